Background: an optimization exercise with open tools, aiming at small area, a short achievable clock period and few clock cycles per item. Do not read the settings as production practice.
In this exercise RTL edits were held to simulation tests only and were not proved equivalent to the original.
Order is by start time. A run may have started before the one above it ended, and the first run may already hold edits.
Not every run is shown, and edits may drop behaviour that the tests do not exercise.
Power figures rest on the tool's default switching activity, not on a simulated workload.

### flow/constraint.sdc
create_clock -name core_clock -period 25.0 [get_ports {clk}]
set_input_delay 5.0000 -clock core_clock [delete_from_list [all_inputs] [get_ports {clk}]]
set_output_delay 5.0000 -clock core_clock [all_outputs]
set_load 0.01 [all_outputs]
### flow/run.sh
#!/bin/bash
# synth_recipe.tcl (not shown) runs the flow's synth.tcl, then flattens the netlist and writes it again
# the make line also repeats each setting of config.mk as NAME=value (left out here)
make -C /OpenROAD-flow-scripts/flow DESIGN_CONFIG=/design/flow/config.mk WORK_HOME=/design/flow/orfs CLKGATE_MAP_FILE= SYNTH_SCRIPT=/design/flow/synth_recipe.tcl finish
### flow/design.v
package exu_pkg;
    typedef union packed {
        logic [2*32-1:0] word;                  
        struct packed {
            logic [32-1:0] hi;                  
            logic [32-1:0] lo;                  
        } halves;
    } hilo_word_t;
endpackage
module alu_int (
    input  logic [6-1:0]    operator,
    input  logic [32-1:0]  operand1,
    input  logic [32-1:0]  operand2,
    output logic [32-1:0]  alu_result,
    output logic                    overflow
);
    localparam int MSB = 32 - 1;
    logic                       is_sub;
    logic [32-1:0]     operand2_mux;
    logic [32-1:0]     sum;
    logic [5-1:0]    shamt;
    logic                       add_ovf;
    logic                       sub_ovf;
    logic                       less_signed;
    logic                       less_unsigned;
    function automatic logic [32-1:0] lead_zeros(input logic [32-1:0] v);
        logic [32-1:0] cnt;
        logic                   found;
        cnt = '0;
        found = 1'b0;
        for (int i = MSB; i >= 0; i = i - 1) begin
            if (v[i]) begin
                found = 1'b1;
            end else if (!found) begin
                cnt = cnt + 1'b1;
            end
        end
        lead_zeros = cnt;
    endfunction
    assign is_sub = (operator == 6'h22) || (operator == 6'h23)
        || (operator == 6'h2a);
    assign operand2_mux = is_sub ? (~operand2 + 1'b1) : operand2;    
    assign sum = operand1 + operand2_mux;
    assign add_ovf = (operand1[MSB] == operand2[MSB]) && (sum[MSB] != operand1[MSB]);
    assign sub_ovf = (operand1[MSB] != operand2[MSB]) && (sum[MSB] != operand1[MSB]);
    assign overflow = ((operator == 6'h20 || operator == 6'h08) && add_ovf)
        || (operator == 6'h22 && sub_ovf);
    assign less_signed = (operand1[MSB] && !operand2[MSB])
        || ((operand1[MSB] == operand2[MSB]) && sum[MSB]);
    assign less_unsigned = (operand1 < operand2);
    assign shamt = operand1[5-1:0];
    always_comb begin
        case (operator)
            6'h24:    alu_result = operand1 & operand2;
            6'h25:     alu_result = operand1 | operand2;
            6'h27:    alu_result = ~(operand1 | operand2);
            6'h26:    alu_result = operand1 ^ operand2;
            6'h00:    alu_result = operand2 << shamt;
            6'h02:    alu_result = operand2 >> shamt;
            6'h03:    alu_result = $unsigned($signed(operand2) >>> shamt);
            6'h20, 6'h21, 6'h08, 6'h09,
            6'h22, 6'h23: begin
                alu_result = sum;
            end
            6'h2a:    alu_result = {{MSB{1'b0}}, less_signed};
            6'h2b:   alu_result = {{MSB{1'b0}}, less_unsigned};
            6'h3c:    alu_result = lead_zeros(operand1);
            6'h3d:    alu_result = lead_zeros(~operand1);     
            default:        alu_result = '0;
        endcase
    end
endmodule
module muldiv_unit (
    input  logic                    clk,
    input  logic                    rst_n,
    input  logic [6-1:0]    operator,
    input  logic [32-1:0]  operand1,
    input  logic [32-1:0]  operand2,
    input  logic                    div_start,
    input  logic                    div_signed,
    output exu_pkg::hilo_word_t     mul_result,
    output logic                    div_busy,
    output logic                    div_done,
    output exu_pkg::hilo_word_t     div_result
);
    localparam int W = 32;
    localparam int CNT_W = $clog2(32 + 1);
    logic               mul_signed;
    logic               mul_neg;
    logic [2*W-1:0]     mul_a;
    logic [2*W-1:0]     mul_b;
    logic [2*W-1:0]     mul_mag;
    logic               start_dvd_neg;
    logic               start_dvs_neg;
    logic [W-1:0]       rem_q;
    logic [W-1:0]       quo_q;
    logic [W-1:0]       dvs_q;
    logic               dvd_neg_q;
    logic               quo_neg_q;
    logic               dvs_zero_q;
    logic [CNT_W-1:0]   cnt_q;
    logic [W:0]         rem_shift;
    logic [W:0]         trial;
    assign mul_signed = (operator == 6'h18);
    assign mul_a = {{W{1'b0}}, (mul_signed && operand1[W-1]) ? -operand1 : operand1};
    assign mul_b = {{W{1'b0}}, (mul_signed && operand2[W-1]) ? -operand2 : operand2};
    assign mul_mag = mul_a * mul_b;
    assign mul_neg = mul_signed && (operand1[W-1] ^ operand2[W-1]);
    assign mul_result.word = mul_neg ? -mul_mag : mul_mag;
    assign start_dvd_neg = div_signed && operand1[W-1];
    assign start_dvs_neg = div_signed && operand2[W-1];
    assign rem_shift = {rem_q, quo_q[W-1]};
    assign trial = rem_shift - {1'b0, dvs_q};
    always_ff @(posedge clk) begin
        if (!rst_n) begin
            div_busy <= 1'b0;
            div_done <= 1'b0;
            cnt_q <= '0;
        end else begin
            div_done <= 1'b0;
            if (div_start) begin
                div_busy <= 1'b1;
                cnt_q <= '0;
            end else if (div_busy) begin
                cnt_q <= cnt_q + 1'b1;
                if (cnt_q == CNT_W'(32 - 1)) begin
                    div_busy <= 1'b0;        
                    div_done <= 1'b1;
                end
            end
        end
    end
    always_ff @(posedge clk) begin
        if (div_start) begin
            rem_q <= '0;
            quo_q <= start_dvd_neg ? -operand1 : operand1;   
            dvs_q <= start_dvs_neg ? -operand2 : operand2;
            dvd_neg_q <= start_dvd_neg;
            quo_neg_q <= start_dvd_neg ^ start_dvs_neg;
            dvs_zero_q <= (operand2 == '0);
        end else if (div_busy) begin
            if (!trial[W]) begin
                rem_q <= trial[W-1:0];
                quo_q <= {quo_q[W-2:0], 1'b1};
            end else begin
                rem_q <= rem_shift[W-1:0];
                quo_q <= {quo_q[W-2:0], 1'b0};
            end
        end
    end
    always_comb begin
        div_result.halves.hi = dvd_neg_q ? -rem_q : rem_q;
        if (dvs_zero_q) begin
            div_result.halves.lo = '1;
        end else begin
            div_result.halves.lo = quo_neg_q ? -quo_q : quo_q;
        end
    end
endmodule
module hilo_regs (
    input  logic                    clk,
    input  logic                    rst_n,
    input  logic                    hilo_we,
    input  exu_pkg::hilo_word_t     hilo_wdata,
    output logic [32-1:0]  hi,
    output logic [32-1:0]  lo
);
    always_ff @(posedge clk) begin
        if (!rst_n) begin
            hi <= '0;
            lo <= '0;
        end else if (hilo_we) begin
            hi <= hilo_wdata.halves.hi;
            lo <= hilo_wdata.halves.lo;
        end
    end
endmodule
module exu_ctrl (
    input  logic                    clk,
    input  logic                    rst_n,
    input  logic                    in_valid,
    input  logic [6-1:0]    operator,
    input  logic [32-1:0]  operand1,
    input  logic [5-1:0]  in_write_addr,
    input  logic                    in_write_enable,
    input  logic [32-1:0]  alu_result,
    input  logic                    overflow,
    input  exu_pkg::hilo_word_t     mul_result,
    input  logic                    div_busy,
    input  logic                    div_done,
    input  exu_pkg::hilo_word_t     div_result,
    input  logic [32-1:0]  hi,
    input  logic [32-1:0]  lo,
    output logic                    in_ready,
    output logic                    div_start,
    output logic                    div_signed,
    output logic                    hilo_we,
    output exu_pkg::hilo_word_t     hilo_wdata,
    output logic                    out_valid,
    output logic [5-1:0]  write_addr,
    output logic                    write_enable,
    output logic [32-1:0]  write_data
);
    logic                       accept;
    logic                       is_div;
    logic                       is_hilo_write;
    logic [32-1:0]     result_sel;
    assign in_ready = !(div_busy || div_done);
    assign accept = in_valid && in_ready;
    assign is_div = (operator == 6'h1a) || (operator == 6'h1b);
    assign is_hilo_write = (operator == 6'h18) || (operator == 6'h19)
        || (operator == 6'h11) || (operator == 6'h13);
    assign div_start = accept && is_div;
    assign div_signed = accept && (operator == 6'h1a);
    assign hilo_we = (accept && is_hilo_write) || div_done;
    always_comb begin
        hilo_wdata = mul_result;
        if (div_done) begin
            hilo_wdata = div_result;
        end else if (operator == 6'h11) begin
            hilo_wdata.halves.hi = operand1;
            hilo_wdata.halves.lo = lo;       
        end else if (operator == 6'h13) begin
            hilo_wdata.halves.hi = hi;
            hilo_wdata.halves.lo = operand1;
        end
    end
    always_comb begin
        case (operator)
            6'h10:   result_sel = hi;
            6'h12:   result_sel = lo;
            default:        result_sel = alu_result;
        endcase
    end
    always_ff @(posedge clk) begin
        if (!rst_n) begin
            out_valid <= 1'b0;
            write_enable <= 1'b0;
        end else begin
            out_valid <= (accept && !is_div) || div_done;      
            write_enable <= accept && !is_div && !is_hilo_write
                && in_write_enable && !overflow;
        end
    end
    always_ff @(posedge clk) begin
        if (accept) begin
            write_addr <= in_write_addr;
            write_data <= result_sel;
        end
    end
endmodule
module exu_top (
    input  logic                    clk,
    input  logic                    rst_n,
    input  logic                    in_valid,
    input  logic [6-1:0]    operator,
    input  logic [32-1:0]  operand1,
    input  logic [32-1:0]  operand2,
    input  logic [5-1:0]  in_write_addr,
    input  logic                    in_write_enable,
    output logic                    in_ready,
    output logic                    out_valid,
    output logic [5-1:0]  write_addr,
    output logic                    write_enable,
    output logic [32-1:0]  write_data
);
    logic [32-1:0]     alu_result;
    logic                       overflow;
    exu_pkg::hilo_word_t        mul_result;
    exu_pkg::hilo_word_t        div_result;
    logic                       div_start;
    logic                       div_signed;
    logic                       div_busy;
    logic                       div_done;
    logic                       hilo_we;
    exu_pkg::hilo_word_t        hilo_wdata;
    logic [32-1:0]     hi;
    logic [32-1:0]     lo;
    alu_int alu_int_i (
        .operator       (operator),
        .operand1       (operand1),
        .operand2       (operand2),
        .alu_result     (alu_result),
        .overflow       (overflow)
    );
    muldiv_unit muldiv_unit_i (
        .clk            (clk),
        .rst_n          (rst_n),
        .operator       (operator),
        .operand1       (operand1),
        .operand2       (operand2),
        .div_start      (div_start),
        .div_signed     (div_signed),
        .mul_result     (mul_result),
        .div_busy       (div_busy),
        .div_done       (div_done),
        .div_result     (div_result)
    );
    hilo_regs hilo_regs_i (
        .clk            (clk),
        .rst_n          (rst_n),
        .hilo_we        (hilo_we),
        .hilo_wdata     (hilo_wdata),
        .hi             (hi),
        .lo             (lo)
    );
    exu_ctrl exu_ctrl_i (
        .clk            (clk),
        .rst_n          (rst_n),
        .in_valid       (in_valid),
        .operator       (operator),
        .operand1       (operand1),
        .in_write_addr  (in_write_addr),
        .in_write_enable(in_write_enable),
        .alu_result     (alu_result),
        .overflow       (overflow),
        .mul_result     (mul_result),
        .div_busy       (div_busy),
        .div_done       (div_done),
        .div_result     (div_result),
        .hi             (hi),
        .lo             (lo),
        .in_ready       (in_ready),
        .div_start      (div_start),
        .div_signed     (div_signed),
        .hilo_we        (hilo_we),
        .hilo_wdata     (hilo_wdata),
        .out_valid      (out_valid),
        .write_addr     (write_addr),
        .write_enable   (write_enable),
        .write_data     (write_data)
    );
endmodule
### flow/config.mk
export PLATFORM = sky130hd
export DESIGN_NAME = exu_top
export DESIGN_NICKNAME = exu_top
export VERILOG_FILES = /design/flow/design.v
export SDC_FILE = /design/flow/constraint.sdc
export NUM_CORES = 4
export LEC_CHECK = 0
export CAP_MARGIN = 20
export CORE_MARGIN = 2
export CORE_UTILIZATION = 40
export SLEW_MARGIN = 20
==> run notes, run 1 <==
Yosys:
- The number of nets produced by synthesis is roughly 9700.
- In the synthesized netlist, the number of instances is around 8300.
- In the synthesized netlist the dominant register cell turns out to be sky130_fd_sc_hd__dfxtp_1.
- The fraction of registers with async set or reset after synthesis is 0.
- The average instance in the mapped netlist occupies just under 8 µm².
- The area of the mapped netlist is ~65000 µm².
- The number of distinct library cells after synthesis is between 100 and 150.
- The yosys synthesis warning count is 4.
- The sequential fraction of the synthesis area is 0.0803.
- Synthesis inferred 210 register bits.
- Yosys mapped a number of flops with a built-in enable equal to approximately 100.

STA:
- The clock period minus worst slack is approximately 23000 ps.
- Setup violations remaining at the end of the flow were counted as 0.
- The least setup slack across all paths after layout is approximately 1500 ps.
- The clock tree skew after final layout is about 18 ps.
- The worst pin sits at a relative slew slack of 0.182.
- The count of endpoints failing hold in the final timing report is 0.
- The transition at the pin with the smallest max-transition slack is 1230 ps.
- Setup repair after global routing left no endpoint under its margin.
- The total negative slack is 0 ps.
- The number of pins exceeding their max-slew limit in the final report is 0.
- Of the available clock period, the critical path in the final layout requires 0.940.
- The fmax is between 40 and 50 MHz.

Cells and area:
- In the layout the commonest cells are 1347 x sky130_fd_sc_hd__nand2_1, 1149 x sky130_fd_sc_hd__inv_1, 898 x sky130_fd_sc_hd__fa_1.
- The area of all sequential standard cells is 5250 µm².
- The final layout net count is just under 10000.
- The fraction of the core area covered by cells at the end of the flow is 0.437.
- Of the cells placed in the final design, the portion with a size suffix greater than 1 is 0.0708.
- The total of fill cells in the finished design is about 16000.
- The commonest non-fill, non-tap cell in the layout is sky130_fd_sc_hd__nand2_1.
- Summing all multi-input logic gate instances after layout gives 54800 µm².
- The synthesis-to-layout area growth is 8.56%.

Drt:
- The first routing iteration left between 5000 and 6000 violations.
- The total number of vias is around 61000.
- After detailed routing, the number of vias per cell comes to between 5 and 6.
- Dividing the detail-routed wire length by the instance count gives about 26 µm.
- After detailed routing, the total wire length is 269 mm.
- The post-detailed-route count of antenna-violating nets is 0.
- After detailed routing, the number of remaining DRC violations is 0.
- For this run, the detailed router's first-pass iteration total came to 7.

Placed design:
- The congestion estimate from routability-driven global placement came to approximately 1.0.
- The HPWL reported at the end of detailed placement is approximately 210 mm.
- During placement, the flow inserted port buffers numbering 118.
- Timing analysis after detailed placement gives a worst setup slack of around 29 ps.

Clocking:
- Counting along the longest clock path gives a buffer depth of 3.
- The CTS tree is built.
- The tree is rooted in a sky130_fd_sc_hd__clkbuf_16.
- After clock tree synthesis, the clock-pin slew on the worst setup and hold paths is ~60 ps.
- The maximum level of the CTS H-tree is 1.
- For this design, the CTS-stage hold fixing added 0 buffers.
- Counting the buffers created by CTS gives 26.
- The clock latency on the worst-skew pair is just under 600 ps.
- The clock sink count is 210.

Hold path:
- The type of the most critical hold path is reg2reg.
- The worst hold path begins at muldiv_unit_i.cnt_q[5]$_SDFFE_PP0P_.
- The path with the worst hold slack has its endpoint at muldiv_unit_i.div_done$_SDFF_PP0_.
- Counting instances, the worst hold path has a depth of 1.

Floorplanning:
- The die is between 400 and 500 µm tall.
- The floorplan row count is around 150.
- The area of the placeable core is roughly 160000 µm².
- The floorplan step set the die width to approximately 410 µm.
- The floorplan step defined a die boundary enclosing ~170000 µm².
- The initial utilization of the core area, before any placement, comes to 0.402.
- The I/O pin count is between 100 and 150.

Global routing:
- Entering global routing, the biggest net connects 65 pins.
- The global-route usage over all layers is 0.319.
- The first-pass GRT wire length is between 400 and 500 mm.
- After global routing the overflow that remains totals 0.
- The initial antenna violation count came to 10.
- The via count of the first global-routing pass is roughly 60000.

Worst setup path:
- The register-to-register setup slack is 17140 ps.
- The type of element capturing the critical path is a flip-flop.
- The cell count of the worst reg-to-reg path is 32.
- The type of origin of the critical path is a primary input.
- The kind of cell with the highest combined delay along the critical path is adder cells.
- Along the worst path, the maximum fanout reaches 21.
- In this run the critical register-to-register path is launched from muldiv_unit_i.quo_q[31]$_DFFE_PP_.
- The buffers plus inverters on the worst setup path is 6.
- The slowest stage of the critical path is the sky130_fd_sc_hd__a2111oi_0 cell.
- Tracing the worst setup path back leads to its startpoint at operand1[31].
- The data required time of the critical path is roughly 25000 ps.
- The delay of the slowest cell on the worst path is 410 ps.
- The critical path is of the in2reg type.
- The cell count along the critical path is 95.
- In this design, the critical path's most frequently occurring cell is sky130_fd_sc_hd__ha_1.
- The endpoint identified for the worst register-to-register timing path is muldiv_unit_i.rem_q[12]$_SDFFE_PP0P_.
- For the worst setup path, the data arrival time is about 24000 ps.

Job:
- The tool flagged a number of max-cap violations equal to 0.

Outcome:
- The run finished with no timing, DRC or antenna violations.
==> area by class of cell <==
class                   instances  area share
diodes                          4    0.000141
clock buffers                  29     0.00977
clock inverters                19     0.00243
inverters                    1189      0.0629
multi-input cells            6456       0.772
flip-flops and latches        210      0.0740
well taps                    2175      0.0384
repair buffers                342      0.0402
==> per-stage QoR <==
step,instance area (µm²),cells,hold WS [ps]
after floorplan,65300,8278,436
after global placement,69900,10370,446
after detailed placement,69900,10371,457
after CTS,70800,10419,466
after global routing,70900,10420,492
final,70900,10424,461
==> sequential cells by signal, indices dropped and copies added, names as in the netlist <==
| register | count |
|---|---|
| exu_ctrl_i.out_valid | 1 |
| exu_ctrl_i.write_addr | 5 |
| exu_ctrl_i.write_data | 32 |
| exu_ctrl_i.write_enable | 1 |
| hilo_regs_i.hi | 32 |
| hilo_regs_i.lo | 32 |
| muldiv_unit_i.cnt_q | 6 |
| muldiv_unit_i.div_busy | 1 |
| muldiv_unit_i.div_done | 1 |
| muldiv_unit_i.dvd_neg_q | 1 |
| muldiv_unit_i.dvs_q | 32 |
| muldiv_unit_i.dvs_zero_q | 1 |
| muldiv_unit_i.quo_neg_q | 1 |
| muldiv_unit_i.quo_q | 32 |
| muldiv_unit_i.rem_q | 32 |
==> worst max-delay path by stage <==
stage	to	slack (ps)
floorplan	exu_ctrl_i.write_data[7]$_DFFE_PP_	1760
global placement	exu_ctrl_i.write_data[7]$_DFFE_PP_	90
detailed placement	exu_ctrl_i.write_data[7]$_DFFE_PP_	30
CTS	exu_ctrl_i.write_data[7]$_DFFE_PP_	520
global route	exu_ctrl_i.write_data[7]$_DFFE_PP_	30
finish	exu_ctrl_i.write_data[8]$_DFFE_PP_	1500
==> cell usage after synthesis (all sizes together) (106+ instances only) <==
cell type  count  area [µm²]
nand2       1351        5080
inv         1161        4360
fa           898       18000
nor2         694        2610
ha           485        6070
xnor2        470        4390
o21ai        390        1960
clkbuf       363        1360
a21oi        311        1580
xor2         176        1650
mux2i        150        1500
nor3         135         686
nand3        128         641
dfxtp        106        2120
==> logic make-up (layout without fill, tap and decap cells) <==
logic type | count (synthesis) | count (layout) | share of synthesized area
compound gates | 1369 | 1369 | 0.136
xor+xnor | 654 | 654 | 0.0952
fa+ha+maj | 1383 | 1383 | 0.368
buf+inv | 1612 | 1579 | 0.0933
flops | 210 | 210 | 0.0803
mux | 203 | 203 | 0.0327
other cells | 0 | 4 | 0
simple gates | 2847 | 2847 | 0.194
==> layer usage <==
layer  share of wire  global-route usage  vias up
met4           0.064               0.167       12
met2            0.44               0.504     2699
li1                -                   -    26942
met3           0.081              0.0550      632
met1            0.41               0.419    30387
met5         0.00026                   0        -
==> repair_timing <==
| action | CTS | global route |
|---|---|---|
| setup buffers | 0 | 1 |
| resized for setup | 0 | 30 |
| setup endpoints to repair | 0 | 9 |
Testbench counts, summed over its fixed seeds: cycles 54,368, items 24,000.
Power of run 1 is not shown: default switching activity piles up to over one toggle a cycle in this logic, so the estimate is an artifact.
==> run 2: changes to the inputs <==
==> flow/design.v (replaced) <==
package exu_pkg;
    function automatic logic [5:0] clz32(input logic [31:0] v);
        logic        z16, z8, z4, z2, z1;
        logic [15:0] x16;
        logic [7:0]  x8;
        logic [3:0]  x4;
        logic [1:0]  x2;
        z16 = (v[31:16] == 16'b0);
        x16 = z16 ? v[15:0] : v[31:16];
        z8 = (x16[15:8] == 8'b0);
        x8 = z8 ? x16[7:0] : x16[15:8];
        z4 = (x8[7:4] == 4'b0);
        x4 = z4 ? x8[3:0] : x8[7:4];
        z2 = (x4[3:2] == 2'b0);
        x2 = z2 ? x4[1:0] : x4[3:2];
        z1 = !x2[1];
        if (v == 32'b0) begin
            clz32 = 6'd32;
        end else begin
            clz32 = {1'b0, z16, z8, z4, z2, z1};
        end
    endfunction
    function automatic logic [31:0] rev32(input logic [31:0] v);
        for (int i = 0; i < 32; i++) begin
            rev32[i] = v[31-i];
        end
    endfunction
endpackage
module alu_int (
    input  logic [6-1:0]    operator,
    input  logic [32-1:0]  operand1,
    input  logic [32-1:0]  operand2,
    input  logic                    mf_sel,          
    input  logic [32-1:0]  mf_val,
    input  logic                    mf_neg,          
    input  logic                    sh_div,          
    input  logic [4:0]              sh_div_amt,
    input  logic                    clz_inv,         
    output logic [32-1:0]  alu_result,
    output logic [32-1:0]  shift_out,
    output logic [5:0]              clz_out,
    output logic                    overflow
);
    logic                       op_shift, op_addi, op_addsub, op_logic, op_slt, op_clz;
    logic                       inv;
    logic [32-1:0]     add_a, add_b;
    logic [32:0]       sum;
    logic                       less;
    logic                       sh_left;
    logic [32-1:0]     sh_in, sh_mid;
    logic [4:0]                 shamt;
    logic                       sh_fill;
    logic [32-1:0]     lg;
    assign op_shift  = !operator[5] && !operator[4] && !operator[3];
    assign op_addi   = !operator[5] && !operator[4] &&  operator[3];
    assign op_addsub =  operator[5] && !operator[4] && !operator[3] && !operator[2];
    assign op_logic  =  operator[5] && !operator[4] && !operator[3] &&  operator[2];
    assign op_slt    =  operator[5] && !operator[4] &&  operator[3];
    assign op_clz    =  operator[5] &&  operator[4];
    assign inv = (op_addsub && operator[1]) || op_slt || (mf_sel && mf_neg);
    assign add_a = mf_sel ? '0 : operand1;
    assign add_b = (mf_sel ? mf_val : operand2) ^ {32{inv}};
    assign sum = {1'b0, add_a} + {1'b0, add_b} + {{32{1'b0}}, inv};
    assign overflow = (op_addi || op_addsub) && !operator[0]
        && (operand1[31] == add_b[31]) && (sum[31] != operand1[31]);
    assign less = operator[0] ? !sum[32]
        : ((operand1[31] != operand2[31]) ? operand1[31] : sum[31]);
    assign sh_left = sh_div || !operator[1];
    assign sh_in = sh_left ? exu_pkg::rev32(operand2) : operand2;
    assign shamt = sh_div ? sh_div_amt : operand1[4:0];
    assign sh_fill = !sh_div && operator[1] && operator[0] && operand2[31];
    assign sh_mid = 32'($signed({sh_fill, sh_in}) >>> shamt);
    assign shift_out = sh_left ? exu_pkg::rev32(sh_mid) : sh_mid;
    assign clz_out = exu_pkg::clz32(operand1 ^ {32{clz_inv}});
    always_comb begin
        case (operator[1:0])
            2'b00:   lg = operand1 & operand2;
            2'b01:   lg = operand1 | operand2;
            2'b10:   lg = operand1 ^ operand2;
            default: lg = ~(operand1 | operand2);
        endcase
    end
    always_comb begin
        if (op_shift)       alu_result = shift_out;
        else if (op_logic)  alu_result = lg;
        else if (op_slt)    alu_result = {31'b0, less};
        else if (op_clz)    alu_result = {26'b0, clz_out};
        else                alu_result = sum[31:0];
    end
endmodule
module muldiv_unit (
    input  logic [32:0]             mcand,           
    input  logic [7:0]              chunk,
    input  logic                    chunk_prev,      
    input  logic [32:0]             acc,
    input  logic                    mul_corr,        
    output logic [40:0]             mul_t,
    input  logic [31:0]             rem,
    input  logic [33:0]             dvs,             
    input  logic                    dvs_pos,
    output logic [31:0]             rem_next,
    output logic [1:0]              quo_bits
);
    logic [40:0] pp [4];
    logic [40:0] negs;
    logic [8:0]  cc;
    always_comb begin
        cc = {chunk, chunk_prev};
        negs = '0;
        for (int j = 0; j < 4; j++) begin
            logic x2, x1, x0, one, two, neg;
            logic [33:0] r;
            x0 = cc[2*j];
            x1 = cc[2*j+1];
            x2 = cc[2*j+2];
            neg = x2;
            one = x1 ^ x0;
            two = (x2 && !x1 && !x0) || (!x2 && x1 && x0);
            for (int i = 0; i < 34; i++) begin
                logic ai, aim1;
                ai = (i < 33) ? mcand[i] : mcand[32];
                aim1 = (i > 0) ? mcand[i-1] : 1'b0;
                r[i] = ((one && ai) || (two && aim1)) ^ neg;
            end
            pp[j] = {{7{r[33]}}, r} << (2*j);
            negs[2*j] = neg;
        end
    end
    assign mul_t = {{8{acc[32]}}, acc} + pp[0] + pp[1] + pp[2] + pp[3]
        + (negs | (mul_corr ? {mcand, 8'b0} : 41'b0));
    logic [35:0] t1, t2;
    logic [31:0] r1;
    assign t1 = {4'b0, rem} + {dvs[33], dvs, dvs_pos} + {35'b0, dvs_pos};
    assign r1 = t1[35] ? rem : t1[31:0];
    assign t2 = {4'b0, r1} + {{2{dvs[33]}}, dvs} + {35'b0, dvs_pos};
    assign rem_next = t2[35] ? r1 : t2[31:0];
    assign quo_bits = {!t1[35], !t2[35]};
endmodule
module exu_top (
    input  logic                    clk,
    input  logic                    rst_n,
    input  logic                    in_valid,
    input  logic [6-1:0]    operator,
    input  logic [32-1:0]  operand1,
    input  logic [32-1:0]  operand2,
    input  logic [5-1:0]  in_write_addr,
    input  logic                    in_write_enable,
    output logic                    in_ready,
    output logic                    out_valid,
    output logic [5-1:0]  write_addr,
    output logic                    write_enable,
    output logic [32-1:0]  write_data
);
    logic                       v1;
    logic [6-1:0]       op1;
    logic [32-1:0]     a1;
    logic [32-1:0]     b1;
    logic [5-1:0]     wa1;
    logic                       we1;
    logic                       rdy_q;
    logic [31:0]                hi;
    logic [31:0]                lo;
    logic                       hx;          
    logic                       hneg;        
    logic                       lneg;        
    logic [33:0]                m;           
    logic                       dpos;        
    logic                       mul_mode;
    logic                       mul_u;
    logic                       bprev;
    logic [4:0]                 cnt;         
    logic busy, s1_unit, go, accept;
    logic is_mf, is_mt, is_mul, is_div, sgn;
    assign in_ready = rdy_q;
    assign busy = |cnt;
    assign accept = in_valid && rdy_q;
    assign s1_unit = !op1[5] && op1[4];
    assign go = v1 && !(s1_unit && busy);
    assign is_mf  = s1_unit && !op1[3] && !op1[0];
    assign is_mt  = s1_unit && !op1[3] &&  op1[0];
    assign is_mul = s1_unit &&  op1[3] && !op1[1];
    assign is_div = s1_unit &&  op1[3] &&  op1[1];
    assign sgn = !op1[0];
    logic [31:0] alu_result, shift_out;
    logic [5:0]  clz_a, clz_b;
    logic        overflow;
    logic        a_neg, b_neg;
    logic [6:0]  dsh;            
    logic        clz_inv;
    assign a_neg = is_div && sgn && a1[31];
    assign b_neg = is_div && sgn && b1[31];
    assign clz_inv = (op1[5] && op1[4] && op1[0]) || a_neg;
    alu_int alu_int_i (
        .operator   (op1),
        .operand1   (a1),
        .operand2   (b1),
        .mf_sel     (is_mf),
        .mf_val     (op1[1] ? lo : hi),
        .mf_neg     (op1[1] ? lneg : hneg),
        .sh_div     (is_div),
        .sh_div_amt ({dsh[4:1], 1'b0}),
        .clz_inv    (clz_inv),
        .alu_result (alu_result),
        .shift_out  (shift_out),
        .clz_out    (clz_a),
        .overflow   (overflow)
    );
    logic [31:0] abs_a;
    logic [33:0] dvs_start;
    logic [1:0]  dvs_top;
    assign clz_b = exu_pkg::clz32(b1 ^ {32{b_neg}});
    assign dsh = {1'b0, clz_b} - {1'b0, clz_a} + {6'b0, a_neg};
    assign abs_a = (a1 ^ {32{a_neg}}) + {31'b0, a_neg};
    logic [33:0] b_ext, b_sh;
    assign b_ext = {{2{b_neg}}, b1};
    assign b_sh = b_ext << {dsh[4:1], 1'b0};
    assign dvs_top = b_sh[33:32];
    assign dvs_start = b_neg ? {dvs_top, shift_out} : ~{dvs_top, shift_out};
    logic [32:0] mcand;
    logic [31:0] mchunk_src;
    logic [40:0] mul_t;
    logic [31:0] rem_next;
    logic [1:0]  quo_bits;
    logic        mul_first;
    assign mul_first = !busy;
    assign mcand = mul_first ? {sgn && a1[31], a1} : m[32:0];
    assign mchunk_src = mul_first ? b1 : lo;
    muldiv_unit muldiv_unit_i (
        .mcand      (mcand),
        .chunk      (mchunk_src[7:0]),
        .chunk_prev (mul_first ? 1'b0 : bprev),
        .acc        (mul_first ? 33'b0 : {hx, hi}),
        .mul_corr   (cnt == 5'd1 && mul_u && mchunk_src[7]),
        .mul_t      (mul_t),
        .rem        (hi),
        .dvs        (m),
        .dvs_pos    (dpos),
        .rem_next   (rem_next),
        .quo_bits   (quo_bits)
    );
    logic [4:0] cnt_next;
    logic       v1_next, unit_next;
    always_comb begin
        cnt_next = busy ? cnt - 5'd1 : 5'd0;
        if (go && is_mul) begin
            cnt_next = 5'd3;
        end else if (go && is_div && !clz_b[5] && !dsh[6]) begin
            cnt_next = {1'b0, dsh[4:1]} + 5'd1;
        end
    end
    assign v1_next = accept || (v1 && !go);
    assign unit_next = accept ? (!operator[5] && operator[4]) : s1_unit;
    always_ff @(posedge clk) begin
        if (!rst_n) begin
            v1 <= 1'b0;
            rdy_q <= 1'b1;
            cnt <= '0;
            out_valid <= 1'b0;
            write_enable <= 1'b0;
        end else begin
            v1 <= v1_next;
            rdy_q <= !(v1_next && unit_next && (cnt_next != 5'd0));
            cnt <= cnt_next;
            out_valid <= go;
            write_enable <= go && we1 && !(s1_unit && !is_mf) && !overflow;
        end
    end
    always_ff @(posedge clk) begin
        if (rdy_q) begin
            op1 <= operator;
            a1 <= operand1;
            b1 <= operand2;
            wa1 <= in_write_addr;
            we1 <= in_write_enable;
        end
        write_addr <= wa1;
        write_data <= alu_result;
    end
    always_ff @(posedge clk) begin
        if (!rst_n) begin
            hi <= '0;
            lo <= '0;
            hneg <= 1'b0;
            lneg <= 1'b0;
        end else if (busy) begin
            if (mul_mode) begin
                hi <= mul_t[39:8];
                hx <= mul_t[40];
                lo <= {mul_t[7:0], lo[31:8]};
                bprev <= lo[7];
            end else begin
                hi <= rem_next;
                lo <= {lo[29:0], quo_bits};
                m <= {{2{m[33]}}, m[33:2]};
            end
        end else if (go && is_mul) begin
            hi <= mul_t[39:8];
            hx <= mul_t[40];
            lo <= {mul_t[7:0], b1[31:8]};
            bprev <= b1[7];
            m <= {sgn && a1[31], sgn && a1[31], a1};
            mul_u <= !sgn;
            mul_mode <= 1'b1;
            hneg <= 1'b0;
            lneg <= 1'b0;
        end else if (go && is_div) begin
            mul_mode <= 1'b0;
            if (clz_b[5]) begin
                if (b_neg) begin
                    hi <= '0;
                    lo <= a1;
                    hneg <= 1'b0;
                    lneg <= 1'b1;
                end else begin
                    hi <= a1;
                    lo <= '1;
                    hneg <= 1'b0;
                    lneg <= 1'b0;
                end
            end else if (dsh[6]) begin
                hi <= a1;
                lo <= '0;
                hneg <= 1'b0;
                lneg <= 1'b0;
            end else begin
                hi <= abs_a;
                lo <= '0;
                hneg <= a_neg;
                lneg <= a_neg ^ b_neg;
                m <= dvs_start;
                dpos <= !b_neg;
            end
        end else if (go && is_mt) begin
            if (op1[1]) begin
                lo <= a1;
                lneg <= 1'b0;
            end else begin
                hi <= a1;
                hneg <= 1'b0;
            end
        end
    end
endmodule
--- a/flow/config.mk
+++ b/flow/config.mk
@@ -6,4 +6,5 @@
 export NUM_CORES = 4
 export LEC_CHECK = 0
+export ABC_AREA = 1
 export CAP_MARGIN = 20
 export CORE_MARGIN = 2
==> run notes, run 2 <==
STA:
- The number of pins exceeding their max-slew limit in the final report is 0 (unchanged).
- The total negative slack was 0 ps (unchanged).
- The clock period minus worst slack was 11300 ps (was 23500 ps).
- The fmax was 88.5 MHz (was 42.6 MHz).
- The headroom to the max-slew limit is 0.307 (was 0.182).
- The transition at the pin with the smallest max-transition slack is 1030 ps (was 1230 ps).
- The number of failing setup endpoints in the final timing report is 0 (unchanged).
- The clock tree skew after final layout is 25.4 ps (was 18.4 ps).
- Setup repair after global routing missed its margin: false (unchanged).
- The part of the cycle the worst path needs was 0.452 (was 0.940).
- The count of endpoints failing hold in the final timing report is 0 (unchanged).

Floorplanning:
- The area of the placeable core is 82200 µm² (was 162000 µm²).
- The I/O pin count is 119 (unchanged).
- The vertical extent of the die is 293 µm (was 408 µm).
- The die extent in x is 293 µm (was 408 µm).
- The floorplan row count came to 105 (was 148).
- The die area was 85700 µm² (was 167000 µm²).
- The starting density of the core was 0.405 (was 0.402).

Worst setup path:
- The most common cell type on the critical path is sky130_fd_sc_hd__o21ai_0 (was sky130_fd_sc_hd__ha_1).
- The delay of the slowest cell on the worst path was 760 ps (was 410 ps).
- The type of origin of the critical path is a flip-flop (was primary input).
- The data arrival time of the critical path is 11800 ps (was 23790 ps).
- The biggest fanout along the worst timing path came to 35 (was 21).
- The register-to-register setup slack is 13700 ps (was 17140 ps).
- The type of element capturing the critical path was a flip-flop (unchanged).
- The buffers plus inverters on the worst setup path was 7 (was 6).
- The dominant delay contributor by cell family on the critical path is compound AO/OA/AOI/OAI gates (was adder cells).
- The type of the worst setup path is reg2reg (was in2reg).
- The worst-path cell with the longest stage delay is sky130_fd_sc_hd__inv_1 (was sky130_fd_sc_hd__a2111oi_0).
- The startpoint of the worst register-to-register path is cnt[0]$_SDFF_PN0_ (was muldiv_unit_i.quo_q[31]$_DFFE_PP_).
- The data required time of the critical path is 25500 ps (was 25290 ps).
- The cell count of the worst reg-to-reg path was 47 (was 32).
- The endpoint of the worst-slack reg-to-reg timing path was hi[30]$_SDFFE_PN0P_ (was muldiv_unit_i.rem_q[12]$_SDFFE_PP0P_).

Yosys:
- The fraction of registers with async set or reset after synthesis was 0 (unchanged).
- The yosys synthesis warning count is 4 (unchanged).
- The synthesis-stage register bit count came to 227 (was 210).
- Top post-synthesis cells by count: 1193 x sky130_fd_sc_hd__nand2_1, 598 x sky130_fd_sc_hd__inv_1, 436 x sky130_fd_sc_hd__o21ai_0, 413 x sky130_fd_sc_hd__nand3_1, 291 x sky130_fd_sc_hd__a21oi_1 (was 1348 x sky130_fd_sc_hd__nand2_1, 1152 x sky130_fd_sc_hd__inv_1, 898 x sky130_fd_sc_hd__fa_1, 693 x sky130_fd_sc_hd__nor2_1, 485 x sky130_fd_sc_hd__ha_1).
- The share of Yosys cell area claimed by the top area cell type came to 0.134 (was 0.275).
- The synthesized instance count came to 5066 (was 8278).
- The number of nets produced by synthesis is 5510 (was 9740).
- The most instantiated flip-flop cell in the synthesis netlist is sky130_fd_sc_hd__edfxtp_1 (was sky130_fd_sc_hd__dfxtp_1).
- The leading area contributor after synthesis is sky130_fd_sc_hd__nand2_1 (was sky130_fd_sc_hd__fa_1).
- The average instance area after synthesis is 6.58 µm² (was 7.89 µm²).
- The number of flops mapped to enable cells by yosys is 115 (was 104).
- The number of distinct library cells after synthesis is 63 (was 121).
- The area of the mapped netlist came to 33300 µm² (was 65300 µm²).
- Most area-consuming cells after synthesis: sky130_fd_sc_hd__nand2_1 13%, sky130_fd_sc_hd__edfxtp_1 10%, sky130_fd_sc_hd__ha_1 9.6%, sky130_fd_sc_hd__xor2_1 7.5%, sky130_fd_sc_hd__inv_1 6.7% (was sky130_fd_sc_hd__fa_1 28%, sky130_fd_sc_hd__ha_1 9.3%, sky130_fd_sc_hd__nand2_1 7.7%, sky130_fd_sc_hd__inv_1 6.6%, sky130_fd_sc_hd__xnor2_1 5.9%).
- The most common cell in the synthesized netlist is sky130_fd_sc_hd__nand2_1 (unchanged).
- The sequential fraction of the synthesis area came to 0.171 (was 0.0803).

Placed design:
- The HPWL reported at the end of detailed placement is 117 mm (was 212 mm).
- The routability congestion estimate is 1.03 (was 1.04).
- The number of buffers inserted by port buffering is 118 (unchanged).

Drt:
- The total wirelength of the detailed-routed design is 149 mm (was 269 mm).
- The routed length per placed instance is 24.3 µm (was 25.8 µm).
- The number of remaining DRC errors is 0 (unchanged).
- The post-detailed-route count of antenna-violating nets came to 0 (unchanged).
- The total iterations of the first detailed-routing run was 7 (unchanged).
- The total number of vias is 36276 (was 60672).
- The number of design-rule violations left by the first detailed-router iteration is 4644 (was 5215).
- The number of vias per cell after detailed routing is 5.92 (was 5.82).

Outcome:
- Result of the run: timing/DRC/antenna clean (unchanged).

Clocking:
- The CTS tree is built (unchanged).
- The clock sink count is 227 (was 210).
- The maximum level of the CTS H-tree was 1 (unchanged).
- The post-CTS setup buffer count was 0 (unchanged).
- The maximum buffer depth of the clock tree is 3 (unchanged).
- The number of buffers added by the clock tree synthesis step came to 27 (was 26).
- The number of hold buffers added after cts is 0 (unchanged).
- The clock latency on the worst-skew pair is 610 ps (was 590 ps).
- The clock slew seen by the registers of the worst setup and hold paths is 60 ps (about the same).
- The number of resized instances in the post-cts repair step is 0 (unchanged).
- The root buffer cell was sky130_fd_sc_hd__clkbuf_16 (unchanged).

Hold path:
- The worst hold path endpoint is write_addr[4]$_DFF_P_ (was muldiv_unit_i.div_done$_SDFF_PP0_).
- The cell count of the worst hold path is 0 (was 1).
- The type of the most critical hold path is reg2reg (unchanged).
- The hold path startpoint is wa1[4]$_DFFE_PP_ (was muldiv_unit_i.cnt_q[5]$_SDFFE_PP0P_).

Cells and area:
- The share of layout cells above drive strength 1 is 0.0402 (was 0.0708).
- The commonest non-fill, non-tap cell in the layout is sky130_fd_sc_hd__nand2_1 (unchanged).
- The fraction of the core area covered by cells at the end of the flow came to 0.442 (was 0.437).
- The final layout net count is 5476 (was 9687).
- Most frequent cells in the layout: 1192 x sky130_fd_sc_hd__nand2_1, 598 x sky130_fd_sc_hd__inv_1, 435 x sky130_fd_sc_hd__o21ai_0 (was 1347 x sky130_fd_sc_hd__nand2_1, 1149 x sky130_fd_sc_hd__inv_1, 898 x sky130_fd_sc_hd__fa_1).
- The total of fill cells in the finished design is 8749 (was 16484).
- The synthesis-to-layout area growth is 9.14% (was 8.56%).
- m holds more flip-flops than any other register.
- The number of flip-flops under the largest register name is 34.

Global routing:
- The initial antenna violation count is 3 (was 10).
- The global-route usage over all layers is 0.338 (was 0.319).
- The via count of the first global-routing pass is 33915 (was 61665).
- The total overflow reported by the global router was 0 (unchanged).
- The maximum number of pins on one net before global-route repair is 87 (was 65).
- The first-pass GRT wire length is 219 mm (was 403 mm).

Job:
- The number of max-capacitance violations reported was 0 (unchanged).
[run 2: changes by cell type in the layout (fill, tap and decap cells not counted), sizes merged, moves of 76 or more]
| cell | change |
|---|---|
| a211oi | -80 |
| and2 | -76 |
| buf | -166 |
| fa | -788 |
| ha | -230 |
| inv | -552 |
| mux2i | -148 |
| nand2 | -150 |
| nand3 | +291 |
| nor2 | -400 |
| nor3 | -106 |
| o22ai | +130 |
| xnor2 | -369 |
| xor2 | +108 |
[run 2: cell families (layout without fill, tap and decap cells)]
logic type | after synthesis | after routing | synth area share
compound gates | 1187 | 1187 | 0.208
xor+xnor | 385 | 385 | 0.101
buf+inv | 876 | 863 | 0.102
mux | 2 | 2 | 0.000601
flops | 227 | 227 | 0.171
other cells | 0 | 2 | 0
simple gates | 2024 | 2024 | 0.255
fa+ha+maj | 365 | 365 | 0.162
[run 2: routing by layer]
metal	part of all wire	vias to the layer above	global-route usage
met2	0.44	1980	0.533
met5	0.00017	-	0
li1	-	16957	-
met4	0.066	4	0.190
met3	0.095	378	0.0529
met1	0.40	16957	0.439
[run 2: how the worst max path moves through the flow]
stage	startpoint	to	cells after the start
finish	cnt[0]$_SDFF_PN0_	hi[30]$_SDFFE_PN0P_	47
global route	cnt[0]$_SDFF_PN0_	hi[30]$_SDFFE_PN0P_	47
CTS	cnt[0]$_SDFF_PN0_	hi[30]$_SDFFE_PN0P_	47
detailed placement	cnt[0]$_SDFF_PN0_	hi[30]$_SDFFE_PN0P_	47
global placement	cnt[0]$_SDFF_PN0_	hi[30]$_SDFFE_PN0P_	47
floorplan	cnt[0]$_SDFF_PN0_	hi[30]$_SDFFE_PN0P_	45
[run 2: area by class of cell]
| type | count | area, µm² | area share |
|---|---|---|---|
| Antenna cell | 2 | 5.00 | 0.000138 |
| Inverter | 630 | 2370 | 0.0651 |
| Sequential cell | 227 | 5700 | 0.157 |
| Tap cell | 1070 | 1340 | 0.0368 |
| Multi-Input combinational cell | 3963 | 24300 | 0.669 |
| Timing Repair Buffer | 183 | 1670 | 0.0459 |
| Clock buffer | 31 | 704 | 0.0194 |
| Clock inverter | 19 | 259 | 0.00712 |
[run 2: metrics by stage]
step	hold slack (ps)	instances	worst slack, ps	area [µm²]
after floorplan	323	5066	16220	33300
after global placement	324	6073	14140	35400
after detailed placement	328	6073	13860	35400
after CTS	343	6123	13800	36400
after global routing	349	6123	12800	36400
final	343	6125	13700	36400
Testbench counts for the RTL of run 2, summed over its fixed seeds: cycles 29,491, items 24,000.
Power of run 2 is left out for the same reason.
==> run 3: changes to the inputs <==
--- a/flow/design.v
+++ b/flow/design.v
@@ -34,9 +34,6 @@
     input  logic [32-1:0]  mf_val,
     input  logic                    mf_neg,          
-    input  logic                    sh_div,          
-    input  logic [4:0]              sh_div_amt,
     input  logic                    clz_inv,         
     output logic [32-1:0]  alu_result,
-    output logic [32-1:0]  shift_out,
     output logic [5:0]              clz_out,
     output logic                    overflow
@@ -46,7 +43,8 @@
     logic [32-1:0]     add_a, add_b;
     logic [32:0]       sum;
+    logic [32+1:0]     sum_x;
     logic                       less;
     logic                       sh_left;
-    logic [32-1:0]     sh_in, sh_mid;
+    logic [32-1:0]     sh_in, sh_mid, shift_out;
     logic [4:0]                 shamt;
     logic                       sh_fill;
@@ -61,13 +59,14 @@
     assign add_a = mf_sel ? '0 : operand1;
     assign add_b = (mf_sel ? mf_val : operand2) ^ {32{inv}};
-    assign sum = {1'b0, add_a} + {1'b0, add_b} + {{32{1'b0}}, inv};
+    assign sum_x = {1'b0, add_a, 1'b1} + {1'b0, add_b, inv};
+    assign sum = sum_x[32+1:1];
     assign overflow = (op_addi || op_addsub) && !operator[0]
         && (operand1[31] == add_b[31]) && (sum[31] != operand1[31]);
     assign less = operator[0] ? !sum[32]
         : ((operand1[31] != operand2[31]) ? operand1[31] : sum[31]);
-    assign sh_left = sh_div || !operator[1];
+    assign sh_left = !operator[1];
     assign sh_in = sh_left ? exu_pkg::rev32(operand2) : operand2;
-    assign shamt = sh_div ? sh_div_amt : operand1[4:0];
-    assign sh_fill = !sh_div && operator[1] && operator[0] && operand2[31];
+    assign shamt = operand1[4:0];
+    assign sh_fill = operator[1] && operator[0] && operand2[31];
     assign sh_mid = 32'($signed({sh_fill, sh_in}) >>> shamt);
     assign shift_out = sh_left ? exu_pkg::rev32(sh_mid) : sh_mid;
@@ -102,7 +101,19 @@
     output logic [1:0]              quo_bits
 );
-    logic [40:0] pp [4];
-    logic [40:0] negs;
-    logic [8:0]  cc;
+    localparam int MW = 41;
+    localparam logic [MW-1:0] SIGN_K = -(41'(1) << 33) - (41'(1) << 35) - (41'(1) << 37)
+        - (41'(1) << 39);
+    function automatic logic [2*MW-1:0] csa(input logic [MW-1:0] x, input logic [MW-1:0] y,
+                                            input logic [MW-1:0] z);
+        logic [MW-1:0] s, c;
+        s = x ^ y ^ z;
+        c = (x & y) | (x & z) | (y & z);
+        csa = {s, c[MW-2:0], 1'b0};
+    endfunction
+    logic [MW-1:0] pp [4];
+    logic [MW-1:0] negs;
+    logic [MW-1:0] acc_row;
+    logic [MW-1:0] s1, c1, s2, c2, s3, c3, s4, c4;
+    logic [8:0]    cc;
     always_comb begin
         cc = {chunk, chunk_prev};
@@ -123,17 +134,24 @@
                 r[i] = ((one && ai) || (two && aim1)) ^ neg;
             end
-            pp[j] = {{7{r[33]}}, r} << (2*j);
+            pp[j] = MW'({~r[33], r[32:0]}) << (2*j);
             negs[2*j] = neg;
         end
+        acc_row = {SIGN_K[MW-1:34], ~acc[32], acc[32:0]};
+        if (mul_corr) begin
+            negs[MW-1:8] = mcand;
+        end
+        {s1, c1} = csa(pp[0], pp[1], pp[2]);
+        {s2, c2} = csa(pp[3], acc_row, negs);
+        {s3, c3} = csa(s1, c1, s2);
+        {s4, c4} = csa(s3, c3, c2);
     end
-    assign mul_t = {{8{acc[32]}}, acc} + pp[0] + pp[1] + pp[2] + pp[3]
-        + (negs | (mul_corr ? {mcand, 8'b0} : 41'b0));
-    logic [35:0] t1, t2;
+    assign mul_t = s4 + c4;
+    logic [36:0] t1, t2;
     logic [31:0] r1;
-    assign t1 = {4'b0, rem} + {dvs[33], dvs, dvs_pos} + {35'b0, dvs_pos};
-    assign r1 = t1[35] ? rem : t1[31:0];
-    assign t2 = {4'b0, r1} + {{2{dvs[33]}}, dvs} + {35'b0, dvs_pos};
-    assign rem_next = t2[35] ? r1 : t2[31:0];
-    assign quo_bits = {!t1[35], !t2[35]};
+    assign t1 = {5'b0, rem, 1'b1} + {dvs[33], dvs, dvs_pos, dvs_pos};
+    assign r1 = t1[36] ? rem : t1[32:1];
+    assign t2 = {5'b0, r1, 1'b1} + {{2{dvs[33]}}, dvs, dvs_pos};
+    assign rem_next = t2[36] ? r1 : t2[32:1];
+    assign quo_bits = {!t1[36], !t2[36]};
 endmodule
 module exu_top (
@@ -159,4 +177,6 @@
     logic                       we1;
     logic                       rdy_q;
+    logic                       inv_a1;      
+    logic                       inv_b1;      
     logic [31:0]                hi;
     logic [31:0]                lo;
@@ -170,8 +190,11 @@
     logic                       bprev;
     logic [4:0]                 cnt;         
+    logic                       idle_q;      
+    logic                       hz;          
+    logic                       lz;          
     logic busy, s1_unit, go, accept;
     logic is_mf, is_mt, is_mul, is_div, sgn;
     assign in_ready = rdy_q;
-    assign busy = |cnt;
+    assign busy = !idle_q;
     assign accept = in_valid && rdy_q;
     assign s1_unit = !op1[5] && op1[4];
@@ -182,5 +205,5 @@
     assign is_div = s1_unit &&  op1[3] &&  op1[1];
     assign sgn = !op1[0];
-    logic [31:0] alu_result, shift_out;
+    logic [31:0] alu_result;
     logic [5:0]  clz_a, clz_b;
     logic        overflow;
@@ -188,7 +211,7 @@
     logic [6:0]  dsh;            
     logic        clz_inv;
-    assign a_neg = is_div && sgn && a1[31];
-    assign b_neg = is_div && sgn && b1[31];
-    assign clz_inv = (op1[5] && op1[4] && op1[0]) || a_neg;
+    assign a_neg = is_div && inv_a1;
+    assign b_neg = inv_b1;
+    assign clz_inv = inv_a1;
     alu_int alu_int_i (
         .operator   (op1),
@@ -196,25 +219,19 @@
         .operand2   (b1),
         .mf_sel     (is_mf),
-        .mf_val     (op1[1] ? lo : hi),
+        .mf_val     (op1[1] ? (lo & {32{!lz}}) : (hi & {32{!hz}})),
         .mf_neg     (op1[1] ? lneg : hneg),
-        .sh_div     (is_div),
-        .sh_div_amt ({dsh[4:1], 1'b0}),
         .clz_inv    (clz_inv),
         .alu_result (alu_result),
-        .shift_out  (shift_out),
         .clz_out    (clz_a),
         .overflow   (overflow)
     );
     logic [31:0] abs_a;
-    logic [33:0] dvs_start;
-    logic [1:0]  dvs_top;
+    logic [33:0] dvs_shifted;
+    logic        div_align;   
+    logic [3:0]  dsh_q;       
     assign clz_b = exu_pkg::clz32(b1 ^ {32{b_neg}});
     assign dsh = {1'b0, clz_b} - {1'b0, clz_a} + {6'b0, a_neg};
     assign abs_a = (a1 ^ {32{a_neg}}) + {31'b0, a_neg};
-    logic [33:0] b_ext, b_sh;
-    assign b_ext = {{2{b_neg}}, b1};
-    assign b_sh = b_ext << {dsh[4:1], 1'b0};
-    assign dvs_top = b_sh[33:32];
-    assign dvs_start = b_neg ? {dvs_top, shift_out} : ~{dvs_top, shift_out};
+    assign dvs_shifted = (m << {dsh_q, 1'b0}) | (dpos ? ((34'b1 << {dsh_q, 1'b0}) - 34'd1) : 34'b0);
     logic [32:0] mcand;
     logic [31:0] mchunk_src;
@@ -223,5 +240,5 @@
     logic [1:0]  quo_bits;
     logic        mul_first;
-    assign mul_first = !busy;
+    assign mul_first = idle_q;
     assign mcand = mul_first ? {sgn && a1[31], a1} : m[32:0];
     assign mchunk_src = mul_first ? b1 : lo;
@@ -246,5 +263,5 @@
             cnt_next = 5'd3;
         end else if (go && is_div && !clz_b[5] && !dsh[6]) begin
-            cnt_next = {1'b0, dsh[4:1]} + 5'd1;
+            cnt_next = {1'b0, dsh[4:1]} + 5'd2;
         end
     end
@@ -256,12 +273,26 @@
             rdy_q <= 1'b1;
             cnt <= '0;
+            idle_q <= 1'b1;
             out_valid <= 1'b0;
             write_enable <= 1'b0;
+            hz <= 1'b1;
+            lz <= 1'b1;
         end else begin
             v1 <= v1_next;
             rdy_q <= !(v1_next && unit_next && (cnt_next != 5'd0));
             cnt <= cnt_next;
+            idle_q <= (cnt_next == 5'd0);
             out_valid <= go;
             write_enable <= go && we1 && !(s1_unit && !is_mf) && !overflow;
+            if (go && (is_mul || is_div)) begin
+                hz <= 1'b0;
+                lz <= 1'b0;
+            end else if (go && is_mt) begin
+                if (op1[1]) begin
+                    lz <= 1'b0;
+                end else begin
+                    hz <= 1'b0;
+                end
+            end
         end
     end
@@ -273,4 +304,6 @@
             wa1 <= in_write_addr;
             we1 <= in_write_enable;
+            inv_a1 <= (operator == 6'h3d) || (operator == 6'h1a && operand1[31]);
+            inv_b1 <= (operator == 6'h1a) && operand2[31];
         end
         write_addr <= wa1;
@@ -278,10 +311,6 @@
     end
     always_ff @(posedge clk) begin
-        if (!rst_n) begin
-            hi <= '0;
-            lo <= '0;
-            hneg <= 1'b0;
-            lneg <= 1'b0;
-        end else if (busy) begin
+        if (busy) begin
+            div_align <= 1'b0;
             if (mul_mode) begin
                 hi <= mul_t[39:8];
@@ -289,4 +318,6 @@
                 lo <= {mul_t[7:0], lo[31:8]};
                 bprev <= lo[7];
+            end else if (div_align) begin
+                m <= dvs_shifted;
             end else begin
                 hi <= rem_next;
@@ -306,4 +337,8 @@
         end else if (go && is_div) begin
             mul_mode <= 1'b0;
+            m <= b_neg ? {2'b11, b1} : {2'b11, ~b1};
+            dpos <= !b_neg;
+            dsh_q <= dsh[4:1];
+            div_align <= 1'b1;
             if (clz_b[5]) begin
                 if (b_neg) begin
@@ -328,6 +363,4 @@
                 hneg <= a_neg;
                 lneg <= a_neg ^ b_neg;
-                m <= dvs_start;
-                dpos <= !b_neg;
             end
         end else if (go && is_mt) begin
==> run notes, run 3 <==
STA:
- The count of endpoints failing hold in the final timing report is 0 (unchanged).
- The fmax came to 135 MHz (was 88.5 MHz).
- The number of failing setup endpoints in the final timing report came to 0 (unchanged).
- The part of the cycle the worst path needs is 0.297 (was 0.452).
- The clock tree skew after final layout is 39.0 ps (was 25.4 ps).
- The headroom to the max-slew limit was 0.151 (was 0.307).
- The transition at the pin with the smallest max-transition slack is 1260 ps (was 1030 ps).
- Setup repair after global routing missed its margin: false (unchanged).
- The number of pins exceeding their max-slew limit in the final report is 0 (unchanged).
- The worst-case hold slack is 341 ps (was 343 ps).
- The total negative slack is 0 ps (unchanged).
- The clock period minus worst slack is 7430 ps (was 11300 ps).

Worst setup path:
- The register-to-register setup slack came to 17570 ps (was 13700 ps).
- The delay of the slowest cell on the worst path came to 560 ps (was 760 ps).
- The cell count of the worst reg-to-reg path is 27 (was 47).
- The most common cell type on the critical path is sky130_fd_sc_hd__nand2_1 (was sky130_fd_sc_hd__o21ai_0).
- The cell count along the critical path came to 27 (was 47).
- The critical path launch point was b1[7]$_DFFE_PP_ (was cnt[0]$_SDFF_PN0_).
- The dominant delay contributor by cell family on the critical path is adder cells (was compound AO/OA/AOI/OAI gates).
- The startpoint of the worst register-to-register path is b1[7]$_DFFE_PP_ (was cnt[0]$_SDFF_PN0_).
- The biggest fanout along the worst timing path is 32 (was 35).
- The data required time of the critical path is 25320 ps (was 25500 ps).
- The type of origin of the critical path is a flip-flop (unchanged).
- The data arrival time of the critical path is 7750 ps (was 11800 ps).
- The timing endpoint of the critical path is hi[16]$_DFFE_PP_ (was hi[30]$_SDFFE_PN0P_).
- The type of element capturing the critical path is a flip-flop (unchanged).
- The endpoint of the worst-slack reg-to-reg timing path is hi[16]$_DFFE_PP_ (was hi[30]$_SDFFE_PN0P_).
- The type of the worst setup path was reg2reg (unchanged).
- The worst-path cell with the longest stage delay was sky130_fd_sc_hd__edfxtp_1 (was sky130_fd_sc_hd__inv_1).
- The buffers plus inverters on the worst setup path is 6 (was 7).

Drt:
- The total number of vias is 36816 (was 36276).
- The post-detailed-route count of antenna-violating nets is 0 (unchanged).
- The total wirelength of the detailed-routed design is 161 mm (was 149 mm).
- The total iterations of the first detailed-routing run is 6 (was 7).
- The routed length per placed instance is 27.2 µm (was 24.3 µm).
- The number of design-rule violations left by the first detailed-router iteration is 5528 (was 4644).
- The number of remaining DRC errors is 0 (unchanged).
- The number of vias per cell after detailed routing is 6.23 (was 5.92).

Yosys:
- The number of flops mapped to enable cells by yosys is 187 (was 115).
- The synthesized instance count came to 4818 (was 5066).
- The synthesis-stage register bit count is 237 (was 227).
- The yosys synthesis warning count is 4 (unchanged).
- The sequential fraction of the synthesis area came to 0.197 (was 0.171).
- Top post-synthesis cells by count: 1007 x sky130_fd_sc_hd__nand2_1, 583 x sky130_fd_sc_hd__inv_1, 435 x sky130_fd_sc_hd__o21ai_0, 361 x sky130_fd_sc_hd__a21oi_1, 354 x sky130_fd_sc_hd__nor2_1 (was 1193 x sky130_fd_sc_hd__nand2_1, 598 x sky130_fd_sc_hd__inv_1, 436 x sky130_fd_sc_hd__o21ai_0, 413 x sky130_fd_sc_hd__nand3_1, 291 x sky130_fd_sc_hd__a21oi_1).
- The most common cell in the synthesized netlist is sky130_fd_sc_hd__nand2_1 (unchanged).
- The share of Yosys cell area claimed by the top area cell type is 0.167 (was 0.134).
- The fraction of registers with async set or reset after synthesis is 0 (unchanged).
- Most area-consuming cells after synthesis: sky130_fd_sc_hd__edfxtp_1 17%, sky130_fd_sc_hd__nand2_1 11%, sky130_fd_sc_hd__ha_1 8.8%, sky130_fd_sc_hd__fa_1 7.6%, sky130_fd_sc_hd__xor2_1 6.7% (was sky130_fd_sc_hd__nand2_1 13%, sky130_fd_sc_hd__edfxtp_1 10%, sky130_fd_sc_hd__ha_1 9.6%, sky130_fd_sc_hd__xor2_1 7.5%, sky130_fd_sc_hd__inv_1 6.7%).
- The number of nets produced by synthesis was 5262 (was 5510).
- The average instance area after synthesis is 6.97 µm² (was 6.58 µm²).
- The most instantiated flip-flop cell in the synthesis netlist was sky130_fd_sc_hd__edfxtp_1 (unchanged).
- The leading area contributor after synthesis is sky130_fd_sc_hd__edfxtp_1 (was sky130_fd_sc_hd__nand2_1).
- The number of distinct library cells after synthesis is 73 (was 63).
- The area of the mapped netlist came to 33600 µm² (was 33300 µm²).

Clocking:
- The CTS tree is built (unchanged).
- The maximum buffer depth of the clock tree was 3 (unchanged).
- The clock sink count is 237 (was 227).
- The number of hold buffers added after cts came to 0 (unchanged).
- The root buffer cell was sky130_fd_sc_hd__clkbuf_16 (unchanged).
- The number of buffers added by the clock tree synthesis step was 29 (was 27).
- The post-CTS setup buffer count is 0 (unchanged).
- The number of resized instances in the post-cts repair step is 0 (unchanged).
- The maximum level of the CTS H-tree came to 1 (unchanged).
- The clock slew seen by the registers of the worst setup and hold paths is 60 ps (about the same).
- The clock latency on the worst-skew pair came to 620 ps (was 610 ps).

Job:
- The number of max-capacitance violations reported was 0 (unchanged).

Cells and area:
- The final layout net count was 5250 (was 5476).
- Most frequent cells in the layout: 1007 x sky130_fd_sc_hd__nand2_1, 581 x sky130_fd_sc_hd__inv_1, 434 x sky130_fd_sc_hd__o21ai_0 (was 1192 x sky130_fd_sc_hd__nand2_1, 598 x sky130_fd_sc_hd__inv_1, 435 x sky130_fd_sc_hd__o21ai_0).
- The commonest non-fill, non-tap cell in the layout is sky130_fd_sc_hd__nand2_1 (unchanged).
- The largest register by flop count is m (unchanged).
- The synthesis-to-layout area growth was 9.34% (was 9.14%).
- The number of flip-flops under the largest register name is 34 (unchanged).
- The share of layout cells above drive strength 1 is 0.0516 (was 0.0402).

Global routing:
- The total overflow reported by the global router is 0 (unchanged).
- The first-pass GRT wire length came to 230 mm (was 219 mm).
- The via count of the first global-routing pass was 33749 (was 33915).
- The initial antenna violation count is 9 (was 3).
- The global-route usage over all layers is 0.361 (was 0.338).
- The maximum number of pins on one net before global-route repair is 92 (was 87).

Hold path:
- The type of the most critical hold path is reg2reg (unchanged).

Floorplanning:
- The floorplan row count is 106 (was 105).
- The area of the placeable core is 83400 µm² (was 82200 µm²).
- The die extent in x is 294 µm (was 293 µm).
- The I/O pin count is 119 (unchanged).
- The vertical extent of the die is 294 µm (was 293 µm).
- The starting density of the core is 0.403 (was 0.405).
- The die area is 86300 µm² (was 85700 µm²).

Placed design:
- The number of buffers inserted by port buffering is 118 (unchanged).
- The routability congestion estimate is 1.06 (was 1.03).
- The HPWL reported at the end of detailed placement was 127 mm (was 117 mm).

Outcome:
- Result of the run: timing/DRC/antenna clean (unchanged).
run 3: cell count changes after synthesis, moves of 28 or more:
cell                       delta
sky130_fd_sc_hd__xnor2_1     -30
sky130_fd_sc_hd__edfxtp_1    +72
sky130_fd_sc_hd__xor2_1      -28
sky130_fd_sc_hd__o221ai_1    +31
sky130_fd_sc_hd__a21oi_1     +70
sky130_fd_sc_hd__nand3_1    -272
sky130_fd_sc_hd__nand2_1    -186
sky130_fd_sc_hd__nor2_1      +68
sky130_fd_sc_hd__dfxtp_1     -62
run 3: through the flow:
stage / setup WS [ps] / std cells / utilization / area, µm²
2_1_floorplan: 17940 / 4818 / - / 33600
3_3_place_gp: 17750 / 5855 / 0.429 / 35700
3_5_place_dp: 17720 / 5855 / 0.429 / 35700
4_1_cts: 17700 / 5909 / 0.440 / 36700
5_1_grt: 17140 / 5909 / 0.440 / 36700
6_report: 17570 / 5914 / 0.440 / 36700
run 3: kinds of logic after synthesis:
kind of cell | count (synthesis) | synth area share
adders and majority gates | 365 | 0.165
AOI/OAI and AO/OA | 1342 | 0.239
xor gates and xnor gates | 329 | 0.0862
muxes | 22 | 0.00655
buffers and inverters | 843 | 0.0980
DFF | 237 | 0.197
and+or+nand+nor | 1680 | 0.209
run 3: area by class of cell:
class | count | area, µm²
fillers | 8728 | 46700
multi-input cells | 3738 | 23700
repair buffers | 194 | 1750
clock buffers | 31 | 753
well taps | 1080 | 1350
diodes | 5 | 12.5
inverters | 606 | 2280
flip-flops and latches | 237 | 6620
clock inverters | 23 | 221
run 3: how the worst min path moves through the flow:
stage	from	endpoint	slack, ps	cells past startpoint
2_1_floorplan	wa1[0]$_DFFE_PP_	write_addr[0]$_DFF_P_	320	0
3_5_place_dp	wa1[4]$_DFFE_PP_	write_addr[4]$_DFF_P_	330	0
5_1_grt	wa1[0]$_DFFE_PP_	write_addr[0]$_DFF_P_	360	0
4_1_cts	wa1[3]$_DFFE_PP_	write_addr[3]$_DFF_P_	340	0
3_3_place_gp	wa1[3]$_DFFE_PP_	write_addr[3]$_DFF_P_	330	0
6_report	wa1[3]$_DFFE_PP_	write_addr[3]$_DFF_P_	340	0
run 3: layer usage:
metal | global-route usage | wire (µm) | vias up
li1 | - | - | 16461
met1 | 0.475 | 63100 | 17224
met2 | 0.523 | 65600 | 2543
met3 | 0.0824 | 18800 | 580
met4 | 0.248 | 13200 | 8
met5 | 0 | 50 | -
Testbench counts for the RTL of run 3, summed over its fixed seeds: cycles 29,878, items 24,000.
Power of run 3 is left out for the same reason.
==> run 4: changes to the inputs <==
--- a/flow/design.v
+++ b/flow/design.v
@@ -26,4 +26,62 @@
         end
     endfunction
+    function automatic logic [64:0] bk_add(input logic [63:0] a, input logic [63:0] b, input int n);
+        logic [63:0] g, p, gg, pp, s;
+        g = a & b;
+        p = a ^ b;
+        gg = g;
+        pp = p;
+        for (int d = 1; d < 64; d = d * 2) begin
+            for (int i = 2 * d - 1; i < 64; i = i + 2 * d) begin
+                if (i < n) begin
+                    gg[i] = gg[i] | (pp[i] & gg[i-d]);
+                    pp[i] = pp[i] & pp[i-d];
+                end
+            end
+        end
+        for (int d = 32; d >= 1; d = d / 2) begin
+            for (int i = 3 * d - 1; i < 64; i = i + 2 * d) begin
+                if (i < n) begin
+                    gg[i] = gg[i] | (pp[i] & gg[i-d]);
+                    pp[i] = pp[i] & pp[i-d];
+                end
+            end
+        end
+        s[0] = p[0];
+        for (int i = 1; i < 64; i++) begin
+            s[i] = p[i] ^ gg[i-1];
+        end
+        bk_add = {gg[n-1], s};
+    endfunction
+    function automatic logic [31:0] inc32(input logic [31:0] v, input logic inc);
+        logic [31:0] pre;
+        logic [31:0] c;
+        pre = v;
+        for (int d = 0; d < 5; d++) begin
+            for (int i = 0; i < 32; i++) begin
+                if ((i >> d) % 2 == 1) begin
+                    pre[i] = pre[i] && pre[((i >> d) << d) - 1];
+                end
+            end
+        end
+        c[0] = inc;
+        for (int i = 1; i < 32; i++) begin
+            c[i] = inc && pre[i-1];
+        end
+        inc32 = v ^ c;
+    endfunction
+    function automatic logic [11:0] booth_dec(input logic [7:0] chunk, input logic prev);
+        logic [8:0] cc;
+        cc = {chunk, prev};
+        for (int j = 0; j < 4; j++) begin
+            logic x2, x1, x0;
+            x0 = cc[2*j];
+            x1 = cc[2*j+1];
+            x2 = cc[2*j+2];
+            booth_dec[3*j]   = x1 ^ x0;
+            booth_dec[3*j+1] = (x2 && !x1 && !x0) || (!x2 && x1 && x0);
+            booth_dec[3*j+2] = x2;
+        end
+    endfunction
 endpackage
 module alu_int (
@@ -43,5 +101,4 @@
     logic [32-1:0]     add_a, add_b;
     logic [32:0]       sum;
-    logic [32+1:0]     sum_x;
     logic                       less;
     logic                       sh_left;
@@ -59,6 +116,7 @@
     assign add_a = mf_sel ? '0 : operand1;
     assign add_b = (mf_sel ? mf_val : operand2) ^ {32{inv}};
-    assign sum_x = {1'b0, add_a, 1'b1} + {1'b0, add_b, inv};
-    assign sum = sum_x[32+1:1];
+    logic [64:0] bk;
+    assign bk = exu_pkg::bk_add(64'({add_a, 1'b1}), 64'({add_b, inv}), 33);
+    assign sum = {bk[64], bk[32:1]};
     assign overflow = (op_addi || op_addsub) && !operator[0]
         && (operand1[31] == add_b[31]) && (sum[31] != operand1[31]);
@@ -72,10 +130,13 @@
     assign shift_out = sh_left ? exu_pkg::rev32(sh_mid) : sh_mid;
     assign clz_out = exu_pkg::clz32(operand1 ^ {32{clz_inv}});
+    logic [32-1:0] lg_and, lg_xor;
+    assign lg_and = add_a & add_b;
+    assign lg_xor = add_a ^ add_b;
     always_comb begin
         case (operator[1:0])
-            2'b00:   lg = operand1 & operand2;
-            2'b01:   lg = operand1 | operand2;
-            2'b10:   lg = operand1 ^ operand2;
-            default: lg = ~(operand1 | operand2);
+            2'b00:   lg = lg_and;
+            2'b01:   lg = lg_and | lg_xor;
+            2'b10:   lg = lg_xor;
+            default: lg = ~(lg_and | lg_xor);
         endcase
     end
@@ -90,6 +151,5 @@
 module muldiv_unit (
     input  logic [32:0]             mcand,           
-    input  logic [7:0]              chunk,
-    input  logic                    chunk_prev,      
+    input  logic [11:0]             bctl,            
     input  logic [32:0]             acc,
     input  logic                    mul_corr,        
@@ -99,5 +159,5 @@
     input  logic                    dvs_pos,
     output logic [31:0]             rem_next,
-    output logic [1:0]              quo_bits
+    output logic                    quo_bit
 );
     localparam int MW = 41;
@@ -115,17 +175,12 @@
     logic [MW-1:0] acc_row;
     logic [MW-1:0] s1, c1, s2, c2, s3, c3, s4, c4;
-    logic [8:0]    cc;
     always_comb begin
-        cc = {chunk, chunk_prev};
         negs = '0;
         for (int j = 0; j < 4; j++) begin
-            logic x2, x1, x0, one, two, neg;
+            logic one, two, neg;
             logic [33:0] r;
-            x0 = cc[2*j];
-            x1 = cc[2*j+1];
-            x2 = cc[2*j+2];
-            neg = x2;
-            one = x1 ^ x0;
-            two = (x2 && !x1 && !x0) || (!x2 && x1 && x0);
+            one = bctl[3*j];
+            two = bctl[3*j+1];
+            neg = bctl[3*j+2];
             for (int i = 0; i < 34; i++) begin
                 logic ai, aim1;
@@ -147,11 +202,8 @@
     end
     assign mul_t = s4 + c4;
-    logic [36:0] t1, t2;
-    logic [31:0] r1;
-    assign t1 = {5'b0, rem, 1'b1} + {dvs[33], dvs, dvs_pos, dvs_pos};
-    assign r1 = t1[36] ? rem : t1[32:1];
-    assign t2 = {5'b0, r1, 1'b1} + {{2{dvs[33]}}, dvs, dvs_pos};
-    assign rem_next = t2[36] ? r1 : t2[32:1];
-    assign quo_bits = {!t1[36], !t2[36]};
+    logic [64:0] t1;
+    assign t1 = exu_pkg::bk_add(64'({4'b0, rem, 1'b1}), 64'({dvs[33], dvs, dvs_pos}), 36);
+    assign rem_next = t1[35] ? rem : t1[32:1];
+    assign quo_bit = !t1[35];
 endmodule
 module exu_top (
@@ -176,7 +228,7 @@
     logic [5-1:0]     wa1;
     logic                       we1;
-    logic                       rdy_q;
     logic                       inv_a1;      
     logic                       inv_b1;      
+    logic                       rdy_q;
     logic [31:0]                hi;
     logic [31:0]                lo;
@@ -184,18 +236,23 @@
     logic                       hneg;        
     logic                       lneg;        
+    logic                       hz;          
+    logic                       lz;          
     logic [33:0]                m;           
+    logic                       msgn;        
+    logic [11:0]                bctl;        
+    logic                       mcorr;       
     logic                       dpos;        
+    logic                       div_align;   
+    logic [4:0]                 dsh_q;       
     logic                       mul_mode;
     logic                       mul_u;
-    logic                       bprev;
-    logic [4:0]                 cnt;         
+    logic [5:0]                 cnt;         
     logic                       idle_q;      
-    logic                       hz;          
-    logic                       lz;          
-    logic busy, s1_unit, go, accept;
+    logic busy, s1_unit, go, accept, s1_load;
     logic is_mf, is_mt, is_mul, is_div, sgn;
     assign in_ready = rdy_q;
     assign busy = !idle_q;
-    assign accept = in_valid && rdy_q;
+    assign accept = in_valid && s1_load;
+    assign s1_load = !(v1 && s1_unit && busy);
     assign s1_unit = !op1[5] && op1[4];
     assign go = v1 && !(s1_unit && busy);
@@ -209,9 +266,6 @@
     logic        overflow;
     logic        a_neg, b_neg;
-    logic [6:0]  dsh;            
-    logic        clz_inv;
     assign a_neg = is_div && inv_a1;
     assign b_neg = inv_b1;
-    assign clz_inv = inv_a1;
     alu_int alu_int_i (
         .operator   (op1),
@@ -221,32 +275,27 @@
         .mf_val     (op1[1] ? (lo & {32{!lz}}) : (hi & {32{!hz}})),
         .mf_neg     (op1[1] ? lneg : hneg),
-        .clz_inv    (clz_inv),
+        .clz_inv    (inv_a1),
         .alu_result (alu_result),
         .clz_out    (clz_a),
         .overflow   (overflow)
     );
+    logic [6:0]  dsh;            
     logic [31:0] abs_a;
     logic [33:0] dvs_shifted;
-    logic        div_align;   
-    logic [3:0]  dsh_q;       
+    logic        b_zero, b_m1;
     assign clz_b = exu_pkg::clz32(b1 ^ {32{b_neg}});
+    assign b_zero = (b1 == 32'b0);
+    assign b_m1 = b_neg && (b1 == 32'hffffffff);
     assign dsh = {1'b0, clz_b} - {1'b0, clz_a} + {6'b0, a_neg};
-    assign abs_a = (a1 ^ {32{a_neg}}) + {31'b0, a_neg};
-    assign dvs_shifted = (m << {dsh_q, 1'b0}) | (dpos ? ((34'b1 << {dsh_q, 1'b0}) - 34'd1) : 34'b0);
-    logic [32:0] mcand;
-    logic [31:0] mchunk_src;
+    assign abs_a = exu_pkg::inc32(a1 ^ {32{a_neg}}, a_neg);
+    assign dvs_shifted = (m << dsh_q) | (dpos ? ((34'b1 << dsh_q) - 34'd1) : 34'b0);
     logic [40:0] mul_t;
     logic [31:0] rem_next;
-    logic [1:0]  quo_bits;
-    logic        mul_first;
-    assign mul_first = idle_q;
-    assign mcand = mul_first ? {sgn && a1[31], a1} : m[32:0];
-    assign mchunk_src = mul_first ? b1 : lo;
+    logic        quo_bit;
     muldiv_unit muldiv_unit_i (
-        .mcand      (mcand),
-        .chunk      (mchunk_src[7:0]),
-        .chunk_prev (mul_first ? 1'b0 : bprev),
-        .acc        (mul_first ? 33'b0 : {hx, hi}),
-        .mul_corr   (cnt == 5'd1 && mul_u && mchunk_src[7]),
+        .mcand      ({msgn, m[31:0]}),
+        .bctl       (bctl),
+        .acc        (idle_q ? 33'b0 : {hx, hi}),
+        .mul_corr   (mcorr),
         .mul_t      (mul_t),
         .rem        (hi),
@@ -254,18 +303,19 @@
         .dvs_pos    (dpos),
         .rem_next   (rem_next),
-        .quo_bits   (quo_bits)
+        .quo_bit    (quo_bit)
     );
-    logic [4:0] cnt_next;
-    logic       v1_next, unit_next;
+    logic [5:0] cnt_next;
+    logic       v1_next, unit_next, busy_next;
     always_comb begin
-        cnt_next = busy ? cnt - 5'd1 : 5'd0;
+        cnt_next = busy ? cnt - 6'd1 : 6'd0;
         if (go && is_mul) begin
-            cnt_next = 5'd3;
-        end else if (go && is_div && !clz_b[5] && !dsh[6]) begin
-            cnt_next = {1'b0, dsh[4:1]} + 5'd2;
+            cnt_next = 6'd3;
+        end else if (go && is_div) begin
+            cnt_next = (clz_b[5] || dsh[6]) ? 6'd1 : {1'b0, dsh[4:0]} + 6'd2;
         end
     end
     assign v1_next = accept || (v1 && !go);
     assign unit_next = accept ? (!operator[5] && operator[4]) : s1_unit;
+    assign busy_next = (go && (is_mul || is_div)) || (busy && cnt != 6'd1);
     always_ff @(posedge clk) begin
         if (!rst_n) begin
@@ -280,7 +330,7 @@
         end else begin
             v1 <= v1_next;
-            rdy_q <= !(v1_next && unit_next && (cnt_next != 5'd0));
+            rdy_q <= !(v1_next && unit_next && busy_next);
             cnt <= cnt_next;
-            idle_q <= (cnt_next == 5'd0);
+            idle_q <= !busy_next;
             out_valid <= go;
             write_enable <= go && we1 && !(s1_unit && !is_mf) && !overflow;
@@ -298,5 +348,5 @@
     end
     always_ff @(posedge clk) begin
-        if (rdy_q) begin
+        if (s1_load) begin
             op1 <= operator;
             a1 <= operand1;
@@ -310,4 +360,33 @@
         write_data <= alu_result;
     end
+    logic        mul_cont;
+    logic [31:0] next_src;
+    assign mul_cont = (go && is_mul) || (busy && mul_mode && cnt != 6'd1);
+    assign next_src = idle_q ? b1 : lo;
+    always_ff @(posedge clk) begin
+        if (mul_cont) begin
+            bctl <= exu_pkg::booth_dec(next_src[15:8], next_src[7]);
+        end else if (s1_load) begin
+            bctl <= exu_pkg::booth_dec(operand2[7:0], 1'b0);
+        end else begin
+            bctl <= exu_pkg::booth_dec(b1[7:0], 1'b0);
+        end
+        mcorr <= busy && mul_mode && cnt == 6'd2 && mul_u && lo[15];
+        if (!busy_next) begin
+            if (s1_load) begin
+                m <= {2'b0, operand1};
+                msgn <= (operator == 6'h18) && operand1[31];
+            end else begin
+                m <= {2'b0, a1};
+                msgn <= (op1 == 6'h18) && a1[31];
+            end
+        end else if (busy) begin
+            if (!mul_mode) begin
+                m <= div_align ? dvs_shifted : {m[33], m[33:1]};
+            end
+        end else if (go && is_div) begin
+            m <= b_neg ? {2'b11, b1} : {2'b11, ~b1};
+        end
+    end
     always_ff @(posedge clk) begin
         if (busy) begin
@@ -317,11 +396,7 @@
                 hx <= mul_t[40];
                 lo <= {mul_t[7:0], lo[31:8]};
-                bprev <= lo[7];
-            end else if (div_align) begin
-                m <= dvs_shifted;
-            end else begin
+            end else if (!div_align) begin
                 hi <= rem_next;
-                lo <= {lo[29:0], quo_bits};
-                m <= {{2{m[33]}}, m[33:2]};
+                lo <= {lo[30:0], quo_bit};
             end
         end else if (go && is_mul) begin
@@ -329,6 +404,4 @@
             hx <= mul_t[40];
             lo <= {mul_t[7:0], b1[31:8]};
-            bprev <= b1[7];
-            m <= {sgn && a1[31], sgn && a1[31], a1};
             mul_u <= !sgn;
             mul_mode <= 1'b1;
@@ -337,31 +410,11 @@
         end else if (go && is_div) begin
             mul_mode <= 1'b0;
-            m <= b_neg ? {2'b11, b1} : {2'b11, ~b1};
             dpos <= !b_neg;
-            dsh_q <= dsh[4:1];
+            dsh_q <= dsh[4:0];
             div_align <= 1'b1;
-            if (clz_b[5]) begin
-                if (b_neg) begin
-                    hi <= '0;
-                    lo <= a1;
-                    hneg <= 1'b0;
-                    lneg <= 1'b1;
-                end else begin
-                    hi <= a1;
-                    lo <= '1;
-                    hneg <= 1'b0;
-                    lneg <= 1'b0;
-                end
-            end else if (dsh[6]) begin
-                hi <= a1;
-                lo <= '0;
-                hneg <= 1'b0;
-                lneg <= 1'b0;
-            end else begin
-                hi <= abs_a;
-                lo <= '0;
-                hneg <= a_neg;
-                lneg <= a_neg ^ b_neg;
-            end
+            hi <= b_m1 ? 32'b0 : abs_a;
+            lo <= b_zero ? 32'hffffffff : (b_m1 ? abs_a : 32'b0);
+            hneg <= a_neg;
+            lneg <= !b_zero && (a_neg ^ b_neg);
         end else if (go && is_mt) begin
             if (op1[1]) begin
==> flow/flow/run.sh (new file) <==
#!/bin/bash
# The standard layout, with the port buffers made from buf_4 cells instead of the
# delay-buffer cells buffer_ports picks by default.
set -euo pipefail
export BUFFER_PORTS_ARGS="-buffer_cell sky130_fd_sc_hd__buf_4"
bash standard.sh > standard.log 2>&1
==> flow/standard.sh (new file) <==
#!/bin/bash
# synth_recipe.tcl (not shown) runs the flow's synth.tcl, then flattens the netlist and writes it again
# the make line also repeats each setting of config.mk as NAME=value (left out here)
make -C /OpenROAD-flow-scripts/flow DESIGN_CONFIG=/design/flow/config.mk WORK_HOME=/design/flow/orfs CLKGATE_MAP_FILE= SYNTH_SCRIPT=/design/flow/synth_recipe.tcl "${@:-finish}"
removed: flow/run.sh
==> run notes, run 4 <==
Worst setup path:
- Walking the worst path, the cells encountered are clkinv_1, o22ai_1, xor2_1, fa_1, fa_1, inv_1, fa_1, inv_1, ha_1, o21ai_0, inv_1, a21oi_1, o21ai_0, a21oi_1, inv_1, a21oi_1, o21ai_0, xnor2_1, o22ai_1, o21bai_1.
- The buffers plus inverters on the worst setup path is 5 (was 6).
- The delay of the slowest cell on the worst path is 600 ps (was 560 ps).
- The biggest fanout along the worst timing path is 9 (was 32).
- The timing endpoint of the critical path is hi[12]$_DFFE_PP_ (was hi[16]$_DFFE_PP_).
- The most common cell type on the critical path is sky130_fd_sc_hd__inv_1 (was sky130_fd_sc_hd__nand2_1).
- The startpoint of the worst register-to-register path is m[2]$_DFFE_PP_ (was b1[7]$_DFFE_PP_).
- The cell count along the critical path is 20 (was 27).
- The data required time of the critical path is 25330 ps (was 25320 ps).
- The type of the worst setup path is reg2reg (unchanged).
- The endpoint of the worst-slack reg-to-reg timing path is hi[12]$_DFFE_PP_ (was hi[16]$_DFFE_PP_).
- The cell count of the worst reg-to-reg path is 20 (was 27).
- The type of element capturing the critical path is a flip-flop (unchanged).
- The type of origin of the critical path is a flip-flop (unchanged).
- The critical path launch point was m[2]$_DFFE_PP_ (was b1[7]$_DFFE_PP_).
- The dominant delay contributor by cell family on the critical path is compound AO/OA/AOI/OAI gates (was adder cells).
- The data arrival time of the critical path is 6660 ps (was 7750 ps).
- The register-to-register setup slack is 18680 ps (was 17570 ps).
- The worst-path cell with the longest stage delay is sky130_fd_sc_hd__edfxtp_1 (unchanged).

Clocking:
- The post-CTS setup buffer count is 0 (unchanged).
- The number of resized instances in the post-cts repair step is 0 (unchanged).
- The maximum buffer depth of the clock tree was 3 (unchanged).
- The clock slew seen by the registers of the worst setup and hold paths is 60 ps (about the same).
- The CTS tree is built (unchanged).
- The maximum level of the CTS H-tree was 2 (was 1).
- The clock sink count is 252 (was 237).
- The clock latency on the worst-skew pair is 610 ps (was 620 ps).
- The root buffer cell is sky130_fd_sc_hd__clkbuf_16 (unchanged).
- The number of hold buffers added after cts is 0 (unchanged).
- The number of buffers added by the clock tree synthesis step was 35 (was 29).

Placed design:
- The worst-case setup slack after placement was 18740 ps (was 17720 ps).
- The number of cells after detailed placement was 5650 (was 5855).
- The HPWL reported at the end of detailed placement is 120 mm (was 127 mm).
- The number of buffers inserted by port buffering is 118 (unchanged).
- The routability congestion estimate is 1.05 (was 1.06).

Cells and area:
- The largest register by flop count is m (unchanged).
- The area of all sequential standard cells is 6930 µm² (was 6620 µm²).
- The number of flip-flops under the largest register name is 34 (unchanged).
- The share of layout cells above drive strength 1 came to 0.0818 (was 0.0516).
- The commonest non-fill, non-tap cell in the layout is sky130_fd_sc_hd__nand2_1 (unchanged).
- The total area of multi-input combinational cells was 22400 µm² (was 23700 µm²).
- The synthesis-to-layout area growth came to 9.22% (was 9.34%).
- Most frequent cells in the layout: 1005 x sky130_fd_sc_hd__nand2_1, 575 x sky130_fd_sc_hd__inv_1, 406 x sky130_fd_sc_hd__o21ai_0 (was 1007 x sky130_fd_sc_hd__nand2_1, 581 x sky130_fd_sc_hd__inv_1, 434 x sky130_fd_sc_hd__o21ai_0).
- The total of fill cells in the finished design was 8511 (was 8728).
- The number of standard cells in the layout, taps in and fillers out is 5717 (was 5914).
- The final layout net count is 5041 (was 5250).

STA:
- The total negative slack is 0 ps (unchanged).
- The fmax is 158 MHz (was 135 MHz).
- The headroom to the max-slew limit is 0.224 (was 0.151).
- The least setup slack across all paths after layout is 18680 ps (was 17570 ps).
- The transition at the pin with the smallest max-transition slack is 1160 ps (was 1260 ps).
- The number of failing setup endpoints in the final timing report is 0 (unchanged).
- The worst-case hold slack is 345 ps (was 341 ps).
- The part of the cycle the worst path needs is 0.253 (was 0.297).
- The number of pins exceeding their max-slew limit in the final report is 0 (unchanged).
- The count of endpoints failing hold in the final timing report was 0 (unchanged).
- The clock tree skew after final layout is 32.4 ps (was 39.0 ps).
- The clock period minus worst slack came to 6320 ps (was 7430 ps).
- Setup repair after global routing missed its margin: false (unchanged).

Outcome:
- Result of the run: timing/DRC/antenna clean (unchanged).

Global routing:
- The via count of the first global-routing pass was 32090 (was 33749).
- The global-route usage over all layers was 0.352 (was 0.361).
- The initial antenna violation count is 4 (was 9).
- The maximum number of pins on one net before global-route repair is 103 (was 92).
- The first-pass GRT wire length is 220 mm (was 230 mm).
- The total overflow reported by the global router is 0 (unchanged).

Yosys:
- The leading area contributor after synthesis is sky130_fd_sc_hd__edfxtp_1 (unchanged).
- The most common cell in the synthesized netlist is sky130_fd_sc_hd__nand2_1 (unchanged).
- The area of the mapped netlist is 32800 µm² (was 33600 µm²).
- The yosys synthesis warning count is 4 (unchanged).
- Most area-consuming cells after synthesis: sky130_fd_sc_hd__edfxtp_1 17%, sky130_fd_sc_hd__nand2_1 12%, sky130_fd_sc_hd__fa_1 9.7%, sky130_fd_sc_hd__inv_1 6.6%, sky130_fd_sc_hd__ha_1 6.6% (was sky130_fd_sc_hd__edfxtp_1 17%, sky130_fd_sc_hd__nand2_1 11%, sky130_fd_sc_hd__ha_1 8.8%, sky130_fd_sc_hd__fa_1 7.6%, sky130_fd_sc_hd__xor2_1 6.7%).
- The synthesized instance count is 4656 (was 4818).
- The average instance area after synthesis was 7.04 µm² (was 6.97 µm²).
- The most instantiated flip-flop cell in the synthesis netlist was sky130_fd_sc_hd__edfxtp_1 (unchanged).
- The synthesis-stage register bit count is 252 (was 237).
- The share of Yosys cell area claimed by the top area cell type is 0.172 (was 0.167).
- The sequential fraction of the synthesis area is 0.211 (was 0.197).
- The number of distinct library cells after synthesis is 75 (was 73).
- Top post-synthesis cells by count: 1006 x sky130_fd_sc_hd__nand2_1, 579 x sky130_fd_sc_hd__inv_1, 406 x sky130_fd_sc_hd__o21ai_0, 305 x sky130_fd_sc_hd__nor2_1, 247 x sky130_fd_sc_hd__a21oi_1 (was 1007 x sky130_fd_sc_hd__nand2_1, 583 x sky130_fd_sc_hd__inv_1, 435 x sky130_fd_sc_hd__o21ai_0, 361 x sky130_fd_sc_hd__a21oi_1, 354 x sky130_fd_sc_hd__nor2_1).
- The fraction of registers with async set or reset after synthesis is 0 (unchanged).
- The number of flops mapped to enable cells by yosys came to 188 (was 187).
- The number of nets produced by synthesis was 5067 (was 5262).

Job:
- The number of max-capacitance violations reported was 0 (unchanged).

Drt:
- The number of design-rule violations left by the first detailed-router iteration was 4462 (was 5528).
- The number of vias per cell after detailed routing is 6.02 (was 6.23).
- The number of remaining DRC errors is 0 (unchanged).
- The total wirelength of the detailed-routed design was 153 mm (was 161 mm).
- The post-detailed-route count of antenna-violating nets came to 0 (unchanged).
- The total number of vias is 34427 (was 36816).
- The routed length per placed instance is 26.7 µm (was 27.2 µm).
- The total iterations of the first detailed-routing run is 9 (was 6).

Floorplanning:
- The vertical extent of the die was 290 µm (was 294 µm).
- The area of the placeable core came to 80800 µm² (was 83400 µm²).
- The I/O pin count was 119 (unchanged).
- The floorplan row count is 104 (was 106).
- The starting density of the core is 0.406 (was 0.403).
- The die area came to 84300 µm² (was 86300 µm²).
- The die extent in x is 290 µm (was 294 µm).

Power and ir drop:
- Across the VDD grid, the largest voltage drop is about 52 µV.
- The sum of internal, switching and leakage power is around 2600 µW.
- Summed over all cells, the static leakage comes to around 0.016 µW.
- The power density over cell area is 73.5 nW/µm².

Hold path:
- The type of the most critical hold path was reg2reg (unchanged).
## run 4: cell types whose count changed in the layout (fill, tap and decap cells not counted), sizes merged, moves of 23 or more
cell           change
o21ai             -23
o221ai            -28
ha                -64
a21oi            -115
clkdlybuf4s50    -118
clkinv            +27
nand3             +44
fa                +31
buf              +128
xnor2             -29
nor2              -43
## run 4: kinds of logic after synthesis
logic type      after synthesis  synth area share
simple gates               1680             0.217
compound gates             1170             0.214
buf+inv                     898             0.106
fa+ha+maj                   332             0.163
xor+xnor                    297            0.0810
flops                       252             0.211
mux                          27           0.00824
## run 4: how the worst min path moves through the flow
stage,depth (start not counted),to,start
2_1_floorplan,0,write_addr[0]$_DFF_P_,wa1[0]$_DFFE_PN_
3_3_place_gp,0,write_addr[1]$_DFF_P_,wa1[1]$_DFFE_PN_
3_5_place_dp,0,write_addr[2]$_DFF_P_,wa1[2]$_DFFE_PN_
4_1_cts,0,write_addr[0]$_DFF_P_,wa1[0]$_DFFE_PN_
5_1_grt,0,write_addr[3]$_DFF_P_,wa1[3]$_DFFE_PN_
6_report,0,write_addr[0]$_DFF_P_,wa1[0]$_DFFE_PN_
## run 4: through the flow
stage	util	cell area, µm²
6_report	0.443	35800
5_1_grt	0.443	35800
4_1_cts	0.442	35800
3_5_place_dp	0.428	34600
3_3_place_gp	0.428	34600
2_1_floorplan	-	32800
## run 4: per-layer routing
metal	GRT usage	wire, µm
met2	0.518	63500
met4	0.196	10100
met5	0	13
met3	0.0773	17100
met1	0.477	62000
## run 4: where the power goes
part	leakage [µW]	internal (µW)	total [µW]	switching [µW]
Sequential	0.00242	485	519	34.0
Clock	0.000564	291	535	244
Combinational	0.0133	538	1580	1040
Total	0.0163	1310	2630	1320
## run 4: layout make-up
class	instances	area share
Antenna cell	1	0.0000699
Clock buffer	41	0.0254
Clock inverter	22	0.00737
Inverter	631	0.0662
Multi-Input combinational cell	3506	0.627
Sequential cell	252	0.194
Tap cell	1060	0.0370
Timing Repair Buffer	204	0.0434
Testbench counts for the RTL of run 4, summed over its fixed seeds: cycles 32,061, items 24,000.
==> run 5: changes to the inputs <==
--- a/flow/design.v
+++ b/flow/design.v
@@ -93,4 +93,8 @@
     input  logic                    mf_neg,          
     input  logic                    clz_inv,         
+    input  logic                    sh_div,          
+    input  logic                    sh_div_neg,      
+    input  logic [4:0]              sh_div_amt,
+    output logic [33:0]             sh_div_out,
     output logic [32-1:0]  alu_result,
     output logic [5:0]              clz_out,
@@ -103,5 +107,6 @@
     logic                       less;
     logic                       sh_left;
-    logic [32-1:0]     sh_in, sh_mid, shift_out;
+    logic [32+1:0]     sh_in, sh_mid;
+    logic [32-1:0]     shift_out;
     logic [4:0]                 shamt;
     logic                       sh_fill;
@@ -123,10 +128,11 @@
     assign less = operator[0] ? !sum[32]
         : ((operand1[31] != operand2[31]) ? operand1[31] : sum[31]);
-    assign sh_left = !operator[1];
-    assign sh_in = sh_left ? exu_pkg::rev32(operand2) : operand2;
-    assign shamt = operand1[4:0];
-    assign sh_fill = operator[1] && operator[0] && operand2[31];
-    assign sh_mid = 32'($signed({sh_fill, sh_in}) >>> shamt);
-    assign shift_out = sh_left ? exu_pkg::rev32(sh_mid) : sh_mid;
+    assign sh_left = sh_div || !operator[1];
+    assign sh_in = sh_left ? {exu_pkg::rev32(operand2), sh_div_neg, sh_div_neg} : {operand2, 2'b00};
+    assign shamt = sh_div ? sh_div_amt : operand1[4:0];
+    assign sh_fill = !sh_div && operator[1] && operator[0] && operand2[31];
+    assign sh_mid = 34'($signed({sh_fill, sh_in}) >>> shamt);
+    assign shift_out = sh_left ? exu_pkg::rev32(sh_mid[33:2]) : sh_mid[33:2];
+    assign sh_div_out = {sh_mid[0], sh_mid[1], shift_out};
     assign clz_out = exu_pkg::clz32(operand1 ^ {32{clz_inv}});
     logic [32-1:0] lg_and, lg_xor;
@@ -243,7 +249,8 @@
     logic                       mcorr;       
     logic                       dpos;        
-    logic                       div_align;   
-    logic [4:0]                 dsh_q;       
     logic                       mul_mode;
+    logic                       div_ph;      
+    logic [4:0]                 dsh_q;       
+    logic                       dfast_q;     
     logic                       mul_u;
     logic [5:0]                 cnt;         
@@ -254,7 +261,7 @@
     assign busy = !idle_q;
     assign accept = in_valid && s1_load;
-    assign s1_load = !(v1 && s1_unit && busy);
+    assign s1_load = !v1 || go;
     assign s1_unit = !op1[5] && op1[4];
-    assign go = v1 && !(s1_unit && busy);
+    assign go = v1 && !(s1_unit && busy) && !(is_div && !div_ph);
     assign is_mf  = s1_unit && !op1[3] && !op1[0];
     assign is_mt  = s1_unit && !op1[3] &&  op1[0];
@@ -276,4 +283,8 @@
         .mf_neg     (op1[1] ? lneg : hneg),
         .clz_inv    (inv_a1),
+        .sh_div     (is_div),
+        .sh_div_neg (b_neg),
+        .sh_div_amt (dsh_q),
+        .sh_div_out (dvs_start),
         .alu_result (alu_result),
         .clz_out    (clz_a),
@@ -282,5 +293,5 @@
     logic [6:0]  dsh;            
     logic [31:0] abs_a;
-    logic [33:0] dvs_shifted;
+    logic [33:0] dvs_start;      
     logic        b_zero, b_m1;
     assign clz_b = exu_pkg::clz32(b1 ^ {32{b_neg}});
@@ -289,5 +300,4 @@
     assign dsh = {1'b0, clz_b} - {1'b0, clz_a} + {6'b0, a_neg};
     assign abs_a = exu_pkg::inc32(a1 ^ {32{a_neg}}, a_neg);
-    assign dvs_shifted = (m << dsh_q) | (dpos ? ((34'b1 << dsh_q) - 34'd1) : 34'b0);
     logic [40:0] mul_t;
     logic [31:0] rem_next;
@@ -306,5 +316,5 @@
     );
     logic [5:0] cnt_next;
-    logic       v1_next, unit_next, busy_next;
+    logic       v1_next, unit_next, busy_next, div_next, div_ph_next;
     always_comb begin
         cnt_next = busy ? cnt - 6'd1 : 6'd0;
@@ -312,13 +322,16 @@
             cnt_next = 6'd3;
         end else if (go && is_div) begin
-            cnt_next = (clz_b[5] || dsh[6]) ? 6'd1 : {1'b0, dsh[4:0]} + 6'd2;
+            cnt_next = dfast_q ? 6'd0 : {1'b0, dsh_q} + 6'd1;
         end
     end
     assign v1_next = accept || (v1 && !go);
     assign unit_next = accept ? (!operator[5] && operator[4]) : s1_unit;
-    assign busy_next = (go && (is_mul || is_div)) || (busy && cnt != 6'd1);
+    assign div_next = accept ? (!operator[5] && operator[4] && operator[3] && operator[1]) : is_div;
+    assign div_ph_next = !accept && v1 && is_div;
+    assign busy_next = (go && (is_mul || (is_div && !dfast_q))) || (busy && cnt != 6'd1);
     always_ff @(posedge clk) begin
         if (!rst_n) begin
             v1 <= 1'b0;
+            div_ph <= 1'b0;
             rdy_q <= 1'b1;
             cnt <= '0;
@@ -330,9 +343,10 @@
         end else begin
             v1 <= v1_next;
-            rdy_q <= !(v1_next && unit_next && busy_next);
+            rdy_q <= !(v1_next && ((unit_next && busy_next) || (div_next && !div_ph_next)));
             cnt <= cnt_next;
             idle_q <= !busy_next;
             out_valid <= go;
             write_enable <= go && we1 && !(s1_unit && !is_mf) && !overflow;
+            div_ph <= div_ph_next;
             if (go && (is_mul || is_div)) begin
                 hz <= 1'b0;
@@ -359,4 +373,8 @@
         write_addr <= wa1;
         write_data <= alu_result;
+        if (!div_ph) begin
+            dsh_q <= dsh[4:0];
+            dfast_q <= clz_b[5] || dsh[6];
+        end
     end
     logic        mul_cont;
@@ -383,18 +401,17 @@
         end else if (busy) begin
             if (!mul_mode) begin
-                m <= div_align ? dvs_shifted : {m[33], m[33:1]};
+                m <= {m[33], m[33:1]};
             end
         end else if (go && is_div) begin
-            m <= b_neg ? {2'b11, b1} : {2'b11, ~b1};
+            m <= b_neg ? dvs_start : ~dvs_start;
         end
     end
     always_ff @(posedge clk) begin
         if (busy) begin
-            div_align <= 1'b0;
             if (mul_mode) begin
                 hi <= mul_t[39:8];
                 hx <= mul_t[40];
                 lo <= {mul_t[7:0], lo[31:8]};
-            end else if (!div_align) begin
+            end else begin
                 hi <= rem_next;
                 lo <= {lo[30:0], quo_bit};
@@ -411,6 +428,4 @@
             mul_mode <= 1'b0;
             dpos <= !b_neg;
-            dsh_q <= dsh[4:0];
-            div_align <= 1'b1;
             hi <= b_m1 ? 32'b0 : abs_a;
             lo <= b_zero ? 32'hffffffff : (b_m1 ? abs_a : 32'b0);
==> run notes, run 5 <==
STA:
- The headroom to the max-slew limit is 0.183 (was 0.224).
- The clock period minus worst slack was 6070 ps (was 6320 ps).
- The transition at the pin with the smallest max-transition slack is 1210 ps (was 1160 ps).
- The fmax is 165 MHz (was 158 MHz).
- The part of the cycle the worst path needs came to 0.243 (was 0.253).
- The least setup slack across all paths after layout is 18930 ps (was 18680 ps).
- Setup repair after global routing missed its margin: false (unchanged).
- The count of endpoints failing hold in the final timing report was 0 (unchanged).
- The number of failing setup endpoints in the final timing report is 0 (unchanged).
- The number of pins exceeding their max-slew limit in the final report came to 0 (unchanged).
- The total negative slack was 0 ps (unchanged).
- The clock tree skew after final layout is 42.2 ps (was 32.4 ps).

Global routing:
- The total overflow reported by the global router is 0 (unchanged).
- The global-route usage over all layers is 0.319 (was 0.352).
- The via count of the first global-routing pass is 28463 (was 32090).
- The first-pass GRT wire length came to 188 mm (was 220 mm).
- The maximum number of pins on one net before global-route repair is 95 (was 103).
- The initial antenna violation count was 1 (was 4).

Clocking:
- The number of buffers added by the clock tree synthesis step came to 30 (was 35).
- The maximum buffer depth of the clock tree came to 3 (unchanged).
- The maximum level of the CTS H-tree is 1 (was 2).
- The clock sink count is 253 (was 252).
- The number of hold buffers added after cts is 0 (unchanged).
- The CTS tree was built (unchanged).
- The root buffer cell is sky130_fd_sc_hd__clkbuf_16 (unchanged).
- The clock slew seen by the registers of the worst setup and hold paths is 70 ps (was 60 ps).
- The number of resized instances in the post-cts repair step is 0 (unchanged).
- The post-CTS setup buffer count is 0 (unchanged).
- The clock latency on the worst-skew pair came to 620 ps (was 610 ps).

Drt:
- The total number of vias is 30764 (was 34427).
- The routed length per placed instance is 24.5 µm (was 26.7 µm).
- The post-detailed-route count of antenna-violating nets came to 0 (unchanged).
- The detailed route wirelength on metal3 is 13.3 mm (was 17.1 mm).
- The uppermost signal routing layer after detailed routing was met5 (unchanged).
- The total iterations of the first detailed-routing run came to 6 (was 9).
- The number of vias per cell after detailed routing is 5.88 (was 6.02).
- The routed length on met1 came to 52.9 mm (was 62.0 mm).
- The total wirelength of the detailed-routed design was 128 mm (was 153 mm).
- The met2 wire length came to 54.7 mm (was 63.5 mm).
- The number of remaining DRC errors is 0 (unchanged).
- The number of design-rule violations left by the first detailed-router iteration came to 4166 (was 4462).

Yosys:
- The number of flops mapped to enable cells by yosys is 189 (was 188).
- The share of Yosys cell area claimed by the top area cell type was 0.185 (was 0.172).
- The yosys synthesis warning count is 4 (unchanged).
- The sequential fraction of the synthesis area is 0.227 (was 0.211).
- The synthesis-stage register bit count is 253 (was 252).
- The most common cell in the synthesized netlist is sky130_fd_sc_hd__nand2_1 (unchanged).
- The most instantiated flip-flop cell in the synthesis netlist is sky130_fd_sc_hd__edfxtp_1 (unchanged).
- The leading area contributor after synthesis is sky130_fd_sc_hd__edfxtp_1 (unchanged).
- The number of nets produced by synthesis is 4661 (was 5067).
- Most area-consuming cells after synthesis: sky130_fd_sc_hd__edfxtp_1 19%, sky130_fd_sc_hd__nand2_1 12%, sky130_fd_sc_hd__fa_1 10%, sky130_fd_sc_hd__xor2_1 7.6%, sky130_fd_sc_hd__ha_1 7.0% (was sky130_fd_sc_hd__edfxtp_1 17%, sky130_fd_sc_hd__nand2_1 12%, sky130_fd_sc_hd__fa_1 9.7%, sky130_fd_sc_hd__inv_1 6.6%, sky130_fd_sc_hd__ha_1 6.6%).
- The area of the mapped netlist is 30600 µm² (was 32800 µm²).
- The synthesized instance count is 4251 (was 4656).
- The average instance area after synthesis was 7.21 µm² (was 7.04 µm²).
- Top post-synthesis cells by count: 978 x sky130_fd_sc_hd__nand2_1, 549 x sky130_fd_sc_hd__inv_1, 328 x sky130_fd_sc_hd__o21ai_0, 267 x sky130_fd_sc_hd__xor2_1, 226 x sky130_fd_sc_hd__nor2_1 (was 1006 x sky130_fd_sc_hd__nand2_1, 579 x sky130_fd_sc_hd__inv_1, 406 x sky130_fd_sc_hd__o21ai_0, 305 x sky130_fd_sc_hd__nor2_1, 247 x sky130_fd_sc_hd__a21oi_1).
- The fraction of registers with async set or reset after synthesis came to 0 (unchanged).
- The number of distinct library cells after synthesis was 68 (was 75).

Cells and area:
- Most frequent cells in the layout: 976 x sky130_fd_sc_hd__nand2_1, 548 x sky130_fd_sc_hd__inv_1, 327 x sky130_fd_sc_hd__o21ai_0 (was 1005 x sky130_fd_sc_hd__nand2_1, 575 x sky130_fd_sc_hd__inv_1, 406 x sky130_fd_sc_hd__o21ai_0).
- The final layout net count is 4639 (was 5041).
- The share of layout cells above drive strength 1 came to 0.0724 (was 0.0818).
- The commonest non-fill, non-tap cell in the layout is sky130_fd_sc_hd__nand2_1 (unchanged).
- The total inserted antenna cells is 0 (was 1).
- The synthesis-to-layout area growth was 8.61% (was 9.22%).
- The number of flip-flops under the largest register name was 34 (unchanged).
- The largest register by flop count is m (unchanged).

Power and ir drop:
- The power density over cell area was 113 nW/µm² (was 73.5 nW/µm²).
- The cell leakage power is 0.0154 µW (was 0.0163 µW).
- The maximum vdd drop is 80.0 µV (was 52.3 µV).
- The sum of internal, switching and leakage power is 3770 µW (was 2630 µW).

Floorplanning:
- The die extent in x is 281 µm (was 290 µm).
- The floorplan row count is 101 (was 104).
- The area of the placeable core is 75800 µm² (was 80800 µm²).
- The I/O pin count is 119 (unchanged).
- The vertical extent of the die is 281 µm (was 290 µm).
- The starting density of the core is 0.404 (was 0.406).
- The die area is 78800 µm² (was 84300 µm²).

Worst setup path:
- The buffers plus inverters on the worst setup path is 1 (was 5).
- The type of element capturing the critical path is an output pin (was flip-flop).
- The biggest fanout along the worst timing path is 1 (was 9).
- The type of origin of the critical path was a flip-flop (unchanged).
- The data required time of the critical path is 20000 ps (was 25330 ps).
- The type of the worst setup path is reg2out (was reg2reg).
- The data arrival time of the critical path was 1070 ps (was 6660 ps).
- Ordered list of cells on the worst path: buf_4 (was clkinv_1, o22ai_1, xor2_1, fa_1, fa_1, inv_1, fa_1, inv_1, ha_1, o21ai_0, inv_1, a21oi_1, o21ai_0, a21oi_1, inv_1, a21oi_1, o21ai_0, xnor2_1, o22ai_1, o21bai_1).
- The register-to-register setup slack is 18930 ps (was 18680 ps).
- The dominant delay contributor by cell family on the critical path is flip-flops (was compound AO/OA/AOI/OAI gates).
- The endpoint of the worst-slack reg-to-reg timing path is dfast_q$_DFFE_PN_ (was hi[12]$_DFFE_PP_).
- The cell count of the worst reg-to-reg path was 27 (was 20).
- The delay of the slowest cell on the worst path is 330 ps (was 600 ps).
- The worst-path cell with the longest stage delay was sky130_fd_sc_hd__dfxtp_1 (was sky130_fd_sc_hd__edfxtp_1).
- The startpoint of the worst register-to-register path is inv_b1$_DFFE_PN_ (was m[2]$_DFFE_PP_).

Hold path:
- The type of the most critical hold path is reg2reg (unchanged).
- The hold path startpoint is wa1[2]$_DFFE_PN_ (was wa1[0]$_DFFE_PN_).
- The worst hold path endpoint is write_addr[2]$_DFF_P_ (was write_addr[0]$_DFF_P_).
- The cell count of the worst hold path is 0 (unchanged).

Job:
- The number of max-capacitance violations reported is 0 (unchanged).

Placed design:
- The number of buffers inserted by port buffering is 118 (unchanged).
- The HPWL reported at the end of detailed placement is 100 mm (was 120 mm).
- The routability congestion estimate is 1.04 (was 1.05).
- The worst-case setup slack after placement is 19080 ps (was 18740 ps).

Outcome:
- Result of the run: timing/DRC/antenna clean (unchanged).
-- run 5: cell types whose count changed after synthesis, sizes merged, moves of 24 or more --
cell	delta
nand2	-34
inv	-33
clkbuf	-44
mux2i	-24
nor2	-90
a21oi	-52
a221oi	+27
o21ai	-41
-- run 5: layout make-up --
class	instances	area, µm²
fillers	7956	42600
multi-input cells	3176	20500
flip-flops and latches	253	6960
inverters	602	2260
repair buffers	166	1250
well taps	978	1220
clock buffers	41	915
clock inverters	15	128
-- run 5: metal layers --
metal  global-route usage  vias up
li1                     -    14219
met1                0.437    14501
met2                0.481     1721
met3               0.0636      321
met4                0.153        2
met5                    0        -
-- run 5: metrics by stage --
stage / hold WS, ps / cells / area (µm²) / util
floorplan: 323 / 4251 / 30600 / -
global placement: 326 / 5175 / 32200 / 0.425
global route: 347 / 5231 / 33300 / 0.439
CTS: 347 / 5231 / 33300 / 0.439
detailed placement: 334 / 5175 / 32200 / 0.425
finish: 343 / 5231 / 33300 / 0.439
-- run 5: cells by family after synthesis --
kind of cell,Yosys count,synth area share
buffers and inverters,822,0.104
muxes,3,0.000980
AOI/OAI and AO/OA,1000,0.195
and+or+nand+nor,1543,0.211
DFF,253,0.227
xor gates and xnor gates,299,0.0873
adders and majority gates,331,0.174
-- run 5: worst max path at each step --
stage | cells past startpoint | start | to
global placement | 7 | operator[5] | rdy_q$_SDFF_PN1_
CTS | 1 | rdy_q$_SDFF_PN1_ | in_ready
finish | 1 | rdy_q$_SDFF_PN1_ | in_ready
detailed placement | 27 | inv_b1$_DFFE_PN_ | dfast_q$_DFFE_PN_
floorplan | 7 | in_valid | rdy_q$_SDFF_PN1_
global route | 27 | inv_b1$_DFFE_PN_ | dfast_q$_DFFE_PN_
-- run 5: where the power goes --
part | switching, µW | total [µW] | internal, µW
Sequential | 73.6 | 592 | 518
Combinational | 1780 | 2700 | 924
Clock | 204 | 471 | 267
Testbench counts for the RTL of run 5, summed over its fixed seeds: cycles 32,200, items 24,000.
==> run 6: changes to the inputs <==
--- a/flow/design.v
+++ b/flow/design.v
@@ -89,7 +89,7 @@
     input  logic [32-1:0]  operand1,
     input  logic [32-1:0]  operand2,
-    input  logic                    mf_sel,          
-    input  logic [32-1:0]  mf_val,
-    input  logic                    mf_neg,          
+    input  logic                    pass_sel,        
+    input  logic [32-1:0]  pass_val,
+    input  logic                    pass_neg,
     input  logic                    clz_inv,         
     input  logic                    sh_div,          
@@ -98,4 +98,5 @@
     output logic [33:0]             sh_div_out,
     output logic [32-1:0]  alu_result,
+    output logic [32-1:0]  sum_out,
     output logic [5:0]              clz_out,
     output logic                    overflow
@@ -118,10 +119,11 @@
     assign op_slt    =  operator[5] && !operator[4] &&  operator[3];
     assign op_clz    =  operator[5] &&  operator[4];
-    assign inv = (op_addsub && operator[1]) || op_slt || (mf_sel && mf_neg);
-    assign add_a = mf_sel ? '0 : operand1;
-    assign add_b = (mf_sel ? mf_val : operand2) ^ {32{inv}};
+    assign inv = (op_addsub && operator[1]) || op_slt || (pass_sel && pass_neg);
+    assign add_a = pass_sel ? '0 : operand1;
+    assign add_b = (pass_sel ? pass_val : operand2) ^ {32{inv}};
     logic [64:0] bk;
     assign bk = exu_pkg::bk_add(64'({add_a, 1'b1}), 64'({add_b, inv}), 33);
     assign sum = {bk[64], bk[32:1]};
+    assign sum_out = sum[31:0];
     assign overflow = (op_addi || op_addsub) && !operator[0]
         && (operand1[31] == add_b[31]) && (sum[31] != operand1[31]);
@@ -256,4 +258,5 @@
     logic [5:0]                 cnt;         
     logic                       idle_q;      
+    logic                       acc_zero;    
     logic busy, s1_unit, go, accept, s1_load;
     logic is_mf, is_mt, is_mul, is_div, sgn;
@@ -270,4 +273,5 @@
     assign sgn = !op1[0];
     logic [31:0] alu_result;
+    logic [31:0] pass_out;       
     logic [5:0]  clz_a, clz_b;
     logic        overflow;
@@ -279,7 +283,7 @@
         .operand1   (a1),
         .operand2   (b1),
-        .mf_sel     (is_mf),
-        .mf_val     (op1[1] ? (lo & {32{!lz}}) : (hi & {32{!hz}})),
-        .mf_neg     (op1[1] ? lneg : hneg),
+        .pass_sel   (s1_unit),
+        .pass_val   (is_mf ? (op1[1] ? (lo & {32{!lz}}) : (hi & {32{!hz}})) : a1),
+        .pass_neg   (is_mf ? (op1[1] ? lneg : hneg) : a_neg),
         .clz_inv    (inv_a1),
         .sh_div     (is_div),
@@ -288,9 +292,9 @@
         .sh_div_out (dvs_start),
         .alu_result (alu_result),
+        .sum_out    (pass_out),
         .clz_out    (clz_a),
         .overflow   (overflow)
     );
     logic [6:0]  dsh;            
-    logic [31:0] abs_a;
     logic [33:0] dvs_start;      
     logic        b_zero, b_m1;
@@ -299,5 +303,4 @@
     assign b_m1 = b_neg && (b1 == 32'hffffffff);
     assign dsh = {1'b0, clz_b} - {1'b0, clz_a} + {6'b0, a_neg};
-    assign abs_a = exu_pkg::inc32(a1 ^ {32{a_neg}}, a_neg);
     logic [40:0] mul_t;
     logic [31:0] rem_next;
@@ -306,5 +309,5 @@
         .mcand      ({msgn, m[31:0]}),
         .bctl       (bctl),
-        .acc        (idle_q ? 33'b0 : {hx, hi}),
+        .acc        (acc_zero ? 33'b0 : {hx, hi}),
         .mul_corr   (mcorr),
         .mul_t      (mul_t),
@@ -391,4 +394,5 @@
         end
         mcorr <= busy && mul_mode && cnt == 6'd2 && mul_u && lo[15];
+        acc_zero <= !mul_cont;
         if (!busy_next) begin
             if (s1_load) begin
@@ -428,14 +432,14 @@
             mul_mode <= 1'b0;
             dpos <= !b_neg;
-            hi <= b_m1 ? 32'b0 : abs_a;
-            lo <= b_zero ? 32'hffffffff : (b_m1 ? abs_a : 32'b0);
+            hi <= b_m1 ? 32'b0 : pass_out;
+            lo <= b_zero ? 32'hffffffff : (b_m1 ? pass_out : 32'b0);
             hneg <= a_neg;
             lneg <= !b_zero && (a_neg ^ b_neg);
         end else if (go && is_mt) begin
             if (op1[1]) begin
-                lo <= a1;
+                lo <= pass_out;
                 lneg <= 1'b0;
             end else begin
-                hi <= a1;
+                hi <= pass_out;
                 hneg <= 1'b0;
             end
==> flow/flow/run.sh (replaced) <==
#!/bin/bash
# The standard layout, with two changes to how it is made:
# - the port buffers are buf_2 cells instead of the delay-buffer cells that
#   buffer_ports picks by default;
# - the timing repair after clock tree synthesis and global routing aims for
#   19 ns of setup slack on the 25 ns clock, so that it works on the paths that
#   set the achieved period. The constraints are the design's, unchanged.
set -euo pipefail
export BUFFER_PORTS_ARGS="-buffer_cell sky130_fd_sc_hd__buf_2"
export SETUP_SLACK_MARGIN=19.0
bash standard.sh > standard.log 2>&1
==> run notes, run 6 <==
Outcome:
- Result of the run: timing/DRC/antenna clean (unchanged).

Clocking:
- The maximum level of the CTS H-tree came to 1 (unchanged).
- The root buffer cell is sky130_fd_sc_hd__clkbuf_16 (unchanged).
- The CTS tree is built (unchanged).
- The clock slew seen by the registers of the worst setup and hold paths is 70 ps (about the same).
- The number of buffers added by the clock tree synthesis step is 31 (was 30).
- The number of hold buffers added after cts was 0 (unchanged).
- The clock latency on the worst-skew pair is 610 ps (was 620 ps).
- The maximum buffer depth of the clock tree is 3 (unchanged).
- The clock sink count is 254 (was 253).

STA:
- The part of the cycle the worst path needs is 0.246 (was 0.243).
- Setup repair after global routing missed its margin: true (was false).
- The clock period minus worst slack is 6160 ps (was 6070 ps).
- The headroom to the max-slew limit was 0.190 (was 0.183).
- The number of pins exceeding their max-slew limit in the final report is 0 (unchanged).
- The clock tree skew after final layout is 16.6 ps (was 42.2 ps).
- The number of failing setup endpoints in the final timing report was 0 (unchanged).
- The fmax came to 162 MHz (was 165 MHz).
- The transition at the pin with the smallest max-transition slack is 1200 ps (was 1210 ps).
- The count of endpoints failing hold in the final timing report is 0 (unchanged).
- The worst-case hold slack is 342 ps (was 343 ps).
- The total negative slack is 0 ps (unchanged).

Yosys:
- The sequential fraction of the synthesis area is 0.234 (was 0.227).
- The number of distinct library cells after synthesis is 62 (was 68).
- The synthesis-stage register bit count is 254 (was 253).
- The area of the mapped netlist is 29800 µm² (was 30600 µm²).
- The share of Yosys cell area claimed by the top area cell type is 0.191 (was 0.185).
- The number of nets produced by synthesis is 4491 (was 4661).
- Most area-consuming cells after synthesis: sky130_fd_sc_hd__edfxtp_1 19%, sky130_fd_sc_hd__nand2_1 12%, sky130_fd_sc_hd__fa_1 11%, sky130_fd_sc_hd__ha_1 7.2%, sky130_fd_sc_hd__xor2_1 6.4% (was sky130_fd_sc_hd__edfxtp_1 19%, sky130_fd_sc_hd__nand2_1 12%, sky130_fd_sc_hd__fa_1 10%, sky130_fd_sc_hd__xor2_1 7.6%, sky130_fd_sc_hd__ha_1 7.0%).
- The average instance area after synthesis is 7.30 µm² (was 7.21 µm²).
- The most common cell in the synthesized netlist is sky130_fd_sc_hd__nand2_1 (unchanged).
- The most instantiated flip-flop cell in the synthesis netlist is sky130_fd_sc_hd__edfxtp_1 (unchanged).
- The fraction of registers with async set or reset after synthesis was 0 (unchanged).
- The number of flops mapped to enable cells by yosys is 189 (unchanged).
- The leading area contributor after synthesis is sky130_fd_sc_hd__edfxtp_1 (unchanged).
- Top post-synthesis cells by count: 969 x sky130_fd_sc_hd__nand2_1, 489 x sky130_fd_sc_hd__inv_1, 247 x sky130_fd_sc_hd__nand3_1, 240 x sky130_fd_sc_hd__nor2_1, 226 x sky130_fd_sc_hd__o21ai_0 (was 978 x sky130_fd_sc_hd__nand2_1, 549 x sky130_fd_sc_hd__inv_1, 328 x sky130_fd_sc_hd__o21ai_0, 267 x sky130_fd_sc_hd__xor2_1, 226 x sky130_fd_sc_hd__nor2_1).
- The yosys synthesis warning count is 4 (unchanged).
- The synthesized instance count is 4082 (was 4251).

Power and ir drop:
- The cell leakage power was 0.0149 µW (was 0.0154 µW).
- The maximum vdd drop came to 107 µV (was 80.0 µV).
- The power density over cell area is 132 nW/µm² (was 113 nW/µm²).
- The sum of internal, switching and leakage power was 4300 µW (was 3770 µW).

Placed design:
- The HPWL reported at the end of detailed placement is 106 mm (was 100 mm).
- The routability congestion estimate is 1.05 (was 1.04).
- The cell area after placement is 31100 µm² (was 32200 µm²).
- The number of buffers inserted by port buffering is 118 (unchanged).

Worst setup path:
- The startpoint of the worst register-to-register path is m[9]$_DFFE_PP_ (was inv_b1$_DFFE_PN_).
- The worst-path cell with the longest stage delay is sky130_fd_sc_hd__dfxtp_4 (was sky130_fd_sc_hd__dfxtp_1).
- The timing endpoint of the critical path is write_data[28] (was in_ready).
- The critical path launch point is write_data[28]$_DFF_P_ (was rdy_q$_SDFF_PN1_).
- The cell count along the critical path is 1 (unchanged).
- The type of the worst setup path is reg2out (unchanged).
- The biggest fanout along the worst timing path is 1 (unchanged).
- Ordered list of cells on the worst path: buf_6 (was buf_4).
- The data arrival time of the critical path is 1160 ps (was 1070 ps).
- The register-to-register setup slack is 19180 ps (was 18930 ps).
- The dominant delay contributor by cell family on the critical path is flip-flops (unchanged).
- The delay of the slowest cell on the worst path is 430 ps (was 330 ps).
- The data required time of the critical path is 20000 ps (about the same).
- The type of origin of the critical path is a flip-flop (unchanged).
- The cell count of the worst reg-to-reg path is 21 (was 27).
- The type of element capturing the critical path was an output pin (unchanged).
- The buffers plus inverters on the worst setup path came to 1 (unchanged).
- The endpoint of the worst-slack reg-to-reg timing path is hi[26]$_DFFE_PP_ (was dfast_q$_DFFE_PN_).

Floorplanning:
- The starting density of the core is 0.402 (was 0.404).
- The area of the placeable core came to 74100 µm² (was 75800 µm²).
- The I/O pin count is 119 (unchanged).
- The vertical extent of the die came to 277 µm (was 281 µm).
- The die area is 76700 µm² (was 78800 µm²).
- The floorplan row count is 100 (was 101).
- The die extent in x came to 277 µm (was 281 µm).

Cells and area:
- The total inserted antenna cells came to 0 (unchanged).
- The largest register by flop count is m (unchanged).
- The synthesis-to-layout area growth is 9.58% (was 8.61%).
- The share of layout cells above drive strength 1 is 0.0872 (was 0.0724).
- Most frequent cells in the layout: 967 x sky130_fd_sc_hd__nand2_1, 488 x sky130_fd_sc_hd__inv_1, 247 x sky130_fd_sc_hd__nand3_1 (was 976 x sky130_fd_sc_hd__nand2_1, 548 x sky130_fd_sc_hd__inv_1, 327 x sky130_fd_sc_hd__o21ai_0).
- The number of flip-flops under the largest register name was 34 (unchanged).
- The final layout net count is 4515 (was 4639).
- The commonest non-fill, non-tap cell in the layout is sky130_fd_sc_hd__nand2_1 (unchanged).
- The finished layout cell area came to 32600 µm² (was 33300 µm²).

Hold path:
- The type of the most critical hold path is reg2reg (unchanged).
- The cell count of the worst hold path came to 0 (unchanged).

Drt:
- The number of design-rule violations left by the first detailed-router iteration is 4034 (was 4166).
- The total iterations of the first detailed-routing run is 6 (unchanged).
- The total number of vias was 30905 (was 30764).
- The routed length per placed instance is 26.6 µm (was 24.5 µm).
- The post-detailed-route count of antenna-violating nets is 0 (unchanged).
- The number of vias per cell after detailed routing is 6.06 (was 5.88).
- The number of remaining DRC errors was 0 (unchanged).
- The total wirelength of the detailed-routed design is 136 mm (was 128 mm).

Global routing:
- The first-pass GRT wire length is 195 mm (was 188 mm).
- The initial antenna violation count is 4 (was 1).
- The global-route usage over all layers is 0.342 (was 0.319).
- The via count of the first global-routing pass came to 28272 (was 28463).
- The total overflow reported by the global router is 0 (unchanged).
- The maximum number of pins on one net before global-route repair came to 81 (was 95).

Job:
- The number of max-capacitance violations reported was 0 (unchanged).
-- run 6: changes by cell type after synthesis, sizes merged, moves of 30 or more --
cell / before / now
o21ai: 383 / 292
o2111ai: 41 / 11
nand3: 184 / 249
inv: 563 / 505
a221oi: 61 / 93
xor2: 273 / 219
-- run 6: cell type report --
class	count	area (µm²)
Fill cell	7737	41400
Multi-Input combinational cell	3079	19900
Sequential cell	254	7050
Inverter	543	2090
Timing Repair Buffer	197	1410
Tap cell	969	1210
Clock buffer	41	853
Clock inverter	16	104
-- run 6: cells by family after synthesis --
kind of cell / after synthesis / synth area share
flip-flops: 254 / 0.234
AND/OR/NAND/NOR: 1562 / 0.217
adder cells (fa/ha/maj): 330 / 0.179
XOR/XNOR: 256 / 0.0753
AO/OA/AOI/OAI: 929 / 0.195
multiplexers: 1 / 0.000336
buffers and inverters: 750 / 0.100
-- run 6: how the worst min path moves through the flow --
| stage | endpoint | slack, ps | startpoint |
|---|---|---|---|
| after CTS | write_addr[0]$_DFF_P_ | 340 | wa1[0]$_DFFE_PN_ |
| after floorplan | write_addr[0]$_DFF_P_ | 320 | wa1[0]$_DFFE_PN_ |
| after global routing | write_addr[1]$_DFF_P_ | 350 | wa1[1]$_DFFE_PN_ |
| final | write_addr[1]$_DFF_P_ | 340 | wa1[1]$_DFFE_PN_ |
| after global placement | write_addr[0]$_DFF_P_ | 330 | wa1[0]$_DFFE_PN_ |
| after detailed placement | write_addr[2]$_DFF_P_ | 330 | wa1[2]$_DFFE_PN_ |
-- run 6: stage by stage --
step	util	setup WS, ps	cells
4_1_cts	0.436	18850	5073
2_1_floorplan	-	19300	4082
5_1_grt	0.441	18840	5099
6_report	0.441	18840	5099
3_3_place_gp	0.420	18450	5015
3_5_place_dp	0.420	18440	5015
-- run 6: layer usage --
layer,routed length (µm),global-route usage,share of wire
met1,55100,0.471,0.41
met2,57000,0.511,0.42
met3,15400,0.0694,0.11
met4,8060,0.164,0.059
met5,9,0,0.000066
-- run 6: repair_timing --
action | 4_1_cts | 5_1_grt
gates cloned | 1 | 0
endpoints found under the setup margin | 86 | 74
gates resized for setup | 68 | 44
setup buffers | 0 | 26
pin swaps | 1 | 1
-- run 6: report_power, final --
group	leakage, µW	switching, µW	internal (µW)	total (µW)
registers	0.00243	93.8	554	648
clock network	0.000467	205	240	446
logic	0.0120	2140	1060	3210
Testbench counts for the RTL of run 6, summed over its fixed seeds: cycles 32,200, items 24,000.
==> run 7: changes to the inputs <==
--- a/flow/design.v
+++ b/flow/design.v
@@ -54,21 +54,4 @@
         bk_add = {gg[n-1], s};
     endfunction
-    function automatic logic [31:0] inc32(input logic [31:0] v, input logic inc);
-        logic [31:0] pre;
-        logic [31:0] c;
-        pre = v;
-        for (int d = 0; d < 5; d++) begin
-            for (int i = 0; i < 32; i++) begin
-                if ((i >> d) % 2 == 1) begin
-                    pre[i] = pre[i] && pre[((i >> d) << d) - 1];
-                end
-            end
-        end
-        c[0] = inc;
-        for (int i = 1; i < 32; i++) begin
-            c[i] = inc && pre[i-1];
-        end
-        inc32 = v ^ c;
-    endfunction
     function automatic logic [11:0] booth_dec(input logic [7:0] chunk, input logic prev);
         logic [8:0] cc;
@@ -163,4 +146,5 @@
     input  logic                    mul_corr,        
     output logic [40:0]             mul_t,
+    input  logic                    div_sel,         
     input  logic [31:0]             rem,
     input  logic [33:0]             dvs,             
@@ -209,9 +193,12 @@
         {s4, c4} = csa(s3, c3, c2);
     end
-    assign mul_t = s4 + c4;
-    logic [64:0] t1;
-    assign t1 = exu_pkg::bk_add(64'({4'b0, rem, 1'b1}), 64'({dvs[33], dvs, dvs_pos}), 36);
-    assign rem_next = t1[35] ? rem : t1[32:1];
-    assign quo_bit = !t1[35];
+    logic [64:0] cpa;
+    logic [40:0] cpa_a, cpa_b;
+    assign cpa_a = div_sel ? {5'b0, rem, 1'b1} : s4;
+    assign cpa_b = div_sel ? {{6{dvs[33]}}, dvs, dvs_pos} : c4;
+    assign cpa = exu_pkg::bk_add(64'(cpa_a), 64'(cpa_b), 41);
+    assign mul_t = cpa[40:0];
+    assign rem_next = cpa[35] ? rem : cpa[32:1];
+    assign quo_bit = !cpa[35];
 endmodule
 module exu_top (
@@ -259,4 +246,5 @@
     logic                       idle_q;      
     logic                       acc_zero;    
+    logic                       dstep_q;     
     logic busy, s1_unit, go, accept, s1_load;
     logic is_mf, is_mt, is_mul, is_div, sgn;
@@ -312,4 +300,5 @@
         .mul_corr   (mcorr),
         .mul_t      (mul_t),
+        .div_sel    (dstep_q),
         .rem        (hi),
         .dvs        (m),
@@ -385,14 +374,11 @@
     assign mul_cont = (go && is_mul) || (busy && mul_mode && cnt != 6'd1);
     assign next_src = idle_q ? b1 : lo;
+    logic [8:0] bsrc;
+    assign bsrc = mul_cont ? next_src[15:7] : {s1_load ? operand2[7:0] : b1[7:0], 1'b0};
     always_ff @(posedge clk) begin
-        if (mul_cont) begin
-            bctl <= exu_pkg::booth_dec(next_src[15:8], next_src[7]);
-        end else if (s1_load) begin
-            bctl <= exu_pkg::booth_dec(operand2[7:0], 1'b0);
-        end else begin
-            bctl <= exu_pkg::booth_dec(b1[7:0], 1'b0);
-        end
+        bctl <= exu_pkg::booth_dec(bsrc[8:1], bsrc[0]);
         mcorr <= busy && mul_mode && cnt == 6'd2 && mul_u && lo[15];
         acc_zero <= !mul_cont;
+        dstep_q <= (go && is_div && !dfast_q) || (busy && !mul_mode && cnt != 6'd1);
         if (!busy_next) begin
             if (s1_load) begin
==> run notes, run 7 <==
Power and ir drop:
- The net switching power is 2440 µW (about the same).
- The cell leakage power is 0.0146 µW (was 0.0149 µW).
- The maximum vdd drop is 245 µV (was 107 µV).
- The net switching share of the total power is 0.544 (was 0.568).
- The combinational fraction of design power is 0.745 (was 0.746).
- The power share of the clock group came to 0.113 (was 0.104).
- The register share of total power is 0.142 (was 0.151).
- The cell internal power dissipation is 2040 µW (was 1860 µW).
- The power density over cell area is 140 nW/µm² (was 132 nW/µm²).

Worst setup path:
- The type of the worst setup path is reg2out (unchanged).
- The worst-path cell with the longest stage delay was sky130_fd_sc_hd__dfxtp_4 (unchanged).
- The data arrival time of the critical path is 1080 ps (was 1160 ps).
- The type of origin of the critical path is a flip-flop (unchanged).
- The data required time of the critical path is 20000 ps (about the same).
- The biggest fanout along the worst timing path was 1 (unchanged).
- The delay of the slowest cell on the worst path came to 390 ps (was 430 ps).
- The dominant delay contributor by cell family on the critical path is flip-flops (unchanged).
- Ordered list of cells on the worst path: buf_6 (unchanged).
- The buffers plus inverters on the worst setup path is 1 (unchanged).
- The type of element capturing the critical path is an output pin (unchanged).

Floorplanning:
- The die area came to 73500 µm² (was 76700 µm²).
- The starting density of the core is 0.406 (was 0.402).
- The die extent in x came to 271 µm (was 277 µm).
- The area of the placeable core is 70300 µm² (was 74100 µm²).
- The vertical extent of the die came to 271 µm (was 277 µm).
- The floorplan row count is 97 (was 100).
- The I/O pin count is 119 (unchanged).

Yosys:
- The basic-gate share of the synthesized area counting and, or, nand and nor cells is 0.213 (was 0.217).
- The most common cell in the synthesized netlist is sky130_fd_sc_hd__nand2_1 (unchanged).
- The number of nets produced by synthesis is 4270 (was 4491).
- The post-synthesis share of cell area spent on xor and xnor gates was 0.0786 (was 0.0753).
- The combinational family with the most area after synthesis is simple AND/OR/NAND/NOR gates (unchanged).
- The synthesis-stage register bit count is 255 (was 254).
- Most area-consuming cells after synthesis: sky130_fd_sc_hd__edfxtp_1 20%, sky130_fd_sc_hd__nand2_1 13%, sky130_fd_sc_hd__fa_1 11%, sky130_fd_sc_hd__xor2_1 6.6%, sky130_fd_sc_hd__inv_1 6.2% (was sky130_fd_sc_hd__edfxtp_1 19%, sky130_fd_sc_hd__nand2_1 12%, sky130_fd_sc_hd__fa_1 11%, sky130_fd_sc_hd__ha_1 7.2%, sky130_fd_sc_hd__xor2_1 6.4%).
- The area of the mapped netlist is 28500 µm² (was 29800 µm²).
- The share of Yosys cell area claimed by the top area cell type is 0.199 (was 0.191).
- The yosys synthesis warning count is 4 (unchanged).
- The fraction of registers with async set or reset after synthesis is 0 (unchanged).
- The compound-cell area share of the yosys netlist is 0.185 (was 0.195).
- The sequential fraction of the synthesis area was 0.245 (was 0.234).
- The synthesized instance count was 3889 (was 4082).
- The share of synthesized cell area in full adder, half adder and majority cells was 0.175 (was 0.179).
- The number of distinct library cells after synthesis is 64 (was 62).
- The leading area contributor after synthesis is sky130_fd_sc_hd__edfxtp_1 (unchanged).
- The number of flops mapped to enable cells by yosys is 189 (unchanged).
- The average instance area after synthesis is 7.34 µm² (was 7.30 µm²).
- The most instantiated flip-flop cell in the synthesis netlist was sky130_fd_sc_hd__edfxtp_1 (unchanged).
- Top post-synthesis cells by count: 984 x sky130_fd_sc_hd__nand2_1, 473 x sky130_fd_sc_hd__inv_1, 248 x sky130_fd_sc_hd__o21ai_0, 215 x sky130_fd_sc_hd__xor2_1, 213 x sky130_fd_sc_hd__nand3_1 (was 969 x sky130_fd_sc_hd__nand2_1, 489 x sky130_fd_sc_hd__inv_1, 247 x sky130_fd_sc_hd__nand3_1, 240 x sky130_fd_sc_hd__nor2_1, 226 x sky130_fd_sc_hd__o21ai_0).
- The multiplexer share of the synthesized area is 0.00105 (was 0.000336).

STA:
- The count of endpoints failing hold in the final timing report is 0 (unchanged).
- The part of the cycle the worst path needs came to 0.243 (was 0.246).
- The least setup slack across all paths after layout is 18920 ps (was 18840 ps).
- The transition at the pin with the smallest max-transition slack is 1280 ps (was 1200 ps).
- The number of failing setup endpoints in the final timing report was 0 (unchanged).
- The fmax is 164 MHz (was 162 MHz).
- The clock tree skew after final layout was 30.4 ps (was 16.6 ps).
- The total negative slack is 0 ps (unchanged).
- The clock period minus worst slack was 6080 ps (was 6160 ps).
- Setup repair after global routing missed its margin: true (unchanged).
- The number of pins exceeding their max-slew limit in the final report came to 0 (unchanged).
- The headroom to the max-slew limit was 0.137 (was 0.190).

Cells and area:
- Most frequent cells in the layout: 977 x sky130_fd_sc_hd__nand2_1, 468 x sky130_fd_sc_hd__inv_1, 236 x sky130_fd_sc_hd__o21ai_0 (was 967 x sky130_fd_sc_hd__nand2_1, 488 x sky130_fd_sc_hd__inv_1, 247 x sky130_fd_sc_hd__nand3_1).
- The share of layout cells above drive strength 1 is 0.109 (was 0.0872).
- The largest register by flop count is m (unchanged).
- The area of all sequential standard cells came to 7070 µm² (was 7050 µm²).
- The total of fill cells in the finished design was 7192 (was 7737).
- The number of flip-flops under the largest register name is 34 (unchanged).
- The total area of multi-input combinational cells came to 18900 µm² (was 19900 µm²).
- The finished layout cell area is 32100 µm² (was 32600 µm²).
- The commonest non-fill, non-tap cell in the layout is sky130_fd_sc_hd__nand2_1 (unchanged).
- The final layout net count was 4308 (was 4515).
- The synthesis-to-layout area growth is 12.3% (was 9.58%).

Clocking:
- The clock slew seen by the registers of the worst setup and hold paths is 60 ps (was 70 ps).
- The maximum buffer depth of the clock tree was 3 (unchanged).
- The clock sink count is 255 (was 254).
- The number of buffers added by the clock tree synthesis step is 34 (was 31).
- The root buffer cell is sky130_fd_sc_hd__clkbuf_16 (unchanged).
- The maximum level of the CTS H-tree is 2 (was 1).
- The clock latency on the worst-skew pair is 580 ps (was 610 ps).
- The CTS tree is built (unchanged).
- The number of hold buffers added after cts is 0 (unchanged).

Drt:
- The total iterations of the first detailed-routing run is 7 (was 6).
- The number of design-rule violations left by the first detailed-router iteration is 4421 (was 4034).
- The detailed route wirelength on metal3 was 15.5 mm (was 15.4 mm).
- The number of vias per cell after detailed routing was 5.96 (was 6.06).
- The routed length per placed instance was 26.0 µm (was 26.6 µm).
- The routed length on met1 came to 51.6 mm (was 55.1 mm).
- The uppermost signal routing layer after detailed routing is met5 (unchanged).
- The post-detailed-route count of antenna-violating nets was 0 (unchanged).
- The met2 wire length came to 51.6 mm (was 57.0 mm).
- The number of remaining DRC errors came to 0 (unchanged).
- The total number of vias is 29192 (was 30905).
- The total wirelength of the detailed-routed design is 127 mm (was 136 mm).

Placed design:
- The cell area after placement came to 29700 µm² (was 31100 µm²).
- The routability congestion estimate is 1.05 (about the same).
- The number of buffers inserted by port buffering is 118 (unchanged).
- The worst-case setup slack after placement is 17360 ps (was 18440 ps).
- The HPWL reported at the end of detailed placement was 96.2 mm (was 106 mm).

Job:
- The number of max-capacitance violations reported came to 0 (unchanged).

Global routing:
- The via count of the first global-routing pass is 26413 (was 28272).
- The first-pass GRT wire length is 182 mm (was 195 mm).
- The initial antenna violation count is 6 (was 4).
- The maximum number of pins on one net before global-route repair came to 96 (was 81).
- The global-route usage over all layers is 0.335 (was 0.342).
- The total overflow reported by the global router is 0 (unchanged).

Outcome:
- Result of the run: timing/DRC/antenna clean (unchanged).

Hold path:
- The type of the most critical hold path is reg2reg (unchanged).
run 7: final timing paths:
path / slack [ps] / cells past startpoint / from / endpoint
worst max register to register: 19090 / 22 / op1[4]$_DFFE_PN_ / write_data[21]$_DFF_P_
worst min register to register: 340 / 0 / wa1[4]$_DFFE_PN_ / write_addr[4]$_DFF_P_
worst max-delay path: 18920 / 1 / write_data[28]$_DFF_P_ / write_data[28]
worst min-delay path: 340 / 0 / wa1[4]$_DFFE_PN_ / write_addr[4]$_DFF_P_
run 7: layout make-up:
class / count / area share
Multi-Input combinational cell: 2885 / 0.591
Sequential cell: 255 / 0.221
Inverter: 530 / 0.0655
Timing Repair Buffer: 215 / 0.0507
Tap cell: 940 / 0.0367
Clock buffer: 40 / 0.0272
Clock inverter: 22 / 0.00691
Timing Repair inverter: 6 / 0.00141
Antenna cell: 2 / 0.000156
run 7: repair_timing:
action | 4_1_cts | 5_1_grt
gates resized for setup | 85 | 94
endpoints found under the hold margin | 0 | 0
pin swaps | 5 | 13
setup buffers | 11 | 48
gates cloned | 6 | 3
endpoints found under the setup margin | 138 | 112
run 7: metal layers:
layer,track usage,up-vias
met5,0,-
met4,0.178,10
met3,0.0890,326
met2,0.470,1896
met1,0.466,13837
li1,-,13123
run 7: cells by family after synthesis:
kind of cell / after synthesis
adders and majority gates: 302
AOI/OAI and AO/OA: 845
buffers and inverters: 752
muxes: 3
DFF: 255
xor gates and xnor gates: 256
and+or+nand+nor: 1476
run 7: stage by stage:
step	power [µW]	util	cells	hold slack (ps)
2_1_floorplan	2570	-	3889	323
3_3_place_gp	3600	0.423	4763	324
5_1_grt	4800	0.456	4893	347
3_5_place_dp	3600	0.423	4763	329
4_1_cts	4210	0.444	4842	345
6_report	4480	0.456	4895	342
run 7: power groups by stage:
stage | logic, µW | clock network, µW | registers (µW)
after CTS | 3070 | 505 | 629
after floorplan | 1970 | 0 | 603
after global placement | 2970 | 0 | 629
final | 3340 | 506 | 635
after global routing | 3640 | 520 | 638
after detailed placement | 2970 | 0 | 628
Testbench counts for the RTL of run 7, summed over its fixed seeds: cycles 32,200, items 24,000.
==> run 8: changes to the inputs <==
--- a/flow/design.v
+++ b/flow/design.v
@@ -247,5 +247,5 @@
     logic                       acc_zero;    
     logic                       dstep_q;     
-    logic busy, s1_unit, go, accept, s1_load;
+    logic busy, s1_unit, go, accept, s1_load, mul_last;
     logic is_mf, is_mt, is_mul, is_div, sgn;
     assign in_ready = rdy_q;
@@ -254,5 +254,6 @@
     assign s1_load = !v1 || go;
     assign s1_unit = !op1[5] && op1[4];
-    assign go = v1 && !(s1_unit && busy) && !(is_div && !div_ph);
+    assign mul_last = busy && mul_mode && cnt == 6'd1;
+    assign go = v1 && !(s1_unit && busy && !(is_mf && mul_last)) && !(is_div && !div_ph);
     assign is_mf  = s1_unit && !op1[3] && !op1[0];
     assign is_mt  = s1_unit && !op1[3] &&  op1[0];
@@ -308,5 +309,5 @@
     );
     logic [5:0] cnt_next;
-    logic       v1_next, unit_next, busy_next, div_next, div_ph_next;
+    logic       v1_next, unit_next, busy_next, div_next, div_ph_next, mf_next, mul_last_next;
     always_comb begin
         cnt_next = busy ? cnt - 6'd1 : 6'd0;
@@ -321,4 +322,6 @@
     assign div_next = accept ? (!operator[5] && operator[4] && operator[3] && operator[1]) : is_div;
     assign div_ph_next = !accept && v1 && is_div;
+    assign mf_next = accept ? (!operator[5] && operator[4] && !operator[3] && !operator[0]) : is_mf;
+    assign mul_last_next = busy && mul_mode && cnt == 6'd2;
     assign busy_next = (go && (is_mul || (is_div && !dfast_q))) || (busy && cnt != 6'd1);
     always_ff @(posedge clk) begin
@@ -335,5 +338,6 @@
         end else begin
             v1 <= v1_next;
-            rdy_q <= !(v1_next && ((unit_next && busy_next) || (div_next && !div_ph_next)));
+            rdy_q <= !(v1_next && ((unit_next && busy_next && !(mf_next && mul_last_next))
+                || (div_next && !div_ph_next)));
             cnt <= cnt_next;
             idle_q <= !busy_next;
@@ -364,5 +368,9 @@
         end
         write_addr <= wa1;
-        write_data <= alu_result;
+        if (is_mf && mul_last) begin
+            write_data <= op1[1] ? {mul_t[7:0], lo[31:8]} : mul_t[39:8];
+        end else begin
+            write_data <= alu_result;
+        end
         if (!div_ph) begin
             dsh_q <= dsh[4:0];
==> run notes, run 8 <==
Hold path:
- The type of the most critical hold path is reg2reg (unchanged).
- The cell count of the worst hold path came to 0 (unchanged).
- The worst hold path endpoint is write_addr[1]$_DFF_P_ (was write_addr[4]$_DFF_P_).
- The hold path startpoint is wa1[1]$_DFFE_PN_ (was wa1[4]$_DFFE_PN_).

Worst setup path:
- The delay of the slowest cell on the worst path is 400 ps (was 390 ps).
- The critical path launch point is write_data[31]$_DFF_P_ (was write_data[28]$_DFF_P_).
- The type of the worst setup path was reg2out (unchanged).
- The data arrival time of the critical path is 1080 ps (about the same).
- The worst-path cell with the longest stage delay is sky130_fd_sc_hd__dfxtp_4 (unchanged).
- The endpoint of the worst-slack reg-to-reg timing path is write_data[18]$_DFF_P_ (was write_data[21]$_DFF_P_).
- The biggest fanout along the worst timing path was 1 (unchanged).
- The startpoint of the worst register-to-register path is m[16]$_DFFE_PP_ (was op1[4]$_DFFE_PN_).
- The type of element capturing the critical path is an output pin (unchanged).
- The data required time of the critical path was 20000 ps (about the same).
- The type of origin of the critical path is a flip-flop (unchanged).
- The dominant delay contributor by cell family on the critical path is flip-flops (unchanged).
- The cell count of the worst reg-to-reg path is 20 (was 22).
- The register-to-register setup slack was 19100 ps (was 19090 ps).
- The buffers plus inverters on the worst setup path is 1 (unchanged).
- Ordered list of cells on the worst path: buf_6 (unchanged).

Cells and area:
- The total of fill cells in the finished design is 7528 (was 7192).
- The final layout net count is 4386 (was 4308).
- The number of flip-flops under the largest register name is 34 (unchanged).
- Most frequent cells in the layout: 958 x sky130_fd_sc_hd__nand2_1, 499 x sky130_fd_sc_hd__inv_1, 214 x sky130_fd_sc_hd__xor2_1 (was 977 x sky130_fd_sc_hd__nand2_1, 468 x sky130_fd_sc_hd__inv_1, 236 x sky130_fd_sc_hd__o21ai_0).
- The synthesis-to-layout area growth is 12.4% (was 12.3%).
- The share of layout cells above drive strength 1 came to 0.129 (was 0.109).
- The largest register by flop count is m (unchanged).
- The commonest non-fill, non-tap cell in the layout is sky130_fd_sc_hd__nand2_1 (unchanged).

Placed design:
- The number of buffers inserted by port buffering is 118 (unchanged).
- The HPWL reported at the end of detailed placement is 97.4 mm (was 96.2 mm).
- The routability congestion estimate was 1.03 (was 1.05).

Yosys:
- The number of distinct library cells after synthesis came to 61 (was 64).
- The synthesis-stage register bit count is 255 (unchanged).
- The leading area contributor after synthesis is sky130_fd_sc_hd__edfxtp_1 (unchanged).
- The synthesized instance count is 3947 (was 3889).
- The area of the mapped netlist is 29200 µm² (was 28500 µm²).
- The number of nets produced by synthesis is 4328 (was 4270).
- Top post-synthesis cells by count: 962 x sky130_fd_sc_hd__nand2_1, 514 x sky130_fd_sc_hd__inv_1, 218 x sky130_fd_sc_hd__xor2_1, 189 x sky130_fd_sc_hd__edfxtp_1, 187 x sky130_fd_sc_hd__nor2_1 (was 984 x sky130_fd_sc_hd__nand2_1, 473 x sky130_fd_sc_hd__inv_1, 248 x sky130_fd_sc_hd__o21ai_0, 215 x sky130_fd_sc_hd__xor2_1, 213 x sky130_fd_sc_hd__nand3_1).
- Most area-consuming cells after synthesis: sky130_fd_sc_hd__edfxtp_1 19%, sky130_fd_sc_hd__nand2_1 12%, sky130_fd_sc_hd__fa_1 11%, sky130_fd_sc_hd__inv_1 6.6%, sky130_fd_sc_hd__xor2_1 6.5% (was sky130_fd_sc_hd__edfxtp_1 20%, sky130_fd_sc_hd__nand2_1 13%, sky130_fd_sc_hd__fa_1 11%, sky130_fd_sc_hd__xor2_1 6.6%, sky130_fd_sc_hd__inv_1 6.2%).
- The most instantiated flip-flop cell in the synthesis netlist is sky130_fd_sc_hd__edfxtp_1 (unchanged).
- The sequential fraction of the synthesis area is 0.240 (was 0.245).
- The number of flops mapped to enable cells by yosys was 189 (unchanged).
- The fraction of registers with async set or reset after synthesis came to 0 (unchanged).
- The most common cell in the synthesized netlist was sky130_fd_sc_hd__nand2_1 (unchanged).
- The share of Yosys cell area claimed by the top area cell type came to 0.195 (was 0.199).
- The yosys synthesis warning count is 4 (unchanged).
- The average instance area after synthesis came to 7.39 µm² (was 7.34 µm²).

Drt:
- The post-detailed-route count of antenna-violating nets is 0 (unchanged).
- The total iterations of the first detailed-routing run is 6 (was 7).
- The number of vias per cell after detailed routing is 5.93 (was 5.96).
- The number of remaining DRC errors is 0 (unchanged).
- The number of design-rule violations left by the first detailed-router iteration is 4256 (was 4421).
- The total wirelength of the detailed-routed design is 129 mm (was 127 mm).
- The routed length per placed instance is 25.9 µm (was 26.0 µm).
- The total number of vias is 29592 (was 29192).

Global routing:
- The global-route usage over all layers came to 0.335 (about the same).
- The initial antenna violation count came to 4 (was 6).
- The via count of the first global-routing pass was 27110 (was 26413).
- The maximum number of pins on one net before global-route repair came to 89 (was 96).
- The total overflow reported by the global router was 0 (unchanged).
- The first-pass GRT wire length was 185 mm (was 182 mm).

Clocking:
- The maximum buffer depth of the clock tree is 3 (unchanged).
- The number of buffers added by the clock tree synthesis step came to 36 (was 34).
- The number of hold buffers added after cts came to 0 (unchanged).
- The clock slew seen by the registers of the worst setup and hold paths was 50 ps (was 60 ps).
- The clock latency on the worst-skew pair is 570 ps (was 580 ps).
- The maximum level of the CTS H-tree came to 2 (unchanged).
- The CTS tree is built (unchanged).
- The root buffer cell is sky130_fd_sc_hd__clkbuf_16 (unchanged).
- The clock sink count is 255 (unchanged).

STA:
- The clock tree skew after final layout is 24.7 ps (was 30.4 ps).
- The number of failing setup endpoints in the final timing report is 0 (unchanged).
- The headroom to the max-slew limit is 0.300 (was 0.137).
- The number of pins exceeding their max-slew limit in the final report came to 0 (unchanged).
- The clock period minus worst slack is 6080 ps (about the same).
- The transition at the pin with the smallest max-transition slack is 1050 ps (was 1280 ps).
- The fmax is 165 MHz (was 164 MHz).
- The total negative slack is 0 ps (unchanged).
- The part of the cycle the worst path needs is 0.243 (about the same).
- Setup repair after global routing missed its margin: true (unchanged).
- The count of endpoints failing hold in the final timing report is 0 (unchanged).

Floorplanning:
- The vertical extent of the die was 274 µm (was 271 µm).
- The I/O pin count is 119 (unchanged).
- The die extent in x was 274 µm (was 271 µm).
- The floorplan row count came to 99 (was 97).
- The area of the placeable core is 72600 µm² (was 70300 µm²).
- The starting density of the core was 0.402 (was 0.406).
- The die area came to 75100 µm² (was 73500 µm²).

Outcome:
- Result of the run: timing/DRC/antenna clean (unchanged).

Job:
- The number of max-capacitance violations reported is 0 (unchanged).
==> run 8: cell types whose count changed after synthesis, moves of 34 or more <==
| cell | delta |
|---|---|
| sky130_fd_sc_hd__o21ai_0 | -76 |
| sky130_fd_sc_hd__inv_1 | +41 |
| sky130_fd_sc_hd__a21oi_1 | +34 |
| sky130_fd_sc_hd__o21ai_1 | +84 |
| sky130_fd_sc_hd__a22oi_1 | +35 |
| sky130_fd_sc_hd__a221oi_1 | -56 |
| sky130_fd_sc_hd__nand3_1 | -79 |
==> run 8: logic make-up (layout without fill, tap and decap cells) <==
kind of cell,count (synthesis),in the layout,synth area share
AO/OA/AOI/OAI,935,935,0.202
multiplexers,3,3,0.00103
flip-flops,255,255,0.240
other,0,2,0
AND/OR/NAND/NOR,1399,1403,0.198
adder cells (fa/ha/maj),302,302,0.171
XOR/XNOR,256,256,0.0769
buffers and inverters,797,875,0.110
==> run 8: final cells by class <==
class	instances	area [µm²]	share of cell area
multi-input cells	2899	19300	0.589
flip-flops and latches	255	7060	0.215
inverters	566	2220	0.0678
repair buffers	244	1850	0.0564
well taps	959	1200	0.0366
clock buffers	51	1040	0.0317
clock inverters	11	81.3	0.00248
repair inverters	3	20.0	0.000611
diodes	2	5.00	0.000153
==> run 8: repair_timing <==
action / CTS / global route
setup buffers: 24 / 45
endpoints found under the setup margin: 117 / 92
resized for setup: 99 / 82
pin swaps: 6 / 14
hold endpoints to repair: 0 / 0
gates cloned: 4 / 5
==> run 8: metrics by stage <==
stage / cell area, µm² / instances / setup slack, ps / hold WS (ps) / util
after floorplan: 29200 / 3947 / 19120 / 323 / -
after global placement: 30400 / 4848 / 17440 / 323 / 0.418
after detailed placement: 30400 / 4848 / 17430 / 329 / 0.418
after CTS: 32000 / 4938 / 18930 / 341 / 0.441
after global routing: 32800 / 4988 / 18920 / 339 / 0.451
final: 32800 / 4990 / 18920 / 336 / 0.451
==> run 8: layer usage <==
layer,global-route usage,share of wire
met1,0.452,0.39
met2,0.492,0.41
met3,0.0867,0.13
met4,0.170,0.065
met5,0,0.00032
==> run 8: how the worst max path moves through the flow <==
stage,end,cells after the start
2_1_floorplan,hi[0]$_DFFE_PP_,27
3_3_place_gp,hi[21]$_DFFE_PP_,27
3_5_place_dp,hi[22]$_DFFE_PP_,27
4_1_cts,write_data[24],1
5_1_grt,write_data[29],1
6_report,write_data[31],1
Testbench counts for the RTL of run 8, summed over its fixed seeds: cycles 31,478, items 24,000.
Power of run 8 is not shown: the default activity estimate is doubtful for this run.
==> run 9: changes to the inputs <==
--- a/flow/design.v
+++ b/flow/design.v
@@ -247,5 +247,5 @@
     logic                       acc_zero;    
     logic                       dstep_q;     
-    logic busy, s1_unit, go, accept, s1_load, mul_last;
+    logic busy, s1_unit, go, accept, s1_load;
     logic is_mf, is_mt, is_mul, is_div, sgn;
     assign in_ready = rdy_q;
@@ -254,6 +254,5 @@
     assign s1_load = !v1 || go;
     assign s1_unit = !op1[5] && op1[4];
-    assign mul_last = busy && mul_mode && cnt == 6'd1;
-    assign go = v1 && !(s1_unit && busy && !(is_mf && mul_last)) && !(is_div && !div_ph);
+    assign go = v1 && !(s1_unit && busy) && !(is_div && !div_ph);
     assign is_mf  = s1_unit && !op1[3] && !op1[0];
     assign is_mt  = s1_unit && !op1[3] &&  op1[0];
@@ -309,5 +308,5 @@
     );
     logic [5:0] cnt_next;
-    logic       v1_next, unit_next, busy_next, div_next, div_ph_next, mf_next, mul_last_next;
+    logic       v1_next, unit_next, busy_next, div_next, div_ph_next;
     always_comb begin
         cnt_next = busy ? cnt - 6'd1 : 6'd0;
@@ -322,6 +321,4 @@
     assign div_next = accept ? (!operator[5] && operator[4] && operator[3] && operator[1]) : is_div;
     assign div_ph_next = !accept && v1 && is_div;
-    assign mf_next = accept ? (!operator[5] && operator[4] && !operator[3] && !operator[0]) : is_mf;
-    assign mul_last_next = busy && mul_mode && cnt == 6'd2;
     assign busy_next = (go && (is_mul || (is_div && !dfast_q))) || (busy && cnt != 6'd1);
     always_ff @(posedge clk) begin
@@ -338,6 +335,5 @@
         end else begin
             v1 <= v1_next;
-            rdy_q <= !(v1_next && ((unit_next && busy_next && !(mf_next && mul_last_next))
-                || (div_next && !div_ph_next)));
+            rdy_q <= !(v1_next && ((unit_next && busy_next) || (div_next && !div_ph_next)));
             cnt <= cnt_next;
             idle_q <= !busy_next;
@@ -368,9 +364,5 @@
         end
         write_addr <= wa1;
-        if (is_mf && mul_last) begin
-            write_data <= op1[1] ? {mul_t[7:0], lo[31:8]} : mul_t[39:8];
-        end else begin
-            write_data <= alu_result;
-        end
+        write_data <= alu_result;
         if (!div_ph) begin
             dsh_q <= dsh[4:0];
==> flow/flow/run.sh (replaced) <==
#!/bin/bash
# The standard layout, with two changes to how it is made:
# - the port buffers are buf_1 cells instead of the delay-buffer cells that
#   buffer_ports picks by default;
# - the timing repair after clock tree synthesis and global routing aims for
#   19.1 ns of setup slack on the 25 ns clock, so that it works on the paths that
#   set the achieved period. The constraints are the design's, unchanged.
set -euo pipefail
export BUFFER_PORTS_ARGS="-buffer_cell sky130_fd_sc_hd__buf_1"
export SETUP_SLACK_MARGIN=19.1
bash standard.sh > standard.log 2>&1
--- a/flow/config.mk
+++ b/flow/config.mk
@@ -9,4 +9,4 @@
 export CAP_MARGIN = 20
 export CORE_MARGIN = 2
-export CORE_UTILIZATION = 40
+export CORE_UTILIZATION = 50
 export SLEW_MARGIN = 20
==> run notes, run 9 <==
Yosys:
- The fraction of registers with async set or reset after synthesis came to 0 (unchanged).
- The average instance area after synthesis is 7.34 µm² (was 7.39 µm²).
- Top post-synthesis cells by count: 984 x sky130_fd_sc_hd__nand2_1, 473 x sky130_fd_sc_hd__inv_1, 248 x sky130_fd_sc_hd__o21ai_0, 215 x sky130_fd_sc_hd__xor2_1, 213 x sky130_fd_sc_hd__nand3_1 (was 962 x sky130_fd_sc_hd__nand2_1, 514 x sky130_fd_sc_hd__inv_1, 218 x sky130_fd_sc_hd__xor2_1, 189 x sky130_fd_sc_hd__edfxtp_1, 187 x sky130_fd_sc_hd__nor2_1).
- The sequential fraction of the synthesis area was 0.245 (was 0.240).
- The number of distinct library cells after synthesis is 64 (was 61).
- Most area-consuming cells after synthesis: sky130_fd_sc_hd__edfxtp_1 20%, sky130_fd_sc_hd__nand2_1 13%, sky130_fd_sc_hd__fa_1 11%, sky130_fd_sc_hd__xor2_1 6.6%, sky130_fd_sc_hd__inv_1 6.2% (was sky130_fd_sc_hd__edfxtp_1 19%, sky130_fd_sc_hd__nand2_1 12%, sky130_fd_sc_hd__fa_1 11%, sky130_fd_sc_hd__inv_1 6.6%, sky130_fd_sc_hd__xor2_1 6.5%).
- The most common cell in the synthesized netlist was sky130_fd_sc_hd__nand2_1 (unchanged).
- The synthesized instance count is 3889 (was 3947).
- The number of flops mapped to enable cells by yosys is 189 (unchanged).
- The share of Yosys cell area claimed by the top area cell type is 0.199 (was 0.195).
- The yosys synthesis warning count is 4 (unchanged).
- The number of nets produced by synthesis was 4270 (was 4328).
- The synthesis-stage register bit count was 255 (unchanged).
- The leading area contributor after synthesis is sky130_fd_sc_hd__edfxtp_1 (unchanged).
- The area of the mapped netlist is 28500 µm² (was 29200 µm²).
- The most instantiated flip-flop cell in the synthesis netlist is sky130_fd_sc_hd__edfxtp_1 (unchanged).

Cells and area:
- The number of flip-flops under the largest register name is 34 (unchanged).
- The commonest non-fill, non-tap cell in the layout is sky130_fd_sc_hd__nand2_1 (unchanged).
- The finished layout cell area is 31900 µm² (was 32800 µm²).
- The synthesis-to-layout area growth came to 11.8% (was 12.4%).
- The fraction of the core area covered by cells at the end of the flow was 0.566 (was 0.451).
- Most frequent cells in the layout: 970 x sky130_fd_sc_hd__nand2_1, 464 x sky130_fd_sc_hd__inv_1, 232 x sky130_fd_sc_hd__o21ai_0 (was 958 x sky130_fd_sc_hd__nand2_1, 499 x sky130_fd_sc_hd__inv_1, 214 x sky130_fd_sc_hd__xor2_1).
- The largest register by flop count is m (unchanged).
- The final layout net count is 4311 (was 4386).
- The share of layout cells above drive strength 1 came to 0.101 (was 0.129).

Clocking:
- The maximum buffer depth of the clock tree is 3 (unchanged).
- The clock slew seen by the registers of the worst setup and hold paths came to 80 ps (was 50 ps).
- The clock latency on the worst-skew pair came to 590 ps (was 570 ps).
- The maximum level of the CTS H-tree came to 2 (unchanged).
- The number of hold buffers added after cts is 0 (unchanged).
- The number of buffers added by the clock tree synthesis step is 34 (was 36).
- The CTS tree is built (unchanged).
- The root buffer cell was sky130_fd_sc_hd__clkbuf_16 (unchanged).
- The clock sink count is 255 (unchanged).

Drt:
- The total iterations of the first detailed-routing run is 6 (unchanged).
- The number of remaining DRC errors is 0 (unchanged).
- The post-detailed-route count of antenna-violating nets is 0 (unchanged).
- The number of design-rule violations left by the first detailed-router iteration is 4618 (was 4256).
- The total number of vias is 30107 (was 29592).
- The routed length per placed instance is 27.7 µm (was 25.9 µm).
- The total wirelength of the detailed-routed design is 131 mm (was 129 mm).
- The number of vias per cell after detailed routing is 6.39 (was 5.93).

Worst setup path:
- The worst-path cell with the longest stage delay is sky130_fd_sc_hd__dfxtp_4 (unchanged).
- The biggest fanout along the worst timing path was 1 (unchanged).
- The delay of the slowest cell on the worst path came to 430 ps (was 400 ps).
- The type of the worst setup path was reg2out (unchanged).
- The data arrival time of the critical path is 1140 ps (was 1080 ps).
- Ordered list of cells on the worst path: buf_6 (unchanged).
- The type of origin of the critical path was a flip-flop (unchanged).
- The buffers plus inverters on the worst setup path is 1 (unchanged).
- The type of element capturing the critical path was an output pin (unchanged).
- The dominant delay contributor by cell family on the critical path is flip-flops (unchanged).
- The data required time of the critical path is 20000 ps (about the same).

Placed design:
- The routability congestion estimate came to 1.07 (was 1.03).
- The HPWL reported at the end of detailed placement came to 98.9 mm (was 97.4 mm).
- The number of buffers inserted by port buffering came to 118 (unchanged).
- The cell area after placement is 29300 µm² (was 30400 µm²).

Floorplanning:
- The starting density of the core is 0.506 (was 0.402).
- The die extent in x is 243 µm (was 274 µm).
- The floorplan row count came to 87 (was 99).
- The area of the placeable core was 56400 µm² (was 72600 µm²).
- The vertical extent of the die came to 243 µm (was 274 µm).
- The I/O pin count is 119 (unchanged).
- The die area came to 59000 µm² (was 75100 µm²).

Hold path:
- The type of the most critical hold path is reg2reg (unchanged).

Global routing:
- The total overflow reported by the global router is 0 (unchanged).
- The first-pass GRT wire length was 188 mm (was 185 mm).
- The initial antenna violation count was 5 (was 4).
- The global-route usage over all layers was 0.431 (was 0.335).
- The via count of the first global-routing pass was 27796 (was 27110).
- The maximum number of pins on one net before global-route repair is 110 (was 89).

Power and ir drop:
- Dividing total power by cell area gives a power density of about 150 nW/µm².
- In this run the static leakage power is 0.0145 µW.
- The maximum vdd drop is between 100 and 150 µV.

STA:
- The transition at the pin with the smallest max-transition slack is 1310 ps (was 1050 ps).
- The number of failing setup endpoints in the final timing report is 0 (unchanged).
- The headroom to the max-slew limit is 0.120 (was 0.300).
- Setup repair after global routing missed its margin: true (unchanged).
- The total negative slack is 0 ps (unchanged).
- The fmax came to 163 MHz (was 165 MHz).
- The clock period minus worst slack is 6140 ps (was 6080 ps).
- The number of pins exceeding their max-slew limit in the final report was 0 (unchanged).
- The clock tree skew after final layout is 50.2 ps (was 24.7 ps).
- The count of endpoints failing hold in the final timing report is 0 (unchanged).
- The part of the cycle the worst path needs is 0.246 (was 0.243).

Job:
- The number of max-capacitance violations reported was 0 (unchanged).

Outcome:
- Result of the run: timing/DRC/antenna clean (unchanged).
==> run 9: cell types whose count changed in the layout (fill, tap and decap cells not counted), moves of 55 or more <==
cell and delta:
sky130_fd_sc_hd__o21ai_1 -82, sky130_fd_sc_hd__nand3_1 +78, sky130_fd_sc_hd__buf_1 +78, sky130_fd_sc_hd__o21ai_0 +71, sky130_fd_sc_hd__buf_2 -77, sky130_fd_sc_hd__a221oi_1 +55
==> run 9: repair_timing <==
item,in CTS,in global routing
pin swaps,7,28
gates resized for setup,145,114
cloned,9,2
setup endpoints to repair,144,111
setup buffers,20,40
==> run 9: metrics by stage <==
stage	total power (µW)	hold slack (ps)	cells	worst slack, ps
after CTS	4300	340	4670	18850
after floorplan	2570	323	3889	19190
after global placement	3640	324	4579	17700
final	4660	339	4715	18860
after detailed placement	3660	327	4579	17620
after global routing	4930	345	4712	18860
==> run 9: worst paths after layout <==
| path | start | end | slack (ps) | cells past startpoint |
|---|---|---|---|---|
| worst max-delay path | write_data[30]$_DFF_P_ | write_data[30] | 18860 | 1 |
| worst min-delay path | wa1[4]$_DFFE_PN_ | write_addr[4]$_DFF_P_ | 340 | 0 |
| worst max register to register | op1[4]$_DFFE_PN_ | write_data[24]$_DFF_P_ | 19180 | 23 |
| worst min register to register | wa1[4]$_DFFE_PN_ | write_addr[4]$_DFF_P_ | 340 | 0 |
==> run 9: layout make-up <==
| class | count | area (µm²) |
|---|---|---|
| Antenna cell | 3 | 7.51 |
| Clock buffer | 44 | 960 |
| Clock inverter | 18 | 171 |
| Fill cell | 5474 | 24500 |
| Inverter | 530 | 2080 |
| Multi-Input combinational cell | 2886 | 19200 |
| Sequential cell | 255 | 7060 |
| Tap cell | 756 | 946 |
| Timing Repair Buffer | 216 | 1420 |
| Timing Repair inverter | 7 | 50.0 |
==> run 9: where the power goes <==
part | total [µW] | leakage (µW) | internal [µW] | switching, µW
Sequential | 639 | 0.00244 | 557 | 82.6
Clock | 515 | 0.000561 | 295 | 220
Combinational | 3510 | 0.0115 | 1250 | 2260
==> run 9: kinds of logic after synthesis <==
logic type | Yosys count | synth area share
XOR/XNOR | 256 | 0.0786
flip-flops | 255 | 0.245
buffers and inverters | 752 | 0.102
AND/OR/NAND/NOR | 1476 | 0.213
AO/OA/AOI/OAI | 845 | 0.185
adder cells (fa/ha/maj) | 302 | 0.175
multiplexers | 3 | 0.00105
==> run 9: per-layer routing <==
metal  GRT usage  routed length, µm  vias to the layer above
met2       0.613              52700                     2232
met1       0.578              49700                    14281
li1            -                  -                    13138
met3       0.110              17000                      454
met5           0                  8                        -
met4       0.286              11300                        2
Testbench counts for the RTL of run 9, summed over its fixed seeds: cycles 32,200, items 24,000.
==> run 10: changes to the inputs <==
--- a/flow/design.v
+++ b/flow/design.v
@@ -239,7 +239,5 @@
     logic                       dpos;        
     logic                       mul_mode;
-    logic                       div_ph;      
-    logic [4:0]                 dsh_q;       
-    logic                       dfast_q;     
+    logic                       div_hold;    
     logic                       mul_u;
     logic [5:0]                 cnt;         
@@ -254,5 +252,5 @@
     assign s1_load = !v1 || go;
     assign s1_unit = !op1[5] && op1[4];
-    assign go = v1 && !(s1_unit && busy) && !(is_div && !div_ph);
+    assign go = v1 && !(s1_unit && busy);
     assign is_mf  = s1_unit && !op1[3] && !op1[0];
     assign is_mt  = s1_unit && !op1[3] &&  op1[0];
@@ -277,5 +275,5 @@
         .sh_div     (is_div),
         .sh_div_neg (b_neg),
-        .sh_div_amt (dsh_q),
+        .sh_div_amt (dsh[4:0]),
         .sh_div_out (dvs_start),
         .alu_result (alu_result),
@@ -286,9 +284,10 @@
     logic [6:0]  dsh;            
     logic [33:0] dvs_start;      
-    logic        b_zero, b_m1;
+    logic        b_zero, b_m1, dfast;
     assign clz_b = exu_pkg::clz32(b1 ^ {32{b_neg}});
     assign b_zero = (b1 == 32'b0);
     assign b_m1 = b_neg && (b1 == 32'hffffffff);
     assign dsh = {1'b0, clz_b} - {1'b0, clz_a} + {6'b0, a_neg};
+    assign dfast = clz_b[5] || dsh[6];       
     logic [40:0] mul_t;
     logic [31:0] rem_next;
@@ -308,5 +307,5 @@
     );
     logic [5:0] cnt_next;
-    logic       v1_next, unit_next, busy_next, div_next, div_ph_next;
+    logic       v1_next, unit_next, busy_next;
     always_comb begin
         cnt_next = busy ? cnt - 6'd1 : 6'd0;
@@ -314,16 +313,13 @@
             cnt_next = 6'd3;
         end else if (go && is_div) begin
-            cnt_next = dfast_q ? 6'd0 : {1'b0, dsh_q} + 6'd1;
+            cnt_next = dfast ? 6'd1 : {1'b0, dsh[4:0]} + 6'd1;
         end
     end
     assign v1_next = accept || (v1 && !go);
     assign unit_next = accept ? (!operator[5] && operator[4]) : s1_unit;
-    assign div_next = accept ? (!operator[5] && operator[4] && operator[3] && operator[1]) : is_div;
-    assign div_ph_next = !accept && v1 && is_div;
-    assign busy_next = (go && (is_mul || (is_div && !dfast_q))) || (busy && cnt != 6'd1);
+    assign busy_next = (go && (is_mul || is_div)) || (busy && cnt != 6'd1);
     always_ff @(posedge clk) begin
         if (!rst_n) begin
             v1 <= 1'b0;
-            div_ph <= 1'b0;
             rdy_q <= 1'b1;
             cnt <= '0;
@@ -335,10 +331,9 @@
         end else begin
             v1 <= v1_next;
-            rdy_q <= !(v1_next && ((unit_next && busy_next) || (div_next && !div_ph_next)));
+            rdy_q <= !(v1_next && unit_next && busy_next);
             cnt <= cnt_next;
             idle_q <= !busy_next;
             out_valid <= go;
             write_enable <= go && we1 && !(s1_unit && !is_mf) && !overflow;
-            div_ph <= div_ph_next;
             if (go && (is_mul || is_div)) begin
                 hz <= 1'b0;
@@ -365,8 +360,4 @@
         write_addr <= wa1;
         write_data <= alu_result;
-        if (!div_ph) begin
-            dsh_q <= dsh[4:0];
-            dfast_q <= clz_b[5] || dsh[6];
-        end
     end
     logic        mul_cont;
@@ -380,5 +371,5 @@
         mcorr <= busy && mul_mode && cnt == 6'd2 && mul_u && lo[15];
         acc_zero <= !mul_cont;
-        dstep_q <= (go && is_div && !dfast_q) || (busy && !mul_mode && cnt != 6'd1);
+        dstep_q <= (go && is_div && !dfast) || (busy && !mul_mode && !div_hold && cnt != 6'd1);
         if (!busy_next) begin
             if (s1_load) begin
@@ -390,5 +381,5 @@
             end
         end else if (busy) begin
-            if (!mul_mode) begin
+            if (!mul_mode && !div_hold) begin
                 m <= {m[33], m[33:1]};
             end
@@ -403,5 +394,5 @@
                 hx <= mul_t[40];
                 lo <= {mul_t[7:0], lo[31:8]};
-            end else begin
+            end else if (!div_hold) begin
                 hi <= rem_next;
                 lo <= {lo[30:0], quo_bit};
@@ -417,4 +408,5 @@
         end else if (go && is_div) begin
             mul_mode <= 1'b0;
+            div_hold <= dfast;
             dpos <= !b_neg;
             hi <= b_m1 ? 32'b0 : pass_out;
==> flow/flow/run.sh (replaced) <==
#!/bin/bash
# The standard layout, with two changes to how it is made:
# - the port buffers are buf_2 cells instead of the delay-buffer cells that
#   buffer_ports picks by default;
# - the timing repair after clock tree synthesis and global routing aims for
#   19 ns of setup slack on the 25 ns clock, so that it works on the paths that
#   set the achieved period. The constraints are the design's, unchanged.
set -euo pipefail
export BUFFER_PORTS_ARGS="-buffer_cell sky130_fd_sc_hd__buf_2"
export SETUP_SLACK_MARGIN=19.0
bash standard.sh > standard.log 2>&1
--- a/flow/config.mk
+++ b/flow/config.mk
@@ -9,4 +9,4 @@
 export CAP_MARGIN = 20
 export CORE_MARGIN = 2
-export CORE_UTILIZATION = 50
+export CORE_UTILIZATION = 40
 export SLEW_MARGIN = 20
==> run notes, run 10 <==
Drt:
- The number of remaining DRC errors came to 0 (unchanged).
- The post-detailed-route count of antenna-violating nets is 0 (unchanged).
- The number of vias per cell after detailed routing is 6.01 (was 6.39).
- The number of design-rule violations left by the first detailed-router iteration is 4617 (was 4618).
- The total wirelength of the detailed-routed design is 134 mm (was 131 mm).
- The routed length per placed instance is 27.0 µm (was 27.7 µm).
- The total iterations of the first detailed-routing run is 10 (was 6).
- The total number of vias is 29834 (was 30107).

Clocking:
- The clock sink count is 249 (was 255).
- The CTS tree is built (unchanged).
- The maximum level of the CTS H-tree came to 1 (was 2).
- The maximum buffer depth of the clock tree is 3 (unchanged).
- The number of buffers added by the clock tree synthesis step is 30 (was 34).
- The number of hold buffers added after cts was 0 (unchanged).
- The clock latency on the worst-skew pair was 620 ps (was 590 ps).
- The root buffer cell was sky130_fd_sc_hd__clkbuf_16 (unchanged).
- The clock slew seen by the registers of the worst setup and hold paths was 70 ps (was 80 ps).

Outcome:
- Result of the run: timing/DRC/antenna clean (unchanged).

Hold path:
- The worst hold path endpoint is write_addr[0]$_DFF_P_ (was write_addr[4]$_DFF_P_).
- The cell count of the worst hold path came to 0 (unchanged).
- The hold path startpoint is wa1[0]$_DFFE_PN_ (was wa1[4]$_DFFE_PN_).
- The type of the most critical hold path is reg2reg (unchanged).

STA:
- The headroom to the max-slew limit came to 0.202 (was 0.120).
- The total negative slack is 0 ps (unchanged).
- The clock tree skew after final layout is 23.2 ps (was 50.2 ps).
- The least setup slack across all paths after layout is 18940 ps (was 18860 ps).
- The number of pins exceeding their max-slew limit in the final report came to 0 (unchanged).
- The count of endpoints failing hold in the final timing report is 0 (unchanged).
- The fmax is 165 MHz (was 163 MHz).
- The clock period minus worst slack is 6060 ps (was 6140 ps).
- The number of failing setup endpoints in the final timing report is 0 (unchanged).
- Setup repair after global routing missed its margin: true (unchanged).
- The transition at the pin with the smallest max-transition slack is 1180 ps (was 1310 ps).
- The part of the cycle the worst path needs is 0.242 (was 0.246).

Power and ir drop:
- The cell leakage power is 0.0154 µW (was 0.0145 µW).
- The sum of internal, switching and leakage power is 3150 µW (was 4660 µW).
- The combinational fraction of design power is 0.679 (was 0.752).
- The net switching power is 1560 µW (was 2560 µW).
- The maximum vdd drop was 85.1 µV (was 131 µV).
- The power share of the clock group is 0.149 (was 0.111).
- The register share of total power came to 0.172 (was 0.137).
- The power density over cell area came to 93.7 nW/µm² (was 146 nW/µm²).
- The net switching share of the total power was 0.495 (was 0.549).
- The cell internal power dissipation is 1590 µW (was 2100 µW).

Global routing:
- The via count of the first global-routing pass is 27342 (was 27796).
- The maximum number of pins on one net before global-route repair came to 100 (was 110).
- The global-route usage over all layers is 0.348 (was 0.431).
- The first-pass GRT wire length is 189 mm (was 188 mm).
- The total overflow reported by the global router was 0 (unchanged).
- The initial antenna violation count was 7 (was 5).

Yosys:
- The share of Yosys cell area claimed by the top area cell type is 0.195 (was 0.199).
- The synthesized instance count is 3844 (was 3889).
- The number of distinct library cells after synthesis is 58 (was 64).
- The yosys synthesis warning count is 4 (unchanged).
- The sequential fraction of the synthesis area was 0.241 (was 0.245).
- Top post-synthesis cells by count: 923 x sky130_fd_sc_hd__nand2_1, 477 x sky130_fd_sc_hd__inv_1, 294 x sky130_fd_sc_hd__o21ai_0, 226 x sky130_fd_sc_hd__nand3_1, 216 x sky130_fd_sc_hd__xor2_1 (was 984 x sky130_fd_sc_hd__nand2_1, 473 x sky130_fd_sc_hd__inv_1, 248 x sky130_fd_sc_hd__o21ai_0, 215 x sky130_fd_sc_hd__xor2_1, 213 x sky130_fd_sc_hd__nand3_1).
- The area of the mapped netlist is 28300 µm² (was 28500 µm²).
- The synthesis-stage register bit count was 249 (was 255).
- The leading area contributor after synthesis is sky130_fd_sc_hd__edfxtp_1 (unchanged).
- The number of nets produced by synthesis came to 4225 (was 4270).
- The fraction of registers with async set or reset after synthesis is 0 (unchanged).
- The most common cell in the synthesized netlist was sky130_fd_sc_hd__nand2_1 (unchanged).
- The most instantiated flip-flop cell in the synthesis netlist is sky130_fd_sc_hd__edfxtp_1 (unchanged).
- The average instance area after synthesis is 7.36 µm² (was 7.34 µm²).
- Most area-consuming cells after synthesis: sky130_fd_sc_hd__edfxtp_1 20%, sky130_fd_sc_hd__nand2_1 12%, sky130_fd_sc_hd__fa_1 11%, sky130_fd_sc_hd__xor2_1 6.7%, sky130_fd_sc_hd__inv_1 6.3% (was sky130_fd_sc_hd__edfxtp_1 20%, sky130_fd_sc_hd__nand2_1 13%, sky130_fd_sc_hd__fa_1 11%, sky130_fd_sc_hd__xor2_1 6.6%, sky130_fd_sc_hd__inv_1 6.2%).
- The number of flops mapped to enable cells by yosys was 184 (was 189).

Worst setup path:
- The type of element capturing the critical path is an output pin (unchanged).
- The register-to-register setup slack is 19060 ps (was 19180 ps).
- The buffers plus inverters on the worst setup path is 1 (unchanged).
- The biggest fanout along the worst timing path was 1 (unchanged).
- The dominant delay contributor by cell family on the critical path is flip-flops (unchanged).
- The data arrival time of the critical path is 1060 ps (was 1140 ps).
- The type of origin of the critical path is a flip-flop (unchanged).
- The type of the worst setup path is reg2out (unchanged).
- The startpoint of the worst register-to-register path is op1[1]$_DFFE_PN_ (was op1[4]$_DFFE_PN_).
- The data required time of the critical path is 20000 ps (about the same).
- The worst-path cell with the longest stage delay is sky130_fd_sc_hd__dfxtp_2 (was sky130_fd_sc_hd__dfxtp_4).
- The endpoint of the worst-slack reg-to-reg timing path is write_data[26]$_DFF_P_ (was write_data[24]$_DFF_P_).
- The delay of the slowest cell on the worst path is 330 ps (was 430 ps).
- Ordered list of cells on the worst path: buf_6 (unchanged).
- The cell count of the worst reg-to-reg path came to 18 (was 23).

Floorplanning:
- The die area is 72900 µm² (was 59000 µm²).
- The floorplan row count is 97 (was 87).
- The starting density of the core is 0.404 (was 0.506).
- The area of the placeable core is 70000 µm² (was 56400 µm²).
- The die extent in x came to 270 µm (was 243 µm).
- The I/O pin count is 119 (unchanged).
- The vertical extent of the die was 270 µm (was 243 µm).

Placed design:
- The HPWL reported at the end of detailed placement was 97.7 mm (was 98.9 mm).
- The worst-case setup slack after placement is 17720 ps (was 17620 ps).
- The number of buffers inserted by port buffering is 118 (unchanged).
- The routability congestion estimate is 1.05 (was 1.07).

Cells and area:
- The total area of multi-input combinational cells is 19500 µm² (was 19200 µm²).
- The largest register by flop count is m (unchanged).
- The commonest non-fill, non-tap cell in the layout is sky130_fd_sc_hd__nand2_1 (unchanged).
- Most frequent cells in the layout: 902 x sky130_fd_sc_hd__nand2_1, 464 x sky130_fd_sc_hd__inv_1, 266 x sky130_fd_sc_hd__o21ai_0 (was 970 x sky130_fd_sc_hd__nand2_1, 464 x sky130_fd_sc_hd__inv_1, 232 x sky130_fd_sc_hd__o21ai_0).
- The area of all sequential standard cells is 6880 µm² (was 7060 µm²).
- The total of fill cells in the finished design is 7056 (was 5474).
- The fraction of the core area covered by cells at the end of the flow is 0.480 (was 0.566).
- The number of flip-flops under the largest register name is 34 (unchanged).
- The share of layout cells above drive strength 1 is 0.164 (was 0.101).
- The synthesis-to-layout area growth is 18.9% (was 11.8%).
- The final layout net count is 4377 (was 4311).

Job:
- The number of max-capacitance violations reported is 0 (unchanged).
## run 10: cell types whose count changed after synthesis, sizes merged, moves of 5 or more
| cell | delta |
|---|---|
| nand2 | -63 |
| o21ai | +32 |
| nor2 | -18 |
| nand3 | +13 |
| a31oi | -7 |
| nand3b | +6 |
| a221oi | -5 |
| clkbuf | -5 |
| edfxtp | -5 |
| nor3 | +5 |
## run 10: layout make-up
cell class,instances,share of cell area
Sequential cell,249,0.204
Timing Repair Buffer,332,0.0861
Inverter,529,0.0650
Antenna cell,4,0.000298
Timing Repair inverter,3,0.000595
Clock buffer,32,0.0235
Clock inverter,24,0.00673
Tap cell,940,0.0350
Multi-Input combinational cell,2851,0.578
## run 10: logic make-up (layout without fill, tap and decap cells)
kind of cell             after synthesis  count (layout)  synth area share
multiplexers                           2               2          0.000708
XOR/XNOR                             257             257            0.0804
AND/OR/NAND/NOR                     1412            1416             0.208
buffers and inverters                748             920             0.103
other                                  0               4                 0
AO/OA/AOI/OAI                        874             874             0.190
flip-flops                           249             249             0.241
adder cells (fa/ha/maj)              302             302             0.177
## run 10: what timing repair did
item | in CTS | in global routing
setup endpoints to repair | 178 | 168
cloned | 6 | 13
resized for setup | 162 | 217
pin swaps | 18 | 65
setup buffers | 62 | 91
## run 10: worst max path at each step
stage | start | end | cells after the start
6_report | write_data[2]$_DFF_P_ | write_data[2] | 1
5_1_grt | write_data[7]$_DFF_P_ | write_data[7] | 1
4_1_cts | write_data[24]$_DFF_P_ | write_data[24] | 1
3_5_place_dp | inv_b1$_DFFE_PN_ | m[16]$_DFFE_PP_ | 31
3_3_place_gp | inv_b1$_DFFE_PN_ | m[23]$_DFFE_PP_ | 31
2_1_floorplan | bctl[8]$_DFF_P_ | hi[0]$_DFFE_PP_ | 23
## run 10: routing by layer
metal,routed length (µm),vias up,global-route usage
met4,10800,2,0.219
met3,16100,392,0.0920
li1,-,13270,-
met5,11,-,0
met1,51800,14229,0.462
met2,55200,1941,0.503
## run 10: power groups by stage
stage	logic, µW	clock network (µW)	registers (µW)
global route	2320	484	545
detailed placement	1790	0	548
finish	2140	469	544
CTS	1900	470	542
global placement	1780	0	549
floorplan	1210	0	533
## run 10: metrics by stage
stage | hold slack (ps) | instance area (µm²) | std cells
3_5_place_dp | 331 | 29600 | 4732
2_1_floorplan | 323 | 28300 | 3844
5_1_grt | 349 | 33600 | 4960
4_1_cts | 338 | 31800 | 4856
6_report | 344 | 33600 | 4964
3_3_place_gp | 327 | 29600 | 4732
Testbench counts for the RTL of run 10, summed over its fixed seeds: cycles 31,651, items 24,000.
==> run 11: changes to the inputs <==
==> flow/design.v: back to that of run 8 <==
==> flow/flow/run.sh (replaced) <==
#!/bin/bash
# The standard layout, with two changes to how it is made:
# - the port buffers are buf_1 cells instead of the delay-buffer cells that
#   buffer_ports picks by default;
# - the timing repair after clock tree synthesis and global routing aims for
#   19 ns of setup slack on the 25 ns clock, so that it works on the paths that
#   set the achieved period. The constraints are the design's, unchanged.
set -euo pipefail
export BUFFER_PORTS_ARGS="-buffer_cell sky130_fd_sc_hd__buf_1"
export SETUP_SLACK_MARGIN=19.0
bash standard.sh > standard.log 2>&1
==> run notes, run 11 <==
Outcome:
- Result of the run: timing/DRC/antenna clean (unchanged).

Floorplanning:
- The floorplan row count is 99 (was 97).
- The die extent in x is 274 µm (was 270 µm).
- The starting density of the core was 0.402 (was 0.404).
- The die area is 75100 µm² (was 72900 µm²).
- The area of the placeable core came to 72600 µm² (was 70000 µm²).
- The I/O pin count came to 119 (unchanged).
- The vertical extent of the die was 274 µm (was 270 µm).

Yosys:
- The yosys synthesis warning count was 4 (unchanged).
- The synthesized instance count is 3947 (was 3844).
- The synthesis-stage register bit count is 255 (was 249).
- The average instance area after synthesis is 7.39 µm² (was 7.36 µm²).
- The fraction of registers with async set or reset after synthesis was 0 (unchanged).
- The most common cell in the synthesized netlist is sky130_fd_sc_hd__nand2_1 (unchanged).
- The compound-cell area share of the yosys netlist is 0.202 (was 0.190).
- The share of Yosys cell area claimed by the top area cell type was 0.195 (about the same).
- The area of the mapped netlist is 29200 µm² (was 28300 µm²).
- The most instantiated flip-flop cell in the synthesis netlist was sky130_fd_sc_hd__edfxtp_1 (unchanged).
- Most area-consuming cells after synthesis: sky130_fd_sc_hd__edfxtp_1 19%, sky130_fd_sc_hd__nand2_1 12%, sky130_fd_sc_hd__fa_1 11%, sky130_fd_sc_hd__inv_1 6.6%, sky130_fd_sc_hd__xor2_1 6.5% (was sky130_fd_sc_hd__edfxtp_1 20%, sky130_fd_sc_hd__nand2_1 12%, sky130_fd_sc_hd__fa_1 11%, sky130_fd_sc_hd__xor2_1 6.7%, sky130_fd_sc_hd__inv_1 6.3%).
- The leading area contributor after synthesis is sky130_fd_sc_hd__edfxtp_1 (unchanged).
- The share of synthesized cell area in full adder, half adder and majority cells is 0.171 (was 0.177).
- The number of nets produced by synthesis was 4328 (was 4225).
- The basic-gate share of the synthesized area counting and, or, nand and nor cells is 0.198 (was 0.208).
- The sequential fraction of the synthesis area is 0.240 (was 0.241).
- The number of distinct library cells after synthesis is 61 (was 58).
- The post-synthesis share of cell area spent on xor and xnor gates came to 0.0769 (was 0.0804).
- Top post-synthesis cells by count: 962 x sky130_fd_sc_hd__nand2_1, 514 x sky130_fd_sc_hd__inv_1, 218 x sky130_fd_sc_hd__xor2_1, 189 x sky130_fd_sc_hd__edfxtp_1, 187 x sky130_fd_sc_hd__nor2_1 (was 923 x sky130_fd_sc_hd__nand2_1, 477 x sky130_fd_sc_hd__inv_1, 294 x sky130_fd_sc_hd__o21ai_0, 226 x sky130_fd_sc_hd__nand3_1, 216 x sky130_fd_sc_hd__xor2_1).
- The number of flops mapped to enable cells by yosys is 189 (was 184).
- The combinational family with the most area after synthesis was compound AO/OA/AOI/OAI gates (was simple AND/OR/NAND/NOR gates).
- The multiplexer share of the synthesized area is 0.00103 (was 0.000708).

Placed design:
- The routability congestion estimate was 1.03 (was 1.05).
- The worst-case setup slack after placement is 17340 ps (was 17720 ps).
- The number of buffers inserted by port buffering is 118 (unchanged).
- The HPWL reported at the end of detailed placement is 97.0 mm (was 97.7 mm).

Global routing:
- The total overflow reported by the global router is 0 (unchanged).
- The initial antenna violation count is 5 (was 7).
- The maximum number of pins on one net before global-route repair is 88 (was 100).
- The via count of the first global-routing pass is 27198 (was 27342).
- The global-route usage over all layers is 0.332 (was 0.348).
- The first-pass GRT wire length was 183 mm (was 189 mm).

STA:
- The part of the cycle the worst path needs is 0.243 (was 0.242).
- The count of endpoints failing hold in the final timing report was 0 (unchanged).
- The fmax is 165 MHz (about the same).
- The least setup slack across all paths after layout is 18930 ps (was 18940 ps).
- The transition at the pin with the smallest max-transition slack is 1050 ps (was 1180 ps).
- The number of failing setup endpoints in the final timing report is 0 (unchanged).
- The headroom to the max-slew limit was 0.296 (was 0.202).
- The clock tree skew after final layout is 22.4 ps (was 23.2 ps).
- The total negative slack is 0 ps (unchanged).
- Setup repair after global routing missed its margin: true (unchanged).
- The clock period minus worst slack came to 6070 ps (was 6060 ps).
- The number of pins exceeding their max-slew limit in the final report came to 0 (unchanged).

Worst setup path:
- The data arrival time of the critical path came to 1070 ps (was 1060 ps).
- The type of the worst setup path is reg2out (unchanged).
- The type of origin of the critical path is a flip-flop (unchanged).
- The type of element capturing the critical path is an output pin (unchanged).
- The delay of the slowest cell on the worst path was 370 ps (was 330 ps).
- The startpoint of the worst register-to-register path is m[28]$_DFFE_PP_ (was op1[1]$_DFFE_PN_).
- The buffers plus inverters on the worst setup path is 1 (unchanged).
- The worst-path cell with the longest stage delay is sky130_fd_sc_hd__dfxtp_4 (was sky130_fd_sc_hd__dfxtp_2).
- The biggest fanout along the worst timing path was 1 (unchanged).
- The critical path launch point is write_data[28]$_DFF_P_ (was write_data[2]$_DFF_P_).
- The data required time of the critical path is 20000 ps (about the same).
- Ordered list of cells on the worst path: buf_6 (unchanged).
- The dominant delay contributor by cell family on the critical path is flip-flops (unchanged).

Clocking:
- The number of hold buffers added after cts is 0 (unchanged).
- The CTS tree is built (unchanged).
- The maximum buffer depth of the clock tree came to 3 (unchanged).
- The number of buffers added by the clock tree synthesis step came to 36 (was 30).
- The clock slew seen by the registers of the worst setup and hold paths came to 70 ps (about the same).
- The clock sink count is 255 (was 249).
- The root buffer cell is sky130_fd_sc_hd__clkbuf_16 (unchanged).
- The clock latency on the worst-skew pair is 580 ps (was 620 ps).
- The maximum level of the CTS H-tree is 2 (was 1).

Drt:
- The total wirelength of the detailed-routed design is 129 mm (was 134 mm).
- The post-detailed-route count of antenna-violating nets came to 0 (unchanged).
- The total number of vias is 29706 (was 29834).
- The number of vias per cell after detailed routing is 5.92 (was 6.01).
- The number of remaining DRC errors was 0 (unchanged).
- The total iterations of the first detailed-routing run is 9 (was 10).
- The number of design-rule violations left by the first detailed-router iteration is 4541 (was 4617).
- The routed length per placed instance is 25.8 µm (was 27.0 µm).

Cells and area:
- Most frequent cells in the layout: 958 x sky130_fd_sc_hd__nand2_1, 496 x sky130_fd_sc_hd__inv_1, 212 x sky130_fd_sc_hd__xor2_1 (was 902 x sky130_fd_sc_hd__nand2_1, 464 x sky130_fd_sc_hd__inv_1, 266 x sky130_fd_sc_hd__o21ai_0).
- The largest register by flop count was m (unchanged).
- The final layout net count is 4413 (was 4377).
- The area of all sequential standard cells is 7060 µm² (was 6880 µm²).
- The commonest non-fill, non-tap cell in the layout is sky130_fd_sc_hd__nand2_1 (unchanged).
- The total area of multi-input combinational cells is 19400 µm² (was 19500 µm²).
- The number of flip-flops under the largest register name came to 34 (unchanged).
- The total of fill cells in the finished design is 7465 (was 7056).
- The share of layout cells above drive strength 1 was 0.121 (was 0.164).
- The synthesis-to-layout area growth came to 13.5% (was 18.9%).

Job:
- The number of max-capacitance violations reported is 0 (unchanged).

Hold path:
- The hold path startpoint is wa1[0]$_DFFE_PN_ (unchanged).
- The type of the most critical hold path is reg2reg (unchanged).
[run 11: cell types whose count changed in the layout (fill, tap and decap cells not counted), moves of 34 or more]
cell                       delta
sky130_fd_sc_hd__nand3_1     -86
sky130_fd_sc_hd__nand2_1     +56
sky130_fd_sc_hd__a21oi_1     +36
sky130_fd_sc_hd__buf_1       +78
sky130_fd_sc_hd__a221oi_1    -50
sky130_fd_sc_hd__o21ai_1     +94
sky130_fd_sc_hd__o21ai_0    -104
sky130_fd_sc_hd__a22oi_1     +34
sky130_fd_sc_hd__buf_2       -80
[run 11: kinds of logic (layout without fill, tap and decap cells)]
kind of cell / count (synthesis) / after routing
AND/OR/NAND/NOR: 1399 / 1404
adder cells (fa/ha/maj): 302 / 302
flip-flops: 255 / 255
multiplexers: 3 / 3
AO/OA/AOI/OAI: 935 / 935
buffers and inverters: 797 / 905
other: 0 / 2
XOR/XNOR: 256 / 256
[run 11: path summary, 6_finish.rpt]
check / endpoint / cells after the start / slack [ps]
min: write_addr[0]$_DFF_P_ / 0 / 340
max: write_data[28] / 1 / 18930
max reg2reg: hi[5]$_DFFE_PP_ / 23 / 19050
min reg2reg: write_addr[0]$_DFF_P_ / 0 / 340
[run 11: timing repair]
| action | in CTS | in global routing |
|---|---|---|
| endpoints found under the hold margin | 0 | 0 |
| cloned | 5 | 6 |
| setup buffers | 21 | 75 |
| resized for setup | 139 | 107 |
| pin swaps | 6 | 18 |
| setup endpoints to repair | 149 | 102 |
[run 11: layout make-up]
class,instances,area share
clock buffer,53,0.0329
sequential,255,0.213
inverter,566,0.0673
timing repair buffer,270,0.0597
multi-input combinational,2900,0.587
antenna,2,0.000151
timing repair inverter,3,0.000680
clock inverter,13,0.00306
tap,959,0.0363
[run 11: through the flow]
stage	std cells	hold slack [ps]	area, µm²	util
floorplan	3947	323	29200	-
global placement	4846	324	30200	0.416
detailed placement	4846	329	30200	0.416
CTS	4938	341	31900	0.440
global route	5019	349	33100	0.456
finish	5021	339	33100	0.456
[run 11: routing by layer]
metal | vias to the layer above | part of all wire | GRT usage
met5 | - | 0.00028 | 0
met4 | 6 | 0.061 | 0.151
met3 | 363 | 0.12 | 0.0744
met2 | 1903 | 0.43 | 0.502
met1 | 14055 | 0.40 | 0.451
li1 | 13379 | - | -
Testbench counts for the RTL of run 11, summed over its fixed seeds: cycles 31,478, items 24,000.
Power of run 11 is not shown: the default activity estimate is doubtful for this run.

==> what the ideal ports hide <==
The flow's constraints put no driver on any port. The routed layouts listed below were extracted and timed again, unchanged, in two steps. Step 1 (the two cells are an assumption about what drives the block):
set clk [get_ports {clk}]
set_driving_cell -lib_cell sky130_fd_sc_hd__clkbuf_16 $clk
set_driving_cell -lib_cell sky130_fd_sc_hd__buf_2 [delete_from_list [all_inputs] $clk]
Step 2 times the ports against the registers' clock, not the clock port: input delays grow and output delays shrink by t, the midpoint of the rising clock arrivals with the driver on. Slacks: no drivers / after step 1 / after step 2; pairs: no drivers / after step 1.
run	t (ns)	setup slack, ns	hold WS [ns]	worst setup path after step 2	worst slew at a driven data input, ns
run 1	0.647	1.502 / 1.552 / 0.905	0.461 / 0.461 / 0.461	input to register	0.06
run 2	0.663	13.698 / 13.698 / 13.698	0.343 / 0.343 / 0.343	register to register	0.06
run 3	0.670	17.568 / 17.568 / 17.568	0.341 / 0.341 / 0.341	register to register	0.06
run 4	0.661	18.676 / 18.676 / 18.676	0.345 / 0.345 / 0.345	register to register	0.07
run 5	0.667	18.929 / 18.864 / 18.933	0.343 / 0.343 / 0.343	register to register	0.06
run 6	0.661	18.843 / 18.781 / 18.836	0.342 / 0.342 / 0.342	input to register	0.04
run 7	0.637	18.920 / 18.852 / 18.464	0.342 / 0.342 / 0.342	input to register	0.06
run 8	0.619	18.921 / 18.858 / 18.445	0.336 / 0.336 / 0.336	input to register	0.05
run 9	0.629	18.855 / 18.790 / 18.590	0.339 / 0.339 / 0.339	input to register	0.04
run 10	0.670	18.944 / 18.881 / 18.714	0.344 / 0.344 / 0.344	input to register	0.06
run 11	0.631	18.935 / 18.868 / 18.500	0.339 / 0.339 / 0.339	input to register	0.06
After both steps setup and hold are still met in every run listed. The setup slack of run 1, which loses most, moves by +0.050 ns with the drivers and by -0.597 ns with both steps.
